Background: an optimization exercise with open tools, aiming at small area, a short achievable clock period and few clock cycles per item. Do not read the settings as production practice. RTL that was checked went through simulation tests only; none was proved equivalent to the original. Runs are listed by start time; runs that overlapped did not see each other's results, and the first one shown may already differ from the original design. Not every run is shown, and edits may drop behaviour that the tests do not exercise. Only the layout flow was run in runs 2 to 8, 10 and 11; the RTL was not checked for function there. Power is estimated from default activity; no workload was simulated.

==> flow/design.v <==
package cache_pkg;
  localparam int ADDR_BITS = 32;           
  localparam int DATA_BITS = 32;           
  localparam int NUM_SETS  = 8;
  localparam int NUM_WAYS  = 2;
  localparam int INDEX_LSB = 2;            
  localparam int TAG_LSB   = 5;            
  localparam int INDEX_BITS = TAG_LSB - INDEX_LSB;
  localparam int TAG_BITS   = ADDR_BITS - TAG_LSB;
  typedef logic [ADDR_BITS-1:0]  addr_t;
  typedef logic [DATA_BITS-1:0]  data_t;
  typedef logic [TAG_BITS-1:0]   tag_t;
  typedef logic [INDEX_BITS-1:0] index_t;
  typedef logic [1:0]            req_type_t;
  typedef logic                  way_t;    
  localparam req_type_t REQ_READ  = 2'd0;
  localparam req_type_t REQ_WRITE = 2'd1;
  localparam req_type_t REQ_INIT  = 2'd2;   
endpackage
`timescale 1ns/1ps
module cache_top (
  input  logic                 clk,
  input  logic                 reset,
  input  logic                 proc_req,
  input  cache_pkg::req_type_t proc_type,
  input  cache_pkg::addr_t     proc_addr,
  input  cache_pkg::data_t     proc_wdata,
  output cache_pkg::data_t     proc_rdata,
  output logic                 proc_hit,
  output logic                 proc_ack,
  output logic                 mem_req,
  output logic                 mem_we,
  output cache_pkg::addr_t     mem_addr,
  output cache_pkg::data_t     mem_wdata,
  input  cache_pkg::data_t     mem_rdata,
  input  logic                 mem_ack
);
  localparam int S = cache_pkg::NUM_SETS;
  typedef enum logic [2:0] {
    s_idle, s_evict, s_evict_release, s_refill, s_ack
  } state_t;
  cache_pkg::tag_t  tags0 [S];
  cache_pkg::tag_t  tags1 [S];
  cache_pkg::data_t words0 [S];
  cache_pkg::data_t words1 [S];
  logic [S-1:0]     valid0, valid1, dirty0, dirty1;
  logic [S-1:0]     lru;           
  state_t            state;
  cache_pkg::data_t  res;          
  logic [29:0]       maddr;        
  logic              way_q;        
  logic              commit;       
  logic              dirty_we_q;
  logic              dirty_val_q;
  cache_pkg::index_t idx;
  cache_pkg::tag_t   ptag;
  logic is_read, is_write, is_init;
  logic m0, m1, hit, hit_way, victim, vdirty, sel_way;
  cache_pkg::tag_t  t0, t1, vtag;
  cache_pkg::data_t w0, w1, hit_word, vword;
  assign idx      = proc_addr[4:2];
  assign ptag     = proc_addr[31:5];
  assign is_read  = (proc_type == cache_pkg::REQ_READ);
  assign is_write = (proc_type == cache_pkg::REQ_WRITE);
  assign is_init  = proc_type[1];
  assign t0 = tags0[idx];
  assign t1 = tags1[idx];
  assign w0 = words0[idx];
  assign w1 = words1[idx];
  assign m0      = valid0[idx] && (t0 == ptag);
  assign m1      = valid1[idx] && (t1 == ptag);
  assign hit     = m0 | m1;
  assign hit_way = ~m0;                      
  assign victim  = lru[idx];
  assign vdirty  = victim ? (valid1[idx] & dirty1[idx]) : (valid0[idx] & dirty0[idx]);
  assign vtag    = victim ? t1 : t0;
  assign vword   = victim ? w1 : w0;
  assign hit_word = m0 ? w0 : w1;
  assign sel_way = hit ? hit_way : victim;
  always_ff @(posedge clk) begin
    commit <= 1'b0;
    if (reset) begin
      state    <= s_idle;
      proc_ack <= 1'b0;
      proc_hit <= 1'b0;
      mem_req  <= 1'b0;
    end else begin
      case (state)
        s_idle: if (proc_req) begin
          maddr       <= {ptag, idx};
          dirty_val_q <= is_write;
          dirty_we_q  <= ~(is_read & hit);
          way_q       <= sel_way;
          if (hit || is_init) begin
            res      <= is_read ? hit_word : proc_wdata;
            proc_hit <= hit & ~is_init;
            proc_ack <= 1'b1;
            commit   <= 1'b1;
            state    <= s_ack;
          end else if (!mem_ack) begin
            mem_req <= 1'b1;
            mem_we  <= vdirty;
            res     <= vword;
            if (vdirty) begin
              maddr <= {vtag, idx};
              state <= s_evict;
            end else begin
              state <= s_refill;
            end
          end
        end
        s_evict: if (mem_ack) begin
          mem_req <= 1'b0;
          state   <= s_evict_release;
        end
        s_evict_release: if (!mem_ack) begin
          mem_req <= 1'b1;
          mem_we  <= 1'b0;
          maddr   <= {ptag, idx};
          state   <= s_refill;
        end
        s_refill: if (mem_ack) begin
          mem_req  <= 1'b0;
          res      <= is_write ? proc_wdata : mem_rdata;
          proc_hit <= 1'b0;
          proc_ack <= 1'b1;
          commit   <= 1'b1;
          state    <= s_ack;
        end
        s_ack: if (!proc_req) begin
          proc_ack <= 1'b0;
          state    <= s_idle;
        end
        default: state <= s_idle;
      endcase
    end
  end
  cache_pkg::index_t cidx;
  assign cidx = maddr[2:0];
  always_ff @(posedge clk) begin
    if (commit) begin
      if (way_q) begin
        tags1[cidx]  <= maddr[29:3];
        words1[cidx] <= res;
      end else begin
        tags0[cidx]  <= maddr[29:3];
        words0[cidx] <= res;
      end
    end
  end
  always_ff @(posedge clk) begin
    if (reset) begin
      valid0 <= '0;
      valid1 <= '0;
      dirty0 <= '0;
      dirty1 <= '0;
      lru    <= '0;
    end else if (commit) begin
      lru[cidx] <= ~way_q;
      if (way_q) begin
        valid1[cidx] <= 1'b1;
        if (dirty_we_q) dirty1[cidx] <= dirty_val_q;
      end else begin
        valid0[cidx] <= 1'b1;
        if (dirty_we_q) dirty0[cidx] <= dirty_val_q;
      end
    end
  end
  assign proc_rdata = res;
  assign mem_wdata  = res;
  assign mem_addr   = {maddr, 2'b00};
endmodule
==> flow/run.sh <==
#!/bin/bash
# synth_recipe.tcl (not shown) runs the flow's synth.tcl, then flattens the netlist and writes it again
# the make line also repeats each setting of config.mk as NAME=value (left out here)
make -C /OpenROAD-flow-scripts/flow DESIGN_CONFIG=/design/flow/config.mk WORK_HOME=/design/flow/orfs CLKGATE_MAP_FILE= SYNTH_SCRIPT=/design/flow/synth_recipe.tcl finish
==> flow/config.mk <==
export PLATFORM = sky130hd
export DESIGN_NAME = cache_top
export DESIGN_NICKNAME = cache_top
export VERILOG_FILES = /design/flow/design.v
export SDC_FILE = /design/flow/constraint.sdc
export NUM_CORES = 4
export LEC_CHECK = 0
export CAP_MARGIN = 20
export CORE_MARGIN = 2
export CORE_UTILIZATION = 40
export SLEW_MARGIN = 20
==> flow/constraint.sdc <==
create_clock -name core_clock -period 8.0 [get_ports {clk}]
set_input_delay 1.6000 -clock core_clock [delete_from_list [all_inputs] [get_ports {clk}]]
set_output_delay 1.6000 -clock core_clock [all_outputs]
set_load 0.01 [all_outputs]
==> impl_results.md, run 1 <==
- Final ANT Viol Nets: 0
- Distinct cells, synth: roughly 70
- CTS tree: done
- Max_cap viols: 0
- WP buf/inv: 2
- DRT iter0 DRCs: 2,001
- Synth Register Bits: about 1.1k
- Max clock buf depth: 3
- Synth-to-layout area growth: 15.9%
- Clk_skew: between 0.03 and 0.04 ns
- Post-synthesis sequential area ratio: 0.711
- Final nets: approximately 2.7k
- Vias/cell: about 5.7
- Largest net degree at the start of global routing: a little under 100
- Minimum clock period after layout: just under 6 ns
- Final worst-path cycle share: 0.724
- Classification of the worst setup path: input port to register
- Worst Tran Pin Value: around 1.0 ns
- I/O pin count: around 200
- Max-slew violations: 0
- CTS Sinks: ~1.1k
- Worst-path fanout max: between 60 and 70
- Cell chain of the critical path: buf_8 -> buf_4 -> mux2_2 -> o22ai_1 -> or3_1 -> nand4_1 -> nor4_1 -> nand4_1 -> and3b_2 -> nand3_4 -> mux2_2
- Post-Route M1 WL: between 40 and 50 mm
- PD cells: 243 nW/um2
- Hold Crit Start: valid0[1]$_SDFFE_PP0P_
- Finish-stage setup viols: 0
- Vias in the first global route: around 25k
- Peak Freq: 173 MHz
- Die span in y: between 300 and 400 um
- Top delay family on crit path: simple AND/OR/NAND/NOR gates
- CTS buffer count: around 110
- Critical Path Start: proc_addr[4]
- Max Used Layer: met5
- Depth of the CTS H-tree: 3
- Met3 WL: 6.42 mm
- Mapped Cells: 2,445
- CP Launch Type: input port
- Routed len/inst: ~27 um
- Critical path's slowest cell: nand3_4
- Die ar.: around 110,000 um2
- Core area: between 100,000 and 150,000 um2
- Slowest stage delay, CP: 0.65 ns
- Postcts setup bufs: 0
- Status: timing/DRC/antenna clean
- Final instance area: ~50,000 um2
- Power Total: approximately 0.012 W
- DP Wirelength: roughly 65 mm
- Row count: between 100 and 150
- Diode count: 0
- Post-cts gate resize count: 0
- Fin Setup TNS: 0 ns
- Fin. Hold Viols: 0
- CP Capture Type: register
- Clock Pin Slew Worst Setup and Hold Paths: 0.06 ns
- # hold bufs at CTS: 0
- Placed cell area: 47,400 um2
- Cell Area, Synth: approximately 44,000 um2
- Later-pin clock latency in the skew report: 0.70 ns
- Layout fillers: approximately 9.2k
- GP Congestion: between 0.8 and 0.9
- Initial Util: 0.403
- WP data required: 8.42 ns
- GRT overflow: 0
- Routed vias: 23.8k
- FF-to-FF Start: tags0[5][19]$_DFFE_PP_
- Hold Path Class: register to register
- Yosys warnings: 1
- WP data arrival: around 6.2 ns
- Worst vdd ir: around 0.20 mV
- Avg Cell Area, Syn: approximately 18 um2
- Slew HR: 0.302
- Post-route DRC: 0
- Ratio of cells with drive above 1 in the final layout: 0.229
- Leakage power: 17.0 nW
- RSZ-0062 raised after global routing: false
- TritonRoute pass-1 iters: 8
- Most used DFF post-synth: edfxtp_1
- Chip Width: between 300 and 400 um
- Post-layout util: 0.467
- Metal2 WL: about 56 mm
- Count of input and output buffers: 197
- EDFF count, synth: around 1.0k
- First-pass GRT wire length: between 150 and 200 mm
- Async SR Flop Fraction: 0
- Final wirelength: ~110 mm
- Antenna violations before repair: 5
- GRT Util Overall: 0.199
- Root Buffer: clkbuf_16
metrics by stage:
stage,std cells,setup WS (ns),hold WS (ns)
2_1_floorplan,2446,0.123,0.431
3_3_place_gp,3939,1.52,0.443
3_5_place_dp,3941,1.47,0.456
4_1_cts,4142,2.19,0.471
5_1_grt,4142,1.99,0.489
6_report,4142,2.21,0.468
sequential cells by signal, indices dropped and copies added (netlist names), 3 cells and up:
signal	count
dirty0	8
valid0	8
state	3
words1	256
dirty1	8
lru	8
res	32
tags0	216
maddr	30
words0	256
tags1	216
valid1	8
layer usage:
metal | vias up | track usage
met4 | 6 | 0.0598
met3 | 198 | 0.0310
met2 | 837 | 0.338
li1 | 10200 | -
met1 | 12500 | 0.263
met5 | - | 0
cell type report:
| class | instances | area (um2) | share of cell area |
|---|---|---|---|
| multi-input combinational | 1210 | 11900 | 0.233 |
| clock buffer | 125 | 2770 | 0.0543 |
| tap | 1414 | 1770 | 0.0347 |
| timing repair buffer | 254 | 2460 | 0.0483 |
| inverter | 6 | 22.5 | 0.000442 |
| sequential | 1057 | 31300 | 0.614 |
| clock inverter | 76 | 805 | 0.0158 |
final timing paths:
kind | endpoint | slack (ns) | cells past startpoint
min reg2reg | valid0[1]$_SDFFE_PP0P_ | 0.47 | 2
max reg2reg | maddr[7]$_DFFE_PP_ | 3.63 | 9
max | maddr[7]$_DFFE_PP_ | 2.21 | 11
min | valid0[1]$_SDFFE_PP0P_ | 0.47 | 2
kinds of logic after synthesis:
family / synth area share
mux: 0.177
buf+inv: 0.0223
fa+ha+maj: 0.00114
simple gates: 0.0414
xor+xnor: 0.00458
flops: 0.711
compound gates: 0.0417
other cells: 0.0000853
cells in the final DEF, fill, tap and decap left out, drive strengths merged, types with 5 or more instances in the layout:
master	netlist	routed
edfxtp	1010	1010
mux2i	202	202
clkdlybuf4s50	0	193
mux4	174	174
mux2	158	158
nand2	127	127
clkbuf	76	126
nor2	122	122
buf	97	60
clkinv	0	54
dfxtp	47	47
a22oi	45	45
a21oi	38	38
o22ai	34	34
a31o	34	34
o211ai	33	33
o21ai	32	32
or3	21	21
nor3	21	21
nand4	17	17
xor2	14	14
and3	14	14
a22o	13	13
bufinv	0	13
nand3	13	13
nand2b	9	9
xnor2	9	9
nor4	8	8
nor2b	8	8
inv	6	8
clkinvlp	0	7
nand3b	5	5
or2	5	5
o31ai	5	5
synthesized netlist by cell type (5+ instances only):
master,n,area share
inv_1,6,0.00051
edfxtp_1,1010,0.69
nand3b_1,5,0.00085
nand4_1,16,0.0023
buf_2,35,0.0040
nand2_1,127,0.011
nor3_1,21,0.0024
a22o_1,13,0.0026
mux4_2,174,0.089
nor2b_1,8,0.0011
a31o_2,34,0.0068
nand3_1,12,0.0014
nor4_1,8,0.0011
mux2_2,140,0.036
dfxtp_1,47,0.021
or3_1,21,0.0030
o31ai_1,5,0.00085
nor2_1,121,0.010
o22ai_1,34,0.0048
xnor2_1,9,0.0018
nand2b_1,9,0.0013
buf_6,10,0.0026
or2_2,5,0.00071
clkbuf_1,76,0.0065
o21ai_0,31,0.0035
mux2i_1,200,0.046
buf_4,45,0.0077
and3_1,14,0.0020
buf_1,5,0.00043
mux2_4,18,0.0061
a21oi_1,38,0.0043
xor2_1,14,0.0028
o211ai_1,33,0.0056
a22oi_1,45,0.0077
worst reg2reg max path: cells and delay by family (launching register included):
kind          cells  cell delay [ns]
xor+xnor          1             0.44
flops             1             0.36
simple gates      5             2.14
mux               3             1.18
where the power goes:
group	switching (W)	total, W	internal [W]
clock network	0.00211	0.00502	0.00291
registers	0.000188	0.00645	0.00626
logic	0.000502	0.000915	0.000413
Testbench counts, summed over its fixed seeds: cycles 45,681, requests 12,000.
==> run 2, diff against run 1 <==
--- a/flow/design.v
+++ b/flow/design.v
@@ -37,7 +37,7 @@
 );
   localparam int S = cache_pkg::NUM_SETS;
   typedef enum logic [2:0] {
-    s_idle, s_evict, s_evict_release, s_refill, s_ack
+    s_idle, s_lookup, s_evict, s_evict_release, s_refill, s_ack
   } state_t;
   cache_pkg::tag_t  tags0 [S];
   cache_pkg::tag_t  tags1 [S];
@@ -52,17 +52,18 @@
   logic              commit;       
   logic              dirty_we_q;
   logic              dirty_val_q;
+  cache_pkg::req_type_t type_q;     
   cache_pkg::index_t idx;
   cache_pkg::tag_t   ptag;
   logic is_read, is_write, is_init;
   logic m0, m1, hit, hit_way, victim, vdirty, sel_way;
   cache_pkg::tag_t  t0, t1, vtag;
   cache_pkg::data_t w0, w1, hit_word, vword;
-  assign idx      = proc_addr[4:2];
-  assign ptag     = proc_addr[31:5];
-  assign is_read  = (proc_type == cache_pkg::REQ_READ);
-  assign is_write = (proc_type == cache_pkg::REQ_WRITE);
-  assign is_init  = proc_type[1];
+  assign idx      = maddr[2:0];
+  assign ptag     = maddr[29:3];
+  assign is_read  = (type_q == cache_pkg::REQ_READ);
+  assign is_write = (type_q == cache_pkg::REQ_WRITE);
+  assign is_init  = type_q[1];
   assign t0 = tags0[idx];
   assign t1 = tags1[idx];
   assign w0 = words0[idx];
@@ -86,8 +87,12 @@
       mem_req  <= 1'b0;
     end else begin
       case (state)
-        s_idle: if (proc_req) begin
-          maddr       <= {ptag, idx};
+        s_idle: begin
+          maddr  <= proc_addr[31:2];
+          type_q <= proc_type;
+          if (proc_req) state <= s_lookup;
+        end
+        s_lookup: begin
           dirty_val_q <= is_write;
           dirty_we_q  <= ~(is_read & hit);
           way_q       <= sel_way;
@@ -116,7 +121,7 @@
         s_evict_release: if (!mem_ack) begin
           mem_req <= 1'b1;
           mem_we  <= 1'b0;
-          maddr   <= {ptag, idx};
+          maddr   <= proc_addr[31:2];
           state   <= s_refill;
         end
         s_refill: if (mem_ack) begin
==> impl_results.md, run 2 <==
- CTS tree: done
- Slew HR: 0.278
- Layout fillers: 9,169
- Synth Register Bits: roughly 1.1k
- Die span in y: 336 um
- Fin Setup TNS: 0 ns
- Most used DFF post-synth: edfxtp_1
- Critical path's slowest cell: dfxtp_4
- Most frequent CP cell: buf_4
- Worst Tran Pin Value: about 1.1 ns
- Commonest non-fill, non-tap cell in the layout: edfxtp_1
- Depth of the CTS H-tree: 3
- Max clock buf depth: 3
- RSZ-0062 raised after global routing: false
- Count of input and output buffers: approximately 200
- DRT iter0 DRCs: roughly 2.5k
- Finish-stage setup viols: 0
- CTS Sinks: 1,062
- Max-slew violations: 0
- # hold bufs at CTS: 0
- Final ANT Viol Nets: 0
- Top-area cell type share of the netlist area: 0.690
- GRT overflow: 0
- Slowest stage delay, CP: roughly 0.97 ns
- WP data required: 8.34 ns
- Core area: approximately 110,000 um2
- Async SR Flop Fraction: 0
- Post-synth top cells: edfxtp_1 (1,012), mux2i_1 (270), mux4_2 (183)
- Fin. Hold Viols: 0
- Post-route DRC: 0
- GRT Util Overall: 0.201
- R2R cell count: 12
- Vias in the first global route: around 24k
- Worst-path fanout max: 71
- Top-count cell post-synth: edfxtp_1
- Root Buffer: clkbuf_16
- Most frequent cells in the layout: edfxtp_1 (1,012), mux2i_1 (270), clkdlybuf4s50_1 (196), mux4_2 (183), nand2_1 (150)
- Top flop regs: words0 x256, words1 x256
- Hold Path Class: register to register
- Cell chain of the critical path: buf_4 -> nand2b_1 -> o22a_1 -> a21oi_1 -> nor4b_1 -> and4b_1 -> nand4_4 -> buf_4 -> nand3b_4 -> buf_4 -> a21oi_4 -> buf_4
- Routed len/inst: 27.5 um
- Min-Delay Path Depth: 2
- Initial Util: 0.404
- Largest net degree at the start of global routing: between 90 and 100
- Non-Filler Instances: around 4.2k
- Hold Path Sink: dirty0[4]$_SDFFE_PP0P_
- DP Wirelength: ~63 mm
- Final nets: around 2.8k
- Routed vias: 24.0k
- PD cells: between 200 and 300 nW/um2
- R2r setup slk: about 2.6 ns
- Peak Freq: approximately 190 MHz
- GP Congestion: ~0.87
- I/O pin count: about 200
- Placed cell area: between 40,000 and 50,000 um2
- Hold Crit Start: dirty0[4]$_SDFFE_PP0P_
- CP Launch Type: register
- Postcts setup bufs: 0
- Status: timing/DRC/antenna clean
- Chip Width: around 340 um
- Worst vdd ir: between 0.15 and 0.2 mV
- Leakage power: approximately 17 nW
- Later-pin clock latency in the skew report: slightly below 0.7 ns
- Area leader, netlist: edfxtp_1
- WP data arrival: roughly 5.7 ns
- Area contributors post-synth: edfxtp_1 (69%), mux4_2 (9.4%), mux2i_1 (6.1%)
- Critical path depth: 12
- Post-synthesis sequential area ratio: 0.713
- Vias/cell: approximately 5.7
- Yosys warnings: 1
- Post-cts gate resize count: 0
- Ratio of cells with drive above 1 in the final layout: 0.176
- First-pass GRT wire length: 166 mm
- WP buf/inv: 4
- Final worst-path cycle share: 0.669
- Worst r2r dst: maddr[18]$_DFFE_PP_
- Final wirelength: 115 mm
- Clock Pin Slew Worst Setup and Hold Paths: 0.06 ns
- Synth-to-layout area growth: 15.4%
- CTS buffer count: around 110
- Clk_skew: ~0.031 ns
- Mapped Cells: between 2k and 2.5k
- Cell Area, Synth: 44,100 um2
- Dpl cells: around 4k
- Minimum clock period after layout: ~5.4 ns
- EDFF count, synth: 1,012
- Top delay family on crit path: buffers and inverters
- Avg Cell Area, Syn: 17.6 um2
- Antenna violations before repair: 0
- Classification of the worst setup path: register to register
- Row count: roughly 120
- Final instance area: around 51,000 um2
- Max_cap viols: 0
- Die ar.: between 100,000 and 150,000 um2
- CP Capture Type: register
- TritonRoute pass-1 iters: 5
- Diode count: 0
- Distinct cells, synth: 71
run 2: changes by cell type after synthesis, sizes merged, moves of 10 or more:
| cell | change |
|---|---|
| nand3 | +12 |
| o31ai | +28 |
| a21oi | +32 |
| xnor2 | +10 |
| mux2i | +68 |
| a31o | -34 |
| a22oi | -19 |
| a31oi | +38 |
| o21ai | +20 |
| nand2 | +25 |
| nor2 | -25 |
| mux2 | -102 |
| o211ai | -30 |
| buf | +16 |
run 2: worst max path at each step:
stage,from,endpoint,slack [ns]
6_report,register,maddr[18]$_DFFE_PP_,2.65
5_1_grt,register,maddr[18]$_DFFE_PP_,2.39
4_1_cts,register,maddr[18]$_DFFE_PP_,2.61
3_5_place_dp,register,maddr[12]$_DFFE_PP_,2.63
3_3_place_gp,register,maddr[5]$_DFFE_PP_,2.69
2_1_floorplan,maddr[0]$_DFFE_PP_,tags1[5][0]$_DFFE_PP_,2.19
run 2: logic make-up after synthesis:
kind of cell / synth area share
adders and majority gates: 0.000852
DFF: 0.713
buffers and inverters: 0.0241
xor gates and xnor gates: 0.00676
muxes: 0.169
AOI/OAI and AO/OA: 0.0436
and+or+nand+nor: 0.0428
other: 0.0000851
run 2: power by group:
part / leakage, nW / internal [W] / switching [W]
Sequential: 9.52 / 0.00623 / 0.000207
Combinational: 5.55 / 0.000695 / 0.000871
Clock: 1.66 / 0.00276 / 0.00210
run 2: worst register-to-register path, cell delays in order, from the launching register on:
cell	delay (ns)
dfxtp_4	0.97
buf_4	0.43
nand2b_1	0.40
o22a_1	0.23
a21oi_1	0.10
nor4b_1	0.59
and4b_1	0.38
nand4_4	0.11
buf_4	0.38
nand3b_4	0.27
buf_4	0.68
a21oi_4	0.09
buf_4	0.31
run 2: layout make-up:
| type | instances | area (um2) | area share |
|---|---|---|---|
| Clock buffer | 122 | 2760 | 0.0542 |
| Inverter | 14 | 52.6 | 0.00103 |
| Clock inverter | 71 | 666 | 0.0131 |
| Timing Repair Buffer | 253 | 2410 | 0.0475 |
| Multi-Input combinational cell | 1243 | 11800 | 0.232 |
| Tap cell | 1414 | 1770 | 0.0348 |
| Sequential cell | 1062 | 31400 | 0.618 |
run 2: through the flow:
stage	worst slack, ns	power [W]	utilization	hold WS (ns)
5_1_grt	2.39	0.0133	0.466	0.492
3_3_place_gp	2.69	0.00810	0.435	0.443
6_report	2.65	0.0129	0.466	0.462
3_5_place_dp	2.63	0.00813	0.435	0.454
4_1_cts	2.61	0.0130	0.466	0.463
2_1_floorplan	2.19	0.00756	-	0.431
run 2: layer usage:
| metal | track usage | wire length (um) | up-vias |
|---|---|---|---|
| met2 | 0.341 | 57600 | 782 |
| li1 | - | - | 10300 |
| met1 | 0.274 | 48600 | 12700 |
| met3 | 0.0287 | 6400 | 151 |
| met4 | 0.0524 | 2260 | 0 |
| met5 | 0 | 0 | - |
==> run 3, diff against run 2 <==
--- a/flow/config.mk
+++ b/flow/config.mk
@@ -5,7 +5,9 @@
 export SDC_FILE = /design/flow/constraint.sdc
 export NUM_CORES = 4
 export LEC_CHECK = 0
+export ABC_CLOCK_PERIOD_IN_PS = 2000
 export CAP_MARGIN = 20
 export CORE_MARGIN = 2
 export CORE_UTILIZATION = 40
+export SETUP_SLACK_MARGIN = 5
 export SLEW_MARGIN = 20
==> impl_results.md, run 3 <==
- Slew HR: 0.303
- Placed cell area: 47,500 um2
- Leakage power: ~19 nW
- R2R cell count: 14
- DP Wirelength: 62.6 mm
- Layout fillers: just under 9k
- GRT overflow: 0
- Worst-path fanout max: 27
- Distinct cells, synth: 71
- Max_cap viols: 0
- Mapped Cells: about 2.5k
- Hold Path Class: register to register
- Worst vdd ir: about 0.17 mV
- CTS Sinks: about 1.1k
- Min-Delay Path Depth: 2
- Vias in the first global route: approximately 26k
- Largest net degree at the start of global routing: around 110
- TritonRoute pass-1 iters: 5
- # hold bufs at CTS: 0
- Sequential power share: 0.466
- Commonest non-fill, non-tap cell in the layout: edfxtp_1
- Max Used Layer: met4
- I/O pin count: approximately 200
- CP Launch Type: register
- Status: timing/DRC/antenna clean
- Most used DFF post-synth: edfxtp_1
- Routed vias: ~26k
- Metal2 WL: 62.5 mm
- Depth of the CTS H-tree: 3
- CTS buffer count: between 100 and 150
- Area contributors post-synth: edfxtp_1 (69%), mux4_2 (9.4%), mux2i_1 (6.1%)
- Classification of the worst setup path: register to register
- Routed len/inst: 29.1 um
- EDFF count, synth: 1,012
- Post-synth top cells: edfxtp_1 (1,012), mux2i_1 (270), mux4_2 (183)
- Post-route DRC: 0
- Async SR Flop Fraction: 0
- Synth-to-layout area growth: 23.6%
- Clk_skew: between 0.02 and 0.025 ns
- Cell Int Power: between 0.01 and 0.015 W
- Fin. Hold Viols: 0
- Comb power frac: 0.165
- PD cells: around 250 nW/um2
- Later-pin clock latency in the skew report: about 0.7 ns
- Minimum clock period after layout: 3.78 ns
- Final ANT Viol Nets: 0
- RSZ-0062 raised after global routing: true
- Clock share of power: 0.370
- Worst r2r dst: maddr[29]$_DFFE_PP_
- Top flop regs: words0 x256, words1 x256
- Antenna violations before repair: 0
- Ratio of cells with drive above 1 in the final layout: 0.296
- Row count: between 100 and 150
- Cell Area, Synth: ~44,000 um2
- Final instance area: 54,500 um2
- Most frequent cells in the layout: edfxtp_1 (1,012), mux2i_1 (247), buf_4 (185), mux4_2 (183), nand2_1 (148)
- Hold Crit Start: dirty0[2]$_SDFFE_PP0P_
- Post-synthesis sequential area ratio: 0.713
- Chip Width: 336 um
- Post-Route M1 WL: 53.9 mm
- Core area: between 100,000 and 150,000 um2
- CTS tree: done
- GP Congestion: between 0.8 and 0.9
- Worst Tran Pin Value: 1.05 ns
- Area leader, netlist: edfxtp_1
- Initial Util: 0.404
- Fin Setup TNS: 0 ns
- Top-count cell post-synth: edfxtp_1
- Power Total: between 0.01 and 0.015 W
- First-pass GRT wire length: between 150 and 200 mm
- Top-area cell type share of the netlist area: 0.690
- NetSw: between 0.003 and 0.004 W
- Max clock buf depth: 3
- WP data required: between 8 and 9 ns
- Final worst-path cycle share: 0.473
- CP Capture Type: register
- R2r setup slk: between 4 and 5 ns
- DRT iter0 DRCs: 2,800
- Avg Cell Area, Syn: 17.6 um2
- Die ar.: roughly 110,000 um2
- Finish-stage setup viols: 0
- Final nets: 3,042
- Yosys warnings: 1
- WP data arrival: ~4.2 ns
- Count of input and output buffers: approximately 200
- Final wirelength: 129 mm
- Peak Freq: roughly 260 MHz
- Root Buffer: clkbuf_16
- GRT Util Overall: 0.225
- Hold Path Sink: dirty0[2]$_SDFFE_PP0P_
- Vias/cell: around 5.8
- Clock Pin Slew Worst Setup and Hold Paths: around 0.060 ns
- Switch share: 0.252
- Synth Register Bits: 1,062
- Max-slew violations: 0
- Met3 WL: 9.19 mm
- Die span in y: between 300 and 400 um
-- run 3: cell counts after synthesis --
Identical to the previous run, type by type.
-- run 3: metal layers --
metal | GRT usage | up-vias
met5 | 0 | -
met4 | 0.0665 | 0
met3 | 0.0319 | 225
met2 | 0.370 | 1123
met1 | 0.311 | 13500
li1 | - | 10900
-- run 3: logic make-up (layout without fill, tap and decap cells) --
kind of cell | Yosys count | in the layout | share of synthesized area
AOI/OAI and AO/OA | 300 | 300 | 0.0436
xor gates and xnor gates | 34 | 34 | 0.00676
adders and majority gates | 3 | 3 | 0.000852
buffers and inverters | 195 | 718 | 0.0241
DFF | 1062 | 1062 | 0.713
muxes | 509 | 509 | 0.169
other | 1 | 3 | 0.0000851
and+or+nand+nor | 395 | 396 | 0.0428
-- run 3: power by group through the flow --
stage	Combinational, W	Sequential, W	Clock (W)
global placement	0.00156	0.00654	0
CTS	0.00213	0.00628	0.00505
global route	0.00235	0.00628	0.00526
detailed placement	0.00158	0.00656	0
finish	0.00222	0.00628	0.00499
floorplan	0.00112	0.00645	0
-- run 3: worst max-delay path by stage --
stage | from | endpoint | slack (ns) | cells past startpoint
after floorplan | register | res[0]$_DFFE_PP_ | 4.44 | 11
after global placement | register | res[15]$_DFFE_PP_ | 2.43 | 11
after detailed placement | register | res[15]$_DFFE_PP_ | 2.43 | 11
after CTS | register | res[28]$_DFFE_PP_ | 4.28 | 13
after global routing | register | res[15]$_DFFE_PP_ | 4.16 | 15
final | register | maddr[29]$_DFFE_PP_ | 4.22 | 14
-- run 3: final cells by class --
class | instances | area [um2] | area share
Tap cell | 1414 | 1770 | 0.0325
Clock buffer | 131 | 2830 | 0.0520
Antenna cell | 1 | 2.50 | 0.0000460
Multi-Input combinational cell | 1244 | 12400 | 0.228
Inverter | 14 | 52.6 | 0.000965
Clock inverter | 64 | 624 | 0.0115
Sequential cell | 1062 | 31400 | 0.577
Timing Repair Buffer | 509 | 5380 | 0.0988
-- run 3: what timing repair did --
item	in CTS	in global routing
setup buffers	193	42
gates cloned	22	4
gates resized for setup	507	109
pin swaps	24	32
hold endpoints to repair	0	0
setup endpoints to repair	916	252
-- run 3: metrics by stage --
| step | setup WS [ns] | utilization | hold WS [ns] | std cells |
|---|---|---|---|---|
| finish | 4.22 | 0.500 | 0.466 | 4439 |
| global route | 4.16 | 0.500 | 0.493 | 4438 |
| CTS | 4.28 | 0.493 | 0.466 | 4392 |
| detailed placement | 2.43 | 0.435 | 0.454 | 3982 |
| global placement | 2.43 | 0.435 | 0.442 | 3982 |
| floorplan | 4.44 | - | 0.431 | 2500 |
-- run 3: critical path, cell delays in order (launching register included) --
cell and delay [ns]:
dfxtp_4 0.40, buf_12 0.16, buf_12 0.11, buf_16 0.10, mux4_2 0.53, mux2i_4 0.27
xnor2_2 0.14, a2111oi_4 0.29, nand4_1 0.14, or4_4 0.58, nand3b_4 0.15, buf_4 0.14
buf_16 0.17, a21oi_4 0.08, buf_12 0.20
==> run 4, diff against run 3 <==
--- a/flow/design.v
+++ b/flow/design.v
@@ -37,7 +37,7 @@
 );
   localparam int S = cache_pkg::NUM_SETS;
   typedef enum logic [2:0] {
-    s_idle, s_lookup, s_evict, s_evict_release, s_refill, s_ack
+    s_idle, s_evict, s_evict_release, s_refill, s_ack
   } state_t;
   cache_pkg::tag_t  tags0 [S];
   cache_pkg::tag_t  tags1 [S];
@@ -52,18 +52,17 @@
   logic              commit;       
   logic              dirty_we_q;
   logic              dirty_val_q;
-  cache_pkg::req_type_t type_q;     
   cache_pkg::index_t idx;
   cache_pkg::tag_t   ptag;
   logic is_read, is_write, is_init;
   logic m0, m1, hit, hit_way, victim, vdirty, sel_way;
   cache_pkg::tag_t  t0, t1, vtag;
   cache_pkg::data_t w0, w1, hit_word, vword;
-  assign idx      = maddr[2:0];
-  assign ptag     = maddr[29:3];
-  assign is_read  = (type_q == cache_pkg::REQ_READ);
-  assign is_write = (type_q == cache_pkg::REQ_WRITE);
-  assign is_init  = type_q[1];
+  assign idx      = proc_addr[4:2];
+  assign ptag     = proc_addr[31:5];
+  assign is_read  = (proc_type == cache_pkg::REQ_READ);
+  assign is_write = (proc_type == cache_pkg::REQ_WRITE);
+  assign is_init  = proc_type[1];
   assign t0 = tags0[idx];
   assign t1 = tags1[idx];
   assign w0 = words0[idx];
@@ -78,6 +77,23 @@
   assign vword   = victim ? w1 : w0;
   assign hit_word = m0 ? w0 : w1;
   assign sel_way = hit ? hit_way : victim;
+  logic evict;
+  assign evict     = ~hit & ~is_init & vdirty;
+  cache_pkg::data_t res0, res1, resv;
+  assign res0 = is_read ? w0 : proc_wdata;
+  assign res1 = is_read ? w1 : proc_wdata;
+  assign resv = is_init ? proc_wdata : vword;
+  always_ff @(posedge clk) begin
+    case (state)
+      s_idle: begin
+        res   <= m1 ? res1 : (m0 ? res0 : resv);
+        maddr <= {evict ? vtag : ptag, idx};
+      end
+      s_evict_release: maddr <= {ptag, idx};
+      s_refill:        res   <= is_write ? proc_wdata : mem_rdata;
+      default: ;
+    endcase
+  end
   always_ff @(posedge clk) begin
     commit <= 1'b0;
     if (reset) begin
@@ -87,17 +103,11 @@
       mem_req  <= 1'b0;
     end else begin
       case (state)
-        s_idle: begin
-          maddr  <= proc_addr[31:2];
-          type_q <= proc_type;
-          if (proc_req) state <= s_lookup;
-        end
-        s_lookup: begin
+        s_idle: if (proc_req) begin
           dirty_val_q <= is_write;
           dirty_we_q  <= ~(is_read & hit);
           way_q       <= sel_way;
           if (hit || is_init) begin
-            res      <= is_read ? hit_word : proc_wdata;
             proc_hit <= hit & ~is_init;
             proc_ack <= 1'b1;
             commit   <= 1'b1;
@@ -105,13 +115,7 @@
           end else if (!mem_ack) begin
             mem_req <= 1'b1;
             mem_we  <= vdirty;
-            res     <= vword;
-            if (vdirty) begin
-              maddr <= {vtag, idx};
-              state <= s_evict;
-            end else begin
-              state <= s_refill;
-            end
+            state   <= vdirty ? s_evict : s_refill;
           end
         end
         s_evict: if (mem_ack) begin
@@ -121,12 +125,10 @@
         s_evict_release: if (!mem_ack) begin
           mem_req <= 1'b1;
           mem_we  <= 1'b0;
-          maddr   <= proc_addr[31:2];
           state   <= s_refill;
         end
         s_refill: if (mem_ack) begin
           mem_req  <= 1'b0;
-          res      <= is_write ? proc_wdata : mem_rdata;
           proc_hit <= 1'b0;
           proc_ack <= 1'b1;
           commit   <= 1'b1;
--- a/flow/config.mk
+++ b/flow/config.mk
@@ -5,7 +5,7 @@
 export SDC_FILE = /design/flow/constraint.sdc
 export NUM_CORES = 4
 export LEC_CHECK = 0
-export ABC_CLOCK_PERIOD_IN_PS = 2000
+export ABC_CLOCK_PERIOD_IN_PS = 2500
 export CAP_MARGIN = 20
 export CORE_MARGIN = 2
 export CORE_UTILIZATION = 40
==> impl_results.md, run 4 <==
- Status: timing/DRC/antenna clean
- Die span in y: about 340 um
- Async SR Flop Fraction: 0
- Chip Width: 336 um
- Worst slack at placement: 1.39 ns
- Worst Tran Pin Value: 1.12 ns
- Area contributors post-synth: edfxtp_1 (69%), mux4_2 (9.3%), mux2i_1 (4.2%)
- Synth-to-layout area growth: 23.7%
- Met2 GRT Util: 0.380
- Final nets: approximately 3.1k
- GR Layer Usage met1: 0.328
- Distinct cells, synth: between 60 and 70
- Final ANT Viol Nets: 0
- RSZ-0062 raised after global routing: true
- TritonRoute pass-1 iters: 6
- Area leader, netlist: edfxtp_1
- Leakage power: approximately 19 nW
- FF/Latch Area: about 31,000 um2
- GP Congestion: 0.859
- WP data arrival: 4.80 ns
- Routed vias: 26.9k
- CP Launch Type: input port
- Fin. Hold Viols: 0
- Top flop regs: words0 x256, words1 x256
- Mapped Cells: 2,572
- Switch share: 0.253
- First-pass GRT wire length: between 150 and 200 mm
- Final worst-path cycle share: 0.547
- Vias/cell: 5.89
- Sequential power share: 0.487
- Hold Path Class: register to register
- Synth Register Bits: roughly 1.1k
- DP Wirelength: approximately 68 mm
- Post-synth top cells: edfxtp_1 (1,010), mux2i_1 (184), mux4_2 (183)
- EDFF count, synth: approximately 1k
- Max_cap viols: 0
- Post-route DRC: 0
- Ratio of cells with drive above 1 in the final layout: 0.305
- CTS buffer count: 102
- Worst vdd ir: 0.178 mV
- Core area: approximately 110,000 um2
- Max clock buf depth: 3
- Layout fillers: 8,877
- I/O pin count: 202
- Routed len/inst: 29.8 um
- DRT iter0 DRCs: 3,491
- Final wirelength: 136 mm
- Row count: 121
- Die ar.: about 110,000 um2
- GRT met3 Usage: 0.0350
- Finish-stage setup viols: 0
- Clk_skew: roughly 0.022 ns
- GRT Util Overall: 0.237
- Later-pin clock latency in the skew report: between 0.6 and 0.7 ns
- Clock Pin Slew Worst Setup and Hold Paths: about 0.06 ns
- Multi-input logic area: 12,900 um2
- Clock share of power: 0.350
- Top-count cell post-synth: edfxtp_1
- Min Hold Slack: approximately 0.47 ns
- Fin Setup TNS: 0 ns
- Final worst setup slack: 3.62 ns
- Initial Util: 0.405
- Most frequent cells in the layout: edfxtp_1 (1,010), mux4_2 (193), buf_4 (187), nor2_1 (161), mux2i_1 (160)
- CTS Sinks: between 1k and 1.5k
- Most used DFF post-synth: edfxtp_1
- WP data required: between 8 and 9 ns
- Avg Cell Area, Syn: 17.2 um2
- GRT overflow: 0
- Count of input and output buffers: 197
- Largest net degree at the start of global routing: between 70 and 80
- CTS tree: done
- Peak Freq: ~230 MHz
- GR peak layer: met2
- Comb power frac: 0.162
- Post-synthesis sequential area ratio: 0.708
- PD cells: approximately 250 nW/um2
- Classification of the worst setup path: input port to register
- Cell Area, Synth: between 40,000 and 50,000 um2
- Top-area cell type share of the netlist area: 0.686
- CP Capture Type: register
- Cell Int Power: just over 0.01 W
- Yosys warnings: 1
- Slew HR: 0.255
- Depth of the CTS H-tree: 3
- Worst-path fanout max: 8
- Root Buffer: clkbuf_16
- Antenna violations before repair: 9
- Vias in the first global route: ~27k
- Max-slew violations: 0
- Commonest non-fill, non-tap cell in the layout: edfxtp_1
- Minimum clock period after layout: 4.38 ns
- NetSw: 0.00350 W
==> run 4: stage by stage <==
stage / cell area, um2 / instances / total power, W / utilization
2_1_floorplan: 44500 / 2573 / 0.00777 / -
3_3_place_gp: 47600 / 4119 / 0.00847 / 0.436
3_5_place_dp: 47600 / 4119 / 0.00853 / 0.436
4_1_cts: 53800 / 4508 / 0.0138 / 0.493
5_1_grt: 54700 / 4556 / 0.0143 / 0.501
6_report: 54700 / 4557 / 0.0138 / 0.501
==> run 4: kinds of logic after synthesis <==
family / after synthesis / synth area share
compound gates: 345 / 0.0500
mux: 432 / 0.157
fa+ha+maj: 4 / 0.00113
xor+xnor: 38 / 0.00753
flops: 1057 / 0.708
buf+inv: 199 / 0.0248
simple gates: 496 / 0.0524
other cells: 1 / 0.0000849
==> run 4: worst paths after layout <==
kind | startpoint | to | slack, ns | cells past startpoint
setup / recovery | proc_addr[8] | maddr[14]$_DFFE_PN_ | 3.62 | 12
hold / removal | valid0[5]$_SDFFE_PP0P_ | valid0[5]$_SDFFE_PP0P_ | 0.47 | 2
setup reg to reg | state[2]$_SDFFE_PP0P_ | res[3]$_DFFE_PP_ | 4.33 | 8
hold reg to reg | valid0[5]$_SDFFE_PP0P_ | valid0[5]$_SDFFE_PP0P_ | 0.47 | 2
==> run 4: worst max-delay path, stage by stage <==
cell and delay [ns]:
clkdlybuf4s50_1 0.60, or3_1 0.50, a2111oi_4 0.48, nand4_2 0.16, buf_6 0.17, nor4_4 0.25, buf_4 0.17, nor3_4 0.04
buf_6 0.15, and2_4 0.19, buf_12 0.17, mux2_4 0.29
==> run 4: layout make-up <==
type / instances / area share
flip-flops and latches: 1057 / 0.572
multi-input cells: 1321 / 0.236
repair buffers: 502 / 0.0957
clock buffers: 132 / 0.0503
well taps: 1476 / 0.0338
clock inverters: 54 / 0.0108
inverters: 12 / 0.00105
diodes: 3 / 0.000137
==> run 4: per-layer routing <==
metal  share of wire  up-vias
li1                -    11100
met1            0.40    14100
met2            0.48     1418
met3           0.082      256
met4           0.035        4
met5         0.00014        -
==> run 4: what timing repair did <==
action,4_1_cts,5_1_grt
setup buffers,177,41
endpoints found under the hold margin,0,0
pin swaps,36,38
hold buffers,0,0
resized for setup,554,154
cloned,26,5
setup endpoints to repair,769,145
==> run 4: power groups by stage <==
stage | Sequential (W) | Combinational [W] | Clock, W
CTS | 0.00675 | 0.00210 | 0.00491
global route | 0.00676 | 0.00238 | 0.00513
detailed placement | 0.00723 | 0.00130 | 0
floorplan | 0.00706 | 0.000708 | 0
global placement | 0.00718 | 0.00129 | 0
finish | 0.00675 | 0.00225 | 0.00485
==> run 5, diff against run 4 <==
--- a/flow/config.mk
+++ b/flow/config.mk
@@ -5,9 +5,9 @@
 export SDC_FILE = /design/flow/constraint.sdc
 export NUM_CORES = 4
 export LEC_CHECK = 0
-export ABC_CLOCK_PERIOD_IN_PS = 2500
+export ABC_CLOCK_PERIOD_IN_PS = 3000
 export CAP_MARGIN = 20
 export CORE_MARGIN = 2
 export CORE_UTILIZATION = 40
-export SETUP_SLACK_MARGIN = 5
+export SETUP_SLACK_MARGIN = 4.5
 export SLEW_MARGIN = 20
==> impl_results.md, run 5 <==
- Final nets: 3,049
- Final wirelength: about 130 mm
- Commonest non-fill, non-tap cell in the layout: edfxtp_1
- CTS Sinks: about 1.1k
- TritonRoute pass-1 iters: 7
- Clk_skew: about 0.036 ns
- Top-count cell post-synth: edfxtp_1
- Count of input and output buffers: 197
- Min Hold Slack: ~0.47 ns
- CTS buffer count: approximately 110
- Leakage power: 18.4 nW
- Routed len/inst: a little under 30 um
- Finish-stage setup viols: 0
- Initial Util: 0.405
- EDFF count, synth: about 1k
- Area contributors post-synth: edfxtp_1 (69%), mux4_2 (9.3%), mux2i_1 (4.2%)
- Max clock buf depth: 3
- Peak Freq: about 230 MHz
- Core area: about 110,000 um2
- Status: timing/DRC/antenna clean
- Post-synth top cells: edfxtp_1 (1,010), mux2i_1 (184), mux4_2 (183)
- Worst vdd ir: between 0.15 and 0.2 mV
- Antenna violations before repair: 10
- Fin Setup TNS: 0 ns
- Max_cap viols: 0
- Top flop regs: words0 x256, words1 x256
- Post-synthesis sequential area ratio: 0.708
- Setup crit end: res[16]$_DFFE_PP_
- Chip Width: 336 um
- Switch share: 0.254
- Mapped Cells: ~2.6k
- R2R cell count: 8
- Placed cell area: between 40,000 and 50,000 um2
- GP Congestion: ~0.83
- DRT iter0 DRCs: 3,346
- WP data arrival: ~4.8 ns
- Most frequent cells in the layout: edfxtp_1 (1,010), mux4_2 (191), clkdlybuf4s50_1 (187), buf_4 (169), mux2i_1 (165)
- Cell Int Power: 0.0103 W
- Fin. Hold Viols: 0
- Later-pin clock latency in the skew report: ~0.71 ns
- GRT overflow: 0
- WP data required: 8.53 ns
- Avg Cell Area, Syn: 17.2 um2
- Minimum clock period after layout: 4.31 ns
- Max-slew violations: 0
- Worst-path fanout max: 8
- Area leader, netlist: edfxtp_1
- Final instance area: about 55,000 um2
- Cell Area, Synth: around 44,000 um2
- FF-to-FF Start: state[2]$_SDFFE_PP0P_
- Die span in y: 336 um
- Layout fillers: a little under 9k
- CTS tree: done
- Slew HR: 0.200
- Post-layout util: 0.500
- CP Capture Type: register
- NetSw: approximately 0.0035 W
- GRT Util Overall: 0.226
- Root Buffer: clkbuf_16
- Classification of the worst setup path: input port to register
- Ratio of cells with drive above 1 in the final layout: 0.270
- Worst Tran Pin Value: approximately 1.2 ns
- Final worst-path cycle share: 0.539
- Worst slack at placement: 1.33 ns
- RSZ-0062 raised after global routing: true
- Async SR Flop Fraction: 0
- Die ar.: 113,000 um2
- Largest net degree at the start of global routing: 64
- Vias/cell: 5.85
- Hold Path Class: register to register
- CP Launch Type: input port
- First-pass GRT wire length: between 150 and 200 mm
- Final ANT Viol Nets: 0
- Routed vias: ~26k
- PD cells: around 250 nW/um2
- Most used DFF post-synth: edfxtp_1
- Worst r2r dst: res[9]$_DFFE_PP_
- R2r setup slk: about 4.1 ns
- Depth of the CTS H-tree: 3
- Comb power frac: 0.144
- Clock share of power: 0.367
- Row count: about 120
- Critical Path Start: proc_addr[3]
- Synth Register Bits: ~1.1k
- Distinct cells, synth: 69
- I/O pin count: between 200 and 250
- Clock Pin Slew Worst Setup and Hold Paths: ~0.06 ns
- Final worst setup slack: 3.69 ns
- Yosys warnings: 1
- Top-area cell type share of the netlist area: 0.686
- Post-route DRC: 0
- Synth-to-layout area growth: 23.6%
- Sequential power share: 0.489
- Vias in the first global route: approximately 26k
- Hold Crit Start: valid1[7]$_SDFFE_PP0P_
- DP Wirelength: slightly below 70 mm
run 5: cell type report:
cell class	instances	area [um2]	area share
clock buffer	118	2700	0.0494
multi-input combinational	1322	13000	0.238
tap	1476	1850	0.0338
inverter	12	50.0	0.000916
antenna	6	15.0	0.000275
timing repair buffer	444	4840	0.0886
sequential	1057	31300	0.573
clock inverter	79	885	0.0162
run 5: through the flow:
| stage | power (W) | cells |
|---|---|---|
| finish | 0.0139 | 4514 |
| global route | 0.0143 | 4511 |
| CTS | 0.0139 | 4470 |
| detailed placement | 0.00853 | 4125 |
| global placement | 0.00846 | 4125 |
| floorplan | 0.00777 | 2573 |
run 5: critical path, stage by stage:
cell	delay (ns)
buf_16	0.14
buf_16	0.16
mux4_2	0.53
mux2i_4	0.25
xnor2_4	0.14
nor4_2	0.29
nand4b_1	0.17
or4_4	0.64
mux2i_4	0.31
clkbuf_16	0.25
a211oi_4	0.05
o31ai_1	0.27
run 5: worst min path at each step:
stage / to / cells after the start
after global routing: valid0[4]$_SDFFE_PP0P_ / 2
after detailed placement: valid0[5]$_SDFFE_PP0P_ / 2
after CTS: valid1[1]$_SDFFE_PP0P_ / 2
after floorplan: valid0[2]$_SDFFE_PP0P_ / 2
after global placement: valid0[5]$_SDFFE_PP0P_ / 2
final: valid1[7]$_SDFFE_PP0P_ / 2
run 5: power groups by stage:
stage	Clock [W]	Combinational [W]	Sequential [W]
2_1_floorplan	0	0.000707	0.00706
3_3_place_gp	0	0.00130	0.00716
3_5_place_dp	0	0.00131	0.00722
4_1_cts	0.00515	0.00192	0.00678
5_1_grt	0.00535	0.00211	0.00680
6_report	0.00509	0.00200	0.00678
run 5: cell families (layout without fill, tap and decap cells):
kind of cell | count (synthesis) | count (layout) | synth area share
flip-flops | 1057 | 1057 | 0.708
AND/OR/NAND/NOR | 496 | 501 | 0.0524
multiplexers | 432 | 432 | 0.157
AO/OA/AOI/OAI | 345 | 345 | 0.0500
buffers and inverters | 199 | 653 | 0.0248
XOR/XNOR | 38 | 38 | 0.00753
adder cells (fa/ha/maj) | 4 | 4 | 0.00113
other | 1 | 8 | 0.0000849
run 5: layer usage:
metal / GRT usage / part of all wire / vias up
li1: - / - / 11000
met1: 0.314 / 0.40 / 13700
met2: 0.362 / 0.48 / 1440
met3: 0.0354 / 0.091 / 250
met4: 0.0811 / 0.032 / 0
met5: 0 / 0 / -
run 5: repair_timing:
action                                  in CTS  in global routing
hold endpoints to repair                     0                  0
hold buffers                                 0                  0
gates resized for setup                    166                126
cloned                                      22                  7
endpoints found under the setup margin     189                129
setup buffers                              126                 30
pin swaps                                   29                 52
==> run 6, diff against run 5 <==
--- a/flow/config.mk
+++ b/flow/config.mk
@@ -8,6 +8,7 @@
 export ABC_CLOCK_PERIOD_IN_PS = 3000
 export CAP_MARGIN = 20
 export CORE_MARGIN = 2
-export CORE_UTILIZATION = 40
+export CORE_UTILIZATION = 55
+export CTS_CLUSTER_SIZE = 30
 export SETUP_SLACK_MARGIN = 4.5
 export SLEW_MARGIN = 20
==> impl_results.md, run 6 <==
- Count of input and output buffers: a little under 200
- Area leader, netlist: edfxtp_1
- GR peak layer: met2
- Peak Freq: ~230 MHz
- CTS buffer count: ~110
- Routed len/inst: roughly 31 um
- CTS tree: done
- Met2 GRT Util: 0.467
- Top flop regs: words0 x256, words1 x256
- Clock Pin Slew Worst Setup and Hold Paths: around 0.06 ns
- Most frequent CP cell: buf_12
- Row count: about 100
- Post-layout util: 0.679
- Post-route DRC: 0
- EDFF count, synth: a little over 1k
- GRT met3 Usage: 0.0405
- Clk_skew: roughly 0.025 ns
- Cell Int Power: 0.0103 W
- Final ANT Viol Nets: 0
- Core area: just under 80,000 um2
- Max clock buf depth: 3
- GP Congestion: 0.877
- Yosys warnings: 1
- Die span in y: 287 um
- CP Capture Type: register
- Routed vias: around 26k
- TritonRoute pass-1 iters: 6
- Most frequent cells in the layout: edfxtp_1 (1,010), clkdlybuf4s50_1 (192), mux4_2 (190), nor2_1 (161), buf_4 (159)
- I/O pin count: 202
- Final worst-path cycle share: 0.547
- Post-synth top cells: edfxtp_1 (1,010), mux2i_1 (184), mux4_2 (183)
- Status: timing/DRC/antenna clean
- Vias/cell: 6.45
- Depth of the CTS H-tree: 3
- Cell Area, Synth: roughly 44,000 um2
- Final instance area: 53,800 um2
- PD cells: 254 nW/um2
- Root Buffer: clkbuf_16
- Largest net degree at the start of global routing: 64
- Fin Setup TNS: 0 ns
- Fin. Hold Viols: 0
- Ratio of cells with drive above 1 in the final layout: 0.261
- WP data arrival: between 4 and 5 ns
- Chip Width: roughly 290 um
- Later-pin clock latency in the skew report: about 0.66 ns
- Most used DFF post-synth: edfxtp_1
- Slew HR: 0.241
- RSZ-0062 raised after global routing: true
- Critical path's slowest cell: or4_4
- Worst slack at placement: between 1.5 and 2 ns
- Hold Path Class: register to register
- GR Layer Usage met1: 0.453
- DRT iter0 DRCs: between 3k and 4k
- Distinct cells, synth: 69
- Switch share: 0.246
- Antenna violations before repair: 2
- Post-synthesis sequential area ratio: 0.708
- Max-slew violations: 0
- Slowest stage delay, CP: 0.53 ns
- Synth-to-layout area growth: 21.8%
- Vias in the first global route: approximately 26k
- Clock share of power: 0.360
- Finish-stage setup viols: 0
- Final worst setup slack: 3.62 ns
- Top-count cell post-synth: edfxtp_1
- Worst Tran Pin Value: 1.14 ns
- GRT overflow: 0
- Sequential power share: 0.497
- Final wirelength: 126 mm
- DP Wirelength: between 60 and 70 mm
- Avg Cell Area, Syn: about 17 um2
- Placed cell area: approximately 47,000 um2
- CTS Sinks: ~1.1k
- Top-area cell type share of the netlist area: 0.686
- Initial Util: 0.558
- Mapped Cells: 2,572
- CP Launch Type: input port
- Worst vdd ir: 0.204 mV
- Cell chain of the critical path: buf_16 -> buf_12 -> mux4_2 -> mux2i_4 -> xnor2_2 -> o21ai_1 -> or4_4 -> nor4_4 -> buf_4 -> nor3_4 -> buf_6 -> and2_4 -> buf_12 -> mux2_4
- Max_cap viols: 0
- Async SR Flop Fraction: 0
- Synth Register Bits: between 1k and 1.5k
- # hold bufs at CTS: 0
- WP data required: between 8 and 9 ns
- Commonest non-fill, non-tap cell in the layout: edfxtp_1
- Final nets: a little over 3k
- Layout fillers: roughly 5.3k
- Power Total: about 0.014 W
- Comb power frac: 0.142
- GRT Util Overall: 0.301
- Classification of the worst setup path: input port to register
- Leakage power: around 18 nW
- Die ar.: between 80,000 and 90,000 um2
- First-pass GRT wire length: roughly 180 mm
- Minimum clock period after layout: about 4.4 ns
- NetSw: roughly 0.0034 W
- Area contributors post-synth: edfxtp_1 (69%), mux4_2 (9.3%), mux2i_1 (4.2%)
- Worst-path fanout max: 7
==> run 6: cell counts after synthesis <==
No cell type changed its count.
==> run 6: area by class of cell <==
| class | instances | area, um2 | share of cell area |
|---|---|---|---|
| Antenna cell | 1 | 2.50 | 0.0000465 |
| Multi-Input combinational cell | 1321 | 13000 | 0.242 |
| Sequential cell | 1057 | 31300 | 0.581 |
| Inverter | 12 | 52.6 | 0.000976 |
| Tap cell | 1050 | 1310 | 0.0244 |
| Clock inverter | 68 | 658 | 0.0122 |
| Clock buffer | 126 | 2750 | 0.0511 |
| Timing Repair Buffer | 432 | 4750 | 0.0883 |
==> run 6: what timing repair did <==
item,CTS,global route
cloned,18,7
gates resized for setup,174,99
endpoints found under the setup margin,174,215
pin swaps,25,54
setup buffers,110,38
==> run 6: per-stage QoR <==
stage	hold WS (ns)	cells
after floorplan	0.431	2573
after global placement	0.442	3699
after detailed placement	0.453	3699
after CTS	0.471	4021
after global routing	0.499	4067
final	0.470	4067
==> run 6: worst max-delay path, delay by kind of cell <==
kind | cells | cell delay [ns]
buffers and inverters | 5 | 0.77
AND/OR/NAND/NOR | 4 | 1.07
XOR/XNOR | 1 | 0.16
AO/OA/AOI/OAI | 1 | 0.09
multiplexers | 3 | 1.05
==> run 6: cells by family (layout without fill, tap and decap cells) <==
| kind of cell | Yosys count | in the layout | share of synthesized area |
|---|---|---|---|
| DFF | 1057 | 1057 | 0.708 |
| AOI/OAI and AO/OA | 345 | 345 | 0.0500 |
| adders and majority gates | 4 | 4 | 0.00113 |
| other | 1 | 3 | 0.0000849 |
| and+or+nand+nor | 496 | 500 | 0.0524 |
| muxes | 432 | 432 | 0.157 |
| xor gates and xnor gates | 38 | 38 | 0.00753 |
| buffers and inverters | 199 | 638 | 0.0248 |
==> run 6: power groups by stage <==
stage | clock network (W) | logic [W] | registers, W
2_1_floorplan | 0 | 0.000707 | 0.00706
3_3_place_gp | 0 | 0.00128 | 0.00716
3_5_place_dp | 0 | 0.00129 | 0.00721
4_1_cts | 0.00498 | 0.00187 | 0.00679
5_1_grt | 0.00518 | 0.00206 | 0.00681
6_report | 0.00492 | 0.00195 | 0.00679
==> run 6: worst paths after layout <==
path,start,cells past startpoint,slack [ns],endpoint
worst max-delay path,proc_addr[3],14,3.62,maddr[20]$_DFFE_PN_
worst min-delay path,valid1[3]$_SDFFE_PP0P_,2,0.47,valid1[3]$_SDFFE_PP0P_
worst max register to register,state[2]$_SDFFE_PP0P_,9,4.08,res[19]$_DFFE_PP_
worst min register to register,valid1[3]$_SDFFE_PP0P_,2,0.47,valid1[3]$_SDFFE_PP0P_
==> run 6: routing by layer <==
layer / wire length (um) / vias to the layer above
met1: 53100 / 13800
met5: 14 / -
met4: 3150 / 2
li1: - / 11000
met3: 10300 / 201
met2: 59300 / 1231
==> run 7, diff against run 6 <==
--- a/flow/design.v
+++ b/flow/design.v
@@ -52,6 +52,7 @@
   logic              commit;       
   logic              dirty_we_q;
   logic              dirty_val_q;
+  logic              tag_we_q;     
   cache_pkg::index_t idx;
   cache_pkg::tag_t   ptag;
   logic is_read, is_write, is_init;
@@ -78,7 +79,7 @@
   assign hit_word = m0 ? w0 : w1;
   assign sel_way = hit ? hit_way : victim;
   logic evict;
-  assign evict     = ~hit & ~is_init & vdirty;
+  assign evict     = ~is_init & vdirty;
   cache_pkg::data_t res0, res1, resv;
   assign res0 = is_read ? w0 : proc_wdata;
   assign res1 = is_read ? w1 : proc_wdata;
@@ -107,6 +108,7 @@
           dirty_val_q <= is_write;
           dirty_we_q  <= ~(is_read & hit);
           way_q       <= sel_way;
+          tag_we_q    <= is_init | ~hit;
           if (hit || is_init) begin
             proc_hit <= hit & ~is_init;
             proc_ack <= 1'b1;
@@ -147,10 +149,10 @@
   always_ff @(posedge clk) begin
     if (commit) begin
       if (way_q) begin
-        tags1[cidx]  <= maddr[29:3];
+        if (tag_we_q) tags1[cidx] <= maddr[29:3];
         words1[cidx] <= res;
       end else begin
-        tags0[cidx]  <= maddr[29:3];
+        if (tag_we_q) tags0[cidx] <= maddr[29:3];
         words0[cidx] <= res;
       end
     end
--- a/flow/config.mk
+++ b/flow/config.mk
@@ -8,7 +8,6 @@
 export ABC_CLOCK_PERIOD_IN_PS = 3000
 export CAP_MARGIN = 20
 export CORE_MARGIN = 2
-export CORE_UTILIZATION = 55
-export CTS_CLUSTER_SIZE = 30
+export CORE_UTILIZATION = 40
 export SETUP_SLACK_MARGIN = 4.5
 export SLEW_MARGIN = 20
==> impl_results.md, run 7 <==
- Minimum clock period after layout: between 4 and 5 ns
- Final instance area: roughly 53,000 um2
- Top delay family on crit path: simple AND/OR/NAND/NOR gates
- Count of input and output buffers: around 200
- Vias in the first global route: about 26k
- NetSw: 0.00299 W
- CTS buffer count: between 100 and 150
- Final worst-path cycle share: 0.556
- CP Capture Type: register
- Synth-to-layout area growth: 21.2%
- Sequential power share: 0.508
- EDFF count, synth: slightly above 1k
- Final ANT Viol Nets: 0
- Row count: between 100 and 150
- Fin. Hold Viols: 0
- Post-route DRC: 0
- Die span in y: between 300 and 400 um
- Switch share: 0.236
- Area leader, netlist: edfxtp_1
- Synth Register Bits: around 1.1k
- First-pass GRT wire length: about 180 mm
- Cell chain of the critical path: buf_16 -> buf_12 -> buf_16 -> mux4_2 -> nand2b_1 -> and3b_1 -> nor4_1 -> nand4bb_1 -> nor4_4 -> buf_6 -> nor2_1 -> o21ai_1 -> a31oi_1
- Critical path's slowest cell: mux4_2
- GRT Util Overall: 0.225
- Max clock buf depth: 3
- Min-Delay Path Depth: 2
- Largest net degree at the start of global routing: between 100 and 150
- R2R cell count: 12
- Area contributors post-synth: edfxtp_1 (69%), mux4_2 (10%), mux2i_1 (3.3%)
- Most frequent cells in the layout: edfxtp_1 (1,011), mux4_2 (197), clkdlybuf4s50_1 (180), nor2_1 (148), nand2_1 (139)
- DP Wirelength: 64.0 mm
- Status: timing/DRC/antenna clean
- Slew HR: 0.260
- CTS tree: done
- Avg Cell Area, Syn: about 17 um2
- Most used DFF post-synth: edfxtp_1
- DRT iter0 DRCs: 2,854
- Classification of the worst setup path: input port to register
- Non-Filler Instances: ~4.4k
- Power Total: about 0.013 W
- Routed len/inst: 29.2 um
- I/O pin count: roughly 200
- Finish-stage setup viols: 0
- Core area: 109,000 um2
- GRT overflow: 0
- Final nets: 2,985
- Max_cap viols: 0
- Leakage power: around 18 nW
- Root Buffer: clkbuf_16
- Placed cell area: 47,500 um2
- FF/Latch Area: 31,300 um2
- Dpl cells: approximately 4k
- Final wirelength: between 100 and 150 mm
- Depth of the CTS H-tree: 3
- Worst-path fanout max: 33
- RSZ-0062 raised after global routing: true
- Comb power frac: 0.101
- PD cells: ~240 nW/um2
- Commonest non-fill, non-tap cell in the layout: edfxtp_1
- Chip Width: between 300 and 400 um
- Min Hold Slack: between 0.4 and 0.5 ns
- Critical path depth: 13
- Die ar.: 113,000 um2
- Async SR Flop Fraction: 0
- Later-pin clock latency in the skew report: around 0.73 ns
- Clk_skew: ~0.068 ns
- Layout fillers: 8,953
- Slowest stage delay, CP: 0.49 ns
- GP Congestion: 0.830
- Peak Freq: roughly 220 MHz
- Multi-input logic area: 12,400 um2
- Max-slew violations: 0
- Yosys warnings: 1
- Antenna violations before repair: 0
- WP data required: roughly 8.4 ns
- Clock share of power: 0.392
- Hold Path Class: register to register
- Initial Util: 0.404
- Clock Pin Slew Worst Setup and Hold Paths: approximately 0.060 ns
- Mapped Cells: about 2.6k
- Fin Setup TNS: 0 ns
- Top-count cell post-synth: edfxtp_1
- Most frequent CP cell: buf_16
- Cell Int Power: approximately 0.0097 W
- Worst Tran Pin Value: around 1.1 ns
- Distinct cells, synth: 74
- WP buf/inv: 4
- TritonRoute pass-1 iters: 8
- Ratio of cells with drive above 1 in the final layout: 0.238
- Vias/cell: 5.94
- WP data arrival: 4.83 ns
- Top flop regs: words0 x256, words1 x256
- CTS Sinks: approximately 1.1k
- CP Launch Type: input port
- Top-area cell type share of the netlist area: 0.689
- Worst vdd ir: about 0.18 mV
- Cell Area, Synth: ~44,000 um2
- Routed vias: between 20k and 30k
- Post-synth top cells: edfxtp_1 (1,011), mux4_2 (197), nor2_1 (182)
- Post-synthesis sequential area ratio: 0.711
[run 7: final timing paths]
kind | from | endpoint | slack (ns)
max | proc_addr[2] | res[27]$_DFFE_PP_ | 3.55
min | dirty1[4]$_SDFFE_PP0P_ | dirty1[4]$_SDFFE_PP0P_ | 0.46
max reg2reg | tags1[7][2]$_DFFE_PP_ | res[7]$_DFFE_PP_ | 4.34
min reg2reg | dirty1[4]$_SDFFE_PP0P_ | dirty1[4]$_SDFFE_PP0P_ | 0.46
[run 7: final cells by class]
type                       instances  share of cell area
multi-input combinational       1310               0.232
antenna                            1           0.0000469
timing repair buffer             389              0.0822
clock inverter                    68              0.0125
tap                             1414              0.0332
sequential                      1058               0.587
clock buffer                     129              0.0525
inverter                          11            0.000891
[run 7: worst reg2reg max path, cell delays in order (launching register included)]
cell       delay [ns]
edfxtp_1         0.36
mux4_2           0.54
mux2i_4          0.21
xnor2_2          0.18
a2111oi_4        0.43
nand4_1          0.14
or4b_4           0.58
buf_12           0.19
nor3_4           0.19
buf_4            0.17
buf_12           0.19
a22oi_1          0.13
a31oi_1          0.19
[run 7: metrics by stage]
step	worst slack, ns	util
global route	3.54	0.489
floorplan	3.50	-
CTS	3.74	0.489
finish	3.55	0.490
global placement	1.29	0.436
detailed placement	1.21	0.436
[run 7: metal layers]
| metal | global-route usage | part of all wire | vias to the layer above |
|---|---|---|---|
| li1 | - | - | 10900 |
| met1 | 0.303 | 0.41 | 13500 |
| met2 | 0.369 | 0.48 | 1341 |
| met3 | 0.0404 | 0.080 | 235 |
| met4 | 0.0750 | 0.031 | 0 |
| met5 | 0 | 0 | - |
[run 7: logic make-up (layout without fill, tap and decap cells)]
family	count (synthesis)	after routing	synth area share
flip-flops	1058	1058	0.711
AND/OR/NAND/NOR	520	522	0.0551
multiplexers	377	377	0.143
AO/OA/AOI/OAI	372	372	0.0574
buffers and inverters	209	597	0.0260
XOR/XNOR	33	33	0.00656
adder cells (fa/ha/maj)	4	4	0.00114
other	1	3	0.0000852
[run 7: power by group through the flow]
stage	registers [W]	clock network (W)	logic [W]
floorplan	0.00661	0	0.000520
global placement	0.00667	0	0.000908
detailed placement	0.00670	0	0.000922
CTS	0.00642	0.00503	0.00127
global route	0.00643	0.00523	0.00135
finish	0.00642	0.00495	0.00127
[run 7: timing repair]
| action | CTS | global route |
|---|---|---|
| endpoints found under the setup margin | 219 | 73 |
| cloned | 24 | 0 |
| resized for setup | 136 | 19 |
| pin swaps | 26 | 13 |
| setup buffers | 109 | 0 |
| hold buffers | 0 | 0 |
==> run 8, diff against run 7 <==
--- a/flow/design.v
+++ b/flow/design.v
@@ -46,6 +46,10 @@
   logic [S-1:0]     valid0, valid1, dirty0, dirty1;
   logic [S-1:0]     lru;           
   state_t            state;
+  cache_pkg::data_t  wa;           
+  cache_pkg::data_t  wb;           
+  logic              sel_resp;     
+  logic              sel_evict;    
   cache_pkg::data_t  res;          
   logic [29:0]       maddr;        
   logic              way_q;        
@@ -80,18 +84,16 @@
   assign sel_way = hit ? hit_way : victim;
   logic evict;
   assign evict     = ~is_init & vdirty;
-  cache_pkg::data_t res0, res1, resv;
-  assign res0 = is_read ? w0 : proc_wdata;
-  assign res1 = is_read ? w1 : proc_wdata;
-  assign resv = is_init ? proc_wdata : vword;
   always_ff @(posedge clk) begin
     case (state)
       s_idle: begin
-        res   <= m1 ? res1 : (m0 ? res0 : resv);
-        maddr <= {evict ? vtag : ptag, idx};
+        wa        <= is_read ? w0 : proc_wdata;
+        wb        <= is_read ? w1 : vword;
+        sel_evict <= ~is_read | victim;
+        maddr     <= {evict ? vtag : ptag, idx};
       end
       s_evict_release: maddr <= {ptag, idx};
-      s_refill:        res   <= is_write ? proc_wdata : mem_rdata;
+      s_refill:        wa    <= is_write ? proc_wdata : mem_rdata;
       default: ;
     endcase
   end
@@ -108,6 +110,7 @@
           dirty_val_q <= is_write;
           dirty_we_q  <= ~(is_read & hit);
           way_q       <= sel_way;
+          sel_resp    <= is_read & m1;
           tag_we_q    <= is_init | ~hit;
           if (hit || is_init) begin
             proc_hit <= hit & ~is_init;
@@ -133,6 +136,7 @@
           mem_req  <= 1'b0;
           proc_hit <= 1'b0;
           proc_ack <= 1'b1;
+          sel_resp <= 1'b0;
           commit   <= 1'b1;
           state    <= s_ack;
         end
@@ -175,7 +179,8 @@
       end
     end
   end
+  assign res        = sel_resp ? wb : wa;
   assign proc_rdata = res;
-  assign mem_wdata  = res;
+  assign mem_wdata  = sel_evict ? wb : wa;
   assign mem_addr   = {maddr, 2'b00};
 endmodule
==> impl_results.md, run 8 <==
- RSZ-0062 raised after global routing: true
- R2r setup slk: a little under 5 ns
- Peak Freq: 259 MHz
- GRT overflow: 0
- Mapped Cells: 2,379
- Status: timing/DRC/antenna clean
- Fin. Hold Viols: 0
- Most frequent cells in the layout: edfxtp_1 (1,045), mux4_2 (187), buf_4 (146), clkdlybuf4s50_1 (128), mux2i_1 (121)
- Critical path depth: 11
- Post-synthesis sequential area ratio: 0.733
- Top flop regs: words0 x256, words1 x256
- FF-to-FF Start: maddr[0]$_DFFE_PN_
- PD cells: approximately 240 nW/um2
- Core area: ~110,000 um2
- Routed len/inst: approximately 28 um
- Max clock buf depth: 3
- Async SR Flop Fraction: 0
- Finish-stage setup viols: 0
- Avg Cell Area, Syn: approximately 19 um2
- Most frequent CP cell: buf_16
- Critical path's slowest cell: or4_4
- GP Congestion: roughly 0.81
- Commonest non-fill, non-tap cell in the layout: edfxtp_1
- Top delay family on crit path: simple AND/OR/NAND/NOR gates
- Minimum clock period after layout: approximately 3.9 ns
- Area contributors post-synth: edfxtp_1 (71%), mux4_2 (9.2%), mux2_2 (3.3%)
- Die span in y: 336 um
- Fin Setup TNS: 0 ns
- Top-area cell type share of the netlist area: 0.711
- EDFF count, synth: 1,045
- Final ANT Viol Nets: 0
- GRT Util Overall: 0.216
- Synth-to-layout area growth: 23.8%
- CTS Sinks: approximately 1.1k
- Depth of the CTS H-tree: 3
- Clock Pin Slew Worst Setup and Hold Paths: approximately 0.06 ns
- Worst Tran Pin Value: between 0.9 and 1 ns
- CTS buffer count: 110
- First-pass GRT wire length: roughly 180 mm
- Chip Width: between 300 and 400 um
- Later-pin clock latency in the skew report: ~0.70 ns
- Top-count cell post-synth: edfxtp_1
- Row count: ~120
- Ratio of cells with drive above 1 in the final layout: 0.316
- WP buf/inv: 3
- Die ar.: between 100,000 and 150,000 um2
- Slowest stage delay, CP: approximately 0.63 ns
- Critical Path Start: proc_addr[2]
- Root Buffer: clkbuf_16
- Vias in the first global route: around 25k
- R2R cell count: 6
- Classification of the worst setup path: input port to register
- Synth Register Bits: around 1.1k
- Final wirelength: around 120 mm
- Min Hold Slack: 0.463 ns
- CP Launch Type: input port
- Worst r2r dst: tags1[0][20]$_DFFE_PP_
- Hold Path Class: register to register
- WP data arrival: 4.32 ns
- Worst vdd ir: a little over 0.2 mV
- Routed vias: about 25k
- Final nets: a little under 3k
- Initial Util: 0.404
- Worst-path fanout max: 10
- Vias/cell: about 5.7
- I/O pin count: 202
- Post-route DRC: 0
- DRT iter0 DRCs: about 2.5k
- DP Wirelength: roughly 60 mm
- Slew HR: 0.357
- Antenna violations before repair: 11
- Max_cap viols: 0
- Cell Area, Synth: 44,100 um2
- WP data required: 8.45 ns
- Area leader, netlist: edfxtp_1
- Leakage power: around 18 nW
- CP Capture Type: register
- Yosys warnings: 1
- Clk_skew: 0.0324 ns
- Distinct cells, synth: 67
- Largest net degree at the start of global routing: 69
- CTS tree: done
- TritonRoute pass-1 iters: 5
- Cell chain of the critical path: buf_16 -> buf_16 -> or2b_4 -> o22ai_2 -> or3_1 -> nand4_1 -> or4_4 -> nor4_4 -> buf_6 -> nor4b_4 -> o21a_1
- Most used DFF post-synth: edfxtp_1
- Max-slew violations: 0
- Final worst-path cycle share: 0.483
- Post-synth top cells: edfxtp_1 (1,045), mux4_2 (181), mux2i_1 (134)
- Count of input and output buffers: between 150 and 200
- Setup crit end: mem_we$_SDFFCE_PP0P_
## run 8: cell count changes in the layout (fill, tap and decap cells not counted), sizes merged, moves of 34 or more
cell	before	now
a31oi	41	7
buf	187	272
clkdlybuf4s50	180	128
edfxtp	1011	1045
mux2	30	131
nand2	145	60
nor2	182	127
nor2b	41	6
nor4	41	3
## run 8: power by group
part,total [W],leakage (nW),internal (W),switching [W]
sequential,0.00660,9.89,0.00654,0.0000628
combinational,0.00140,6.72,0.000630,0.000766
clock,0.00490,1.67,0.00277,0.00214
total,0.0129,18.3,0.00993,0.00296
## run 8: cell families (layout without fill, tap and decap cells)
logic type      after synthesis  after routing  share of synthesized area
simple gates                333            333                     0.0364
other cells                   1              4                  0.0000850
buf+inv                     145            636                     0.0157
mux                         455            455                      0.162
fa+ha+maj                     4              4                    0.00113
compound gates              320            320                     0.0466
xor+xnor                     29             29                    0.00576
flops                      1092           1092                      0.733
## run 8: through the flow
stage / util / worst slack (ns) / cell area (um2) / power (W) / std cells
3_3_place_gp: 0.442 / 2.22 / 48300 / 0.00782 / 3978
2_1_floorplan: - / 3.96 / 44800 / 0.00735 / 2380
5_1_grt: 0.500 / 4.11 / 54600 / 0.0133 / 4347
4_1_cts: 0.494 / 4.23 / 53900 / 0.0129 / 4314
6_report: 0.500 / 4.13 / 54600 / 0.0129 / 4349
3_5_place_dp: 0.442 / 2.21 / 48300 / 0.00786 / 3978
## run 8: worst min path at each step
stage / startpoint / endpoint / slack, ns / cells past startpoint
2_1_floorplan: valid0[2]$_SDFFE_PP0P_ / valid0[2]$_SDFFE_PP0P_ / 0.43 / 2
3_3_place_gp: valid0[2]$_SDFFE_PP0P_ / valid0[2]$_SDFFE_PP0P_ / 0.44 / 2
3_5_place_dp: valid0[2]$_SDFFE_PP0P_ / valid0[2]$_SDFFE_PP0P_ / 0.45 / 2
4_1_cts: dirty0[0]$_SDFFE_PP0P_ / dirty0[0]$_SDFFE_PP0P_ / 0.46 / 2
5_1_grt: dirty0[0]$_SDFFE_PP0P_ / dirty0[0]$_SDFFE_PP0P_ / 0.49 / 2
6_report: dirty0[0]$_SDFFE_PP0P_ / dirty0[0]$_SDFFE_PP0P_ / 0.46 / 2
## run 8: area by class of cell
class / count / area [um2]
diodes: 2 / 5.00
clock buffers: 147 / 2970
clock inverters: 53 / 465
fillers: 8791 / 54500
inverters: 11 / 46.3
multi-input cells: 1143 / 12100
flip-flops and latches: 1092 / 32300
well taps: 1476 / 1850
repair buffers: 425 / 4920
## run 8: routing by layer
layer	global-route usage	vias to the layer above	routed length, um
met4	0.0634	16	3250
met2	0.361	1008	60200
li1	-	10500	-
met5	0	-	93
met1	0.288	12900	50400
met3	0.0394	207	8920
## run 8: repair_timing
action                                  in CTS  in global routing
hold buffers                                 0                  0
pin swaps                                   14                  9
setup buffers                              111                 31
endpoints found under the setup margin     225                145
resized for setup                          352                160
cloned                                      25                  2
## run 8: tightest hold or removal path, cell delays in order, from the launching register on
cell and delay (ns):
dfxtp_1 0.31, nand2_1 0.05, a21oi_1 0.06
==> run 9, diff against run 8 <==
==> flow/design.v: back to that of run 1 <==
==> impl_results.md, run 9 <==
- Hold Path Sink: dirty0[4]$_SDFFE_PP0P_
- Min Hold Slack: 0.465 ns
- Routed vias: 24.5k
- Synth-to-layout area growth: 20.5%
- Simple-gate area share of the yosys netlist: 0.0414
- Ratio of cells with drive above 1 in the final layout: 0.277
- Peak Freq: roughly 240 MHz
- Finish-stage setup viols: 0
- Async SR Flop Fraction: 0
- Fin Setup TNS: 0 ns
- Yosys warnings: 1
- Final ANT Viol Nets: 0
- FF-to-FF Start: tags0[7][22]$_DFFE_PP_
- Power Total: ~0.012 W
- Post-synthesis sequential area ratio: 0.711
- Clk_skew: 0.0407 ns
- RSZ-0062 raised after global routing: true
- Initial Util: 0.403
- Area leader, netlist: edfxtp_1
- WP data arrival: around 4.6 ns
- Worst Tran Pin Value: roughly 1.0 ns
- Final wirelength: between 100 and 150 mm
- Count of input and output buffers: approximately 200
- Top-area cell type share of the netlist area: 0.690
- EDFF count, synth: around 1k
- Post-synthesis mux area share: 0.177
- TritonRoute pass-1 iters: 5
- Avg Cell Area, Syn: 18.0 um2
- Area contributors post-synth: edfxtp_1 (69%), mux4_2 (8.9%), mux2i_1 (4.6%)
- Top-count cell post-synth: edfxtp_1
- Routed len/inst: 28.4 um
- Max_cap viols: 0
- DRT iter0 DRCs: roughly 2.5k
- Post-synth top cells: edfxtp_1 (1,010), mux2i_1 (200), mux4_2 (174)
- GRT Util Overall: 0.211
- Max-slew violations: 0
- Adder-cell share of the synthesized area: 0.00114
- Commonest non-fill, non-tap cell in the layout: edfxtp_1
- CTS Sinks: 1,057
- CTS tree: done
- Worst r2r dst: res[22]$_DFFE_PP_
- CP Launch Type: input port
- Row count: around 120
- R2r setup slk: approximately 4.6 ns
- Max clock buf depth: 3
- Core area: around 110,000 um2
- Distinct cells, synth: 68
- Vias/cell: between 5 and 6
- DP Wirelength: around 64 mm
- Most frequent cells in the layout: edfxtp_1 (1,010), clkdlybuf4s50_1 (191), mux2i_1 (186), mux4_2 (174), mux2_2 (133)
- Largest net degree at the start of global routing: 61
- Chip Width: roughly 340 um
- CP Capture Type: register
- Most used DFF post-synth: edfxtp_1
- Die span in y: 336 um
- Min-Delay Path Depth: 2
- Cell Area, Synth: ~44,000 um2
- Later-pin clock latency in the skew report: 0.70 ns
- Root Buffer: clkbuf_16
- Compound-cell area share of the yosys netlist: 0.0417
- Fin. Hold Viols: 0
- Classification of the worst setup path: input port to register
- Mapped Cells: about 2.4k
- Hold Crit Start: dirty0[4]$_SDFFE_PP0P_
- PD cells: between 200 and 250 nW/um2
- CTS buffer count: ~110
- Minimum clock period after layout: 4.22 ns
- Status: timing/DRC/antenna clean
- Vias in the first global route: approximately 25k
- Synth Register Bits: ~1.1k
- Clock Pin Slew Worst Setup and Hold Paths: around 0.06 ns
- Final nets: between 2k and 3k
- Slew HR: 0.300
- First-pass GRT wire length: ~170 mm
- XOR/XNOR Fraction of Synth Area: 0.00458
- WP data required: 8.37 ns
- Worst-path fanout max: 16
- Hold Path Class: register to register
- Leakage power: 18.0 nW
- R2R cell count: 11
- GP Congestion: 0.825
- Largest family of logic cells by synthesized area: multiplexers
- Post-route DRC: 0
- Top flop regs: words0 x256, words1 x256
- Die ar.: roughly 110,000 um2
- Worst vdd ir: about 0.18 mV
- I/O pin count: between 200 and 250
- GRT overflow: 0
- Final worst-path cycle share: 0.527
- Antenna violations before repair: 5
- Depth of the CTS H-tree: 3
==> run 9: cell types whose count changed in the layout (fill, tap and decap cells not counted), moves of 32 or more <==
| cell | previous run | this run |
|---|---|---|
| nand2_1 | 59 | 122 |
| a22oi_1 | 72 | 40 |
| edfxtp_1 | 1045 | 1010 |
| and2_1 | 35 | 3 |
| mux2_2 | 90 | 133 |
| mux2i_1 | 121 | 186 |
| buf_6 | 76 | 15 |
| a31o_2 | 1 | 34 |
| a211oi_2 | 33 | 0 |
| nor2_1 | 82 | 114 |
| clkdlybuf4s50_1 | 128 | 191 |
| o211ai_1 | 0 | 33 |
==> run 9: layout make-up <==
class	count	area, um2
fill	8972	56000
clock inverter	53	450
tap	1414	1770
antenna	1	2.50
clock buffer	144	2870
multi-input combinational	1211	12400
inverter	6	30.0
sequential	1057	31300
timing repair buffer	380	4140
==> run 9: cell families after synthesis <==
group,Yosys count
flops,1057
mux,534
simple gates,385
compound gates,262
buf+inv,179
xor+xnor,23
fa+ha+maj,4
other cells,1
==> run 9: how the worst max path moves through the flow <==
stage,from,to,slack [ns],depth (start not counted)
5_1_grt,proc_addr[3],res[22]$_DFFE_PP_,3.77,14
6_report,proc_addr[3],res[22]$_DFFE_PP_,3.78,14
3_5_place_dp,proc_addr[3],maddr[15]$_DFFE_PP_,1.09,10
4_1_cts,proc_addr[3],maddr[11]$_DFFE_PP_,3.82,14
2_1_floorplan,proc_addr[2],maddr[11]$_DFFE_PP_,3.56,15
3_3_place_gp,proc_addr[3],maddr[15]$_DFFE_PP_,1.17,10
==> run 9: layer usage <==
layer / share of wire / track usage
met4: 0.026 / 0.0560
met5: 0.00028 / 0
met3: 0.067 / 0.0323
met1: 0.41 / 0.286
met2: 0.49 / 0.354
==> run 9: critical path, stage by stage <==
cell	delay, ns
clkbuf_16	0.16
buf_12	0.16
nand2b_4	0.23
buf_4	0.19
o22ai_1	0.29
or3_1	0.21
nand4_1	0.16
nor4b_4	0.35
nand4_4	0.26
nand3b_1	0.25
buf_4	0.16
o21ai_4	0.06
o41ai_4	0.17
buf_12	0.30
==> run 9: stage by stage <==
stage,util,worst slack [ns],std cells,instance area (um2)
after global placement,0.435,1.17,3940,47400
final,0.486,3.78,4266,53000
after CTS,0.482,3.82,4245,52600
after floorplan,-,3.56,2446,44400
after detailed placement,0.435,1.09,3940,47400
after global routing,0.486,3.77,4265,53000
==> run 9: power by group <==
part / switching, W / internal, W / leakage (nW) / total, W
Sequential: 0.0000711 / 0.00625 / 9.47 / 0.00632
Combinational: 0.000708 / 0.000539 / 6.87 / 0.00125
Clock: 0.00209 / 0.00268 / 1.62 / 0.00477
==> run 9: repair_timing <==
action / CTS / global route
setup buffers: 93 / 14
endpoints found under the hold margin: 0 / 0
setup endpoints to repair: 288 / 103
hold buffers: 0 / 0
pin swaps: 20 / 10
gates cloned: 15 / 6
gates resized for setup: 130 / 40
Testbench counts for the RTL of run 9, summed over its fixed seeds: cycles 45,681, requests 12,000.
==> run 10, diff against run 9 <==
==> flow/design.v (replaced) <==
package cache_pkg;
  localparam int ADDR_BITS = 32;           
  localparam int DATA_BITS = 32;           
  localparam int NUM_SETS  = 8;
  localparam int NUM_WAYS  = 2;
  localparam int INDEX_LSB = 2;            
  localparam int TAG_LSB   = 5;            
  localparam int INDEX_BITS = TAG_LSB - INDEX_LSB;
  localparam int TAG_BITS   = ADDR_BITS - TAG_LSB;
  typedef logic [ADDR_BITS-1:0]  addr_t;
  typedef logic [DATA_BITS-1:0]  data_t;
  typedef logic [TAG_BITS-1:0]   tag_t;
  typedef logic [INDEX_BITS-1:0] index_t;
  typedef logic [1:0]            req_type_t;
  typedef logic                  way_t;    
  localparam req_type_t REQ_READ  = 2'd0;
  localparam req_type_t REQ_WRITE = 2'd1;
  localparam req_type_t REQ_INIT  = 2'd2;   
endpackage
`timescale 1ns/1ps
module cache_top (
  input  logic                 clk,
  input  logic                 reset,
  input  logic                 proc_req,
  input  cache_pkg::req_type_t proc_type,
  input  cache_pkg::addr_t     proc_addr,
  input  cache_pkg::data_t     proc_wdata,
  output cache_pkg::data_t     proc_rdata,
  output logic                 proc_hit,
  output logic                 proc_ack,
  output logic                 mem_req,
  output logic                 mem_we,
  output cache_pkg::addr_t     mem_addr,
  output cache_pkg::data_t     mem_wdata,
  input  cache_pkg::data_t     mem_rdata,
  input  logic                 mem_ack
);
  localparam int S = cache_pkg::NUM_SETS;
  cache_pkg::tag_t  tags0 [S];
  cache_pkg::tag_t  tags1 [S];
  cache_pkg::data_t words0 [S];
  cache_pkg::data_t words1 [S];
  logic [S-1:0]     valid0, valid1, dirty0, dirty1;
  logic [S-1:0]     lru;           
  logic              st_idle;      
  logic              st_evict;     
  logic              st_evrel;     
  logic              st_refill;    
  cache_pkg::data_t  wa;           
  cache_pkg::data_t  wb;           
  logic              sel_resp;     
  cache_pkg::data_t  res;          
  logic [29:0]       maddr;        
  logic              way_q;        
  logic              commit;       
  logic              dirty_we_q;
  logic              dirty_val_q;
  logic              tag_we_q;     
  cache_pkg::index_t idx;
  cache_pkg::tag_t   ptag;
  logic is_read, is_write, is_init;
  logic m0, m1, hit, victim, vdirty, sel_way, evict;
  cache_pkg::tag_t  t0, t1, vtag;
  cache_pkg::data_t w0, w1, vword, oword;
  assign idx      = proc_addr[4:2];
  assign ptag     = proc_addr[31:5];
  assign is_read  = (proc_type == cache_pkg::REQ_READ);
  assign is_write = (proc_type == cache_pkg::REQ_WRITE);
  assign is_init  = proc_type[1];
  assign t0 = tags0[idx];
  assign t1 = tags1[idx];
  assign w0 = words0[idx];
  assign w1 = words1[idx];
  assign m0      = valid0[idx] && (t0 == ptag);
  assign m1      = valid1[idx] && (t1 == ptag);
  assign hit     = m0 | m1;
  assign victim  = lru[idx];
  assign vdirty  = victim ? (valid1[idx] & dirty1[idx]) : (valid0[idx] & dirty0[idx]);
  assign vtag    = victim ? t1 : t0;
  assign vword   = victim ? w1 : w0;
  assign oword   = victim ? w0 : w1;
  assign sel_way = m1 | (~m0 & victim);      
  assign evict   = ~is_init & vdirty;
  logic go, done_now, miss_go;
  assign go       = st_idle & proc_req;
  assign done_now = go & (hit | is_init);                 
  assign miss_go  = go & ~hit & ~is_init & ~mem_ack;      
  always_ff @(posedge clk) begin
    if (reset) begin
      st_idle   <= 1'b1;
      st_evict  <= 1'b0;
      st_evrel  <= 1'b0;
      st_refill <= 1'b0;
      proc_ack  <= 1'b0;
      mem_req   <= 1'b0;
      commit    <= 1'b0;
    end else begin
      st_idle   <= (st_idle & ~done_now & ~miss_go) | (proc_ack & ~proc_req);
      st_evict  <= (miss_go & vdirty) | (st_evict & ~mem_ack);
      st_evrel  <= (st_evict | st_evrel) & mem_ack;
      st_refill <= (miss_go & ~vdirty) | ((st_evrel | st_refill) & ~mem_ack);
      proc_ack  <= done_now | (st_refill & mem_ack) | (proc_ack & proc_req);
      mem_req   <= miss_go | ((st_evict | st_evrel | st_refill) & ~mem_ack);
      commit    <= done_now | (st_refill & mem_ack);
    end
  end
  always_ff @(posedge clk) begin
    if (st_idle) begin
      wa          <= is_read ? oword : proc_wdata;
      wb          <= vword;
      maddr       <= {evict ? vtag : ptag, idx};
      mem_we      <= vdirty;
      dirty_val_q <= is_write;
      dirty_we_q  <= ~(is_read & hit);
      way_q       <= sel_way;
      sel_resp    <= is_read & (victim ? m1 : m0);
      tag_we_q    <= is_init | ~hit;
      proc_hit    <= hit & ~is_init;
    end
    if (st_evrel) begin
      maddr  <= {ptag, idx};
      mem_we <= 1'b0;
    end
    if (st_refill) begin
      wa       <= is_write ? proc_wdata : mem_rdata;
      sel_resp <= 1'b0;
      proc_hit <= 1'b0;
    end
  end
  cache_pkg::index_t cidx;
  assign cidx = maddr[2:0];
  always_ff @(posedge clk) begin
    if (commit) begin
      if (way_q) begin
        if (tag_we_q) tags1[cidx] <= maddr[29:3];
        words1[cidx] <= res;
      end else begin
        if (tag_we_q) tags0[cidx] <= maddr[29:3];
        words0[cidx] <= res;
      end
    end
  end
  always_ff @(posedge clk) begin
    if (reset) begin
      valid0 <= '0;
      valid1 <= '0;
      dirty0 <= '0;
      dirty1 <= '0;
      lru    <= '0;
    end else if (commit) begin
      lru[cidx] <= ~way_q;
      if (way_q) begin
        valid1[cidx] <= 1'b1;
        if (dirty_we_q) dirty1[cidx] <= dirty_val_q;
      end else begin
        valid0[cidx] <= 1'b1;
        if (dirty_we_q) dirty0[cidx] <= dirty_val_q;
      end
    end
  end
  assign res        = sel_resp ? wb : wa;
  assign proc_rdata = res;
  assign mem_wdata  = wb;
  assign mem_addr   = {maddr, 2'b00};
endmodule
--- a/flow/config.mk
+++ b/flow/config.mk
@@ -5,9 +5,11 @@
 export SDC_FILE = /design/flow/constraint.sdc
 export NUM_CORES = 4
 export LEC_CHECK = 0
-export ABC_CLOCK_PERIOD_IN_PS = 3000
 export CAP_MARGIN = 20
 export CORE_MARGIN = 2
 export CORE_UTILIZATION = 40
+export CTS_BUF_LIST = sky130_fd_sc_hd__clkbuf_16
+export CTS_CLUSTER_DIAMETER = 100
+export CTS_CLUSTER_SIZE = 30
 export SETUP_SLACK_MARGIN = 4.5
 export SLEW_MARGIN = 20
==> impl_results.md, run 10 <==
- Finish-stage setup viols: 0
- GP Congestion: just under 0.9
- Die ar.: ~110,000 um2
- GRT Util Overall: 0.219
- Post-synthesis sequential area ratio: 0.720
- Distinct cells, synth: 68
- PD cells: a little under 200 nW/um2
- Fin. Hold Viols: 0
- Antenna violations before repair: 5
- Top-count cell post-synth: edfxtp_1
- Final instance area: between 50,000 and 60,000 um2
- Later-pin clock latency in the skew report: 0.67 ns
- Classification of the worst setup path: input port to register
- RSZ-0062 raised after global routing: true
- Core area: 111,000 um2
- GRT overflow: 0
- R2R cell count: 8
- Initial Util: 0.404
- First-pass GRT wire length: around 180 mm
- CTS tree: done
- Avg Cell Area, Syn: roughly 18 um2
- DP Wirelength: 65.6 mm
- Post-route DRC: 0
- Vias/cell: about 5.9
- CP Capture Type: register
- Clk_skew: between 0.04 and 0.05 ns
- CTS buffer count: 44
- Die span in y: 339 um
- Routed vias: 25.0k
- Mapped Cells: roughly 2.4k
- Placed cell area: 48,800 um2
- Worst-path fanout max: 14
- R2r setup slk: between 4 and 5 ns
- Top flop regs: words0 x256, words1 x256
- Routed len/inst: 29.9 um
- Minimum clock period after layout: 3.82 ns
- Synth Register Bits: 1,092
- Final wirelength: 128 mm
- Status: timing/DRC/antenna clean
- Max_cap viols: 0
- Root Buffer: clkbuf_16
- WP data arrival: about 4.2 ns
- Cell Area, Synth: ~45,000 um2
- DRT iter0 DRCs: between 2k and 3k
- Worst Tran Pin Value: between 1 and 1.5 ns
- Count of input and output buffers: a little under 200
- Post-synth top cells: edfxtp_1 (1,042), mux2i_1 (266), mux4_2 (200)
- Leakage power: 18.0 nW
- Yosys warnings: 1
- Worst r2r dst: dirty1[0]$_SDFFE_PP0P_
- Clock Pin Slew Worst Setup and Hold Paths: 0.11 ns
- Min-Delay Path Depth: 2
- Most used DFF post-synth: edfxtp_1
- Slew HR: 0.225
- CP Launch Type: input port
- Ratio of cells with drive above 1 in the final layout: 0.251
- Async SR Flop Fraction: 0
- CTS Sinks: roughly 1.1k
- Synth-to-layout area growth: 18.6%
- FF-to-FF Start: maddr[0]$_DFFE_PP_
- Peak Freq: between 200 and 300 MHz
- Top-area cell type share of the netlist area: 0.698
- Area contributors post-synth: edfxtp_1 (70%), mux4_2 (10%), mux2i_1 (5.9%)
- Final ANT Viol Nets: 0
- Worst vdd ir: 0.142 mV
- Final nets: approximately 2.9k
- # hold bufs at CTS: 0
- Hold Path Class: register to register
- Chip Width: ~340 um
- Commonest non-fill, non-tap cell in the layout: edfxtp_1
- Most frequent cells in the layout: edfxtp_1 (1,042), mux2i_1 (246), mux4_2 (200), clkdlybuf4s50_1 (160), buf_4 (142)
- Largest net degree at the start of global routing: 67
- EDFF count, synth: around 1.0k
- Hold Crit Start: proc_hit$_SDFFE_PP0P_
- Final worst-path cycle share: 0.477
- Hold Path Sink: proc_hit$_SDFFE_PP0P_
- Fin Setup TNS: 0 ns
- Max clock buf depth: 3
- WP data required: between 8 and 9 ns
- I/O pin count: slightly above 200
- Area leader, netlist: edfxtp_1
- Depth of the CTS H-tree: 2
- Vias in the first global route: approximately 25k
- Row count: 122
- TritonRoute pass-1 iters: 5
- Max-slew violations: 0
==> run 10: changes by cell type in the layout (fill, tap and decap cells not counted), moves of 34 or more <==
cell / previous run / this run
nand2_1: 122 / 48
clkbuf_1: 34 / 0
mux2i_1: 186 / 246
o21ai_1: 8 / 44
a31o_2: 34 / 0
clkbuf_16: 117 / 46
mux2_2: 133 / 35
==> run 10: how the worst max path moves through the flow <==
stage / start / end / slack, ns
6_report: proc_addr[2] / dirty_we_q$_DFFE_PP_ / 4.18
5_1_grt: proc_addr[3] / dirty_we_q$_DFFE_PP_ / 4.19
4_1_cts: sel_resp$_SDFFE_PP0P_ / proc_rdata[2] / 4.21
3_5_place_dp: proc_addr[3] / st_idle$_SDFF_PP1_ / 1.86
3_3_place_gp: proc_addr[3] / dirty_we_q$_DFFE_PP_ / 1.92
2_1_floorplan: maddr[2]$_DFFE_PP_ / words1[2][0]$_DFFE_PP_ / 3.51
==> run 10: area by class of cell <==
type                    count  area, um2
fillers                  9135      57800
inverters                   6       46.3
flip-flops and latches   1092      32300
multi-input cells        1196      12900
repair buffers            409       4720
repair inverters            1       8.76
diodes                      1       2.50
clock inverters            34        216
clock buffers              46       1150
well taps                1488       1860
==> run 10: logic make-up (layout without fill, tap and decap cells) <==
family,count (synthesis),after routing,share of synthesized area
other,1,3,0.0000837
buffers and inverters,145,496,0.0151
AO/OA/AOI/OAI,270,270,0.0398
XOR/XNOR,29,29,0.00567
adder cells (fa/ha/maj),3,3,0.000837
multiplexers,542,542,0.180
AND/OR/NAND/NOR,350,350,0.0387
flip-flops,1092,1092,0.720
==> run 10: metrics by stage <==
step | hold slack, ns | util | instances | worst slack (ns) | total power, W
finish | 0.484 | 0.479 | 4273 | 4.18 | 0.0106
global route | 0.500 | 0.479 | 4273 | 4.19 | 0.0109
CTS | 0.483 | 0.475 | 4246 | 4.21 | 0.0106
detailed placement | 0.459 | 0.440 | 4033 | 1.86 | 0.00761
global placement | 0.443 | 0.439 | 4032 | 1.92 | 0.00758
floorplan | 0.431 | - | 2433 | 3.51 | 0.00719
==> run 10: where the power goes <==
part / internal, W / switching, W / leakage (nW) / total, W
combinational: 0.000523 / 0.000680 / 7.32 / 0.00120
clock: 0.00111 / 0.00176 / 0.757 / 0.00287
sequential: 0.00644 / 0.0000500 / 9.91 / 0.00649
total: 0.00807 / 0.00249 / 18.0 / 0.0106
==> run 10: what timing repair did <==
action	in CTS	in global routing
pin swaps	17	18
setup buffers	109	25
gates cloned	24	0
resized for setup	308	58
setup endpoints to repair	159	55
==> run 10: worst max-delay path, stage by stage <==
cell and delay (ns):
buf_16 0.17, mux4_2 0.55, mux2i_2 0.26, xnor2_1 0.25, nor4_2 0.33, nand4_1 0.29, nor4_4 0.23, buf_6 0.17
o21ai_2 0.07, or2_1 0.24
==> run 10: layer usage <==
metal  share of wire  vias up  GRT usage
li1                -    10500          -
met1            0.42    13400      0.308
met5         0.00018        -          0
met2            0.48      993      0.355
met4           0.026        4     0.0529
met3           0.076      154     0.0387
==> run 11, diff against run 10 <==
--- a/flow/config.mk
+++ b/flow/config.mk
@@ -7,9 +7,10 @@
 export LEC_CHECK = 0
 export CAP_MARGIN = 20
 export CORE_MARGIN = 2
-export CORE_UTILIZATION = 40
+export CORE_UTILIZATION = 60
 export CTS_BUF_LIST = sky130_fd_sc_hd__clkbuf_16
 export CTS_CLUSTER_DIAMETER = 100
 export CTS_CLUSTER_SIZE = 30
 export SETUP_SLACK_MARGIN = 4.5
 export SLEW_MARGIN = 20
+export TNS_END_PERCENT = 10
==> impl_results.md, run 11 <==
- Async SR Flop Fraction: 0
- Yosys warnings: 1
- Avg Cell Area, Syn: 18.4 um2
- WP data arrival: approximately 2.2 ns
- XOR/XNOR Fraction of Synth Area: 0.00567
- CTS buffer count: 42
- Top flop regs: words0 x256, words1 x256
- Final worst-path cycle share: 0.473
- Area leader, netlist: edfxtp_1
- Initial Util: 0.604
- # hold bufs at CTS: 0
- Slew HR: 0.326
- Simple-gate area share of the yosys netlist: 0.0387
- DRT iter0 DRCs: 2,840
- PD cells: roughly 200 nW/um2
- Root Buffer: clkbuf_16
- Vias in the first global route: 24.5k
- Commonest non-fill, non-tap cell in the layout: edfxtp_1
- Final ANT Viol Nets: 0
- Depth of the CTS H-tree: 2
- Largest net degree at the start of global routing: 50
- Row count: 100
- Die span in y: around 280 um
- Minimum clock period after layout: ~3.8 ns
- Worst-path fanout max: 8
- Post-route DRC: 0
- Post-layout util: 0.693
- Hold Path Class: register to register
- Clk_skew: approximately 0.024 ns
- CP Capture Type: output port
- Largest family of logic cells by synthesized area: multiplexers
- Most used DFF post-synth: edfxtp_1
- Count of input and output buffers: roughly 200
- Status: timing/DRC/antenna clean
- Core area: 74,200 um2
- Vias/cell: around 6.7
- EDFF count, synth: around 1.0k
- CTS tree: done
- Synth-to-layout area growth: 14.7%
- Top-area cell type share of the netlist area: 0.698
- CP Launch Type: register
- Routed len/inst: approximately 32 um
- TritonRoute pass-1 iters: 5
- R2r setup slk: about 4.8 ns
- Max clock buf depth: 3
- Max_cap viols: 0
- Power Total: between 0.01 and 0.015 W
- Chip Width: approximately 280 um
- Final nets: roughly 2.8k
- Ratio of cells with drive above 1 in the final layout: 0.213
- GRT overflow: 0
- Final wirelength: ~120 mm
- Fin Setup TNS: 0 ns
- I/O pin count: 202
- Compound-cell area share of the yosys netlist: 0.0398
- Adder-cell share of the synthesized area: 0.000837
- Post-synthesis sequential area ratio: 0.720
- Area contributors post-synth: edfxtp_1 (70%), mux4_2 (10%), mux2i_1 (5.9%)
- Peak Freq: between 200 and 300 MHz
- GRT Util Overall: 0.303
- Fin. Hold Viols: 0
- CTS Sinks: 1,092
- Most frequent cells in the layout: edfxtp_1 (1,042), mux2i_1 (248), mux4_2 (200), clkdlybuf4s50_1 (176), nor2_1 (113)
- Cell Area, Synth: around 45,000 um2
- Post-synth top cells: edfxtp_1 (1,042), mux2i_1 (266), mux4_2 (200)
- Die ar.: 76,900 um2
- Mapped Cells: ~2.4k
- Worst Tran Pin Value: approximately 1 ns
- Worst vdd ir: between 0.15 and 0.2 mV
- Post-synthesis mux area share: 0.180
- Distinct cells, synth: 68
- Max-slew violations: 0
- Synth Register Bits: between 1k and 1.5k
- WP data required: 6.40 ns
- Leakage power: between 15 and 20 nW
- First-pass GRT wire length: 168 mm
- Top-count cell post-synth: edfxtp_1
- RSZ-0062 raised after global routing: true
- Later-pin clock latency in the skew report: between 0.6 and 0.7 ns
- Classification of the worst setup path: register to output port
- Clock Pin Slew Worst Setup and Hold Paths: roughly 0.11 ns
- Routed vias: 24.6k
- DP Wirelength: 61.1 mm
- Antenna violations before repair: 4
- GP Congestion: around 0.9
- Finish-stage setup viols: 0
[run 11: logic make-up (layout without fill, tap and decap cells)]
kind of cell / Yosys count / in the layout
other: 1 / 4
AO/OA/AOI/OAI: 270 / 270
buffers and inverters: 145 / 418
adder cells (fa/ha/maj): 3 / 3
AND/OR/NAND/NOR: 350 / 350
flip-flops: 1092 / 1092
XOR/XNOR: 29 / 29
multiplexers: 542 / 542
[run 11: per-layer routing]
layer,track usage,part of all wire,up-vias,wire length (um)
met2,0.515,0.50,1144,59200
met1,0.413,0.38,12900,45400
met3,0.0375,0.074,225,8720
li1,-,-,10300,-
met5,0,0.00035,-,41
met4,0.103,0.039,6,4650
[run 11: path summary, 6_finish.rpt]
kind	cells after the start	end	start
min	2	valid1[6]$_SDFFE_PP0P_	valid1[6]$_SDFFE_PP0P_
min reg2reg	2	valid1[6]$_SDFFE_PP0P_	valid1[6]$_SDFFE_PP0P_
max reg2reg	4	tags0[6][10]$_DFFE_PP_	way_q$_DFFE_PP_
max	3	proc_rdata[28]	sel_resp$_SDFFE_PP0P_
[run 11: area by class of cell]
cell class                      instances  area [um2]
Antenna cell                            2        5.00
Fill cell                            4757       22800
Timing Repair Buffer                  342        3940
Tap cell                              969        1210
Inverter                                6        32.5
Sequential cell                      1092       32300
Multi-Input combinational cell       1196       12700
Clock inverter                         25         108
Clock buffer                           45        1130
[run 11: timing repair]
action / CTS / global route
gates resized for setup: 158 / 37
cloned: 16 / 5
pin swaps: 8 / 13
setup buffers: 52 / 16
setup endpoints to repair: 164 / 91
[run 11: stage by stage]
| step | cell area (um2) | hold WS (ns) | worst slack (ns) | cells |
|---|---|---|---|---|
| 5_1_grt | 51400 | 0.496 | 4.18 | 3675 |
| 3_3_place_gp | 48100 | 0.441 | 2.42 | 3513 |
| 3_5_place_dp | 48100 | 0.455 | 2.39 | 3514 |
| 6_report | 51400 | 0.482 | 4.21 | 3677 |
| 2_1_floorplan | 44800 | 0.431 | 3.51 | 2433 |
| 4_1_cts | 50900 | 0.483 | 4.24 | 3652 |
[run 11: power by group]
part	internal (W)	total (W)	leakage [nW]	switching [W]
clock network	0.00104	0.00269	0.681	0.00165
registers	0.00644	0.00653	9.91	0.0000888
logic	0.000474	0.00107	6.73	0.000592
[run 11: critical path, cell delays in order, from the launching register on]
cell and delay, ns:
dfxtp_4 0.51, buf_16 0.22, mux2_4 0.33, clkdlybuf4s50_1 0.48
==> run 12, diff against run 11 <==
--- a/flow/design.v
+++ b/flow/design.v
@@ -49,11 +49,10 @@
   cache_pkg::data_t  wa;           
   cache_pkg::data_t  wb;           
   logic              sel_resp;     
-  cache_pkg::data_t  res;          
   logic [29:0]       maddr;        
   logic              way_q;        
   logic              commit;       
-  logic              dirty_we_q;
+  logic              dirty_we_q;   
   logic              dirty_val_q;
   logic              tag_we_q;     
   cache_pkg::index_t idx;
@@ -132,11 +131,11 @@
   always_ff @(posedge clk) begin
     if (commit) begin
       if (way_q) begin
-        if (tag_we_q) tags1[cidx] <= maddr[29:3];
-        words1[cidx] <= res;
+        if (tag_we_q)   tags1[cidx]  <= maddr[29:3];
+        if (dirty_we_q) words1[cidx] <= wa;
       end else begin
-        if (tag_we_q) tags0[cidx] <= maddr[29:3];
-        words0[cidx] <= res;
+        if (tag_we_q)   tags0[cidx]  <= maddr[29:3];
+        if (dirty_we_q) words0[cidx] <= wa;
       end
     end
   end
@@ -158,8 +157,7 @@
       end
     end
   end
-  assign res        = sel_resp ? wb : wa;
-  assign proc_rdata = res;
+  assign proc_rdata = sel_resp ? wb : wa;
   assign mem_wdata  = wb;
   assign mem_addr   = {maddr, 2'b00};
 endmodule
--- a/flow/config.mk
+++ b/flow/config.mk
@@ -7,10 +7,9 @@
 export LEC_CHECK = 0
 export CAP_MARGIN = 20
 export CORE_MARGIN = 2
-export CORE_UTILIZATION = 60
+export CORE_UTILIZATION = 40
 export CTS_BUF_LIST = sky130_fd_sc_hd__clkbuf_16
-export CTS_CLUSTER_DIAMETER = 100
-export CTS_CLUSTER_SIZE = 30
+export CTS_CLUSTER_DIAMETER = 80
+export CTS_CLUSTER_SIZE = 24
 export SETUP_SLACK_MARGIN = 4.5
 export SLEW_MARGIN = 20
-export TNS_END_PERCENT = 10
==> impl_results.md, run 12 <==
- CP Launch Type: input port
- Hold Path Class: register to register
- Later-pin clock latency in the skew report: roughly 0.7 ns
- Most frequent cells in the layout: edfxtp_1 (1,042), mux2i_1 (230), mux4_2 (211), clkdlybuf4s50_1 (175), buf_4 (139)
- Final wirelength: roughly 120 mm
- Synth-to-layout area growth: 17.3%
- Fin. Hold Viols: 0
- GRT Util Overall: 0.208
- R2r setup slk: between 4 and 5 ns
- Distinct cells, synth: 70
- Top-area cell type share of the netlist area: 0.698
- Post-synthesis sequential area ratio: 0.720
- Final nets: around 2.8k
- Async SR Flop Fraction: 0
- Worst vdd ir: about 0.23 mV
- Top-count cell post-synth: edfxtp_1
- RSZ-0062 raised after global routing: true
- Finish-stage setup viols: 0
- Antenna violations before repair: 7
- Post-route DRC: 0
- Minimum clock period after layout: ~3.7 ns
- Slew HR: 0.351
- Peak Freq: about 270 MHz
- Vias/cell: 5.79
- Top delay family on crit path: simple AND/OR/NAND/NOR gates
- Leakage power: about 18 nW
- Max clock buf depth: 3
- Top flop regs: words0 x256, words1 x256
- Commonest non-fill, non-tap cell in the layout: edfxtp_1
- Cell Area, Synth: between 40,000 and 50,000 um2
- Area contributors post-synth: edfxtp_1 (70%), mux4_2 (10%), mux2i_1 (5.5%)
- DRT iter0 DRCs: between 2k and 3k
- Ratio of cells with drive above 1 in the final layout: 0.258
- Root Buffer: clkbuf_16
- FF/Latch Area: 32,300 um2
- Chip Width: roughly 340 um
- Final ANT Viol Nets: 0
- Layout fillers: between 9k and 10k
- Post-synth top cells: edfxtp_1 (1,042), mux2i_1 (246), mux4_2 (206)
- Die ar.: between 100,000 and 150,000 um2
- CTS Sinks: approximately 1.1k
- Vias in the first global route: roughly 25k
- Max_cap viols: 0
- WP data required: between 8 and 9 ns
- Multi-input logic area: between 10,000 and 15,000 um2
- CTS tree: done
- Yosys warnings: 1
- TritonRoute pass-1 iters: 7
- WP data arrival: 4.34 ns
- Mapped Cells: 2,386
- PD cells: slightly above 200 nW/um2
- DP Wirelength: 62.1 mm
- Most used DFF post-synth: edfxtp_1
- Depth of the CTS H-tree: 2
- Avg Cell Area, Syn: 18.8 um2
- GRT overflow: 0
- Classification of the worst setup path: input port to register
- Routed len/inst: roughly 30 um
- Row count: 122
- CTS buffer count: 55
- I/O pin count: 202
- Max-slew violations: 0
- Status: timing/DRC/antenna clean
- Min Hold Slack: between 0.4 and 0.5 ns
- Area leader, netlist: edfxtp_1
- Clock Pin Slew Worst Setup and Hold Paths: ~0.1 ns
- Clk_skew: 0.0344 ns
- First-pass GRT wire length: about 170 mm
- Critical path's slowest cell: or4b_4
- Core area: ~110,000 um2
- Count of input and output buffers: 197
- Worst Tran Pin Value: roughly 0.97 ns
- Slowest stage delay, CP: 0.51 ns
- Cell chain of the critical path: bufbuf_16 -> buf_16 -> nor2b_1 -> a22oi_1 -> nand3_2 -> xor2_2 -> or4b_4 -> nor4_4 -> a22oi_2 -> buf_4 -> o41ai_2
- EDFF count, synth: 1,042
- WP buf/inv: 3
- Largest net degree at the start of global routing: 65
- CP Capture Type: register
- Routed vias: 24.4k
- Die span in y: about 340 um
- Worst-path fanout max: 12
- Final worst-path cycle share: 0.469
- GP Congestion: 0.859
- Initial Util: 0.404
- Fin Setup TNS: 0 ns
- Synth Register Bits: 1,092
[run 12: power breakdown]
part / leakage, nW / switching (W) / internal, W / total (W)
logic: 6.83 / 0.000645 / 0.000489 / 0.00113
clock network: 0.798 / 0.00181 / 0.00128 / 0.00309
registers: 9.91 / 0.0000543 / 0.00644 / 0.00649
total: 17.5 / 0.00251 / 0.00821 / 0.0107
[run 12: path summary, 6_finish.rpt]
kind,start,to,cells past startpoint
setup / recovery,proc_addr[4],proc_hit$_SDFFE_PP0P_,11
hold / removal,valid0[1]$_SDFFE_PP0P_,valid0[1]$_SDFFE_PP0P_,2
setup reg to reg,maddr[0]$_DFFE_PP_,dirty1[0]$_SDFFE_PP0P_,9
hold reg to reg,valid0[1]$_SDFFE_PP0P_,valid0[1]$_SDFFE_PP0P_,2
[run 12: cell families after synthesis]
logic type / after synthesis / share of synthesized area
xor gates and xnor gates: 45 / 0.00879
and+or+nand+nor: 304 / 0.0324
DFF: 1092 / 0.720
other: 1 / 0.0000836
buffers and inverters: 153 / 0.0168
adders and majority gates: 3 / 0.000837
muxes: 544 / 0.184
AOI/OAI and AO/OA: 244 / 0.0372
[run 12: what timing repair did]
| action | 4_1_cts | 5_1_grt |
|---|---|---|
| pin swaps | 17 | 15 |
| endpoints found under the setup margin | 163 | 49 |
| setup buffers | 98 | 13 |
| hold buffers | 0 | 0 |
| gates resized for setup | 178 | 54 |
| cloned | 18 | 5 |
[run 12: through the flow]
| stage | util | std cells | instance area [um2] | power [W] | setup slack (ns) |
|---|---|---|---|---|---|
| 2_1_floorplan | - | 2387 | 45100 | 0.00717 | 3.87 |
| 3_3_place_gp | 0.439 | 3985 | 48700 | 0.00756 | 2.51 |
| 3_5_place_dp | 0.439 | 3985 | 48700 | 0.00759 | 2.51 |
| 6_report | 0.474 | 4203 | 52600 | 0.0107 | 4.25 |
| 5_1_grt | 0.474 | 4202 | 52600 | 0.0110 | 4.18 |
| 4_1_cts | 0.470 | 4181 | 52100 | 0.0108 | 4.22 |
[run 12: cell type report]
type                    count  share of cell area
repair buffers            386              0.0793
inverters                  13             0.00107
well taps                1488              0.0354
clock buffers              55              0.0262
flip-flops and latches   1092               0.614
diodes                      1           0.0000476
clock inverters            25             0.00404
multi-input cells        1143               0.240
[run 12: tightest hold or removal path, delay by kind of cell (launching register included)]
family,cells,cell delay [ns]
compound gates,1,0.04
flops,1,0.34
simple gates,1,0.07
[run 12: metal layers]
metal	track usage	up-vias	wire [um]	share of wire
met1	0.276	12900	50000	0.41
met4	0.0643	10	3650	0.030
met5	0	-	67	0.00054
met2	0.350	978	60600	0.49
li1	-	10300	-	-
met3	0.0358	197	8700	0.071
Testbench counts for the RTL of run 12, summed over its fixed seeds: cycles 45,681, requests 12,000.
==> run 13, diff against run 12 <==
--- a/flow/config.mk
+++ b/flow/config.mk
@@ -7,9 +7,10 @@
 export LEC_CHECK = 0
 export CAP_MARGIN = 20
 export CORE_MARGIN = 2
-export CORE_UTILIZATION = 40
+export CORE_UTILIZATION = 60
 export CTS_BUF_LIST = sky130_fd_sc_hd__clkbuf_16
 export CTS_CLUSTER_DIAMETER = 80
 export CTS_CLUSTER_SIZE = 24
-export SETUP_SLACK_MARGIN = 4.5
+export SETUP_SLACK_MARGIN = 4.7
 export SLEW_MARGIN = 20
+export TNS_END_PERCENT = 10
==> impl_results.md, run 13 <==
- Status: timing/DRC/antenna clean
- Classification of the worst setup path: input port to register
- Routed len/inst: 31.8 um
- Post-synth top cells: edfxtp_1 (1,042), mux2i_1 (246), mux4_2 (206)
- DRT iter0 DRCs: roughly 2.5k
- Slew HR: 0.224
- Core area: 74,200 um2
- Post-synthesis sequential area ratio: 0.720
- Max Used Layer: met5
- Post-Route M1 WL: 45.2 mm
- Synth-to-layout area growth: 15.8%
- Most frequent cells in the layout: edfxtp_1 (1,042), mux2i_1 (227), mux4_2 (213), clkdlybuf4s50_1 (187), buf_4 (108)
- Final wirelength: approximately 120 mm
- Post-layout util: 0.700
- Cell chain of the critical path: buf_16 -> bufbuf_16 -> nor2b_4 -> a22oi_1 -> nand3_1 -> xor2_2 -> or4b_4 -> nor4_4 -> buf_4 -> a21oi_1 -> or2_1
- GRT Util Overall: 0.298
- Critical path's slowest cell: or4b_4
- Row count: 100
- WP data arrival: 4.21 ns
- Count of input and output buffers: about 200
- EDFF count, synth: about 1.0k
- RSZ-0062 raised after global routing: true
- Fin Setup TNS: 0 ns
- CTS buffer count: between 50 and 60
- Finish-stage setup viols: 0
- Hold Path Class: register to register
- Final ANT Viol Nets: 0
- Max_cap viols: 0
- Top flop regs: words0 x256, words1 x256
- Later-pin clock latency in the skew report: roughly 0.65 ns
- Async SR Flop Fraction: 0
- CTS tree: done
- DP Wirelength: 59.0 mm
- Worst Tran Pin Value: approximately 1.2 ns
- Depth of the CTS H-tree: 2
- Met3 WL: around 8.2 mm
- Routed vias: between 20k and 25k
- Chip Width: 277 um
- Distinct cells, synth: 70
- Largest net degree at the start of global routing: between 100 and 150
- Max-slew violations: 0
- Most used DFF post-synth: edfxtp_1
- Clock Pin Slew Worst Setup and Hold Paths: around 0.10 ns
- Worst vdd ir: around 0.21 mV
- Die span in y: 277 um
- Post-route DRC: 0
- # hold bufs at CTS: 0
- Minimum clock period after layout: approximately 3.8 ns
- Metal2 WL: between 50 and 60 mm
- I/O pin count: between 200 and 250
- Die ar.: between 70,000 and 80,000 um2
- GRT overflow: 0
- Top-area cell type share of the netlist area: 0.698
- Final worst-path cycle share: 0.477
- Clk_skew: between 0.02 and 0.025 ns
- Slowest stage delay, CP: 0.53 ns
- Yosys warnings: 1
- Layout fillers: between 4k and 5k
- Vias in the first global route: ~25k
- TritonRoute pass-1 iters: 7
- Antenna violations before repair: 4
- Worst-path fanout max: 8
- Top-count cell post-synth: edfxtp_1
- Final nets: roughly 2.8k
- CTS Sinks: roughly 1.1k
- GP Congestion: 0.851
- Ratio of cells with drive above 1 in the final layout: 0.241
- First-pass GRT wire length: roughly 170 mm
- WP data required: ~8.4 ns
- Area leader, netlist: edfxtp_1
- Fin. Hold Viols: 0
- Synth Register Bits: around 1.1k
- Mapped Cells: between 2k and 2.5k
- PD cells: about 200 nW/um2
- Cell Area, Synth: ~45,000 um2
- Vias/cell: between 6 and 7
- Avg Cell Area, Syn: ~19 um2
- Commonest non-fill, non-tap cell in the layout: edfxtp_1
- Area contributors post-synth: edfxtp_1 (70%), mux4_2 (10%), mux2i_1 (5.5%)
- CP Capture Type: register
- Leakage power: ~18 nW
- Peak Freq: approximately 260 MHz
- Initial Util: 0.604
- Max clock buf depth: 3
- Root Buffer: clkbuf_16
- CP Launch Type: input port
run 13: cell counts after synthesis:
Identical to the previous run, type by type.
run 13: cells by family after synthesis:
logic type,Yosys count,share of synthesized area
compound gates,244,0.0372
xor+xnor,45,0.00879
fa+ha+maj,3,0.000837
buf+inv,153,0.0168
flops,1092,0.720
mux,544,0.184
other cells,1,0.0000836
simple gates,304,0.0324
run 13: metal layers:
layer / vias to the layer above / GRT usage
li1: 10300 / -
met1: 12800 / 0.391
met2: 1098 / 0.506
met3: 242 / 0.0448
met4: 4 / 0.122
met5: - / 0
run 13: what timing repair did:
item                                    CTS  global route
gates resized for setup                 131            62
setup buffers                            54            30
pin swaps                                22             7
endpoints found under the setup margin  219           256
gates cloned                             20             8
run 13: worst max-delay path: cells and delay by family:
family	cells	cell delay, ns
buf+inv	3	0.60
compound gates	2	0.22
xor+xnor	1	0.36
simple gates	5	1.42
run 13: power by group:
group	switching [W]	total (W)	internal, W
Sequential	0.000102	0.00654	0.00644
Combinational	0.000569	0.00105	0.000486
Clock	0.00171	0.00293	0.00122
run 13: metrics by stage:
step	setup slack, ns	area [um2]	power (W)	cells	hold slack [ns]
floorplan	3.87	44900	0.00716	2387	0.432
global placement	2.31	48100	0.00754	3469	0.442
detailed placement	2.29	48100	0.00757	3471	0.459
CTS	4.27	51300	0.0105	3641	0.481
global route	4.20	51900	0.0108	3679	0.504
finish	4.19	51900	0.0105	3680	0.483
run 13: cell type report:
class | count | area [um2] | share of cell area
well taps | 969 | 1210 | 0.0233
multi-input cells | 1142 | 12600 | 0.242
flip-flops and latches | 1092 | 32300 | 0.622
clock inverters | 43 | 185 | 0.00357
clock buffers | 53 | 1330 | 0.0255
repair buffers | 367 | 4270 | 0.0823
inverters | 13 | 73.8 | 0.00142
diodes | 1 | 2.50 | 0.0000482
run 13: path summary, 6_finish.rpt:
kind	to	startpoint	slack [ns]	depth (start not counted)
setup / recovery	way_q$_DFFE_PP_	proc_addr[2]	4.19	11
hold / removal	valid0[0]$_SDFFE_PP0P_	valid0[0]$_SDFFE_PP0P_	0.48	2
setup reg to reg	words1[1][19]$_DFFE_PP_	way_q$_DFFE_PP_	4.63	3
hold reg to reg	valid0[0]$_SDFFE_PP0P_	valid0[0]$_SDFFE_PP0P_	0.48	2
==> run 14, diff against run 13 <==
--- a/flow/config.mk
+++ b/flow/config.mk
@@ -7,10 +7,10 @@
 export LEC_CHECK = 0
 export CAP_MARGIN = 20
 export CORE_MARGIN = 2
-export CORE_UTILIZATION = 60
+export CORE_UTILIZATION = 65
 export CTS_BUF_LIST = sky130_fd_sc_hd__clkbuf_16
 export CTS_CLUSTER_DIAMETER = 80
 export CTS_CLUSTER_SIZE = 24
-export SETUP_SLACK_MARGIN = 4.7
+export SETUP_SLACK_MARGIN = 4.5
 export SLEW_MARGIN = 20
-export TNS_END_PERCENT = 10
+export TNS_END_PERCENT = 5
==> impl_results.md, run 14 <==
- Status: timing/DRC/antenna clean
- Peak Freq: approximately 260 MHz
- Post-synthesis sequential area ratio: 0.720
- Post-synth top cells: edfxtp_1 (1,042), mux2i_1 (246), mux4_2 (206)
- TritonRoute pass-1 iters: 7
- PD cells: slightly above 200 nW/um2
- CTS Sinks: ~1.1k
- Final worst-path cycle share: 0.485
- Count of input and output buffers: about 200
- WP data arrival: between 4 and 5 ns
- Power Total: 0.0104 W
- Vias/cell: between 6 and 7
- Avg Cell Area, Syn: 18.8 um2
- Min Hold Slack: 0.481 ns
- Worst-path fanout max: 8
- Top flop regs: words0 x256, words1 x256
- GR peak layer: met2
- Hold Path Class: register to register
- Commonest non-fill, non-tap cell in the layout: edfxtp_1
- Max clock buf depth: 3
- RSZ-0062 raised after global routing: true
- Most frequent cells in the layout: edfxtp_1 (1,042), mux2i_1 (237), mux4_2 (210), clkdlybuf4s50_1 (193)
- GRT met3 Usage: 0.0497
- # hold bufs at CTS: 0
- FF-to-FF Start: maddr[0]$_DFFE_PP_
- Post-route DRC: 0
- Ratio of cells with drive above 1 in the final layout: 0.208
- CP Launch Type: input port
- Fin. Hold Viols: 0
- EDFF count, synth: 1,042
- Routed vias: about 24k
- Slew HR: 0.291
- Antenna violations before repair: 4
- GRT Util Overall: 0.310
- Slowest stage delay, CP: approximately 0.55 ns
- DP Wirelength: about 58 mm
- Hold Crit Start: valid1[5]$_SDFFE_PP0P_
- Fin Setup TNS: 0 ns
- GRT overflow: 0
- Die span in y: 267 um
- Met2 GRT Util: 0.526
- Clock Pin Slew Worst Setup and Hold Paths: ~0.10 ns
- Row count: 96
- Post-layout util: 0.739
- Chip Width: approximately 270 um
- Core area: approximately 70,000 um2
- Worst slack at placement: around 2.3 ns
- Top delay family on crit path: simple AND/OR/NAND/NOR gates
- GR Layer Usage met1: 0.421
- Root Buffer: clkbuf_16
- Later-pin clock latency in the skew report: approximately 0.64 ns
- Clk_skew: slightly below 0.03 ns
- I/O pin count: between 200 and 250
- Vias in the first global route: 24.0k
- Final worst setup slack: around 4.1 ns
- Top-count cell post-synth: edfxtp_1
- Cell Area, Synth: ~45,000 um2
- Max-slew violations: 0
- DRT iter0 DRCs: around 2.5k
- Final wirelength: approximately 110 mm
- Synth-to-layout area growth: 12.8%
- Minimum clock period after layout: approximately 3.9 ns
- WP data required: roughly 8.4 ns
- Final ANT Viol Nets: 0
- Classification of the worst setup path: input port to register
- CP Capture Type: register
- Worst Tran Pin Value: between 1 and 1.5 ns
- Area contributors post-synth: edfxtp_1 (70%), mux4_2 (10%), mux2i_1 (5.5%)
- Most used DFF post-synth: edfxtp_1
- Leakage power: 17.0 nW
- Synth Register Bits: between 1k and 1.5k
- Finish-stage setup viols: 0
- Mapped Cells: about 2.4k
- Final nets: approximately 2.7k
- Depth of the CTS H-tree: 2
- Max_cap viols: 0
- Critical path's slowest cell: or4_1
- CTS buffer count: 52
- Yosys warnings: 1
- WP buf/inv: 2
- Async SR Flop Fraction: 0
- Top-area cell type share of the netlist area: 0.698
- Die ar.: roughly 71,000 um2
- Critical Path Start: proc_addr[3]
- Largest net degree at the start of global routing: between 100 and 150
- Area leader, netlist: edfxtp_1
- CTS tree: done
- Distinct cells, synth: 70
- Cell chain of the critical path: buf_16 -> buf_6 -> mux4_2 -> mux2i_4 -> xnor2_2 -> or4_1 -> nand4bb_4 -> nor4_4 -> a31oi_2 -> or3_1
- Initial Util: 0.655
- GP Congestion: 0.867
- Worst vdd ir: just under 0.2 mV
- Routed len/inst: between 30 and 40 um
- First-pass GRT wire length: ~160 mm
==> run 14: cell types whose count changed in the layout (fill, tap and decap cells not counted), moves of 6 or more <==
cell	change
buf_16	-11
buf_4	-51
clkdlybuf4s50_1	+6
inv_1	-10
mux2i_1	+10
o21ai_0	+9
o21ai_1	-8
==> run 14: cells by family after synthesis <==
family | synth area share
fa+ha+maj | 0.000837
compound gates | 0.0372
mux | 0.184
buf+inv | 0.0168
simple gates | 0.0324
xor+xnor | 0.00879
flops | 0.720
other cells | 0.0000836
==> run 14: final timing paths <==
check	slack, ns	cells past startpoint	to
setup / recovery	4.12	10	dirty_we_q$_DFFE_PP_
hold / removal	0.48	2	valid1[5]$_SDFFE_PP0P_
setup reg to reg	4.79	8	dirty1[0]$_SDFFE_PP0P_
hold reg to reg	0.48	2	valid1[5]$_SDFFE_PP0P_
==> run 14: layer usage <==
metal,routed length [um],share of wire,up-vias
met4,3950,0.035,4
met2,55700,0.50,1320
li1,-,-,10100
met1,41900,0.38,12500
met3,9930,0.089,215
met5,24,0.00022,-
==> run 14: final cells by class <==
class	instances	area [um2]
multi-input combinational	1143	12400
clock inverter	33	151
tap	882	1100
timing repair buffer	291	3270
clock buffer	53	1330
antenna	2	5.00
sequential	1092	32300
fill	4074	17900
inverter	13	55.1
==> run 14: per-stage QoR <==
stage,instance area (um2),cells
2_1_floorplan,44900,2387
3_3_place_gp,47900,3379
3_5_place_dp,48000,3381
4_1_cts,50200,3492
5_1_grt,50600,3507
6_report,50600,3509
==> run 14: timing repair <==
| item | CTS | global route |
|---|---|---|
| pin swaps | 9 | 5 |
| setup buffers | 15 | 8 |
| cloned | 10 | 5 |
| setup endpoints to repair | 160 | 126 |
| gates resized for setup | 52 | 54 |
==> run 14: where the power goes <==
group          internal, W  switching [W]  total, W
clock              0.00121        0.00169   0.00290
combinational     0.000430       0.000470  0.000901
sequential         0.00644       0.000172   0.00662
==> run 14: worst reg2reg max path, cell delays in order (launching register included) <==
cell	delay, ns
edfxtp_1	0.57
inv_1	0.27
ha_1	0.33
xor2_1	0.30
and2_1	0.39
nor3b_1	0.72
nand3_1	0.24
mux2i_1	0.21
nor2_1	0.05
==> run 15, diff against run 14 <==
--- a/flow/config.mk
+++ b/flow/config.mk
@@ -11,6 +11,6 @@
 export CTS_BUF_LIST = sky130_fd_sc_hd__clkbuf_16
 export CTS_CLUSTER_DIAMETER = 80
 export CTS_CLUSTER_SIZE = 24
-export SETUP_SLACK_MARGIN = 4.5
+export SETUP_SLACK_MARGIN = 4.3
 export SLEW_MARGIN = 20
 export TNS_END_PERCENT = 5
==> impl_results.md, run 15 <==
- Status: timing/DRC/antenna clean
- Max-slew violations: 0
- CP Capture Type: register
- Distinct cells, synth: 70
- Top flop regs: words0 x256, words1 x256
- Critical path's slowest cell: or4b_4
- Synth Register Bits: 1,092
- Avg Cell Area, Syn: between 15 and 20 um2
- Peak Freq: ~260 MHz
- Fin. Hold Viols: 0
- Initial Util: 0.655
- Final nets: between 2k and 3k
- Async SR Flop Fraction: 0
- Classification of the worst setup path: input port to register
- Vias/cell: about 6.9
- Post-synth top cells: edfxtp_1 (1,042), mux2i_1 (246), mux4_2 (206)
- FF/Latch Area: roughly 32,000 um2
- Row count: between 90 and 100
- I/O pin count: between 200 and 250
- Top-count cell post-synth: edfxtp_1
- Depth of the CTS H-tree: 2
- CTS buffer count: 52
- FF-to-FF Start: maddr[0]$_DFFE_PP_
- Die span in y: approximately 270 um
- R2r setup slk: 4.78 ns
- # hold bufs at CTS: 0
- Area leader, netlist: edfxtp_1
- GRT overflow: 0
- Minimum clock period after layout: around 3.8 ns
- Ratio of cells with drive above 1 in the final layout: 0.215
- First-pass GRT wire length: around 160 mm
- Min-Delay Path Depth: 2
- Fin Setup TNS: 0 ns
- Post-route DRC: 0
- DRT iter0 DRCs: 2,696
- Routed len/inst: 31.5 um
- Most frequent CP cell: buf_16
- Commonest non-fill, non-tap cell in the layout: edfxtp_1
- Yosys warnings: 1
- Max clock buf depth: 3
- Finish-stage setup viols: 0
- WP data arrival: 4.36 ns
- Final ANT Viol Nets: 0
- Die ar.: ~71,000 um2
- RSZ-0062 raised after global routing: true
- CTS tree: done
- Worst r2r dst: dirty1[0]$_SDFFE_PP0P_
- GRT Util Overall: 0.314
- Area contributors post-synth: edfxtp_1 (70%), mux4_2 (10%), mux2i_1 (5.5%)
- Layout fillers: around 4k
- Mapped Cells: about 2.4k
- R2R cell count: 8
- Later-pin clock latency in the skew report: about 0.65 ns
- Multi-input logic area: 12,400 um2
- WP data required: approximately 8.5 ns
- Worst vdd ir: 0.223 mV
- GP Congestion: approximately 0.89
- Most frequent cells in the layout: edfxtp_1 (1,042), mux2i_1 (236), mux4_2 (210), clkdlybuf4s50_1 (193), nor2_1 (96)
- Slew HR: 0.253
- PD cells: approximately 210 nW/um2
- Largest net degree at the start of global routing: 109
- Count of input and output buffers: around 200
- Synth-to-layout area growth: 13.4%
- Final wirelength: 111 mm
- Cell Area, Synth: ~45,000 um2
- Chip Width: 267 um
- Slowest stage delay, CP: 0.52 ns
- Leakage power: between 15 and 20 nW
- EDFF count, synth: between 1k and 1.5k
- Top-area cell type share of the netlist area: 0.698
- Final worst-path cycle share: 0.480
- Root Buffer: clkbuf_16
- Hold Path Sink: valid1[7]$_SDFFE_PP0P_
- Most used DFF post-synth: edfxtp_1
- Vias in the first global route: between 20k and 25k
- Hold Crit Start: valid1[7]$_SDFFE_PP0P_
- Max_cap viols: 0
- DP Wirelength: ~58 mm
- Clk_skew: about 0.034 ns
- Worst Tran Pin Value: roughly 1.1 ns
- CP Launch Type: input port
- Power Total: between 0.01 and 0.015 W
- Core area: 68,500 um2
- Routed vias: approximately 24k
- Clock Pin Slew Worst Setup and Hold Paths: ~0.1 ns
- TritonRoute pass-1 iters: 6
- Cell chain of the critical path: buf_16 -> buf_16 -> nor2b_1 -> a22oi_1 -> nand3_2 -> xor2_4 -> or4b_4 -> nor4_4 -> a22oi_2 -> a211o_1
- Worst-path fanout max: 14
- CTS Sinks: 1,092
- Antenna violations before repair: 4
- Post-synthesis sequential area ratio: 0.720
- Hold Path Class: register to register
## run 15: what timing repair did
| action | CTS | global route |
|---|---|---|
| cloned | 15 | 1 |
| pin swaps | 20 | 6 |
| setup buffers | 30 | 4 |
| hold endpoints to repair | 0 | 0 |
| gates resized for setup | 103 | 21 |
| endpoints found under the setup margin | 133 | 59 |
## run 15: worst max-delay path, delay by kind of cell
kind                   cells  cell delay, ns
AO/OA/AOI/OAI              3            0.77
XOR/XNOR                   1            0.31
AND/OR/NAND/NOR            4            1.29
buffers and inverters      2            0.34
## run 15: metrics by stage
stage | utilization | std cells | hold slack [ns] | worst slack (ns) | instance area, um2
2_1_floorplan | - | 2387 | 0.432 | 3.87 | 44900
3_3_place_gp | 0.700 | 3380 | 0.442 | 2.61 | 47900
3_5_place_dp | 0.700 | 3380 | 0.455 | 2.56 | 47900
4_1_cts | 0.740 | 3511 | 0.476 | 4.21 | 50700
5_1_grt | 0.743 | 3518 | 0.496 | 4.13 | 50800
6_report | 0.743 | 3519 | 0.474 | 4.16 | 50800
## run 15: worst max path at each step
stage / start / end / slack, ns
floorplan: proc_addr[3] / dirty_we_q$_DFFE_PP_ / 3.87
global route: proc_addr[3] / commit$_SDFF_PP0_ / 4.13
detailed placement: proc_addr[4] / dirty_we_q$_DFFE_PP_ / 2.56
finish: proc_addr[4] / st_idle$_SDFF_PP1_ / 4.16
global placement: proc_addr[4] / dirty_we_q$_DFFE_PP_ / 2.61
CTS: wa[24]$_DFFE_PP_ / proc_rdata[24] / 4.21
## run 15: per-layer routing
metal / global-route usage / wire [um] / vias up
met1: 0.430 / 42200 / 12700
met5: 0 / 26 / -
met4: 0.105 / 4220 / 4
met3: 0.0464 / 8930 / 213
li1: - / - / 10100
met2: 0.529 / 55600 / 1149
## run 15: power breakdown
group	total [W]	leakage, nW	internal (W)	switching (W)
Sequential	0.00661	9.91	0.00644	0.000168
Combinational	0.000925	6.32	0.000445	0.000479
Clock	0.00296	0.848	0.00126	0.00170
Total	0.0105	17.1	0.00815	0.00235
## run 15: cell type report
class                      instances  area share
inverter                          13     0.00116
tap                              882      0.0217
timing repair buffer             303      0.0673
antenna                            1   0.0000492
sequential                      1092       0.635
clock inverter                    33     0.00376
multi-input combinational       1142       0.245
clock buffer                      53      0.0261
## run 15: logic make-up after synthesis
family                   Yosys count  share of synthesized area
adder cells (fa/ha/maj)            3                   0.000837
buffers and inverters            153                     0.0168
AO/OA/AOI/OAI                    244                     0.0372
multiplexers                     544                      0.184
AND/OR/NAND/NOR                  304                     0.0324
XOR/XNOR                          45                    0.00879
flip-flops                      1092                      0.720
other                              1                  0.0000836
==> run 16, diff against run 15 <==
--- a/flow/design.v
+++ b/flow/design.v
@@ -52,9 +52,9 @@
   logic [29:0]       maddr;        
   logic              way_q;        
   logic              commit;       
-  logic              dirty_we_q;   
-  logic              dirty_val_q;
-  logic              tag_we_q;     
+  cache_pkg::req_type_t type_q;    
+  logic              dirty_we;     
+  logic              tag_we;       
   cache_pkg::index_t idx;
   cache_pkg::tag_t   ptag;
   logic is_read, is_write, is_init;
@@ -109,11 +109,9 @@
       wb          <= vword;
       maddr       <= {evict ? vtag : ptag, idx};
       mem_we      <= vdirty;
-      dirty_val_q <= is_write;
-      dirty_we_q  <= ~(is_read & hit);
+      type_q      <= proc_type;
       way_q       <= sel_way;
       sel_resp    <= is_read & (victim ? m1 : m0);
-      tag_we_q    <= is_init | ~hit;
       proc_hit    <= hit & ~is_init;
     end
     if (st_evrel) begin
@@ -128,14 +126,16 @@
   end
   cache_pkg::index_t cidx;
   assign cidx = maddr[2:0];
+  assign dirty_we = ~((type_q == cache_pkg::REQ_READ) & proc_hit);
+  assign tag_we   = type_q[1] | ~proc_hit;
   always_ff @(posedge clk) begin
     if (commit) begin
       if (way_q) begin
-        if (tag_we_q)   tags1[cidx]  <= maddr[29:3];
-        if (dirty_we_q) words1[cidx] <= wa;
+        if (tag_we)     tags1[cidx]  <= maddr[29:3];
+        if (dirty_we)   words1[cidx] <= wa;
       end else begin
-        if (tag_we_q)   tags0[cidx]  <= maddr[29:3];
-        if (dirty_we_q) words0[cidx] <= wa;
+        if (tag_we)     tags0[cidx]  <= maddr[29:3];
+        if (dirty_we)   words0[cidx] <= wa;
       end
     end
   end
@@ -150,10 +150,10 @@
       lru[cidx] <= ~way_q;
       if (way_q) begin
         valid1[cidx] <= 1'b1;
-        if (dirty_we_q) dirty1[cidx] <= dirty_val_q;
+        if (dirty_we) dirty1[cidx] <= (type_q == cache_pkg::REQ_WRITE);
       end else begin
         valid0[cidx] <= 1'b1;
-        if (dirty_we_q) dirty0[cidx] <= dirty_val_q;
+        if (dirty_we) dirty0[cidx] <= (type_q == cache_pkg::REQ_WRITE);
       end
     end
   end
==> flow/flow/run.sh (new file) <==
#!/bin/bash
# Layout flow: the standard flow (standard.sh, unchanged synthesis and
# steps) with one difference: the buffers that ORFS puts on every input and
# output port are sky130_fd_sc_hd__buf_2 instead of the default cell.
# Each tool's full output goes to a log file in the work folder.
set -euo pipefail
{
  echo ""
  echo "# own flow: port buffer cell"
  echo "export BUFFER_PORTS_ARGS = -buffer_cell sky130_fd_sc_hd__buf_2"
} >> config.mk
cp config.mk flow_config_used.mk
bash standard.sh synth > flow_synth.log 2>&1
bash standard.sh > flow_layout.log 2>&1
test -f out/final.def
==> flow/standard.sh (new file) <==
#!/bin/bash
# synth_recipe.tcl (not shown) runs the flow's synth.tcl, then flattens the netlist and writes it again
# the make line also repeats each setting of config.mk as NAME=value (left out here)
make -C /OpenROAD-flow-scripts/flow DESIGN_CONFIG=/design/flow/config.mk WORK_HOME=/design/flow/orfs CLKGATE_MAP_FILE= SYNTH_SCRIPT=/design/flow/synth_recipe.tcl "${@:-finish}"
--- a/flow/config.mk
+++ b/flow/config.mk
@@ -11,6 +11,9 @@
 export CTS_BUF_LIST = sky130_fd_sc_hd__clkbuf_16
 export CTS_CLUSTER_DIAMETER = 80
 export CTS_CLUSTER_SIZE = 24
-export SETUP_SLACK_MARGIN = 4.3
+export SETUP_SLACK_MARGIN = 4.5
 export SLEW_MARGIN = 20
 export TNS_END_PERCENT = 5
+
+# own flow: port buffer cell
+export BUFFER_PORTS_ARGS = -buffer_cell sky130_fd_sc_hd__buf_2
removed: flow/run.sh
==> impl_results.md, run 16 <==
- Status: timing/DRC/antenna clean
- Core area: between 60,000 and 70,000 um2
- Largest net degree at the start of global routing: 62
- Yosys warnings: 1
- Hold Crit Start: valid1[2]$_SDFFE_PP0P_
- Commonest non-fill, non-tap cell in the layout: edfxtp_1
- Later-pin clock latency in the skew report: between 0.6 and 0.7 ns
- Non-Filler Instances: 3,513
- GP Congestion: around 0.88
- Chip Width: ~270 um
- CTS Sinks: ~1.1k
- Worst vdd ir: between 0.2 and 0.25 mV
- Classification of the worst setup path: input port to register
- EDFF count, synth: 1,041
- RSZ-0062 raised after global routing: true
- Fin Setup TNS: 0 ns
- NetSw: about 0.0023 W
- Routed len/inst: ~31 um
- Leakage power: ~17 nW
- Sequential power share: 0.637
- Worst Tran Pin Value: between 1 and 1.5 ns
- Fin. Hold Viols: 0
- Most used DFF post-synth: edfxtp_1
- R2r setup slk: 5.12 ns
- Cell Area, Synth: approximately 45,000 um2
- Max-slew violations: 0
- WP data arrival: 4.27 ns
- Final wirelength: between 100 and 150 mm
- Most frequent cells in the layout: edfxtp_1 (1,041), mux2i_1 (237), mux4_2 (207), buf_2 (194), nor2_1 (109)
- Minimum clock period after layout: 3.74 ns
- Peak Freq: around 270 MHz
- DP Wirelength: slightly below 60 mm
- Distinct cells, synth: a little over 60
- Post-synthesis sequential area ratio: 0.724
- Final worst setup slack: roughly 4.3 ns
- WP data required: roughly 8.5 ns
- Die ar.: 70,600 um2
- Top flop regs: words0 x256, words1 x256
- Top-count cell post-synth: edfxtp_1
- I/O pin count: 202
- Min Hold Slack: approximately 0.47 ns
- Clock Pin Slew Worst Setup and Hold Paths: approximately 0.09 ns
- Worst slack at placement: 2.12 ns
- Antenna violations before repair: 9
- Final nets: about 2.7k
- Cell Int Power: approximately 0.0080 W
- Worst r2r dst: dirty0[6]$_SDFFE_PP0P_
- Die span in y: ~270 um
- R2R cell count: 6
- Count of input and output buffers: just under 200
- Initial Util: 0.660
- Comb power frac: 0.082
- Final worst-path cycle share: 0.468
- Dpl cells: 3,380
- Depth of the CTS H-tree: 2
- Synth-to-layout area growth: 11.6%
- Min-Delay Path Depth: 2
- Clock share of power: 0.281
- GRT overflow: 0
- Finish-stage setup viols: 0
- Clk_skew: just over 0.02 ns
- TritonRoute pass-1 iters: 5
- Vias/cell: 6.86
- Area leader, netlist: edfxtp_1
- Async SR Flop Fraction: 0
- Ratio of cells with drive above 1 in the final layout: 0.283
- Mapped Cells: 2,393
- FF-to-FF Start: maddr[0]$_DFFE_PP_
- Final ANT Viol Nets: 0
- Avg Cell Area, Syn: between 15 and 20 um2
- Post-synth top cells: edfxtp_1 (1,041), mux2i_1 (258), mux4_2 (207)
- PD cells: around 210 nW/um2
- Routed vias: around 24k
- DRT iter0 DRCs: ~2.5k
- Vias in the first global route: about 24k
- Hold Path Sink: valid1[2]$_SDFFE_PP0P_
- CP Capture Type: register
- CTS tree: done
- CP Launch Type: input port
- Top-area cell type share of the netlist area: 0.702
- Root Buffer: clkbuf_16
- GRT Util Overall: 0.311
- Max clock buf depth: 3
- Row count: 95
- Layout fillers: 4,054
- Power Total: 0.0104 W
- Hold Path Class: register to register
- Post-route DRC: 0
- Area contributors post-synth: edfxtp_1 (70%), mux4_2 (10%), mux2i_1 (5.8%)
- # hold bufs at CTS: 0
- Max_cap viols: 0
- Synth Register Bits: 1,091
- Slew HR: 0.197
- CTS buffer count: 52
- Switch share: 0.226
- First-pass GRT wire length: between 150 and 200 mm
- Critical Path Start: proc_addr[2]
- Worst-path fanout max: 9
==> run 16: changes by cell type after synthesis, moves of 8 or more <==
cell	previous run	this run
a21oi_1	20	61
a22oi_1	97	73
mux2_2	84	71
mux2i_1	246	258
nor2_1	131	142
o22ai_1	6	17
a21boi_0	2	12
a22o_1	11	1
a31oi_1	15	5
buf_2	45	35
and3b_1	2	10
nand3_1	21	13
==> run 16: routing by layer <==
metal	global-route usage	up-vias	part of all wire
met2	0.538	1169	0.51
met4	0.0873	8	0.029
met3	0.0414	204	0.077
met5	0	-	0.00045
met1	0.422	12600	0.38
li1	-	10100	-
==> run 16: area by class of cell <==
| class | instances | area, um2 | area share |
|---|---|---|---|
| multi-input cells | 1163 | 12400 | 0.249 |
| well taps | 873 | 1090 | 0.0220 |
| clock buffers | 54 | 1350 | 0.0272 |
| flip-flops and latches | 1091 | 32300 | 0.649 |
| clock inverters | 24 | 116 | 0.00234 |
| diodes | 5 | 12.5 | 0.000252 |
| inverters | 6 | 42.5 | 0.000856 |
| repair buffers | 297 | 2430 | 0.0489 |
==> run 16: metrics by stage <==
step,util,cell area (um2)
2_1_floorplan,-,44900
3_3_place_gp,0.692,46700
3_5_place_dp,0.692,46700
4_1_cts,0.730,49300
6_report,0.736,49700
5_1_grt,0.736,49700
==> run 16: how the worst max path moves through the flow <==
stage | cells after the start | end | slack (ns)
2_1_floorplan | 11 | st_idle$_SDFF_PP1_ | 3.99
3_3_place_gp | 8 | maddr[17]$_DFFE_PP_ | 2.17
3_5_place_dp | 8 | maddr[21]$_DFFE_PP_ | 2.12
4_1_cts | 12 | mem_req$_SDFF_PP0_ | 4.26
5_1_grt | 12 | mem_req$_SDFF_PP0_ | 4.22
6_report | 12 | mem_req$_SDFF_PP0_ | 4.26
==> run 16: cell families (layout without fill, tap and decap cells) <==
group | Yosys count | in the layout | synth area share
multiplexers | 537 | 537 | 0.181
flip-flops | 1091 | 1091 | 0.724
XOR/XNOR | 37 | 37 | 0.00728
AND/OR/NAND/NOR | 333 | 333 | 0.0362
buffers and inverters | 140 | 381 | 0.0146
other | 1 | 7 | 0.0000842
adder cells (fa/ha/maj) | 4 | 4 | 0.00112
AO/OA/AOI/OAI | 250 | 250 | 0.0355
==> run 16: worst max-delay path, stage by stage <==
cell and delay [ns]:
buf_16 0.14, buf_16 0.16, buf_12 0.15, mux4_2 0.53, a21oi_2 0.21, xnor2_1 0.18
or3_1 0.45, nor4_4 0.22, buf_4 0.21, buf_4 0.13, nor4_1 0.04, o31a_1 0.24
==> run 16: power groups by stage <==
| stage | clock network [W] | logic [W] | registers [W] |
|---|---|---|---|
| after floorplan | 0 | 0.000483 | 0.00668 |
| after global placement | 0 | 0.000733 | 0.00671 |
| after detailed placement | 0 | 0.000743 | 0.00673 |
| after CTS | 0.00294 | 0.000820 | 0.00660 |
| after global routing | 0.00312 | 0.000895 | 0.00663 |
| final | 0.00292 | 0.000849 | 0.00660 |
==> run 16: what timing repair did <==
action | 4_1_cts | 5_1_grt
setup buffers | 19 | 11
pin swaps | 6 | 13
cloned | 15 | 5
gates resized for setup | 79 | 50
endpoints found under the setup margin | 133 | 75
Testbench counts for the RTL of run 16, summed over its fixed seeds: cycles 45,681, requests 12,000.
==> run 17, diff against run 16 <==
==> flow/run.sh (new file) <==
#!/bin/bash
# synth_recipe.tcl (not shown) runs the flow's synth.tcl, then flattens the netlist and writes it again
# the make line also repeats each setting of config.mk as NAME=value (left out here)
make -C /OpenROAD-flow-scripts/flow DESIGN_CONFIG=/design/flow/config.mk WORK_HOME=/design/flow/orfs CLKGATE_MAP_FILE= SYNTH_SCRIPT=/design/flow/synth_recipe.tcl finish
--- a/flow/config.mk
+++ b/flow/config.mk
@@ -14,6 +14,3 @@
 export SETUP_SLACK_MARGIN = 4.5
 export SLEW_MARGIN = 20
 export TNS_END_PERCENT = 5
-
-# own flow: port buffer cell
-export BUFFER_PORTS_ARGS = -buffer_cell sky130_fd_sc_hd__buf_2
removed: flow/flow/run.sh
removed: flow/standard.sh
==> impl_results.md, run 17 <==
- WP data arrival: ~4.2 ns
- Clk_skew: between 0.02 and 0.03 ns
- Power Total: about 0.010 W
- Largest net degree at the start of global routing: 64
- Area contributors post-synth: edfxtp_1 (70%), mux4_2 (10%), mux2i_1 (5.8%)
- Initial Util: 0.660
- Vias/cell: 6.94
- Commonest non-fill, non-tap cell in the layout: edfxtp_1
- Top flop regs: words0 x256, words1 x256
- Mapped Cells: roughly 2.4k
- Cell Int Power: 0.00811 W
- Max-slew violations: 0
- Max clock buf depth: 3
- Max_cap viols: 0
- RSZ-0062 raised after global routing: true
- Distinct cells, synth: slightly above 60
- DP Wirelength: between 50 and 60 mm
- Peak Freq: 270 MHz
- Ratio of cells with drive above 1 in the final layout: 0.214
- Async SR Flop Fraction: 0
- Count of input and output buffers: 197
- Fin. Hold Viols: 0
- Minimum clock period after layout: 3.71 ns
- Final ANT Viol Nets: 0
- Final worst-path cycle share: 0.463
- Comb power frac: 0.093
- CP Launch Type: input port
- Post-route DRC: 0
- I/O pin count: between 200 and 250
- Worst Tran Pin Value: approximately 1.1 ns
- TritonRoute pass-1 iters: 5
- Die ar.: 70,600 um2
- GP Congestion: around 0.91
- Multi-input logic area: ~12,000 um2
- Critical path's slowest cell: mux4_2
- Final wirelength: 112 mm
- Status: timing/DRC/antenna clean
- Yosys warnings: 1
- FF/Latch Area: 32,300 um2
- EDFF count, synth: between 1k and 1.5k
- GRT Util Overall: 0.317
- GRT overflow: 0
- Layout fillers: between 3k and 4k
- Later-pin clock latency in the skew report: around 0.64 ns
- CTS tree: done
- Root Buffer: clkbuf_16
- Chip Width: 266 um
- Row count: 95
- Slowest stage delay, CP: between 0.5 and 0.6 ns
- PD cells: a little over 200 nW/um2
- Top delay family on crit path: multiplexers
- Fin Setup TNS: 0 ns
- Final nets: 2,735
- Depth of the CTS H-tree: 2
- Antenna violations before repair: 5
- Core area: between 60,000 and 70,000 um2
- Routed len/inst: 31.8 um
- Worst vdd ir: about 0.21 mV
- Die span in y: ~270 um
- Leakage power: approximately 17 nW
- Switch share: 0.222
- WP buf/inv: 2
- Routed vias: 24.5k
- Most used DFF post-synth: edfxtp_1
- Finish-stage setup viols: 0
- Clock share of power: 0.277
- WP data required: about 8.5 ns
- Sequential power share: 0.630
- Synth-to-layout area growth: 14.2%
- Synth Register Bits: about 1.1k
- Vias in the first global route: around 24k
- Top-area cell type share of the netlist area: 0.702
- Cell Area, Synth: about 45,000 um2
- Most frequent cells in the layout: edfxtp_1 (1,041), mux2i_1 (238), mux4_2 (207), clkdlybuf4s50_1 (174), nor2_1 (109)
- Slew HR: 0.259
- Cell chain of the critical path: bufbuf_16 -> mux4_2 -> mux2_2 -> xor2_2 -> a211oi_2 -> nand4b_1 -> nor4_4 -> buf_6 -> nor3_4 -> a311o_1
- NetSw: 0.00232 W
- CTS Sinks: 1,091
- CP Capture Type: register
- Clock Pin Slew Worst Setup and Hold Paths: 0.09 ns
- # hold bufs at CTS: 0
- Top-count cell post-synth: edfxtp_1
- First-pass GRT wire length: between 150 and 200 mm
- Area leader, netlist: edfxtp_1
- CTS buffer count: 51
- Post-synth top cells: edfxtp_1 (1,041), mux2i_1 (258), mux4_2 (207)
- Classification of the worst setup path: input port to register
- Post-synthesis sequential area ratio: 0.724
- Hold Path Class: register to register
- Worst-path fanout max: 11
- Avg Cell Area, Syn: approximately 19 um2
- DRT iter0 DRCs: approximately 2.9k
[run 17: cell count changes in the layout (fill, tap and decap cells not counted), moves of 4 or more]
cell,previous run,this run
bufbuf_16,5,14
clkdlybuf4s50_1,0,174
buf_2,194,0
buf_4,63,78
buf_16,18,14
clkbuf_16,59,55
dlygate4sd2_1,0,18
nor3_2,7,3
[run 17: worst paths after layout]
kind | to | cells past startpoint | startpoint | slack, ns
setup / recovery | st_idle$_SDFF_PP1_ | 10 | proc_addr[3] | 4.29
hold / removal | valid0[2]$_SDFFE_PP0P_ | 2 | valid0[2]$_SDFFE_PP0P_ | 0.47
hold reg to reg | valid0[2]$_SDFFE_PP0P_ | 2 | valid0[2]$_SDFFE_PP0P_ | 0.47
setup reg to reg | dirty0[6]$_SDFFE_PP0P_ | 6 | maddr[0]$_DFFE_PP_ | 5.18
[run 17: per-layer routing]
metal | routed length [um] | vias up | part of all wire | global-route usage
met3 | 9460 | 237 | 0.084 | 0.0449
li1 | - | 10100 | - | -
met4 | 3620 | 2 | 0.032 | 0.0941
met1 | 42000 | 12800 | 0.37 | 0.431
met5 | 16 | - | 0.00014 | 0
met2 | 57200 | 1311 | 0.51 | 0.544
[run 17: timing repair]
item | 4_1_cts | 5_1_grt
pin swaps | 14 | 13
setup buffers | 30 | 14
gates cloned | 20 | 2
endpoints found under the setup margin | 161 | 105
gates resized for setup | 109 | 39
[run 17: area by class of cell]
| cell class | count | share of cell area |
|---|---|---|
| sequential | 1091 | 0.635 |
| clock buffer | 53 | 0.0261 |
| timing repair buffer | 316 | 0.0714 |
| multi-input combinational | 1163 | 0.243 |
| antenna | 3 | 0.000148 |
| tap | 873 | 0.0215 |
| clock inverter | 22 | 0.00221 |
| inverter | 6 | 0.000615 |
[run 17: stage by stage]
| step | cell area (um2) | worst slack (ns) | utilization | hold WS, ns | instances |
|---|---|---|---|---|---|
| finish | 50900 | 4.29 | 0.753 | 0.474 | 3527 |
| global route | 50800 | 4.23 | 0.753 | 0.488 | 3524 |
| CTS | 50500 | 4.27 | 0.747 | 0.477 | 3506 |
| detailed placement | 47700 | 1.94 | 0.706 | 0.455 | 3381 |
| global placement | 47700 | 2.02 | 0.706 | 0.443 | 3381 |
| floorplan | 44900 | 3.99 | - | 0.428 | 2394 |
[run 17: cell families (layout without fill, tap and decap cells)]
logic type	Yosys count	after routing	share of synthesized area
flip-flops	1091	1091	0.724
multiplexers	537	537	0.181
AND/OR/NAND/NOR	333	333	0.0362
AO/OA/AOI/OAI	250	250	0.0355
buffers and inverters	140	397	0.0146
XOR/XNOR	37	37	0.00728
adder cells (fa/ha/maj)	4	4	0.00112
other	1	5	0.0000842
[run 17: tightest hold or removal path, stage by stage (launching register included)]
cell and delay (ns):
dfxtp_1 0.33, a21oi_1 0.04, nor2_1 0.07
[run 17: power groups by stage]
stage / Sequential [W] / Clock (W) / Combinational, W
6_report: 0.00657 / 0.00289 / 0.000965
2_1_floorplan: 0.00668 / 0 / 0.000483
4_1_cts: 0.00658 / 0.00292 / 0.000926
3_3_place_gp: 0.00672 / 0 / 0.000804
5_1_grt: 0.00659 / 0.00310 / 0.00102
3_5_place_dp: 0.00674 / 0 / 0.000816
==> run 18, diff against run 17 <==
--- a/flow/design.v
+++ b/flow/design.v
@@ -50,15 +50,19 @@
   cache_pkg::data_t  wb;           
   logic              sel_resp;     
   logic [29:0]       maddr;        
+  logic              m0_q, m1_q;   
+  logic              victim_q;     
+  logic              ack_q;        
+  logic              commit;       
+  logic              hit_q;
   logic              way_q;        
-  logic              commit;       
   cache_pkg::req_type_t type_q;    
   logic              dirty_we;     
   logic              tag_we;       
   cache_pkg::index_t idx;
   cache_pkg::tag_t   ptag;
   logic is_read, is_write, is_init;
-  logic m0, m1, hit, victim, vdirty, sel_way, evict;
+  logic m0, m1, hit, victim, vdirty, evict;
   cache_pkg::tag_t  t0, t1, vtag;
   cache_pkg::data_t w0, w1, vword, oword;
   assign idx      = proc_addr[4:2];
@@ -78,7 +82,6 @@
   assign vtag    = victim ? t1 : t0;
   assign vword   = victim ? w1 : w0;
   assign oword   = victim ? w0 : w1;
-  assign sel_way = m1 | (~m0 & victim);      
   assign evict   = ~is_init & vdirty;
   logic go, done_now, miss_go;
   assign go       = st_idle & proc_req;
@@ -91,16 +94,14 @@
       st_evrel  <= 1'b0;
       st_refill <= 1'b0;
       proc_ack  <= 1'b0;
-      mem_req   <= 1'b0;
-      commit    <= 1'b0;
+      ack_q     <= 1'b0;
     end else begin
       st_idle   <= (st_idle & ~done_now & ~miss_go) | (proc_ack & ~proc_req);
       st_evict  <= (miss_go & vdirty) | (st_evict & ~mem_ack);
       st_evrel  <= (st_evict | st_evrel) & mem_ack;
       st_refill <= (miss_go & ~vdirty) | ((st_evrel | st_refill) & ~mem_ack);
       proc_ack  <= done_now | (st_refill & mem_ack) | (proc_ack & proc_req);
-      mem_req   <= miss_go | ((st_evict | st_evrel | st_refill) & ~mem_ack);
-      commit    <= done_now | (st_refill & mem_ack);
+      ack_q     <= proc_ack;
     end
   end
   always_ff @(posedge clk) begin
@@ -110,9 +111,10 @@
       maddr       <= {evict ? vtag : ptag, idx};
       mem_we      <= vdirty;
       type_q      <= proc_type;
-      way_q       <= sel_way;
+      m0_q        <= m0;
+      m1_q        <= m1;
+      victim_q    <= victim;
       sel_resp    <= is_read & (victim ? m1 : m0);
-      proc_hit    <= hit & ~is_init;
     end
     if (st_evrel) begin
       maddr  <= {ptag, idx};
@@ -121,13 +123,17 @@
     if (st_refill) begin
       wa       <= is_write ? proc_wdata : mem_rdata;
       sel_resp <= 1'b0;
-      proc_hit <= 1'b0;
+      m0_q     <= 1'b0;
+      m1_q     <= 1'b0;
     end
   end
   cache_pkg::index_t cidx;
   assign cidx = maddr[2:0];
-  assign dirty_we = ~((type_q == cache_pkg::REQ_READ) & proc_hit);
-  assign tag_we   = type_q[1] | ~proc_hit;
+  assign commit = proc_ack & ~ack_q;
+  assign hit_q  = m0_q | m1_q;
+  assign way_q  = m1_q | (~m0_q & victim_q);     
+  assign dirty_we = ~((type_q == cache_pkg::REQ_READ) & hit_q);
+  assign tag_we   = type_q[1] | ~hit_q;
   always_ff @(posedge clk) begin
     if (commit) begin
       if (way_q) begin
@@ -158,6 +164,8 @@
     end
   end
   assign proc_rdata = sel_resp ? wb : wa;
+  assign proc_hit   = hit_q & ~type_q[1];
+  assign mem_req    = st_evict | st_refill;
   assign mem_wdata  = wb;
   assign mem_addr   = {maddr, 2'b00};
 endmodule
==> flow/flow/run.sh (new file) <==
#!/bin/bash
# Layout flow: the standard flow (standard.sh, unchanged synthesis and
# steps) with one difference: the buffers that ORFS puts on every input and
# output port are sky130_fd_sc_hd__buf_2 instead of the default cell.
# Each tool's full output goes to a log file in the work folder.
set -euo pipefail
{
  echo ""
  echo "# own flow: port buffer cell"
  echo "export BUFFER_PORTS_ARGS = -buffer_cell sky130_fd_sc_hd__buf_2"
} >> config.mk
cp config.mk flow_config_used.mk
bash standard.sh synth > flow_synth.log 2>&1
bash standard.sh > flow_layout.log 2>&1
test -f out/final.def
==> flow/standard.sh (new file) <==
#!/bin/bash
# synth_recipe.tcl (not shown) runs the flow's synth.tcl, then flattens the netlist and writes it again
# the make line also repeats each setting of config.mk as NAME=value (left out here)
make -C /OpenROAD-flow-scripts/flow DESIGN_CONFIG=/design/flow/config.mk WORK_HOME=/design/flow/orfs CLKGATE_MAP_FILE= SYNTH_SCRIPT=/design/flow/synth_recipe.tcl "${@:-finish}"
--- a/flow/config.mk
+++ b/flow/config.mk
@@ -14,3 +14,6 @@
 export SETUP_SLACK_MARGIN = 4.5
 export SLEW_MARGIN = 20
 export TNS_END_PERCENT = 5
+
+# own flow: port buffer cell
+export BUFFER_PORTS_ARGS = -buffer_cell sky130_fd_sc_hd__buf_2
removed: flow/run.sh
==> impl_results.md, run 18 <==
- Leakage power: between 15 and 20 nW
- Worst slack at placement: roughly 1.8 ns
- Cell Area, Synth: ~45,000 um2
- Mapped Cells: 2,405
- GRT Util Overall: 0.326
- Cell chain of the critical path: buf_16 -> buf_16 -> mux4_2 -> mux2i_4 -> xnor2_2 -> or4_1 -> or4_4 -> a32o_1
- GRT overflow: 0
- Most frequent CP cell: buf_16
- EDFF count, synth: 1,041
- Vias in the first global route: between 20k and 25k
- Ratio of cells with drive above 1 in the final layout: 0.262
- PD cells: ~210 nW/um2
- Minimum clock period after layout: 3.77 ns
- Synth-to-layout area growth: 10.9%
- Max clock buf depth: 3
- Placed cell area: between 40,000 and 50,000 um2
- Yosys warnings: 1
- Antenna violations before repair: 6
- Final ANT Viol Nets: 0
- Worst vdd ir: ~0.2 mV
- Min-Delay Path Depth: 2
- Multi-input logic area: 12,200 um2
- Routed len/inst: about 33 um
- Clk_skew: about 0.038 ns
- Chip Width: ~270 um
- Fin Setup TNS: 0 ns
- CTS Sinks: between 1k and 1.5k
- Routed vias: between 20k and 25k
- Root Buffer: clkbuf_16
- Post-synthesis sequential area ratio: 0.725
- CTS tree: done
- I/O pin count: about 200
- Count of input and output buffers: around 200
- CTS buffer count: 52
- WP buf/inv: 2
- Status: timing/DRC/antenna clean
- WP data required: 8.56 ns
- Most frequent cells in the layout: edfxtp_1 (1,041), mux2i_1 (256), buf_2 (194), mux4_2 (176), a22oi_1 (125)
- First-pass GRT wire length: between 150 and 200 mm
- Depth of the CTS H-tree: 2
- FF/Latch Area: approximately 32,000 um2
- Power Total: roughly 0.010 W
- Vias/cell: between 7 and 8
- Most used DFF post-synth: edfxtp_1
- Area contributors post-synth: edfxtp_1 (70%), mux4_2 (8.9%), mux2i_1 (6.0%)
- Commonest non-fill, non-tap cell in the layout: edfxtp_1
- Worst-path fanout max: 11
- Final nets: 2,717
- Final worst-path cycle share: 0.472
- Distinct cells, synth: 63
- CP Launch Type: input port
- Core area: roughly 68,000 um2
- Area leader, netlist: edfxtp_1
- Max_cap viols: 0
- Synth Register Bits: around 1.1k
- Clock Pin Slew Worst Setup and Hold Paths: between 0.1 and 0.15 ns
- Die ar.: just over 70,000 um2
- Worst Tran Pin Value: roughly 1.1 ns
- Final instance area: around 49,000 um2
- Initial Util: 0.659
- GP Congestion: around 0.9
- Finish-stage setup viols: 0
- Largest net degree at the start of global routing: between 70 and 80
- Layout fillers: about 4.1k
- Post-synth top cells: edfxtp_1 (1,041), mux2i_1 (265), mux4_2 (176)
- DRT iter0 DRCs: 3,375
- Max-slew violations: 0
- Final worst setup slack: roughly 4.2 ns
- Classification of the worst setup path: input port to register
- Critical path's slowest cell: or4_4
- Top delay family on crit path: simple AND/OR/NAND/NOR gates
- Die span in y: ~270 um
- Hold Path Class: register to register
- Top flop regs: words0 x256, words1 x256
- RSZ-0062 raised after global routing: true
- Later-pin clock latency in the skew report: ~0.67 ns
- Slowest stage delay, CP: 0.63 ns
- TritonRoute pass-1 iters: 7
- Row count: between 90 and 100
- CP Capture Type: register
- R2R cell count: 5
- Avg Cell Area, Syn: roughly 19 um2
- DP Wirelength: between 50 and 60 mm
- Top-area cell type share of the netlist area: 0.702
- Critical path depth: 8
- WP data arrival: between 4 and 5 ns
- Top-count cell post-synth: edfxtp_1
- Fin. Hold Viols: 0
- Slew HR: 0.239
- Peak Freq: ~260 MHz
- Post-route DRC: 0
- Final wirelength: approximately 110 mm
- Async SR Flop Fraction: 0
## run 18: cell count changes after synthesis, sizes merged, moves of 10 or more
cell | before | now
nor2 | 143 | 108
a31oi | 6 | 24
mux4 | 207 | 185
o21ai | 54 | 69
nor3 | 32 | 19
a22oi | 73 | 126
a21oi | 61 | 27
mux2 | 71 | 83
nand2 | 54 | 64
## run 18: layer usage
metal	routed length, um	global-route usage
met4	3090	0.0906
met5	0	0
met3	13300	0.0837
met2	52600	0.487
met1	45400	0.486
## run 18: cell type report
type	instances	area share
Sequential cell	1091	0.654
Timing Repair Buffer	285	0.0467
Clock buffer	53	0.0269
Inverter	13	0.00124
Clock inverter	28	0.00284
Antenna cell	5	0.000253
Multi-Input combinational cell	1168	0.246
Tap cell	873	0.0221
## run 18: per-stage QoR
step	std cells	utilization	hold WS [ns]
floorplan	2406	-	0.421
global placement	3389	0.691	0.436
finish	3516	0.731	0.467
global route	3515	0.731	0.489
detailed placement	3389	0.691	0.445
CTS	3508	0.729	0.461
## run 18: kinds of logic after synthesis
kind of cell	after synthesis	share of synthesized area
fa+ha+maj	4	0.00112
simple gates	298	0.0325
other cells	1	0.0000843
xor+xnor	28	0.00551
compound gates	300	0.0448
mux	534	0.175
buf+inv	149	0.0155
flops	1091	0.725
## run 18: where the power goes
part	switching [W]	internal (W)	total [W]	leakage (nW)
Sequential	0.000166	0.00643	0.00660	9.90
Combinational	0.000472	0.000346	0.000818	6.36
Clock	0.00172	0.00121	0.00294	0.801
## run 18: tightest hold or removal path, stage by stage (launching register included)
cell and delay [ns]:
dfxtp_1 0.33, nand2_1 0.05, a21oi_1 0.05
## run 18: worst paths after layout
path	startpoint	endpoint	slack (ns)
max reg2reg	victim_q$_DFFE_PP_	tags1[5][5]$_DFFE_PP_	4.54
min reg2reg	lru[1]$_SDFFE_PP0P_	lru[1]$_SDFFE_PP0P_	0.47
max	proc_addr[2]	st_evict$_SDFF_PP0_	4.23
min	lru[1]$_SDFFE_PP0P_	lru[1]$_SDFFE_PP0P_	0.47
## run 18: timing repair
| item | 4_1_cts | 5_1_grt |
|---|---|---|
| setup buffers | 24 | 2 |
| endpoints found under the hold margin | 0 | 0 |
| gates resized for setup | 78 | 15 |
| setup endpoints to repair | 132 | 91 |
| pin swaps | 9 | 6 |
| gates cloned | 14 | 1 |
| hold buffers | 0 | 0 |
Testbench counts for the RTL of run 18, summed over its fixed seeds: cycles 45,681, requests 12,000.
==> run 19, diff against run 18 <==
==> flow/flow/run.sh (replaced) <==
#!/bin/bash
# Layout flow: the standard flow (standard.sh, unchanged synthesis and
# steps) with one difference: the buffers that ORFS puts on every input and
# output port are sky130_fd_sc_hd__buf_1 instead of the default cell.
# Each tool's full output goes to a log file in the work folder.
set -euo pipefail
{
  echo ""
  echo "# own flow: port buffer cell"
  echo "export BUFFER_PORTS_ARGS = -buffer_cell sky130_fd_sc_hd__buf_1"
} >> config.mk
cp config.mk flow_config_used.mk
bash standard.sh synth > flow_synth.log 2>&1
bash standard.sh > flow_layout.log 2>&1
test -f out/final.def
--- a/flow/config.mk
+++ b/flow/config.mk
@@ -7,7 +7,7 @@
 export LEC_CHECK = 0
 export CAP_MARGIN = 20
 export CORE_MARGIN = 2
-export CORE_UTILIZATION = 65
+export CORE_UTILIZATION = 70
 export CTS_BUF_LIST = sky130_fd_sc_hd__clkbuf_16
 export CTS_CLUSTER_DIAMETER = 80
 export CTS_CLUSTER_SIZE = 24
@@ -16,4 +16,4 @@
 export TNS_END_PERCENT = 5
 
 # own flow: port buffer cell
-export BUFFER_PORTS_ARGS = -buffer_cell sky130_fd_sc_hd__buf_2
+export BUFFER_PORTS_ARGS = -buffer_cell sky130_fd_sc_hd__buf_1
==> impl_results.md, run 19 <==
- Final ANT Viol Nets: 0
- Post-route DRC: 0
- DP Wirelength: just under 60 mm
- Cell Area, Synth: 44,500 um2
- Later-pin clock latency in the skew report: approximately 0.64 ns
- Routed vias: ~25k
- Max clock buf depth: 3
- I/O pin count: 202
- # hold bufs at CTS: 0
- Max-slew violations: 0
- Finish-stage setup viols: 0
- Depth of the CTS H-tree: 2
- Synth Register Bits: about 1.1k
- Final wirelength: 114 mm
- Yosys warnings: 1
- Clk_skew: roughly 0.026 ns
- CTS Sinks: between 1k and 1.5k
- Fin. Hold Viols: 0
- Mapped Cells: approximately 2.4k
- Fin Setup TNS: 0 ns
- Row count: just over 90
- CP Launch Type: input port
- DRT iter0 DRCs: 3,698
- Minimum clock period after layout: around 3.7 ns
- Initial Util: 0.707
- Final worst-path cycle share: 0.467
- CTS buffer count: 52
- Worst vdd ir: approximately 0.22 mV
- Leakage power: between 15 and 20 nW
- Top flop regs: words0 x256, words1 x256
- Slew HR: 0.248
- Core area: around 63,000 um2
- Worst Tran Pin Value: about 1.1 ns
- Clock Pin Slew Worst Setup and Hold Paths: about 0.1 ns
- WP data required: 8.54 ns
- Antenna violations before repair: 7
- Worst-path fanout max: 20
- Max_cap viols: 0
- GRT overflow: 0
- Area leader, netlist: edfxtp_1
- Distinct cells, synth: 63
- Final instance area: roughly 49,000 um2
- Classification of the worst setup path: input port to register
- Synth-to-layout area growth: 11.1%
- Vias in the first global route: 24.7k
- CTS tree: done
- Ratio of cells with drive above 1 in the final layout: 0.202
- CP Capture Type: register
- RSZ-0062 raised after global routing: true
- Status: timing/DRC/antenna clean
- GRT Util Overall: 0.344
- Die ar.: roughly 66,000 um2
- Largest net degree at the start of global routing: between 50 and 60
- Die span in y: between 200 and 300 um
- Post-synthesis sequential area ratio: 0.725
- Chip Width: between 200 and 300 um
- Routed len/inst: roughly 33 um
- Vias/cell: between 7 and 8
- Most frequent cells in the layout: edfxtp_1 (1,041), mux2i_1 (249), buf_1 (191), mux4_2 (176), a22oi_1 (122)
- PD cells: roughly 210 nW/um2
- Avg Cell Area, Syn: 18.5 um2
- EDFF count, synth: 1,041
- Async SR Flop Fraction: 0
- Count of input and output buffers: 197
- WP data arrival: 4.27 ns
- Most used DFF post-synth: edfxtp_1
- Peak Freq: roughly 270 MHz
- Placed cell area: ~46,000 um2
- Post-synth top cells: edfxtp_1 (1,041), mux2i_1 (265), mux4_2 (176)
- Commonest non-fill, non-tap cell in the layout: edfxtp_1
- Hold Path Class: register to register
- TritonRoute pass-1 iters: 7
- Root Buffer: clkbuf_16
- Top-area cell type share of the netlist area: 0.702
- Final nets: between 2k and 3k
- First-pass GRT wire length: about 160 mm
- Area contributors post-synth: edfxtp_1 (70%), mux4_2 (8.9%), mux2i_1 (6.0%)
- Top-count cell post-synth: edfxtp_1
- GP Congestion: around 0.94
run 19: cell counts after synthesis:
Identical to the previous run, type by type.
run 19: worst paths after layout:
check                                    startpoint                endpoint  slack, ns  depth (start not counted)
worst max register to register  proc_ack$_SDFF_PP0_  tags1[6][19]$_DFFE_PP_       4.61                          5
worst min register to register  lru[5]$_SDFFE_PP0P_     lru[5]$_SDFFE_PP0P_       0.47                          2
worst max-delay path                   proc_addr[4]    st_refill$_SDFF_PP0_       4.26                          9
worst min-delay path            lru[5]$_SDFFE_PP0P_     lru[5]$_SDFFE_PP0P_       0.47                          2
run 19: repair_timing:
action,in CTS,in global routing
setup buffers,25,13
resized for setup,78,53
endpoints found under the setup margin,133,89
cloned,19,3
pin swaps,5,11
run 19: cell type report:
class	instances	area [um2]
Fill cell	3346	13500
Timing Repair Buffer	306	2310
Multi-Input combinational cell	1167	12300
Tap cell	846	1060
Clock inverter	23	123
Clock buffer	53	1330
Inverter	13	61.3
Sequential cell	1091	32300
Antenna cell	6	15.0
run 19: metrics by stage:
stage               cells  utilization  hold WS [ns]  total power, W  worst slack (ns)
CTS                  3483        0.778         0.463          0.0103              4.34
global route         3504        0.785         0.484          0.0106              4.28
floorplan            2406            -         0.421         0.00714              4.09
finish               3505        0.785         0.468          0.0103              4.26
detailed placement   3363        0.737         0.447         0.00743              2.14
global placement     3363        0.737         0.438         0.00739              2.22
run 19: worst max-delay path, cell delays in order:
cell       delay, ns
clkbuf_16       0.19
buf_16          0.19
and2_1          0.27
a22o_1          0.27
o21a_1          0.23
nor4_2          0.38
nand4_1         0.19
or4_4           0.62
a41o_1          0.26
run 19: logic make-up after synthesis:
group,count (synthesis),share of synthesized area
buf+inv,149,0.0155
compound gates,300,0.0448
flops,1091,0.725
mux,534,0.175
xor+xnor,28,0.00551
fa+ha+maj,4,0.00112
other cells,1,0.0000843
simple gates,298,0.0325
run 19: where the power goes:
group | switching [W] | leakage (nW) | internal [W]
Combinational | 0.000477 | 5.94 | 0.000343
Sequential | 0.000174 | 9.90 | 0.00643
Clock | 0.00168 | 0.780 | 0.00121
run 19: layer usage:
layer | GRT usage | vias up | share of wire
li1 | - | 10200 | -
met3 | 0.0618 | 227 | 0.12
met2 | 0.532 | 1801 | 0.47
met1 | 0.516 | 13000 | 0.38
met4 | 0.0996 | 2 | 0.027
met5 | 0 | - | 0.00039
==> run 20, diff against run 19 <==
==> flow/flow/run.sh (replaced) <==
#!/bin/bash
# Layout flow: the standard flow (standard.sh, unchanged synthesis and
# steps) with one difference: the buffers that ORFS puts on every input and
# output port are sky130_fd_sc_hd__buf_2 instead of the default cell.
# Each tool's full output goes to a log file in the work folder.
set -euo pipefail
{
  echo ""
  echo "# own flow: port buffer cell"
  echo "export BUFFER_PORTS_ARGS = -buffer_cell sky130_fd_sc_hd__buf_2"
} >> config.mk
cp config.mk flow_config_used.mk
bash standard.sh synth > flow_synth.log 2>&1
bash standard.sh > flow_layout.log 2>&1
test -f out/final.def
--- a/flow/config.mk
+++ b/flow/config.mk
@@ -7,13 +7,13 @@
 export LEC_CHECK = 0
 export CAP_MARGIN = 20
 export CORE_MARGIN = 2
-export CORE_UTILIZATION = 70
+export CORE_UTILIZATION = 65
 export CTS_BUF_LIST = sky130_fd_sc_hd__clkbuf_16
 export CTS_CLUSTER_DIAMETER = 80
 export CTS_CLUSTER_SIZE = 24
-export SETUP_SLACK_MARGIN = 4.5
+export SETUP_SLACK_MARGIN = 5
 export SLEW_MARGIN = 20
 export TNS_END_PERCENT = 5
 
 # own flow: port buffer cell
-export BUFFER_PORTS_ARGS = -buffer_cell sky130_fd_sc_hd__buf_1
+export BUFFER_PORTS_ARGS = -buffer_cell sky130_fd_sc_hd__buf_2
==> impl_results.md, run 20 <==
- Clk_skew: about 0.025 ns
- Commonest non-fill, non-tap cell in the layout: edfxtp_1
- Most frequent cells in the layout: edfxtp_1 (1,041), mux2i_1 (243), buf_2 (193), mux4_2 (177), a22oi_1 (115)
- WP data arrival: 4.08 ns
- CTS tree: done
- Top flop regs: words0 x256, words1 x256
- Worst Tran Pin Value: 1.20 ns
- CTS buffer count: 52
- Vias in the first global route: between 20k and 25k
- Root Buffer: clkbuf_16
- Minimum clock period after layout: between 3 and 4 ns
- GRT overflow: 0
- Multi-input logic area: approximately 12,000 um2
- GRT Util Overall: 0.342
- R2R cell count: 5
- Synth Register Bits: about 1.1k
- Final nets: between 2k and 3k
- Largest net degree at the start of global routing: 55
- EDFF count, synth: between 1k and 1.5k
- Core area: around 68,000 um2
- Initial Util: 0.659
- PD cells: about 210 nW/um2
- CP Capture Type: register
- Peak Freq: about 280 MHz
- Vias/cell: a little over 7
- Final ANT Viol Nets: 0
- Classification of the worst setup path: input port to register
- # hold bufs at CTS: 0
- Later-pin clock latency in the skew report: between 0.6 and 0.7 ns
- Ratio of cells with drive above 1 in the final layout: 0.300
- Area leader, netlist: edfxtp_1
- Routed len/inst: 34.0 um
- Clock Pin Slew Worst Setup and Hold Paths: around 0.10 ns
- Depth of the CTS H-tree: 2
- Min Hold Slack: between 0.4 and 0.5 ns
- Critical Path Start: proc_addr[3]
- Die ar.: approximately 71,000 um2
- Final wirelength: between 100 and 150 mm
- Post-synthesis sequential area ratio: 0.725
- Synth-to-layout area growth: 14.1%
- Worst r2r dst: tags0[6][19]$_DFFE_PP_
- Status: timing/DRC/antenna clean
- Worst slack at placement: about 2.2 ns
- Final worst setup slack: about 4.5 ns
- Top-count cell post-synth: edfxtp_1
- Post-synth top cells: edfxtp_1 (1,041), mux2i_1 (265), mux4_2 (176)
- Max-slew violations: 0
- Finish-stage setup viols: 0
- Leakage power: 17.7 nW
- Avg Cell Area, Syn: about 19 um2
- GP Congestion: 0.909
- Row count: between 90 and 100
- Fin. Hold Viols: 0
- Die span in y: 266 um
- Mapped Cells: approximately 2.4k
- TritonRoute pass-1 iters: 7
- Layout fillers: around 3.9k
- R2r setup slk: approximately 4.9 ns
- FF/Latch Area: approximately 32,000 um2
- Post-layout util: 0.752
- I/O pin count: between 200 and 250
- Setup crit end: st_evict$_SDFF_PP0_
- Yosys warnings: 1
- Distinct cells, synth: 63
- Antenna violations before repair: 7
- CTS Sinks: 1,091
- Final worst-path cycle share: 0.442
- DRT iter0 DRCs: 3,815
- Post-route DRC: 0
- DP Wirelength: a little under 60 mm
- Async SR Flop Fraction: 0
- Routed vias: 25.8k
- Top-area cell type share of the netlist area: 0.702
- Worst-path fanout max: 5
- Max_cap viols: 0
- Worst vdd ir: roughly 0.20 mV
- Area contributors post-synth: edfxtp_1 (70%), mux4_2 (8.9%), mux2i_1 (6.0%)
- Count of input and output buffers: between 150 and 200
- CP Launch Type: input port
- Chip Width: approximately 270 um
- Fin Setup TNS: 0 ns
- Cell Area, Synth: around 45,000 um2
- RSZ-0062 raised after global routing: true
- Most used DFF post-synth: edfxtp_1
- Max clock buf depth: 3
- WP data required: ~8.5 ns
- FF-to-FF Start: proc_ack$_SDFF_PP0_
- First-pass GRT wire length: between 150 and 200 mm
- Slew HR: 0.198
- Hold Path Class: register to register
[run 20: where the power goes]
part / total, W / switching [W] / internal [W] / leakage (nW)
clock network: 0.00295 / 0.00173 / 0.00122 / 0.787
registers: 0.00660 / 0.000166 / 0.00643 / 9.90
logic: 0.000917 / 0.000513 / 0.000404 / 6.97
total: 0.0105 / 0.00241 / 0.00806 / 17.7
[run 20: per-stage QoR]
stage / std cells / instance area (um2) / total power [W]
3_3_place_gp: 3393 / 46700 / 0.00742
4_1_cts: 3541 / 50100 / 0.0104
2_1_floorplan: 2406 / 44700 / 0.00714
5_1_grt: 3592 / 50800 / 0.0107
3_5_place_dp: 3393 / 46700 / 0.00745
6_report: 3594 / 50800 / 0.0105
[run 20: how the worst min path moves through the flow]
stage | from | end | slack, ns | depth (start not counted)
global route | lru[4]$_SDFFE_PP0P_ | lru[4]$_SDFFE_PP0P_ | 0.49 | 2
global placement | valid1[3]$_SDFFE_PP0P_ | valid1[3]$_SDFFE_PP0P_ | 0.44 | 2
floorplan | valid0[4]$_SDFFE_PP0P_ | valid0[4]$_SDFFE_PP0P_ | 0.42 | 2
finish | valid0[4]$_SDFFE_PP0P_ | valid0[4]$_SDFFE_PP0P_ | 0.45 | 2
detailed placement | valid0[4]$_SDFFE_PP0P_ | valid0[4]$_SDFFE_PP0P_ | 0.44 | 2
CTS | valid0[4]$_SDFFE_PP0P_ | valid0[4]$_SDFFE_PP0P_ | 0.45 | 2
[run 20: critical path, stage by stage]
cell and delay [ns]:
buf_16 0.12, buf_12 0.13, mux4_2 0.53, mux2i_4 0.25, xnor2_2 0.12, nor4_4 0.37, nand4_1 0.26, nor4_4 0.21
buf_6 0.18, nor2_2 0.06, a32o_1 0.23
[run 20: cell families after synthesis]
kind of cell,synth area share
compound gates,0.0448
other cells,0.0000843
simple gates,0.0325
fa+ha+maj,0.00112
mux,0.175
buf+inv,0.0155
xor+xnor,0.00551
flops,0.725
[run 20: what timing repair did]
item | 4_1_cts | 5_1_grt
gates cloned | 29 | 8
resized for setup | 147 | 55
setup buffers | 40 | 38
pin swaps | 15 | 18
endpoints found under the setup margin | 193 | 852
[run 20: area by class of cell]
| type | count | area share |
|---|---|---|
| repair buffers | 364 | 0.0676 |
| well taps | 873 | 0.0215 |
| flip-flops and latches | 1091 | 0.635 |
| multi-input cells | 1169 | 0.245 |
| inverters | 13 | 0.00111 |
| diodes | 5 | 0.000246 |
| clock buffers | 53 | 0.0261 |
| clock inverters | 26 | 0.00268 |
[run 20: metal layers]
metal  up-vias  track usage  part of all wire
li1      10300            -                 -
met1     13500        0.526              0.40
met2      1677        0.512              0.46
met3       233       0.0662              0.12
met4         2       0.0919             0.029
met5         -            0           0.00011
==> run 21, diff against run 20 <==
--- a/flow/config.mk
+++ b/flow/config.mk
@@ -11,9 +11,9 @@
 export CTS_BUF_LIST = sky130_fd_sc_hd__clkbuf_16
 export CTS_CLUSTER_DIAMETER = 80
 export CTS_CLUSTER_SIZE = 24
-export SETUP_SLACK_MARGIN = 5
+export SETUP_SLACK_MARGIN = 4.5
 export SLEW_MARGIN = 20
-export TNS_END_PERCENT = 5
+export TNS_END_PERCENT = 60
 
 # own flow: port buffer cell
 export BUFFER_PORTS_ARGS = -buffer_cell sky130_fd_sc_hd__buf_2
==> impl_results.md, run 21 <==
- Status: timing/DRC/antenna clean
- Chip Width: 266 um
- RSZ-0062 raised after global routing: true
- CP Capture Type: register
- Synth-to-layout area growth: 12.2%
- Die span in y: between 200 and 300 um
- Area contributors post-synth: edfxtp_1 (70%), mux4_2 (8.9%), mux2i_1 (6.0%)
- WP data required: around 8.5 ns
- Yosys warnings: 1
- Fin. Hold Viols: 0
- Initial Util: 0.659
- Cell chain of the critical path: buf_16 -> buf_16 -> mux4_2 -> mux2i_4 -> xnor2_2 -> or4_1 -> or4_4 -> a32o_1
- GP Congestion: about 0.9
- Cell Area, Synth: 44,500 um2
- Hold Crit Start: valid0[4]$_SDFFE_PP0P_
- Final wirelength: around 120 mm
- Final worst-path cycle share: 0.468
- Most used DFF post-synth: edfxtp_1
- PD cells: 207 nW/um2
- Top-count cell post-synth: edfxtp_1
- Die ar.: approximately 70,000 um2
- Depth of the CTS H-tree: 2
- Hold Path Class: register to register
- DP Wirelength: just under 60 mm
- Slew HR: 0.221
- Area leader, netlist: edfxtp_1
- Top flop regs: words0 x256, words1 x256
- Cell Int Power: between 0.008 and 0.009 W
- Switch share: 0.224
- Clock share of power: 0.281
- Critical path's slowest cell: or4_4
- Sequential power share: 0.637
- GRT Util Overall: 0.326
- Worst Tran Pin Value: between 1 and 1.5 ns
- Row count: 95
- Mapped Cells: 2,405
- Ratio of cells with drive above 1 in the final layout: 0.280
- Slowest stage delay, CP: 0.65 ns
- Leakage power: about 17 nW
- Layout fillers: 4,050
- Vias/cell: ~7
- Core area: 67,500 um2
- Post-layout util: 0.740
- Min-Delay Path Depth: 2
- Worst r2r dst: tags1[3][25]$_DFFE_PP_
- Max clock buf depth: 3
- Routed len/inst: between 30 and 40 um
- Count of input and output buffers: around 200
- FF-to-FF Start: victim_q$_DFFE_PP_
- Max_cap viols: 0
- Root Buffer: clkbuf_16
- R2R cell count: 5
- Vias in the first global route: roughly 24k
- Dpl cells: roughly 3.4k
- CTS tree: done
- WP data arrival: around 4.3 ns
- R2r setup slk: about 4.7 ns
- Avg Cell Area, Syn: approximately 19 um2
- CTS Sinks: approximately 1.1k
- NetSw: between 0.002 and 0.0025 W
- Non-Filler Instances: approximately 3.6k
- Routed vias: 24.8k
- CP Launch Type: input port
- Commonest non-fill, non-tap cell in the layout: edfxtp_1
- Antenna violations before repair: 10
- Max-slew violations: 0
- Clock Pin Slew Worst Setup and Hold Paths: approximately 0.09 ns
- Post-synthesis sequential area ratio: 0.725
- Post-synth top cells: edfxtp_1 (1,041), mux2i_1 (265), mux4_2 (176)
- Post-route DRC: 0
- TritonRoute pass-1 iters: 6
- Peak Freq: 267 MHz
- GRT overflow: 0
- Power Total: between 0.01 and 0.015 W
- Top-area cell type share of the netlist area: 0.702
- Hold Path Sink: valid0[4]$_SDFFE_PP0P_
- Finish-stage setup viols: 0
- Largest net degree at the start of global routing: slightly above 60
- Final nets: approximately 2.8k
- Classification of the worst setup path: input port to register
- I/O pin count: around 200
- Distinct cells, synth: 63
- Worst-path fanout max: 6
- EDFF count, synth: about 1.0k
- Synth Register Bits: about 1.1k
- First-pass GRT wire length: 164 mm
- CTS buffer count: between 50 and 60
- Final ANT Viol Nets: 0
- Most frequent CP cell: buf_16
- Worst vdd ir: between 0.15 and 0.2 mV
- # hold bufs at CTS: 0
- Later-pin clock latency in the skew report: 0.65 ns
- Async SR Flop Fraction: 0
- DRT iter0 DRCs: between 3k and 4k
- Fin Setup TNS: 0 ns
- Clk_skew: ~0.019 ns
- Minimum clock period after layout: between 3 and 4 ns
- Most frequent cells in the layout: edfxtp_1 (1,041), mux2i_1 (250), buf_2 (194), mux4_2 (176), a22oi_1 (118)
- Comb power frac: 0.082
-- run 21: cell counts after synthesis --
No cell type changed its count.
-- run 21: how the worst max path moves through the flow --
stage | start | endpoint | slack [ns] | depth (start not counted)
2_1_floorplan | proc_addr[2] | st_evict$_SDFF_PP0_ | 4.09 | 8
3_3_place_gp | proc_addr[3] | st_evict$_SDFF_PP0_ | 2.10 | 10
3_5_place_dp | proc_addr[3] | st_evict$_SDFF_PP0_ | 2.07 | 10
4_1_cts | proc_addr[2] | st_evict$_SDFF_PP0_ | 4.34 | 8
5_1_grt | proc_addr[2] | st_evict$_SDFF_PP0_ | 4.29 | 8
6_report | proc_addr[2] | st_evict$_SDFF_PP0_ | 4.26 | 8
-- run 21: repair_timing --
item,4_1_cts,5_1_grt
cloned,19,4
endpoints found under the setup margin,131,90
gates resized for setup,99,41
setup buffers,41,17
endpoints found under the hold margin,0,0
pin swaps,10,14
-- run 21: power groups by stage --
stage	Sequential [W]	Combinational [W]	Clock (W)
CTS	0.00660	0.000817	0.00293
global placement	0.00671	0.000713	0
floorplan	0.00667	0.000468	0
global route	0.00662	0.000895	0.00312
detailed placement	0.00673	0.000724	0
finish	0.00660	0.000852	0.00290
-- run 21: area by class of cell --
cell class | instances | area (um2) | share of cell area
well taps | 873 | 1090 | 0.0219
repair buffers | 324 | 2750 | 0.0550
flip-flops and latches | 1091 | 32300 | 0.646
clock buffers | 53 | 1330 | 0.0266
multi-input cells | 1168 | 12300 | 0.246
diodes | 5 | 12.5 | 0.000251
clock inverters | 23 | 119 | 0.00238
inverters | 13 | 71.3 | 0.00143
-- run 21: stage by stage --
stage	setup slack [ns]	hold WS, ns	area [um2]
after floorplan	4.09	0.421	44700
after global placement	2.10	0.438	46700
after detailed placement	2.07	0.445	46700
after CTS	4.34	0.460	49500
after global routing	4.29	0.489	49900
final	4.26	0.465	49900
-- run 21: layer usage --
layer / wire (um) / track usage / up-vias
li1: - / - / 10300
met2: 53600 / 0.495 / 1545
met4: 3220 / 0.0850 / 0
met1: 45200 / 0.497 / 12800
met5: 0 / 0 / -
met3: 13800 / 0.0634 / 204
-- run 21: cell families after synthesis --
family | share of synthesized area
and+or+nand+nor | 0.0325
DFF | 0.725
AOI/OAI and AO/OA | 0.0448
adders and majority gates | 0.00112
muxes | 0.175
other | 0.0000843
buffers and inverters | 0.0155
xor gates and xnor gates | 0.00551
-- run 21: worst max-delay path: cells and delay by family --
kind / cells / cell delay [ns]
multiplexers: 2 / 0.78
buffers and inverters: 2 / 0.28
AND/OR/NAND/NOR: 2 / 1.18
AO/OA/AOI/OAI: 1 / 0.28
XOR/XNOR: 1 / 0.14
==> run 22, diff against run 21 <==
--- a/flow/config.mk
+++ b/flow/config.mk
@@ -13,7 +13,7 @@
 export CTS_CLUSTER_SIZE = 24
 export SETUP_SLACK_MARGIN = 4.5
 export SLEW_MARGIN = 20
-export TNS_END_PERCENT = 60
+export TNS_END_PERCENT = 25
 
 # own flow: port buffer cell
 export BUFFER_PORTS_ARGS = -buffer_cell sky130_fd_sc_hd__buf_2
==> impl_results.md, run 22 <==
- TritonRoute pass-1 iters: 6
- GRT Util Overall: 0.323
- Chip Width: between 200 and 300 um
- Post-route DRC: 0
- Hold Crit Start: valid0[4]$_SDFFE_PP0P_
- GRT overflow: 0
- Synth Register Bits: between 1k and 1.5k
- FF-to-FF Start: proc_ack$_SDFF_PP0_
- Most used DFF post-synth: edfxtp_1
- GRT met3 Usage: 0.0632
- Clock Pin Slew Worst Setup and Hold Paths: 0.10 ns
- Final instance area: 49,900 um2
- Met2 GRT Util: 0.495
- GP Congestion: 0.889
- Slew HR: 0.213
- First-pass GRT wire length: 163 mm
- Depth of the CTS H-tree: 2
- GR peak layer: met2
- Max_cap viols: 0
- Core area: a little under 70,000 um2
- GR Layer Usage met1: 0.490
- RSZ-0062 raised after global routing: true
- Critical Path Start: proc_addr[3]
- Classification of the worst setup path: input port to register
- Worst vdd ir: between 0.2 and 0.25 mV
- Max-slew violations: 0
- PD cells: 208 nW/um2
- Mapped Cells: between 2k and 2.5k
- Fin. Hold Viols: 0
- Final wirelength: between 100 and 150 mm
- Vias/cell: around 7
- CTS Sinks: 1,091
- Commonest non-fill, non-tap cell in the layout: edfxtp_1
- Top-count cell post-synth: edfxtp_1
- Count of input and output buffers: slightly below 200
- Ratio of cells with drive above 1 in the final layout: 0.281
- Area leader, netlist: edfxtp_1
- CTS buffer count: 52
- Area contributors post-synth: edfxtp_1 (70%), mux4_2 (8.9%), mux2i_1 (6.0%)
- Top flop regs: words0 x256, words1 x256
- Initial Util: 0.659
- Routed vias: 25.0k
- Final worst-path cycle share: 0.449
- Placed cell area: approximately 47,000 um2
- Row count: 95
- Clk_skew: approximately 0.044 ns
- Largest net degree at the start of global routing: between 70 and 80
- WP data arrival: just over 4 ns
- Finish-stage setup viols: 0
- Leakage power: roughly 17 nW
- Max clock buf depth: 3
- EDFF count, synth: about 1.0k
- Final ANT Viol Nets: 0
- Most frequent cells in the layout: edfxtp_1 (1,041), mux2i_1 (250), buf_2 (194), mux4_2 (176), a22oi_1 (120)
- Hold Path Class: register to register
- Later-pin clock latency in the skew report: roughly 0.66 ns
- Die ar.: between 70,000 and 80,000 um2
- Antenna violations before repair: 6
- DP Wirelength: 60.1 mm
- Fin Setup TNS: 0 ns
- Worst Tran Pin Value: 1.18 ns
- Routed len/inst: around 32 um
- Top-area cell type share of the netlist area: 0.702
- Root Buffer: clkbuf_16
- Cell Area, Synth: between 40,000 and 50,000 um2
- Power Total: a little over 0.01 W
- Die span in y: between 200 and 300 um
- Final nets: 2,753
- CTS tree: done
- Avg Cell Area, Syn: 18.5 um2
- Post-synth top cells: edfxtp_1 (1,041), mux2i_1 (265), mux4_2 (176)
- CP Capture Type: register
- WP data required: about 8.6 ns
- # hold bufs at CTS: 0
- Post-synthesis sequential area ratio: 0.725
- DRT iter0 DRCs: 3,486
- CP Launch Type: input port
- Vias in the first global route: 24.5k
- Synth-to-layout area growth: 12.2%
- Minimum clock period after layout: 3.59 ns
- Worst-path fanout max: 8
- Async SR Flop Fraction: 0
- Peak Freq: ~280 MHz
- Status: timing/DRC/antenna clean
- I/O pin count: between 200 and 250
- Distinct cells, synth: 63
- Yosys warnings: 1
## run 22: cell count changes in the layout (fill, tap and decap cells not counted), moves of 3 or more
cell | before | now
buf_4 | 83 | 78
buf_12 | 6 | 11
clkbuf_16 | 56 | 60
o21ai_0 | 62 | 67
mux2i_2 | 4 | 8
mux2i_4 | 12 | 8
buf_16 | 14 | 20
o22ai_1 | 10 | 7
bufbuf_16 | 14 | 5
o21ai_1 | 5 | 0
## run 22: kinds of logic after synthesis
family	Yosys count	share of synthesized area
flops	1091	0.725
mux	534	0.175
compound gates	300	0.0448
simple gates	298	0.0325
buf+inv	149	0.0155
xor+xnor	28	0.00551
fa+ha+maj	4	0.00112
other cells	1	0.0000843
## run 22: per-stage QoR
step | hold WS, ns | cells | utilization | worst slack, ns
floorplan | 0.421 | 2406 | - | 4.09
global placement | 0.438 | 3394 | 0.692 | 2.15
detailed placement | 0.444 | 3394 | 0.692 | 2.09
CTS | 0.458 | 3512 | 0.731 | 4.37
global route | 0.481 | 3549 | 0.739 | 4.34
finish | 0.463 | 3549 | 0.739 | 4.41
## run 22: layout make-up
class                      instances  area [um2]
sequential                      1091       32300
fill                            4036       17600
multi-input combinational       1167       12300
timing repair buffer             322        2750
clock buffer                      53        1330
tap                              873        1090
clock inverter                    27         138
inverter                          13        65.1
antenna                            3        7.51
## run 22: worst paths after layout
path | end | slack, ns | depth (start not counted)
worst min register to register | valid0[4]$_SDFFE_PP0P_ | 0.46 | 2
worst min-delay path | valid0[4]$_SDFFE_PP0P_ | 0.46 | 2
worst max register to register | tags1[2][8]$_DFFE_PP_ | 4.50 | 5
worst max-delay path | st_evict$_SDFF_PP0_ | 4.41 | 10
## run 22: per-layer routing
metal  vias to the layer above  wire length [um]
li1                      10200                 -
met1                     13000             45900
met2                      1539             53400
met3                       196             12700
met4                         2              2570
met5                         -                13
## run 22: where the power goes
group	internal [W]	total, W	leakage (nW)	switching (W)
combinational	0.000367	0.000848	6.59	0.000481
sequential	0.00643	0.00660	9.90	0.000167
clock	0.00122	0.00294	0.791	0.00172
## run 22: what timing repair did
item,in CTS,in global routing
setup endpoints to repair,132,99
cloned,17,7
setup buffers,21,27
hold endpoints to repair,0,0
pin swaps,6,21
gates resized for setup,101,47
## run 22: worst max-delay path, stage by stage
cell and delay (ns):
buf_16 0.12, mux4_2 0.51, mux2_4 0.32, xor2_2 0.17, nor4_4 0.48, nand4_1 0.23, nor4_4 0.26, buf_6 0.18
nor2_4 0.04, a32o_1 0.22

==> port drivers added, routing unchanged <==
In the flow no input, the clock included, has a driving cell. The finished layouts below were timed again as built, in two steps.
Step 1, drivers: a clkbuf_16 drives clk and a buf_2 each remaining input, both assumed.
Step 2 also shifts input and output timing later by t, the mid clock arrival at the registers, as if the neighbouring blocks saw the same clock.
Three values: no drivers, after step 1, after step 2; two values: the first two.
| run | t, ns | setup slack, ns | latest minus earliest clock arrival (ns) |
|---|---|---|---|
| run 1 | 0.752 | 2.206 / 2.213 / 1.461 | 0.034 / 0.034 |
| run 2 | 0.745 | 2.647 / 2.647 / 2.647 | 0.032 / 0.032 |
| run 3 | 0.754 | 4.216 / 4.216 / 4.216 | 0.025 / 0.025 |
| run 4 | 0.736 | 3.623 / 3.230 / 2.494 | 0.023 / 0.024 |
| run 5 | 0.764 | 3.691 / 3.316 / 2.552 | 0.038 / 0.038 |
| run 6 | 0.724 | 3.625 / 3.086 / 2.363 | 0.025 / 0.025 |
| run 7 | 0.766 | 3.554 / 3.304 / 2.538 | 0.070 / 0.070 |
| run 8 | 0.748 | 4.135 / 3.903 / 3.155 | 0.038 / 0.038 |
| run 9 | 0.750 | 3.782 / 3.595 / 2.845 | 0.041 / 0.041 |
| run 10 | 0.724 | 4.181 / 3.874 / 3.150 | 0.041 / 0.041 |
| run 11 | 0.692 | 4.213 / 3.944 / 3.253 | 0.027 / 0.027 |
| run 12 | 0.756 | 4.251 / 3.860 / 3.104 | 0.046 / 0.046 |
| run 13 | 0.705 | 4.188 / 3.978 / 3.273 | 0.026 / 0.026 |
| run 14 | 0.689 | 4.120 / 3.984 / 3.295 | 0.033 / 0.033 |
| run 15 | 0.698 | 4.163 / 3.823 / 3.126 | 0.037 / 0.037 |
| run 16 | 0.703 | 4.258 / 4.048 / 3.345 | 0.022 / 0.022 |
| run 17 | 0.694 | 4.295 / 3.950 / 3.256 | 0.029 / 0.028 |
| run 18 | 0.724 | 4.225 / 4.038 / 3.314 | 0.038 / 0.038 |
| run 19 | 0.694 | 4.265 / 4.101 / 3.408 | 0.032 / 0.031 |
| run 20 | 0.707 | 4.460 / 4.046 / 3.339 | 0.030 / 0.030 |
| run 21 | 0.699 | 4.259 / 3.987 / 3.288 | 0.022 / 0.022 |
| run 22 | 0.705 | 4.408 / 4.061 / 3.357 | 0.044 / 0.045 |
After both steps every run listed still meets setup and hold. For run 6, which loses most, drivers alone change the setup slack by -0.539 ns; drivers and shift together by -1.262 ns.
